What follows belongs to an exercise in optimizing a design on an open flow for small area, a short achievable clock period and few clock cycles per item; a production flow would make more cautious choices. RTL that was checked went through simulation tests only; none was proved equivalent to the original. Order is by start time. A run may have started before the one above it ended, and the first run may already hold edits. The series may have gaps, and a smaller design here may also do less where the tests do not look. No functional check of the RTL was part of runs 10 and 15. Power is estimated from default activity; no workload was simulated.

==> design.v <==
`timescale 1ns / 1ps
package css_pkg;
   localparam int TIME_W    = 17;
   localparam int DATE_W    = 21;
   localparam int TOL_W     = 17;
   localparam int HOLD_W    = 32;
   localparam int TMO_W     = 16;
   localparam int STAMP_W   = 32;
   localparam int CSR_AW    = 4;
   localparam int CSR_DW    = 32;
   localparam logic [TOL_W-1:0]  TOL_RESET  = TOL_W'(1);
   localparam logic [HOLD_W-1:0] HOLD_RESET = HOLD_W'(43200);
   localparam logic [TMO_W-1:0]  TMO_RESET  = TMO_W'(1);
   localparam int F_RADIO = 0;
   localparam int F_RTC   = 1;
   localparam int F_INT   = 2;
   localparam int F_FINAL = 3;
   typedef enum logic [1:0] {
      SRC_NONE  = 2'd0,
      SRC_RADIO = 2'd1,
      SRC_RTC   = 2'd2,
      SRC_INT   = 2'd3
   } src_type;
   typedef enum logic [1:0] {
      CSR_TOLERANCE = 2'd0,
      CSR_HOLDOVER  = 2'd1,
      CSR_TIMEOUT   = 2'd2
   } csr_index_type;
   typedef struct packed {
      logic [TOL_W-1:0]  sync_tolerance_s;
      logic [HOLD_W-1:0] radio_holdover_s;
      logic [TMO_W-1:0]  source_timeout_s;
   } cfg_type;
   typedef struct packed {
      logic              radio_new;
      logic [TIME_W-1:0] radio_time;
      logic [DATE_W-1:0] radio_date;
      logic              rtc_new;
      logic [TIME_W-1:0] rtc_time;
      logic [DATE_W-1:0] rtc_date;
      logic              internal_new;
      logic [TIME_W-1:0] internal_time;
      logic [DATE_W-1:0] internal_date;
      logic              second_tick;
      logic              rtc_write_done;
      logic              internal_write_ok;
   } req_item_type;
   typedef struct packed {
      logic [TIME_W-1:0] final_time;
      logic [DATE_W-1:0] final_date;
      logic              final_synced;
      src_type           final_source;
      logic              rtc_write_req;
      logic              internal_write_req;
      logic              radio_synced;
      logic              rtc_synced;
      logic              internal_synced;
   } rsp_item_type;
endpackage
`timescale 1ns / 1ps
import css_pkg::*;
module css_core (
   input  logic                  clock,
   input  logic                  reset,
   input  logic                  step,
   input  css_pkg::req_item_type item,
   input  css_pkg::cfg_type      cfg,
   output css_pkg::rsp_item_type result
);
   logic [STAMP_W-1:0] sec_ff, sec_in;
   logic [STAMP_W-1:0] radio_stamp_ff, radio_stamp_in;
   logic [STAMP_W-1:0] rtc_stamp_ff, rtc_stamp_in;
   logic [STAMP_W-1:0] int_stamp_ff, int_stamp_in;
   logic [STAMP_W-1:0] fin_stamp_ff, fin_stamp_in;
   logic [3:0]         flags_ff, flags_in;
   logic [TIME_W-1:0]  rtc_time_ff, rtc_time_in;
   logic [DATE_W-1:0]  rtc_date_ff, rtc_date_in;
   logic [TIME_W-1:0]  int_time_ff, int_time_in;
   logic [DATE_W-1:0]  int_date_ff, int_date_in;
   logic [TIME_W-1:0]  ch_time_ff, ch_time_in;
   logic [DATE_W-1:0]  ch_date_ff, ch_date_in;
   css_pkg::src_type ch_src_ff;
   css_pkg::src_type ch_src_in;
   logic               fin_set;
   logic               rtc_req;
   logic               int_req;
   function automatic logic differs(input logic [TIME_W-1:0] at,
                                    input logic [DATE_W-1:0] ad,
                                    input logic [TIME_W-1:0] bt,
                                    input logic [DATE_W-1:0] bd,
                                    input logic [TOL_W-1:0]  tol);
      logic [TIME_W-1:0] mag;
      mag = (at >= bt) ? (at - bt) : (bt - at);
      differs = (mag > tol) || (ad != bd);
   endfunction
   function automatic logic expired(input logic [STAMP_W-1:0] now,
                                    input logic [STAMP_W-1:0] stamp,
                                    input logic [STAMP_W-1:0] limit);
      logic [STAMP_W-1:0] age;
      age = now - stamp;
      expired = age > limit;
   endfunction
   always_comb begin
      flags_in       = flags_ff;
      sec_in         = sec_ff;
      radio_stamp_in = radio_stamp_ff;
      rtc_stamp_in   = rtc_stamp_ff;
      int_stamp_in   = int_stamp_ff;
      fin_stamp_in   = fin_stamp_ff;
      rtc_time_in    = rtc_time_ff;
      rtc_date_in    = rtc_date_ff;
      int_time_in    = int_time_ff;
      int_date_in    = int_date_ff;
      ch_time_in     = ch_time_ff;
      ch_date_in     = ch_date_ff;
      ch_src_in      = ch_src_ff;
      fin_set        = 1'b0;
      rtc_req        = 1'b0;
      int_req        = 1'b0;
      if (item.rtc_write_done) flags_in[F_RTC] = 1'b1;
      if (item.second_tick) sec_in = sec_ff + STAMP_W'(1);
      if (item.radio_new) radio_stamp_in = sec_in;
      if (item.rtc_new) begin
         rtc_time_in  = item.rtc_time;
         rtc_date_in  = item.rtc_date;
         rtc_stamp_in = sec_in;
      end
      if (item.internal_new) begin
         int_time_in  = item.internal_time;
         int_date_in  = item.internal_date;
         int_stamp_in = sec_in;
      end
      if (item.radio_new) begin
         ch_time_in   = item.radio_time;
         ch_date_in   = item.radio_date;
         ch_src_in    = SRC_RADIO;
         fin_stamp_in = sec_in;
         fin_set      = 1'b1;
         if (differs(item.radio_time, item.radio_date, rtc_time_in, rtc_date_in,
                     cfg.sync_tolerance_s)) begin
            rtc_req         = 1'b1;
            flags_in[F_RTC] = 1'b0;
         end
         flags_in[F_RADIO] = 1'b1;
      end
      if (item.rtc_new) begin
         if (!flags_in[F_RTC]) begin
            if (!flags_in[F_RADIO]) flags_in[F_RTC] = 1'b1;
         end else if (!fin_set) begin
            ch_time_in   = rtc_time_in;
            ch_date_in   = rtc_date_in;
            ch_src_in    = SRC_RTC;
            fin_stamp_in = sec_in;
            fin_set      = 1'b1;
         end
      end
      if (item.internal_new && (flags_in[F_FINAL] || fin_set) && ch_src_in != SRC_INT) begin
         if (differs(int_time_in, int_date_in, ch_time_in, ch_date_in,
                     cfg.sync_tolerance_s)) begin
            int_req         = 1'b1;
            flags_in[F_INT] = item.internal_write_ok;
         end
      end
      if (fin_set) flags_in[F_FINAL] = 1'b1;
      if (item.second_tick) begin
         if (flags_in[F_RADIO] && expired(sec_in, radio_stamp_in, cfg.radio_holdover_s))
            flags_in[F_RADIO] = 1'b0;
         if (flags_in[F_RTC] && expired(sec_in, rtc_stamp_in,
                                        STAMP_W'(cfg.source_timeout_s)))
            flags_in[F_RTC] = 1'b0;
         if (flags_in[F_INT] && expired(sec_in, int_stamp_in,
                                        STAMP_W'(cfg.source_timeout_s)))
            flags_in[F_INT] = 1'b0;
         if (flags_in[F_FINAL] && expired(sec_in, fin_stamp_in,
                                          STAMP_W'(cfg.source_timeout_s)))
            flags_in[F_FINAL] = 1'b0;
         if (!flags_in[F_FINAL]) begin
            ch_time_in   = int_time_in;
            ch_date_in   = int_date_in;
            ch_src_in    = SRC_INT;
            fin_stamp_in = sec_in;
            if (flags_in[F_INT]) flags_in[F_FINAL] = 1'b1;
         end
      end
      result.final_time         = ch_time_in;
      result.final_date         = ch_date_in;
      result.final_synced       = flags_in[F_FINAL];
      result.final_source       = ch_src_in;
      result.rtc_write_req      = rtc_req;
      result.internal_write_req = int_req;
      result.radio_synced       = flags_in[F_RADIO];
      result.rtc_synced         = flags_in[F_RTC];
      result.internal_synced    = flags_in[F_INT];
   end
   always_ff @(posedge clock) begin
      if (reset) begin
         sec_ff         <= '0;
         radio_stamp_ff <= '0;
         rtc_stamp_ff   <= '0;
         int_stamp_ff   <= '0;
         fin_stamp_ff   <= '0;
         flags_ff       <= '0;
         rtc_time_ff    <= '0;
         rtc_date_ff    <= '0;
         int_time_ff    <= '0;
         int_date_ff    <= '0;
         ch_time_ff     <= '0;
         ch_date_ff     <= '0;
         ch_src_ff      <= SRC_NONE;
      end else if (step) begin
         sec_ff         <= sec_in;
         radio_stamp_ff <= radio_stamp_in;
         rtc_stamp_ff   <= rtc_stamp_in;
         int_stamp_ff   <= int_stamp_in;
         fin_stamp_ff   <= fin_stamp_in;
         flags_ff       <= flags_in;
         rtc_time_ff    <= rtc_time_in;
         rtc_date_ff    <= rtc_date_in;
         int_time_ff    <= int_time_in;
         int_date_ff    <= int_date_in;
         ch_time_ff     <= ch_time_in;
         ch_date_ff     <= ch_date_in;
         ch_src_ff      <= ch_src_in;
      end
   end
endmodule
`timescale 1ns / 1ps
import css_pkg::*;
module clock_source_selector_unit (
   input  logic                        clock,
   input  logic                        reset,
   input  logic                        req_valid,
   output logic                        req_stall,
   input  logic                        req_radio_new,
   input  logic [css_pkg::TIME_W-1:0]  req_radio_time,
   input  logic [css_pkg::DATE_W-1:0]  req_radio_date,
   input  logic                        req_rtc_new,
   input  logic [css_pkg::TIME_W-1:0]  req_rtc_time,
   input  logic [css_pkg::DATE_W-1:0]  req_rtc_date,
   input  logic                        req_internal_new,
   input  logic [css_pkg::TIME_W-1:0]  req_internal_time,
   input  logic [css_pkg::DATE_W-1:0]  req_internal_date,
   input  logic                        req_second_tick,
   input  logic                        req_rtc_write_done,
   input  logic                        req_internal_write_ok,
   output logic                        rsp_valid,
   input  logic                        rsp_stall,
   output logic [css_pkg::TIME_W-1:0]  rsp_final_time,
   output logic [css_pkg::DATE_W-1:0]  rsp_final_date,
   output logic                        rsp_final_synced,
   output logic [1:0]                  rsp_final_source,
   output logic                        rsp_rtc_write_req,
   output logic                        rsp_internal_write_req,
   output logic                        rsp_radio_synced,
   output logic                        rsp_rtc_synced,
   output logic                        rsp_internal_synced,
   input  logic                        csr_psel,
   input  logic                        csr_penable,
   input  logic                        csr_pwrite,
   input  logic [css_pkg::CSR_AW-1:0]  csr_paddr,
   input  logic [css_pkg::CSR_DW-1:0]  csr_pwdata,
   output logic [css_pkg::CSR_DW-1:0]  csr_prdata,
   output logic                        csr_pready
);
   css_pkg::cfg_type cfg_ff;
   css_pkg::cfg_type cfg_in;
   logic         in_valid_ff, in_valid_in;
   css_pkg::req_item_type in_item_ff;
   logic         out_valid_ff, out_valid_in;
   css_pkg::rsp_item_type out_item_ff;
   css_pkg::rsp_item_type core_result;
   logic         req_take;
   logic         move;
   logic         csr_write;
   assign csr_pready = 1'b1;
   assign csr_write  = csr_psel && csr_penable && csr_pwrite && csr_pready;
   always_comb begin
      cfg_in = cfg_ff;
      if (csr_write) begin
         case (csr_paddr[3:2])
            CSR_TOLERANCE: cfg_in.sync_tolerance_s = csr_pwdata[TOL_W-1:0];
            CSR_HOLDOVER:  cfg_in.radio_holdover_s = csr_pwdata[HOLD_W-1:0];
            CSR_TIMEOUT:   cfg_in.source_timeout_s = csr_pwdata[TMO_W-1:0];
            default:       cfg_in = cfg_ff;    
         endcase
      end
   end
   always_comb begin
      case (csr_paddr[3:2])
         CSR_TOLERANCE: csr_prdata = CSR_DW'(cfg_ff.sync_tolerance_s);
         CSR_HOLDOVER:  csr_prdata = CSR_DW'(cfg_ff.radio_holdover_s);
         CSR_TIMEOUT:   csr_prdata = CSR_DW'(cfg_ff.source_timeout_s);
         default:       csr_prdata = '0;
      endcase
   end
   always_ff @(posedge clock) begin
      if (reset) begin
         cfg_ff.sync_tolerance_s <= TOL_RESET;
         cfg_ff.radio_holdover_s <= HOLD_RESET;
         cfg_ff.source_timeout_s <= TMO_RESET;
      end else begin
         cfg_ff <= cfg_in;
      end
   end
   assign move      = in_valid_ff && (!out_valid_ff || !rsp_stall);
   assign req_stall = in_valid_ff && !move;
   assign req_take  = req_valid && !req_stall;
   always_comb begin
      in_valid_in = in_valid_ff;
      if (req_take)  in_valid_in = 1'b1;
      else if (move) in_valid_in = 1'b0;
      out_valid_in = out_valid_ff;
      if (move)            out_valid_in = 1'b1;
      else if (!rsp_stall) out_valid_in = 1'b0;
   end
   always_ff @(posedge clock) begin
      if (reset) begin
         in_valid_ff  <= 1'b0;
         out_valid_ff <= 1'b0;
      end else begin
         in_valid_ff  <= in_valid_in;
         out_valid_ff <= out_valid_in;
      end
   end
   always_ff @(posedge clock) begin
      if (req_take) begin
         in_item_ff.radio_new         <= req_radio_new;
         in_item_ff.radio_time        <= req_radio_time;
         in_item_ff.radio_date        <= req_radio_date;
         in_item_ff.rtc_new           <= req_rtc_new;
         in_item_ff.rtc_time          <= req_rtc_time;
         in_item_ff.rtc_date          <= req_rtc_date;
         in_item_ff.internal_new      <= req_internal_new;
         in_item_ff.internal_time     <= req_internal_time;
         in_item_ff.internal_date     <= req_internal_date;
         in_item_ff.second_tick       <= req_second_tick;
         in_item_ff.rtc_write_done    <= req_rtc_write_done;
         in_item_ff.internal_write_ok <= req_internal_write_ok;
      end
      if (move) out_item_ff <= core_result;
   end
   css_core u_core (
      .clock  (clock),
      .reset  (reset),
      .step   (move),
      .item   (in_item_ff),
      .cfg    (cfg_ff),
      .result (core_result)
   );
   assign rsp_valid              = out_valid_ff;
   assign rsp_final_time         = out_item_ff.final_time;
   assign rsp_final_date         = out_item_ff.final_date;
   assign rsp_final_synced       = out_item_ff.final_synced;
   assign rsp_final_source       = out_item_ff.final_source;
   assign rsp_rtc_write_req      = out_item_ff.rtc_write_req;
   assign rsp_internal_write_req = out_item_ff.internal_write_req;
   assign rsp_radio_synced       = out_item_ff.radio_synced;
   assign rsp_rtc_synced         = out_item_ff.rtc_synced;
   assign rsp_internal_synced    = out_item_ff.internal_synced;
endmodule
==> run.sh <==
#!/bin/bash
# synth_recipe.tcl (not shown) runs the flow's synth.tcl, then flattens the netlist and writes it again
# the make line also repeats each setting of config.mk as NAME=value (left out here)
make -C /OpenROAD-flow-scripts/flow DESIGN_CONFIG=/design/flow/config.mk WORK_HOME=/design/flow/orfs CLKGATE_MAP_FILE= SYNTH_SCRIPT=/design/flow/synth_recipe.tcl finish
==> config.mk <==
export PLATFORM = sky130hd
export DESIGN_NAME = clock_source_selector_unit
export DESIGN_NICKNAME = clock_source_selector_unit
export VERILOG_FILES = /design/flow/design.v
export SDC_FILE = /design/flow/constraint.sdc
export NUM_CORES = 4
export LEC_CHECK = 0
export CAP_MARGIN = 20
export CORE_MARGIN = 2
export CORE_UTILIZATION = 40
export SLEW_MARGIN = 20
==> constraint.sdc <==
create_clock -name core_clock -period 9.0 [get_ports {clock}]
set_input_delay 1.8000 -clock core_clock [delete_from_list [all_inputs] [get_ports {clock}]]
set_output_delay 1.8000 -clock core_clock [all_outputs]
set_load 0.01 [all_outputs]
==> flow_summary.toml, run 1 <==
[worst_hold_path]
hold_depth = 2
hold_end = "u_core.int_time_ff[10]$_SDFFE_PP0P_"
hp-class = "register to register"
holdCritStartpoint = "u_core.int_time_ff[10]$_SDFFE_PP0P_"

[synth]
yosysSeqAreaShare_pct = 34.0
ys.flop_type = "dfxtp_1"
async_flop_share_pct = 0
avgSynthCellArea_um2 = 8.25
synth_top_area_share_pct = 19.8
syn_inst = 4255
syn_nets = 4731
synth_edf_count = 166
yosys.area.top_type = "dfxtp_1"
ys_seq_elements = 513
synth_warnings = 2
ys_types = 101
synthTopCellsByArea = "dfxtp_1 (20%), edfxtp_1 (14%), ha_1 (11%)"
syn_area_um2 = 35100

[clock_tree]
root_buffer = "clkbuf_16"
insertion_delay_ps = 690
postCtsHoldBufs = 0
cts_max_path_buffers = 3
cts_resized = 0
cts.clk_slew.worst_paths_ps = 60
htree_levels = 2
cts_setup_buffers = 0
clock_sinks = 513
cts_tree = "built"
numCtsBuffers = 60

[floorplan]
die_w_um = 300
dieHeight_um = 300
core_area_um2 = 86900
ioPinCount = 244
start_util_pct = 40.4
die-area_um2 = 90200
std_cell_rows = 108

[setup_path]
worstPathMaxFanout = 19
cp-end-kind = "register"
cpLargestDelayFamily = "compound AO/OA/AOI/OAI gates"
max_stage_delay_ps = 690
critPathRequiredTime_ps = 9500
worstSetupPathType = "register to register"
critPathSlowestCell = "edfxtp_1"
path_buf_inv = 1
critPathArrivalTime_ps = 8600
start_kind = "register"
rr_startpoint = "in_item_ff[80]$_DFFE_PP_"
r2r_cells = 27
critPathMostFrequentCell = "o21ai_0"
r2r_end = "u_core.flags_ff[3]$_SDFFE_PP0P_"
reg2reg_slack_ps = 900

[pwr]
leakagePower_nw = 16.6
cellPowerDensity_nw_per_um2 = 166
ir_drop_v = 0.000150

[routing]
vias = 30600
routed_wl_um = 107000
drcViolationCount = 0
via_per_inst = 5.49
wl_per_cell_um = 19.2
drt-initial-drc-count = 2340
ant_nets = 0
firstDrtPassIters = 5

[cells_and_area]
layout_commonest_cell = "nand2_1"
insertedDiodeCount = 0
fillers = 8478
drive_gt1_share_pct = 4.91
nNetsFinal = 4848
area_growth_pct = 15.7
layout_common_cells = "nand2_1 (521), nor2_1 (458), a21oi_1 (416)"

[place]
routabilityCongestion = 0.917
dpl.hpwl_um = 78900
io_buffers = 240
place_ws_ps = 1010

[timing]
drv_slew = 0
maxSlewHeadroom_pct = 34.7
rsz0062_at_grt = "no"
tightest_slew_ps = 979
skew_ps = 107
hold_violations = 0
setup_viol = 0
max_freq_mhz = 123
setup_ws_ps = 898
tns_ps = 0
fin_crit_ps = 8100
period_share_pct = 90.0

[outcome]
status = "finished clean"

[global_route]
grt-ovfl-total = 0
grt_pass1_vias = 28700
grt_max_degree = 194
track_usage_pct = 23.2
grt_first_pass_wirelength_um = 165000
antenna_found_initial = 2

[job]
cap_violations = 0
-- Yosys cell counts, types with 74 or more instances --
cell type / number
xnor2_1: 123
ha_1: 305
inv_1: 256
mux2i_1: 155
nor2_1: 459
a21oi_1: 416
dfxtp_1: 347
nand2_1: 523
clkbuf_1: 187
a21o_1: 76
o21a_1: 74
xor2_1: 88
edfxtp_1: 166
a211oi_1: 152
o21ai_0: 231
-- layout make-up --
type	instances	area, µm²	area share (%)
clock buffers	84	1720	4.24
clock inverters	28	372	0.915
inverters	259	978	2.41
multi-input cells	3243	21300	52.4
flip-flops and latches	513	11900	29.4
well taps	1155	1450	3.56
repair buffers	295	2900	7.13
-- state kept, by name (all words and copies together), names as in the netlist, 2 cells and up --
register / cells
cfg_ff: 65
in_item_ff: 120
out_item_ff: 46
u_core.ch_date_ff: 21
u_core.ch_src_ff: 2
u_core.ch_time_ff: 17
u_core.fin_stamp_ff: 32
u_core.flags_ff: 4
u_core.int_date_ff: 21
u_core.int_stamp_ff: 32
u_core.int_time_ff: 17
u_core.radio_stamp_ff: 32
u_core.rtc_date_ff: 21
u_core.rtc_stamp_ff: 32
u_core.rtc_time_ff: 17
u_core.sec_ff: 32
-- power by group --
part           internal, mW  leakage, nW  total [mW]  switching (mW)
combinational         0.658         11.2        1.60           0.944
sequential             2.50         4.43        2.56          0.0626
clock                  1.51         1.02        2.58            1.06
total                  4.67         16.6        6.74            2.07
-- layer usage --
layer	share of wire, %	GRT usage (%)	vias to the layer above
met5	0.015	0	-
met2	46	37.4	734
li1	-	-	15300
met1	45	31.2	14300
met3	4.9	3.36	200
met4	4.0	8.85	2
-- worst min-delay path: cells and delay by family, from the launching register on --
family	cells	cell delay, ps
compound gates	1	50
simple gates	1	50
flops	1	310
-- kinds of logic after synthesis --
| logic type | count (synthesis) | synth area share [%] |
|---|---|---|
| and+or+nand+nor | 1389 | 18.1 |
| AOI/OAI and AO/OA | 1158 | 20.8 |
| DFF | 513 | 34.0 |
| buffers and inverters | 499 | 5.56 |
| adders and majority gates | 313 | 11.3 |
| xor gates and xnor gates | 214 | 5.42 |
| muxes | 168 | 4.84 |
| other | 1 | 0.0107 |
-- worst max path at each step --
stage	from	endpoint	cells after the start
final	in_item_ff[80]$_DFFE_PP_	u_core.flags_ff[3]$_SDFFE_PP0P_	27
after global routing	in_item_ff[80]$_DFFE_PP_	out_item_ff[7]$_DFFE_PP_	27
after CTS	in_item_ff[80]$_DFFE_PP_	u_core.flags_ff[3]$_SDFFE_PP0P_	27
after detailed placement	in_item_ff[80]$_DFFE_PP_	u_core.flags_ff[3]$_SDFFE_PP0P_	27
after global placement	in_item_ff[80]$_DFFE_PP_	u_core.flags_ff[3]$_SDFFE_PP0P_	27
after floorplan	rsp_stall	in_item_ff[0]$_DFFE_PP_	2
-- metrics by stage --
| stage | utilization [%] | instances | power, mW | hold slack, ps | instance area (µm²) |
|---|---|---|---|---|---|
| finish | 46.8 | 5577 | 6.74 | 452 | 40600 |
| global route | 46.8 | 5577 | 7.07 | 463 | 40600 |
| CTS | 46.7 | 5577 | 6.79 | 453 | 40600 |
| detailed placement | 44.3 | 5465 | 4.19 | 441 | 38500 |
| global placement | 44.3 | 5465 | 4.17 | 440 | 38500 |
| floorplan | - | 4255 | 3.71 | 431 | 35100 |
Testbench counts, summed over its fixed seeds: cycles 12,016, items 12,000.
==> inputs of run 2 (changes only) <==
==> design.v (replaced) <==
`timescale 1ns / 1ps
package css_pkg;
   localparam int TIME_W    = 17;
   localparam int DATE_W    = 21;
   localparam int TOL_W     = 17;
   localparam int HOLD_W    = 32;
   localparam int TMO_W     = 16;
   localparam int STAMP_W   = 32;
   localparam int CSR_AW    = 4;
   localparam int CSR_DW    = 32;
   localparam logic [TOL_W-1:0]  TOL_RESET  = TOL_W'(1);
   localparam logic [HOLD_W-1:0] HOLD_RESET = HOLD_W'(43200);
   localparam logic [TMO_W-1:0]  TMO_RESET  = TMO_W'(1);
   localparam int F_RADIO = 0;
   localparam int F_RTC   = 1;
   localparam int F_INT   = 2;
   localparam int F_FINAL = 3;
   typedef enum logic [1:0] {
      SRC_NONE  = 2'd0,
      SRC_RADIO = 2'd1,
      SRC_RTC   = 2'd2,
      SRC_INT   = 2'd3
   } src_type;
   typedef enum logic [1:0] {
      CSR_TOLERANCE = 2'd0,
      CSR_HOLDOVER  = 2'd1,
      CSR_TIMEOUT   = 2'd2
   } csr_index_type;
   typedef struct packed {
      logic [TOL_W-1:0]  sync_tolerance_s;
      logic [HOLD_W-1:0] radio_holdover_s;
      logic [TMO_W-1:0]  source_timeout_s;
   } cfg_type;
   typedef struct packed {
      logic              radio_new;
      logic [TIME_W-1:0] radio_time;
      logic [DATE_W-1:0] radio_date;
      logic              rtc_new;
      logic [TIME_W-1:0] rtc_time;
      logic [DATE_W-1:0] rtc_date;
      logic              internal_new;
      logic [TIME_W-1:0] internal_time;
      logic [DATE_W-1:0] internal_date;
      logic              second_tick;
      logic              rtc_write_done;
      logic              internal_write_ok;
   } req_item_type;
   typedef struct packed {
      logic [TIME_W-1:0] final_time;
      logic [DATE_W-1:0] final_date;
      logic              final_synced;
      src_type           final_source;
      logic              rtc_write_req;
      logic              internal_write_req;
      logic              radio_synced;
      logic              rtc_synced;
      logic              internal_synced;
   } rsp_item_type;
endpackage
`timescale 1ns / 1ps
import css_pkg::*;
module css_core (
   input  logic                  clock,
   input  logic                  reset,
   input  logic                  step,
   input  css_pkg::req_item_type item,
   input  css_pkg::cfg_type      cfg,
   output css_pkg::rsp_item_type result
);
   localparam int RADIO_AGE_W = 20;
   logic [RADIO_AGE_W-1:0] radio_age_ff;
   logic [16:0]        rtc_age_ff;
   logic [15:0]        int_age_ff;
   logic [15:0]        fin_age_ff;
   logic [3:0]         flags_ff, flags_in;
   logic [TIME_W-1:0]  rtc_time_ff, rtc_time_in;
   logic [DATE_W-1:0]  rtc_date_ff, rtc_date_in;
   logic [TIME_W-1:0]  int_time_ff, int_time_in;
   logic [DATE_W-1:0]  int_date_ff, int_date_in;
   logic [TIME_W-1:0]  ch_time_ff, ch_time_in;
   logic [DATE_W-1:0]  ch_date_ff, ch_date_in;
   logic [TIME_W-1:0]  mid_time;
   logic [DATE_W-1:0]  mid_date;
   logic [1:0]         ch_src_ff, ch_src_in, mid_src;
   logic               rtc_req_ff, int_req_ff;
   logic               fin_set, rtc_pick, int_pick;
   logic               rtc_req, int_req;
   logic               r1;
   logic               radio_exp, rtc_exp, int_exp, fin_exp;
   function automatic logic differs(input logic [TIME_W-1:0] at,
                                    input logic [DATE_W-1:0] ad,
                                    input logic [TIME_W-1:0] bt,
                                    input logic [DATE_W-1:0] bd,
                                    input logic [TOL_W-1:0]  tol);
      logic [TIME_W-1:0] mag;
      mag = (at >= bt) ? (at - bt) : (bt - at);
      differs = (mag > tol) || (ad != bd);
   endfunction
   assign radio_exp = (cfg.radio_holdover_s[HOLD_W-1:RADIO_AGE_W] == '0) &&
                      (radio_age_ff >= cfg.radio_holdover_s[RADIO_AGE_W-1:0]);
   assign rtc_exp   = rtc_age_ff[16] || (rtc_age_ff[15:0] >= cfg.source_timeout_s);
   assign int_exp   = int_age_ff >= cfg.source_timeout_s;
   assign fin_exp   = fin_age_ff >= cfg.source_timeout_s;
   assign rtc_time_in = item.rtc_new ? item.rtc_time : rtc_time_ff;
   assign rtc_date_in = item.rtc_new ? item.rtc_date : rtc_date_ff;
   assign int_time_in = item.internal_new ? item.internal_time : int_time_ff;
   assign int_date_in = item.internal_new ? item.internal_date : int_date_ff;
   assign r1       = flags_ff[F_RTC] || item.rtc_write_done;
   assign rtc_pick = !item.radio_new && item.rtc_new && r1;
   assign fin_set  = item.radio_new || rtc_pick;
   assign rtc_req  = item.radio_new &&
                     differs(item.radio_time, item.radio_date, rtc_time_in, rtc_date_in,
                             cfg.sync_tolerance_s);
   always_comb begin
      if (item.radio_new) begin
         mid_time = item.radio_time;
         mid_date = item.radio_date;
         mid_src  = SRC_RADIO;
      end else if (rtc_pick) begin
         mid_time = item.rtc_time;
         mid_date = item.rtc_date;
         mid_src  = SRC_RTC;
      end else begin
         mid_time = ch_time_ff;
         mid_date = ch_date_ff;
         mid_src  = ch_src_ff;
      end
   end
   assign int_req = item.internal_new && (flags_ff[F_FINAL] || fin_set) && mid_src != SRC_INT &&
                    differs(item.internal_time, item.internal_date, mid_time, mid_date,
                            cfg.sync_tolerance_s);
   always_comb begin
      flags_in = flags_ff;
      if (item.radio_new) begin
         flags_in[F_RADIO] = 1'b1;
         flags_in[F_RTC]   = r1 && !rtc_req;
      end else begin
         flags_in[F_RTC]   = r1 || (item.rtc_new && !flags_ff[F_RADIO]);
      end
      if (int_req) flags_in[F_INT] = item.internal_write_ok;
      if (fin_set) flags_in[F_FINAL] = 1'b1;
      int_pick = 1'b0;
      if (item.second_tick) begin
         if (!item.radio_new && radio_exp) flags_in[F_RADIO] = 1'b0;
         if (!item.rtc_new && rtc_exp) flags_in[F_RTC] = 1'b0;
         if (!item.internal_new && int_exp) flags_in[F_INT] = 1'b0;
         if (!fin_set && fin_exp) flags_in[F_FINAL] = 1'b0;
         if (!flags_in[F_FINAL]) begin
            int_pick = 1'b1;
            flags_in[F_FINAL] = flags_in[F_INT];
         end
      end
   end
   always_comb begin
      if (int_pick) begin
         ch_time_in = int_time_in;
         ch_date_in = int_date_in;
         ch_src_in  = SRC_INT;
      end else begin
         ch_time_in = mid_time;
         ch_date_in = mid_date;
         ch_src_in  = mid_src;
      end
   end
   always_ff @(posedge clock) begin
      if (reset) begin
         radio_age_ff <= '0;
         rtc_age_ff   <= '0;
         int_age_ff   <= '0;
         fin_age_ff   <= '0;
         flags_ff     <= '0;
         rtc_time_ff  <= '0;
         rtc_date_ff  <= '0;
         int_time_ff  <= '0;
         int_date_ff  <= '0;
         ch_time_ff   <= '0;
         ch_date_ff   <= '0;
         ch_src_ff    <= SRC_NONE;
         rtc_req_ff   <= 1'b0;
         int_req_ff   <= 1'b0;
      end else if (step) begin
         if (item.radio_new)        radio_age_ff <= '0;
         else if (item.second_tick) radio_age_ff <= radio_age_ff + 1'b1;
         if (item.rtc_new)          rtc_age_ff <= '0;
         else if (item.second_tick && !rtc_age_ff[16]) rtc_age_ff <= rtc_age_ff + 1'b1;
         if (item.internal_new)     int_age_ff <= '0;
         else if (item.second_tick) int_age_ff <= int_age_ff + 1'b1;
         if (fin_set || int_pick)   fin_age_ff <= '0;
         else if (item.second_tick) fin_age_ff <= fin_age_ff + 1'b1;
         flags_ff     <= flags_in;
         rtc_time_ff  <= rtc_time_in;
         rtc_date_ff  <= rtc_date_in;
         int_time_ff  <= int_time_in;
         int_date_ff  <= int_date_in;
         ch_time_ff   <= ch_time_in;
         ch_date_ff   <= ch_date_in;
         ch_src_ff    <= ch_src_in;
         rtc_req_ff   <= rtc_req;
         int_req_ff   <= int_req;
      end
   end
   assign result.final_time         = ch_time_ff;
   assign result.final_date         = ch_date_ff;
   assign result.final_synced       = flags_ff[F_FINAL];
   assign result.final_source       = css_pkg::src_type'(ch_src_ff);
   assign result.rtc_write_req      = rtc_req_ff;
   assign result.internal_write_req = int_req_ff;
   assign result.radio_synced       = flags_ff[F_RADIO];
   assign result.rtc_synced         = flags_ff[F_RTC];
   assign result.internal_synced    = flags_ff[F_INT];
endmodule
`timescale 1ns / 1ps
import css_pkg::*;
module clock_source_selector_unit (
   input  logic                        clock,
   input  logic                        reset,
   input  logic                        req_valid,
   output logic                        req_stall,
   input  logic                        req_radio_new,
   input  logic [css_pkg::TIME_W-1:0]  req_radio_time,
   input  logic [css_pkg::DATE_W-1:0]  req_radio_date,
   input  logic                        req_rtc_new,
   input  logic [css_pkg::TIME_W-1:0]  req_rtc_time,
   input  logic [css_pkg::DATE_W-1:0]  req_rtc_date,
   input  logic                        req_internal_new,
   input  logic [css_pkg::TIME_W-1:0]  req_internal_time,
   input  logic [css_pkg::DATE_W-1:0]  req_internal_date,
   input  logic                        req_second_tick,
   input  logic                        req_rtc_write_done,
   input  logic                        req_internal_write_ok,
   output logic                        rsp_valid,
   input  logic                        rsp_stall,
   output logic [css_pkg::TIME_W-1:0]  rsp_final_time,
   output logic [css_pkg::DATE_W-1:0]  rsp_final_date,
   output logic                        rsp_final_synced,
   output logic [1:0]                  rsp_final_source,
   output logic                        rsp_rtc_write_req,
   output logic                        rsp_internal_write_req,
   output logic                        rsp_radio_synced,
   output logic                        rsp_rtc_synced,
   output logic                        rsp_internal_synced,
   input  logic                        csr_psel,
   input  logic                        csr_penable,
   input  logic                        csr_pwrite,
   input  logic [css_pkg::CSR_AW-1:0]  csr_paddr,
   input  logic [css_pkg::CSR_DW-1:0]  csr_pwdata,
   output logic [css_pkg::CSR_DW-1:0]  csr_prdata,
   output logic                        csr_pready
);
   css_pkg::cfg_type cfg_ff;
   css_pkg::cfg_type cfg_in;
   css_pkg::req_item_type item;
   css_pkg::rsp_item_type core_result;
   logic         out_valid_ff;
   logic         req_take;
   logic         csr_write;
   assign csr_pready = 1'b1;
   assign csr_write  = csr_psel && csr_penable && csr_pwrite && csr_pready;
   always_comb begin
      cfg_in = cfg_ff;
      if (csr_write) begin
         case (csr_paddr[3:2])
            CSR_TOLERANCE: cfg_in.sync_tolerance_s = csr_pwdata[TOL_W-1:0];
            CSR_HOLDOVER:  cfg_in.radio_holdover_s = csr_pwdata[HOLD_W-1:0];
            CSR_TIMEOUT:   cfg_in.source_timeout_s = csr_pwdata[TMO_W-1:0];
            default:       cfg_in = cfg_ff;    
         endcase
      end
   end
   always_comb begin
      case (csr_paddr[3:2])
         CSR_TOLERANCE: csr_prdata = CSR_DW'(cfg_ff.sync_tolerance_s);
         CSR_HOLDOVER:  csr_prdata = CSR_DW'(cfg_ff.radio_holdover_s);
         CSR_TIMEOUT:   csr_prdata = CSR_DW'(cfg_ff.source_timeout_s);
         default:       csr_prdata = '0;
      endcase
   end
   always_ff @(posedge clock) begin
      if (reset) begin
         cfg_ff.sync_tolerance_s <= TOL_RESET;
         cfg_ff.radio_holdover_s <= HOLD_RESET;
         cfg_ff.source_timeout_s <= TMO_RESET;
      end else begin
         cfg_ff <= cfg_in;
      end
   end
   assign req_stall = out_valid_ff && rsp_stall;
   assign req_take  = req_valid && !req_stall;
   always_ff @(posedge clock) begin
      if (reset) out_valid_ff <= 1'b0;
      else       out_valid_ff <= req_take || req_stall;
   end
   assign item.radio_new         = req_radio_new;
   assign item.radio_time        = req_radio_time;
   assign item.radio_date        = req_radio_date;
   assign item.rtc_new           = req_rtc_new;
   assign item.rtc_time          = req_rtc_time;
   assign item.rtc_date          = req_rtc_date;
   assign item.internal_new      = req_internal_new;
   assign item.internal_time     = req_internal_time;
   assign item.internal_date     = req_internal_date;
   assign item.second_tick       = req_second_tick;
   assign item.rtc_write_done    = req_rtc_write_done;
   assign item.internal_write_ok = req_internal_write_ok;
   css_core u_core (
      .clock  (clock),
      .reset  (reset),
      .step   (req_take),
      .item   (item),
      .cfg    (cfg_ff),
      .result (core_result)
   );
   assign rsp_valid              = out_valid_ff;
   assign rsp_final_time         = core_result.final_time;
   assign rsp_final_date         = core_result.final_date;
   assign rsp_final_synced       = core_result.final_synced;
   assign rsp_final_source       = core_result.final_source;
   assign rsp_rtc_write_req      = core_result.rtc_write_req;
   assign rsp_internal_write_req = core_result.internal_write_req;
   assign rsp_radio_synced       = core_result.radio_synced;
   assign rsp_rtc_synced         = core_result.rtc_synced;
   assign rsp_internal_synced    = core_result.internal_synced;
endmodule
==> run 2 against run 1 <==
Still clean on timing, DRC and antenna. Flip-flop and latch count fell by 256. Synthesized area fell by 47%. Via count fell by 42%. First-iteration DRC count fell by 47%. Combinational power fell by 39%. Register-to-register slack improved by 1800 ps. Die area fell by 46%. Global-route usage rose by 2.7 points. Critical path type is now input port to register. Highest routed layer unchanged.
==> flow_summary.toml, run 2 <==
[outcome]
status = "finished clean"

[cells_and_area]
layout_common_cells = "nand2_1 (371), dfxtp_1 (257), clkdlybuf4s50_1 (236)"
largest_register_ffs = 65
drive_gt1_share_pct = 5.03
nNetsFinal = 2899
area_growth_pct = 21.2
layout_commonest_cell = "nand2_1"
final_cell_area_um2 = 22600
fillers = 4574
max_flop_register = "cfg_ff"

[synth]
yosysMostFrequentCell = "nand2_1"
yosys-top-cells-count = "nand2_1 (371), dfxtp_1 (257), a21oi_1 (232), ha_1 (171), nor2_1 (164)"
ys.flop_type = "dfxtp_1"
syn_nets = 2736
synth_top_area_share_pct = 27.6
ys_types = 76
synthTopCellsByArea = "dfxtp_1 (28%), ha_1 (11%), nand2_1 (7.5%)"
yosys.area.top_type = "dfxtp_1"
yosysSeqAreaShare_pct = 27.6
async_flop_share_pct = 0
syn_area_um2 = 18600
synth_edf_count = 0
ys_seq_elements = 257
syn_inst = 2398
avgSynthCellArea_um2 = 7.76
synth_warnings = 2

[floorplan]
die_w_um = 220
std_cell_rows = 79
die-area_um2 = 48300
ioPinCount = 244
dieHeight_um = 220
core_area_um2 = 46300
start_util_pct = 40.2

[timing]
drv_slew = 0
fin_crit_ps = 7620
maxSlewHeadroom_pct = 26.6
period_share_pct = 84.7
tns_ps = 0
rsz0062_at_grt = "no"
hold_violations = 0
setup_viol = 0
max_freq_mhz = 131
tightest_slew_ps = 1100
skew_ps = 20.1

[setup_path]
cpLargestDelayFamily = "compound AO/OA/AOI/OAI gates"
crit_chain = "clkdlybuf4s50_1 > o21a_2 > mux2i_1 > o21ai_0 > inv_1 > fa_1 > a21o_1 > a211oi_1 > o21ai_0 > a221oi_1 > o21ai_1 > a31oi_1 > xnor2_1 > ha_1 > a21o_1 > a21o_1 > a21oi_1 > nand2_1 > o31ai_1 > a31oi_1 > mux2i_1 > o211a_1 > nor3_1"
cp-end-kind = "register"
max_stage_delay_ps = 650
start_kind = "input port"
worstPathMaxFanout = 17
critPathRequiredTime_ps = 9480
critPathMostFrequentCell = "a21o_1"
worstSetupPathType = "input port to register"
path_buf_inv = 2
critPathArrivalTime_ps = 8100
critPathSlowestCell = "a211oi_1"

[clock_tree]
cts_setup_buffers = 0
clock_sinks = 257
root_buffer = "clkbuf_16"
numCtsBuffers = 35
cts_tree = "built"
cts_resized = 0
htree_levels = 2
postCtsHoldBufs = 0
cts.clk_slew.worst_paths_ps = 50
insertion_delay_ps = 560
cts_max_path_buffers = 3

[routing]
drcViolationCount = 0
firstDrtPassIters = 5
drt-initial-drc-count = 1248
wl_per_cell_um = 19.9
via_per_inst = 5.55
routed_wl_um = 63700
vias = 17700
ant_nets = 0

[global_route]
grt_first_pass_wirelength_um = 96600
grt-ovfl-total = 0
grt_pass1_vias = 16800
grt_max_degree = 124
antenna_found_initial = 3
track_usage_pct = 25.9

[pwr]
leakagePower_nw = 9.01
cellPowerDensity_nw_per_um2 = 158
p_total_mw = 3.57
ir_drop_v = 0.000115

[job]
cap_violations = 0

[place]
dpl-instance-area_um2 = 21400
io_buffers = 240
dpl.hpwl_um = 46900
routabilityCongestion = 0.891

[worst_hold_path]
hp-class = "register to register"
-- run 2: path summary, 6_finish.rpt --
kind                                                    startpoint                                  to  slack, ps  depth (start not counted)
worst max-delay path                            req_rtc_write_done     u_core.flags_ff[3]$_SDFFE_PP0P_       1380                         23
worst min-delay path            u_core.int_date_ff[2]$_SDFFE_PP0P_  u_core.int_date_ff[2]$_SDFFE_PP0P_        450                          2
worst max register to register     u_core.flags_ff[1]$_SDFFE_PP0P_     u_core.flags_ff[3]$_SDFFE_PP0P_       2720                         22
worst min register to register  u_core.int_date_ff[2]$_SDFFE_PP0P_  u_core.int_date_ff[2]$_SDFFE_PP0P_        450                          2
-- run 2: cell families (layout without fill, tap and decap cells) --
kind of cell | count (synthesis) | count (layout) | share of synthesized area, %
simple gates | 819 | 819 | 20.4
other cells | 1 | 3 | 0.0201
compound gates | 564 | 564 | 18.9
fa+ha+maj | 175 | 175 | 11.9
xor+xnor | 147 | 147 | 6.92
flops | 257 | 257 | 27.6
buf+inv | 289 | 478 | 6.11
mux | 146 | 146 | 8.09
-- run 2: worst register-to-register path, stage by stage (launching register included) --
cell      delay, ps
dfxtp_1         430
o21a_2          600
mux2i_1         150
o21ai_0         490
inv_1           170
fa_1            440
a21o_1          170
a211oi_1        650
o21ai_0         290
a221oi_1        380
o21ai_1         110
a31oi_1         200
xnor2_1         190
ha_1            290
a21o_1          190
a21o_1          170
a21oi_1         190
nand2_1          80
o31ai_1         250
a31oi_1         260
mux2i_1         200
o211a_1         220
nor3_1          110
-- run 2: through the flow --
| stage | util [%] | setup WS (ps) | hold WS [ps] | instances |
|---|---|---|---|---|
| after global placement | 46.3 | 922 | 438 | 3131 |
| after detailed placement | 46.3 | 821 | 443 | 3131 |
| after floorplan | - | 2180 | 432 | 2398 |
| after CTS | 48.8 | 1380 | 450 | 3194 |
| after global routing | 48.8 | 826 | 467 | 3195 |
| final | 48.8 | 1380 | 450 | 3196 |
-- run 2: layout make-up --
class                   instances  area [µm²]  share of cell area [%]
well taps                     607         759                    3.37
multi-input cells            1852       12400                    54.8
clock inverters                12         136                   0.605
diodes                          2        5.00                  0.0222
clock buffers                  51        1020                    4.50
repair buffers                262        2560                    11.3
inverters                     153         574                    2.55
flip-flops and latches        257        5140                    22.8
-- run 2: power by group --
part           internal [mW]  leakage (nW)  total [mW]  switching, mW
registers               1.18          2.09        1.21         0.0343
clock network          0.821         0.555        1.39          0.568
logic                  0.421          6.36       0.971          0.551
total                   2.42          9.01        3.57           1.15
-- run 2: routing by layer --
metal	GRT usage [%]	part of all wire (%)	routed length [µm]	vias to the layer above
li1	-	-	-	8660
met1	34.4	45	28300	8433
met2	43.4	47	29900	528
met3	3.22	5.7	3640	102
met4	8.28	2.8	1770	2
met5	0	0.013	8	-
Testbench counts for the RTL of run 2, summed over its fixed seeds: cycles 12,008, items 12,000.
==> inputs of run 3 (changes only) <==
--- a/design.v
+++ b/design.v
@@ -88,4 +88,12 @@
    logic               r1;
    logic               radio_exp, rtc_exp, int_exp, fin_exp;
+   function automatic logic carry_out(input logic [TIME_W-1:0] p,
+                                      input logic [TIME_W-1:0] q,
+                                      input logic              cin);
+      logic c;
+      c = cin;
+      for (int i = 0; i < TIME_W; i++) c = (p[i] & q[i]) | ((p[i] | q[i]) & c);
+      carry_out = c;
+   endfunction
    function automatic logic differs(input logic [TIME_W-1:0] at,
                                     input logic [DATE_W-1:0] ad,
@@ -93,13 +101,25 @@
                                     input logic [DATE_W-1:0] bd,
                                     input logic [TOL_W-1:0]  tol);
-      logic [TIME_W-1:0] mag;
-      mag = (at >= bt) ? (at - bt) : (bt - at);
-      differs = (mag > tol) || (ad != bd);
+      logic [TIME_W-1:0] s, ca, cb;
+      logic a_gt, b_gt;
+      s  = ~(at ^ bt ^ tol);
+      ca = (bt & tol) | (bt & ~at) | (tol & ~at);
+      cb = (at & tol) | (at & ~bt) | (tol & ~bt);
+      a_gt = !(ca[TIME_W-1] | carry_out(s, {ca[TIME_W-2:0], 1'b1}, 1'b0));
+      b_gt = !(cb[TIME_W-1] | carry_out(s, {cb[TIME_W-2:0], 1'b1}, 1'b0));
+      differs = a_gt || b_gt || (ad != bd);
+   endfunction
+   function automatic logic at_least(input logic [TMO_W-1:0] a,
+                                     input logic [TMO_W-1:0] b);
+      logic c;
+      c = 1'b1;
+      for (int i = 0; i < TMO_W; i++) c = (a[i] & ~b[i]) | ((a[i] | ~b[i]) & c);
+      at_least = c;
    endfunction
    assign radio_exp = (cfg.radio_holdover_s[HOLD_W-1:RADIO_AGE_W] == '0) &&
                       (radio_age_ff >= cfg.radio_holdover_s[RADIO_AGE_W-1:0]);
-   assign rtc_exp   = rtc_age_ff[16] || (rtc_age_ff[15:0] >= cfg.source_timeout_s);
-   assign int_exp   = int_age_ff >= cfg.source_timeout_s;
-   assign fin_exp   = fin_age_ff >= cfg.source_timeout_s;
+   assign rtc_exp   = rtc_age_ff[16] || at_least(rtc_age_ff[15:0], cfg.source_timeout_s);
+   assign int_exp   = at_least(int_age_ff, cfg.source_timeout_s);
+   assign fin_exp   = at_least(fin_age_ff, cfg.source_timeout_s);
    assign rtc_time_in = item.rtc_new ? item.rtc_time : rtc_time_ff;
    assign rtc_date_in = item.rtc_new ? item.rtc_date : rtc_date_ff;
@@ -165,8 +185,5 @@
    always_ff @(posedge clock) begin
       if (reset) begin
-         radio_age_ff <= '0;
          rtc_age_ff   <= '0;
-         int_age_ff   <= '0;
-         fin_age_ff   <= '0;
          flags_ff     <= '0;
          rtc_time_ff  <= '0;
@@ -177,15 +194,7 @@
          ch_date_ff   <= '0;
          ch_src_ff    <= SRC_NONE;
-         rtc_req_ff   <= 1'b0;
-         int_req_ff   <= 1'b0;
       end else if (step) begin
-         if (item.radio_new)        radio_age_ff <= '0;
-         else if (item.second_tick) radio_age_ff <= radio_age_ff + 1'b1;
          if (item.rtc_new)          rtc_age_ff <= '0;
          else if (item.second_tick && !rtc_age_ff[16]) rtc_age_ff <= rtc_age_ff + 1'b1;
-         if (item.internal_new)     int_age_ff <= '0;
-         else if (item.second_tick) int_age_ff <= int_age_ff + 1'b1;
-         if (fin_set || int_pick)   fin_age_ff <= '0;
-         else if (item.second_tick) fin_age_ff <= fin_age_ff + 1'b1;
          flags_ff     <= flags_in;
          rtc_time_ff  <= rtc_time_in;
@@ -196,4 +205,14 @@
          ch_date_ff   <= ch_date_in;
          ch_src_ff    <= ch_src_in;
+      end
+   end
+   always_ff @(posedge clock) begin
+      if (step) begin
+         if (item.radio_new)        radio_age_ff <= '0;
+         else if (item.second_tick) radio_age_ff <= radio_age_ff + 1'b1;
+         if (item.internal_new)     int_age_ff <= '0;
+         else if (item.second_tick) int_age_ff <= int_age_ff + 1'b1;
+         if (fin_set || int_pick)   fin_age_ff <= '0;
+         else if (item.second_tick) fin_age_ff <= fin_age_ff + 1'b1;
          rtc_req_ff   <= rtc_req;
          int_req_ff   <= int_req;
@@ -255,4 +274,5 @@
    logic         req_take;
    logic         csr_write;
+   logic [1:0]   rd_sel_ff;
    assign csr_pready = 1'b1;
    assign csr_write  = csr_psel && csr_penable && csr_pwrite && csr_pready;
@@ -268,6 +288,7 @@
       end
    end
+   always_ff @(posedge clock) rd_sel_ff <= csr_paddr[3:2];
    always_comb begin
-      case (csr_paddr[3:2])
+      case (rd_sel_ff)
          CSR_TOLERANCE: csr_prdata = CSR_DW'(cfg_ff.sync_tolerance_s);
          CSR_HOLDOVER:  csr_prdata = CSR_DW'(cfg_ff.radio_holdover_s);
==> run 3 against run 2 <==
Wire length decreased by 13%. Still clean. Combinational power decreased by 31%. Largest cell class unchanged. Critical path type unchanged. Clock skew decreased by 3.3 ps. First-iteration DRC count decreased by 6.2%. Highest routed layer is now met4. Via count is 11% lower.
==> flow_summary.toml, run 3 <==
[pwr]
seqPwrFrac_pct = 39.4
p_total_mw = 3.30
p_clk_share_pct = 40.2
cellPowerDensity_nw_per_um2 = 158
p_int_mw = 2.32
p_sw_mw = 0.981
switching_share_pct = 29.7
ir_drop_v = 0.000126
p_comb_share_pct = 20.4
leakagePower_nw = 8.07

[floorplan]
std_cell_rows = 75
dieHeight_um = 210
ioPinCount = 244
start_util_pct = 40.5
core_area_um2 = 42000
die_w_um = 210
die-area_um2 = 44300

[timing]
tns_ps = 0
drv_slew = 0
worst_hold_slack_ps = 454
maxSlewHeadroom_pct = 24.1
setup_viol = 0
period_share_pct = 63.3
setup_ws_ps = 3300
hold_violations = 0
rsz0062_at_grt = "no"
skew_ps = 16.8
tightest_slew_ps = 1140
max_freq_mhz = 175
fin_crit_ps = 5700

[clock_tree]
cts_resized = 0
root_buffer = "clkbuf_16"
numCtsBuffers = 34
cts_setup_buffers = 0
insertion_delay_ps = 550
cts_tree = "built"
postCtsHoldBufs = 0
clock_sinks = 259
cts.clk_slew.worst_paths_ps = 60
cts_max_path_buffers = 3
htree_levels = 2

[routing]
drcViolationCount = 0
ant_nets = 0
wl_per_cell_um = 19.5
via_per_inst = 5.53
vias = 15700
routed_wl_um = 55400
firstDrtPassIters = 5
drt-initial-drc-count = 1171

[setup_path]
startpoint = "req_rtc_write_done"
start_kind = "input port"
cp-end-kind = "register"
r2r_cells = 15
worstSetupPathType = "input port to register"
critPathRequiredTime_ps = 9460
rr_startpoint = "u_core.flags_ff[1]$_SDFFE_PP0P_"
critPathArrivalTime_ps = 6160
worstPathMaxFanout = 25

[global_route]
grt_first_pass_wirelength_um = 85800
track_usage_pct = 24.8
grt_pass1_vias = 15200
grt_max_degree = 92
grt-ovfl-total = 0
antenna_found_initial = 5

[worst_hold_path]
holdCritStartpoint = "u_core.rtc_date_ff[0]$_SDFFE_PP0P_"
hp-class = "register to register"
hold_depth = 2

[outcome]
status = "finished clean"

[synth]
yosys.area.top_type = "dfxtp_1"
syn_area_um2 = 17000
async_flop_share_pct = 0
ys.flop_type = "dfxtp_1"
syn_inst = 2090
yosysSeqAreaShare_pct = 33.6
syn_nets = 2341
synth_top_area_share_pct = 24.1
ys_types = 74
ys_seq_elements = 259
synth_edf_count = 54
yosys-top-cells-count = "nand2_1 (336), dfxtp_1 (205), a21oi_1 (196), nor2_1 (189), inv_1 (147)"
yosysMostFrequentCell = "nand2_1"
avgSynthCellArea_um2 = 8.15
synthTopCellsByArea = "dfxtp_1 (24%), edfxtp_1 (9.5%), mux2i_1 (7.9%)"
synth_warnings = 2

[cells_and_area]
area_growth_pct = 22.9
layout_common_cells = "nand2_1 (335), clkdlybuf4s50_1 (236), dfxtp_1 (205)"
nNetsFinal = 2521
layout_commonest_cell = "nand2_1"
drive_gt1_share_pct = 4.49
largest_register_ffs = 65
max_flop_register = "cfg_ff"
utilization_pct = 49.8

[place]
io_buffers = 240
routabilityCongestion = 0.886
place_ws_ps = 2780
dpl.hpwl_um = 40000

[job]
cap_violations = 0
[run 3: cell count changes in the layout (fill, tap and decap cells not counted), sizes merged, moves of 35 or more]
cell    previous run  this run
a21o              58        12
nand3b            39         3
edfxtp             0        54
fa                 4        64
o21ai            110        68
dfxtp            257       205
ha               171        24
nand2            371       336
xnor2             75        32
a21oi            234       196
[run 3: per-stage QoR]
stage / cell area, µm² / instances
6_report: 20900 / 2841
3_3_place_gp: 19800 / 2773
4_1_cts: 20900 / 2835
3_5_place_dp: 19800 / 2773
2_1_floorplan: 17000 / 2090
5_1_grt: 20900 / 2839
[run 3: per-layer routing]
| layer | part of all wire, % | global-route usage [%] | up-vias | routed length, µm |
|---|---|---|---|---|
| li1 | - | - | 7612 | - |
| met3 | 6.1 | 3.86 | 78 | 3380 |
| met1 | 44 | 32.8 | 7518 | 24500 |
| met2 | 47 | 41.0 | 503 | 26000 |
| met5 | 0 | 0 | - | 0 |
| met4 | 2.8 | 9.28 | 0 | 1560 |
[run 3: cells by family (layout without fill, tap and decap cells)]
kind of cell,Yosys count,in the layout,share of synthesized area [%]
simple gates,741,741,19.1
compound gates,490,490,18.1
buf+inv,261,467,5.85
flops,259,259,33.6
mux,139,139,8.20
fa+ha+maj,108,108,10.5
xor+xnor,91,91,4.68
other cells,1,7,0.0220
[run 3: final timing paths]
path,to,slack [ps]
worst max-delay path,u_core.flags_ff[2]$_SDFFE_PP0P_,3300
worst min-delay path,u_core.rtc_date_ff[0]$_SDFFE_PP0P_,450
worst max register to register,u_core.flags_ff[2]$_SDFFE_PP0P_,4680
worst min register to register,u_core.rtc_date_ff[0]$_SDFFE_PP0P_,450
[run 3: worst max-delay path, cell delays in order]
cell and delay [ps]:
clkdlybuf4s50_1 530, o21ai_4 510, buf_4 450, nand2_1 100, a21oi_1 150, a21oi_1 100
fa_1 570, o31ai_1 260, nand2_1 90, maj3_1 360, maj3_1 350, o22a_1 220
nand4_1 140, o211ai_2 150, a2bb2oi_1 210, o21ai_0 160
[run 3: layout make-up]
class / count / area [µm²]
clock buffer: 50 / 1000
clock inverter: 12 / 80.1
multi-input combinational: 1570 / 10400
antenna: 6 / 15.0
inverter: 148 / 558
timing repair buffer: 257 / 2520
sequential: 259 / 5730
tap: 539 / 674
fill: 4024 / 21100
[run 3: power by group through the flow]
stage          Combinational, mW  Clock, mW  Sequential [mW]
5_1_grt                    0.739       1.40             1.31
3_5_place_dp               0.665          0             1.33
4_1_cts                    0.669       1.35             1.30
3_3_place_gp               0.654          0             1.32
6_report                   0.674       1.33             1.30
2_1_floorplan              0.409          0             1.32
Testbench counts for the RTL of run 3, summed over its fixed seeds: cycles 12,008, items 12,000.
==> inputs of run 4 (changes only) <==
--- a/config.mk
+++ b/config.mk
@@ -9,3 +9,4 @@
 export CORE_MARGIN = 2
 export CORE_UTILIZATION = 40
+export SETUP_SLACK_MARGIN = 4
 export SLEW_MARGIN = 20
==> run 4 against run 3 <==
Still clean on timing, DRC and antenna. Flip-flop and latch count unchanged. Register-to-register slack better by 110 ps. Combinational power is 4.7% higher. Count of clock-buffer cells in the layout decreased by 1. Total power rose by 3.9%. Via count is 1.9% higher. Global-route usage up 0.64 points. Sequential power hardly changed. Non-clock buffer count increased by 20. Core utilization up 1.2 points. Sequential share of layout area is 0.65 points lower. Synthesized cell count did not move. Critical path type unchanged. Critical endpoint is now u_core.flags_ff[3]$_SDFFE_PP0P_. Largest cell class unchanged. Highest routed layer is now met5.
==> flow_summary.toml, run 4 <==
[outcome]
status = "finished clean"

[synth]
yosysMostFrequentCell = "nand2_1"
yosys.area.top_type = "dfxtp_1"
ys_types = 74
syn_area_um2 = 17000
yosys-top-cells-count = "nand2_1 (336), dfxtp_1 (205), a21oi_1 (196), nor2_1 (189), inv_1 (147)"
ys.flop_type = "dfxtp_1"
yosysSeqAreaShare_pct = 33.6
synthTopCellsByArea = "dfxtp_1 (24%), edfxtp_1 (9.5%), mux2i_1 (7.9%)"
async_flop_share_pct = 0
avgSynthCellArea_um2 = 8.15
synth_edf_count = 54
synth_top_area_share_pct = 24.1
syn_nets = 2341
syn_inst = 2090
ys_seq_elements = 259
synth_warnings = 2

[floorplan]
dieHeight_um = 210
std_cell_rows = 75
start_util_pct = 40.5
ioPinCount = 244
core_area_um2 = 42000
die_w_um = 210
die-area_um2 = 44300

[worst_hold_path]
holdCritStartpoint = "u_core.rtc_date_ff[14]$_SDFFE_PP0P_"
hp-class = "register to register"
hold_depth = 2
hold_end = "u_core.rtc_date_ff[14]$_SDFFE_PP0P_"

[timing]
setup_ws_ps = 4050
tightest_slew_ps = 952
maxSlewHeadroom_pct = 36.6
max_freq_mhz = 202
rsz0062_at_grt = "no"
tns_ps = 0
skew_ps = 12.4
period_share_pct = 54.9
fin_crit_ps = 4950
setup_viol = 0
hold_violations = 0
drv_slew = 0

[clock_tree]
postCtsHoldBufs = 0
insertion_delay_ps = 540
numCtsBuffers = 34
clock_sinks = 259
cts_tree = "built"
htree_levels = 2
cts.clk_slew.worst_paths_ps = 50
root_buffer = "clkbuf_16"
cts_max_path_buffers = 3

[cells_and_area]
area_growth_pct = 25.9
drive_gt1_share_pct = 6.56
largest_register_ffs = 65
final_cell_area_um2 = 21500
max_flop_register = "cfg_ff"
ff_latch_area_um2 = 5730
nNetsFinal = 2542
layout_common_cells = "nand2_1 (333), clkdlybuf4s50_1 (235), dfxtp_1 (205)"
fillers = 4019
layout_commonest_cell = "nand2_1"
multi_input_area_um2 = 10500

[pwr]
p_sw_mw = 0.995
seqPwrFrac_pct = 38.0
switching_share_pct = 29.0
leakagePower_nw = 8.28
p_clk_share_pct = 41.4
cellPowerDensity_nw_per_um2 = 160
p_int_mw = 2.44
p_comb_share_pct = 20.6
ir_drop_v = 0.000147

[routing]
wl_per_cell_um = 20.1
routed_wl_um = 57600
ant_nets = 0
drcViolationCount = 0
via_per_inst = 5.59
firstDrtPassIters = 5
vias = 16000
drt-initial-drc-count = 1312

[setup_path]
start_kind = "input port"
critPathArrivalTime_ps = 5370
r2r_cells = 15
worstSetupPathType = "input port to register"
r2r_end = "u_core.flags_ff[3]$_SDFFE_PP0P_"
worstPathMaxFanout = 4
crit_chain = "clkdlybuf4s50_1 > nand2_1 > a21oi_4 > a21oi_4 > fa_2 > or2_4 > o221a_4 > a31oi_1 > a21boi_2 > a22o_1 > nor4_2 > nand4_1 > o211ai_2 > mux2i_1 > o21ai_1"
rr_startpoint = "u_core.flags_ff[1]$_SDFFE_PP0P_"
critPathMostFrequentCell = "a21oi_4"
max_stage_delay_ps = 630
critPathSlowestCell = "fa_2"
critPathRequiredTime_ps = 9420
cp-end-kind = "register"
reg2reg_slack_ps = 4790

[global_route]
grt-ovfl-total = 0
antenna_found_initial = 12
grt_first_pass_wirelength_um = 87700
grt_pass1_vias = 15400
grt_max_degree = 110
track_usage_pct = 25.5

[place]
dpl-instance-area_um2 = 19900
routabilityCongestion = 0.875
place_ws_ps = 2760
dpl.hpwl_um = 41400
io_buffers = 240

[job]
cap_violations = 0
-- run 4: changes by cell type in the layout (fill, tap and decap cells not counted), moves of 3 or more --
cell,previous run,this run
a21oi_1,195,186
clkbuf_1,9,5
a21oi_2,0,7
clkbuf_16,36,40
buf_12,0,5
fa_1,64,57
diode_2,6,9
fa_2,0,7
buf_4,18,30
-- run 4: stage by stage --
stage	hold slack, ps	power (mW)	cells	util (%)
2_1_floorplan	434	1.73	2090	-
3_5_place_dp	446	2.00	2775	47.3
6_report	454	3.43	2864	51.0
4_1_cts	453	3.43	2839	50.3
5_1_grt	476	3.58	2864	51.0
3_3_place_gp	441	1.98	2775	47.3
-- run 4: kinds of logic (layout without fill, tap and decap cells) --
logic type	count (synthesis)	after routing	share of synthesized area, %
AND/OR/NAND/NOR	741	741	19.1
AO/OA/AOI/OAI	490	491	18.1
adder cells (fa/ha/maj)	108	108	10.5
other	1	10	0.0220
XOR/XNOR	91	91	4.68
buffers and inverters	261	486	5.85
multiplexers	139	139	8.20
flip-flops	259	259	33.6
-- run 4: worst max-delay path: cells and delay by family --
family / cells / cell delay (ps)
simple gates: 4 / 810
compound gates: 8 / 1390
buf+inv: 1 / 500
fa+ha+maj: 1 / 630
mux: 1 / 230
-- run 4: area by class of cell --
cell class / instances / area share (%)
antenna: 9 / 0.105
clock buffer: 49 / 4.90
clock inverter: 12 / 0.554
inverter: 148 / 2.60
multi-input combinational: 1571 / 49.0
sequential: 259 / 26.7
tap: 539 / 3.14
timing repair buffer: 277 / 13.0
-- run 4: metal layers --
metal	track usage [%]	vias to the layer above	wire [µm]
li1	-	7660	-
met1	34.1	7739	25200
met2	40.8	502	27100
met3	4.23	105	3590
met4	10.6	6	1770
met5	0	-	46
-- run 4: repair_timing --
item                                    in CTS  in global routing
pin swaps                                    1                 12
cloned                                       0                  3
resized for setup                           15                 37
endpoints found under the setup margin       5                  4
setup buffers                                3                 12
-- run 4: how the worst max path moves through the flow --
| stage | start | to | slack (ps) | depth (start not counted) |
|---|---|---|---|---|
| after CTS | req_radio_new | u_core.flags_ff[2]$_SDFFE_PP0P_ | 4010 | 15 |
| after global routing | req_rtc_write_done | u_core.flags_ff[3]$_SDFFE_PP0P_ | 3890 | 17 |
| after global placement | req_rtc_write_done | u_core.flags_ff[3]$_SDFFE_PP0P_ | 2730 | 16 |
| final | req_rtc_time[12] | u_core.flags_ff[3]$_SDFFE_PP0P_ | 4050 | 15 |
| after detailed placement | req_rtc_write_done | u_core.flags_ff[3]$_SDFFE_PP0P_ | 2760 | 16 |
| after floorplan | req_rtc_write_done | u_core.flags_ff[3]$_SDFFE_PP0P_ | 4000 | 18 |
-- run 4: power by group through the flow --
| stage | registers, mW | clock network [mW] | logic, mW |
|---|---|---|---|
| after global placement | 1.33 | 0 | 0.657 |
| after detailed placement | 1.33 | 0 | 0.669 |
| after floorplan | 1.32 | 0 | 0.417 |
| after global routing | 1.31 | 1.49 | 0.774 |
| final | 1.31 | 1.42 | 0.706 |
| after CTS | 1.30 | 1.45 | 0.679 |
==> inputs of run 5 (changes only) <==
==> flow/run.sh (new file) <==
#!/bin/bash
# The standard layout, with plain buffers on the ports instead of the delay
# buffers buffer_ports picks by default. Each tool's output goes to its own log.
set -euo pipefail
export BUFFER_PORTS_ARGS="-buffer_cell sky130_fd_sc_hd__buf_1"
bash standard.sh > standard.log 2>&1
==> standard.sh (new file) <==
#!/bin/bash
# synth_recipe.tcl (not shown) runs the flow's synth.tcl, then flattens the netlist and writes it again
# the make line also repeats each setting of config.mk as NAME=value (left out here)
make -C /OpenROAD-flow-scripts/flow DESIGN_CONFIG=/design/flow/config.mk WORK_HOME=/design/flow/orfs CLKGATE_MAP_FILE= SYNTH_SCRIPT=/design/flow/synth_recipe.tcl "${@:-finish}"
--- a/config.mk
+++ b/config.mk
@@ -9,4 +9,3 @@
 export CORE_MARGIN = 2
 export CORE_UTILIZATION = 40
-export SETUP_SLACK_MARGIN = 4
 export SLEW_MARGIN = 20
removed: run.sh
==> run 5 against run 4 <==
Synthesized area stayed put. Combinational power is 14% lower. Critical path depth is 2 higher. Synthesized cell count stayed put. First-iteration DRC count is 14% lower. Die area stayed put. Global-route usage is 1.3 points lower. Sequential power hardly changed. Fmax is 14% lower. Critical path type unchanged.
==> flow_summary.toml, run 5 <==
[synth]
yosys.area.top_type = "dfxtp_1"
ys.flop_type = "dfxtp_1"
synth_top_area_share_pct = 24.1
ys_seq_elements = 259
yosysSeqAreaShare_pct = 33.6
avgSynthCellArea_um2 = 8.15
syn_nets = 2341
yosysMostFrequentCell = "nand2_1"
async_flop_share_pct = 0
syn_inst = 2090
synth_edf_count = 54
synth_warnings = 2
ys_types = 74
synthTopCellsByArea = "dfxtp_1 (24%), edfxtp_1 (9.5%), mux2i_1 (7.9%)"
yosys-top-cells-count = "nand2_1 (336), dfxtp_1 (205), a21oi_1 (196), nor2_1 (189), inv_1 (147)"
syn_area_um2 = 17000

[pwr]
leakagePower_nw = 7.40
p_clk_share_pct = 39.0
p_sw_mw = 0.954
ir_drop_v = 0.000153
cellPowerDensity_nw_per_um2 = 162
p_int_mw = 2.18
p_comb_share_pct = 19.4
seqPwrFrac_pct = 41.6
switching_share_pct = 30.5

[clock_tree]
cts.clk_slew.worst_paths_ps = 60
cts_setup_buffers = 0
cts_max_path_buffers = 3
cts_resized = 0
insertion_delay_ps = 590
cts_tree = "built"
numCtsBuffers = 31
root_buffer = "clkbuf_16"
postCtsHoldBufs = 0
clock_sinks = 259
htree_levels = 1

[timing]
fin_crit_ps = 5770
setup_ws_ps = 3230
maxSlewHeadroom_pct = 28.7
rsz0062_at_grt = "no"
period_share_pct = 64.1
skew_ps = 16.7
setup_viol = 0
max_freq_mhz = 173
tightest_slew_ps = 1070
tns_ps = 0
hold_violations = 0
drv_slew = 0

[setup_path]
reg2reg_slack_ps = 4560
worstPathMaxFanout = 27
crit_chain = "buf_2 > o21ai_4 > buf_4 > nand2_1 > a21oi_1 > a21oi_1 > fa_1 > nor2b_1 > maj3_1 > a221oi_1 > o31ai_1 > a21oi_1 > o21bai_1 > nand4_1 > o211ai_2 > a2bb2oi_1 > o21ai_0"
max_stage_delay_ps = 650
cpLargestDelayFamily = "compound AO/OA/AOI/OAI gates"
start_kind = "input port"
r2r_cells = 16
path_buf_inv = 2
cp-end-kind = "register"
critPathSlowestCell = "buf_2"
critPathRequiredTime_ps = 9500
rr_startpoint = "u_core.flags_ff[1]$_SDFFE_PP0P_"
critPathMostFrequentCell = "a21oi_1"
r2r_end = "u_core.flags_ff[2]$_SDFFE_PP0P_"
critPathArrivalTime_ps = 6270
worstSetupPathType = "input port to register"

[cells_and_area]
multi_input_area_um2 = 10400
nNetsFinal = 2519
max_flop_register = "cfg_ff"
drive_gt1_share_pct = 4.19
fillers = 4223
ff_latch_area_um2 = 5730
area_growth_pct = 13.5
final_cell_area_um2 = 19300
utilization_pct = 46.0
layout_commonest_cell = "nand2_1"
layout_common_cells = "nand2_1 (335), buf_1 (236), dfxtp_1 (205)"
final_cells = 2834
largest_register_ffs = 65

[worst_hold_path]
hp-class = "register to register"
hold_end = "u_core.rtc_date_ff[0]$_SDFFE_PP0P_"
hold_depth = 2
holdCritStartpoint = "u_core.rtc_date_ff[0]$_SDFFE_PP0P_"

[routing]
drcViolationCount = 0
firstDrtPassIters = 8
routed_wl_um = 54900
via_per_inst = 5.56
wl_per_cell_um = 19.4
vias = 15800
drt-initial-drc-count = 1131
ant_nets = 0

[global_route]
antenna_found_initial = 8
grt_pass1_vias = 15100
grt-ovfl-total = 0
grt_first_pass_wirelength_um = 84800
grt_max_degree = 84
track_usage_pct = 24.2

[floorplan]
std_cell_rows = 75
start_util_pct = 40.5
ioPinCount = 244
dieHeight_um = 210
die-area_um2 = 44300
die_w_um = 210
core_area_um2 = 42000

[place]
io_buffers = 240
dpl-instance-area_um2 = 18400
routabilityCongestion = 0.874
dp_cells = 2774
place_ws_ps = 2740
dpl.hpwl_um = 39300

[outcome]
status = "finished clean"

[job]
cap_violations = 0
[run 5: worst reg2reg max path, stage by stage, from the launching register on]
cell and delay [ps]:
dfxtp_1 420, o21ai_4 550, buf_4 450, nand2_1 110, a21oi_1 150, a21oi_1 120
fa_1 620, or2_2 140, o221a_2 180, a31oi_1 80, a21boi_0 170, a22o_1 270
nor4_1 250, nand4_1 200, o211ai_2 300, a2bb2oi_1 200, o21ai_0 90
[run 5: per-layer routing]
layer / GRT usage [%] / vias up / wire [µm]
met1: 32.4 / 7622 / 24700
met2: 40.6 / 443 / 25700
li1: - / 7600 / -
met3: 3.90 / 80 / 3070
met4: 6.39 / 10 / 1250
met5: 0 / - / 63
[run 5: how the worst max path moves through the flow]
stage                     start  slack (ps)                              end  cells after the start
finish              req_rtc_new        3230  u_core.flags_ff[2]$_SDFFE_PP0P_                     17
global route        req_rtc_new        3020  u_core.flags_ff[2]$_SDFFE_PP0P_                     17
CTS                 req_rtc_new        3330  u_core.flags_ff[2]$_SDFFE_PP0P_                     17
detailed placement  req_rtc_new        2740  u_core.flags_ff[2]$_SDFFE_PP0P_                     17
global placement    req_rtc_new        2780  u_core.flags_ff[3]$_SDFFE_PP0P_                     17
floorplan           req_rtc_new        2900  u_core.flags_ff[1]$_SDFFE_PP0P_                     17
[run 5: power by group through the flow]
stage | combinational, mW | sequential, mW | clock [mW]
after detailed placement | 0.598 | 1.33 | 0
final | 0.607 | 1.30 | 1.22
after CTS | 0.602 | 1.30 | 1.24
after global routing | 0.673 | 1.31 | 1.29
after floorplan | 0.409 | 1.32 | 0
after global placement | 0.586 | 1.32 | 0
[run 5: stage by stage]
stage / hold slack (ps) / power [mW]
after global routing: 474 / 3.27
after CTS: 455 / 3.15
final: 453 / 3.13
after global placement: 441 / 1.91
after floorplan: 434 / 1.73
after detailed placement: 446 / 1.92
[run 5: final cells by class]
class                   instances  share of cell area [%]
well taps                     539                    3.49
clock buffers                  46                    4.56
repair buffers                258                    5.41
multi-input cells            1570                    53.6
inverters                     148                    2.88
diodes                          3                  0.0388
clock inverters                11                   0.427
flip-flops and latches        259                    29.6
[run 5: kinds of logic (layout without fill, tap and decap cells)]
| kind of cell | count (synthesis) | count (layout) | synth area share (%) |
|---|---|---|---|
| AO/OA/AOI/OAI | 490 | 490 | 18.1 |
| XOR/XNOR | 91 | 91 | 4.68 |
| adder cells (fa/ha/maj) | 108 | 108 | 10.5 |
| buffers and inverters | 261 | 463 | 5.85 |
| flip-flops | 259 | 259 | 33.6 |
| multiplexers | 139 | 139 | 8.20 |
| other | 1 | 4 | 0.0220 |
| AND/OR/NAND/NOR | 741 | 741 | 19.1 |
==> inputs of run 6 (changes only) <==
==> run.sh (new file) <==
#!/bin/bash
# synth_recipe.tcl (not shown) runs the flow's synth.tcl, then flattens the netlist and writes it again
# the make line also repeats each setting of config.mk as NAME=value (left out here)
make -C /OpenROAD-flow-scripts/flow DESIGN_CONFIG=/design/flow/config.mk WORK_HOME=/design/flow/orfs CLKGATE_MAP_FILE= SYNTH_SCRIPT=/design/flow/synth_recipe.tcl finish
--- a/config.mk
+++ b/config.mk
@@ -9,3 +9,4 @@
 export CORE_MARGIN = 2
 export CORE_UTILIZATION = 40
+export SETUP_SLACK_MARGIN = 5
 export SLEW_MARGIN = 20
removed: flow/run.sh
removed: standard.sh
==> run 6 against run 5 <==
Still clean. Synthesized area did not move. Critical path depth did not move. Final cell count rose by 2.1%. Sequential share of layout area shrank 3.3 points. Cell area increased by 13%. Die area did not move. Critical path type unchanged.
==> flow_summary.toml, run 6 <==
[synth]
synth_edf_count = 54
yosysMostFrequentCell = "nand2_1"
synth_top_area_share_pct = 24.1
synthTopCellsByArea = "dfxtp_1 (24%), edfxtp_1 (9.5%), mux2i_1 (7.9%)"
yosysSeqAreaShare_pct = 33.6
yosys.area.top_type = "dfxtp_1"
synth_warnings = 2
syn_inst = 2090
avgSynthCellArea_um2 = 8.15
async_flop_share_pct = 0
ys.flop_type = "dfxtp_1"
yosys-top-cells-count = "nand2_1 (336), dfxtp_1 (205), a21oi_1 (196), nor2_1 (189), inv_1 (147)"
syn_area_um2 = 17000
ys_types = 74
ys_seq_elements = 259
syn_nets = 2341

[clock_tree]
postCtsHoldBufs = 0
cts.clk_slew.worst_paths_ps = 60
numCtsBuffers = 31
insertion_delay_ps = 580
clock_sinks = 259
root_buffer = "clkbuf_16"
cts_tree = "built"
cts_max_path_buffers = 3
htree_levels = 1

[setup_path]
cp-endpoint = "u_core.flags_ff[3]$_SDFFE_PP0P_"
critPathArrivalTime_ps = 4970
startpoint = "req_rtc_new"
start_kind = "input port"
r2r_cells = 16
cp-end-kind = "register"
r2r_end = "u_core.flags_ff[3]$_SDFFE_PP0P_"
critPathRequiredTime_ps = 9470
worstSetupPathType = "input port to register"
reg2reg_slack_ps = 5230
worstPathMaxFanout = 8
rr_startpoint = "u_core.flags_ff[1]$_SDFFE_PP0P_"

[pwr]
p_int_mw = 2.25
seqPwrFrac_pct = 40.3
switching_share_pct = 30.4
p_sw_mw = 0.987
cellPowerDensity_nw_per_um2 = 149
ir_drop_v = 0.000143
p_clk_share_pct = 36.2
leakagePower_nw = 8.53
p_comb_share_pct = 23.5

[floorplan]
core_area_um2 = 42000
die-area_um2 = 44300
dieHeight_um = 210
die_w_um = 210
ioPinCount = 244
start_util_pct = 40.5
std_cell_rows = 75

[timing]
fin_crit_ps = 4500
tns_ps = 0
skew_ps = 8.00
worst_hold_slack_ps = 454
rsz0062_at_grt = "yes"
tightest_slew_ps = 1100
hold_violations = 0
max_freq_mhz = 222
drv_slew = 0
setup_viol = 0
maxSlewHeadroom_pct = 26.2
period_share_pct = 50.0

[routing]
routed_wl_um = 57900
firstDrtPassIters = 9
drt-initial-drc-count = 1374
vias = 16300
drcViolationCount = 0
wl_per_cell_um = 20.0
ant_nets = 0
via_per_inst = 5.62

[worst_hold_path]
holdCritStartpoint = "u_core.rtc_date_ff[16]$_SDFFE_PP0P_"
hp-class = "register to register"

[place]
routabilityCongestion = 0.914
io_buffers = 240
dpl.hpwl_um = 41100

[cells_and_area]
layout_common_cells = "nand2_1 (329), dfxtp_1 (201), clkdlybuf4s50_1 (197)"
largest_register_ffs = 65
max_flop_register = "cfg_ff"
drive_gt1_share_pct = 9.80
nNetsFinal = 2575
utilization_pct = 51.9
area_growth_pct = 28.0
layout_commonest_cell = "nand2_1"
multi_input_area_um2 = 10800
fillers = 4005
ff_latch_area_um2 = 5730

[global_route]
grt_max_degree = 85
grt-ovfl-total = 0
antenna_found_initial = 8
grt_first_pass_wirelength_um = 88400
grt_pass1_vias = 15400
track_usage_pct = 25.4

[job]
cap_violations = 0

[outcome]
status = "finished clean"
-- run 6: cell type report --
| cell class | instances | share of cell area (%) |
|---|---|---|
| tap | 539 | 3.09 |
| multi-input combinational | 1570 | 49.4 |
| clock inverter | 6 | 0.155 |
| clock buffer | 49 | 4.01 |
| inverter | 148 | 2.57 |
| sequential | 259 | 26.3 |
| timing repair buffer | 314 | 14.4 |
| antenna | 8 | 0.0918 |
-- run 6: worst min-delay path by stage --
stage	slack (ps)	end	depth (start not counted)
finish	450	u_core.rtc_date_ff[16]$_SDFFE_PP0P_	2
detailed placement	450	u_core.rtc_date_ff[17]$_SDFFE_PP0P_	2
global route	480	u_core.rtc_date_ff[14]$_SDFFE_PP0P_	2
global placement	440	u_core.rtc_date_ff[17]$_SDFFE_PP0P_	2
floorplan	430	u_core.int_time_ff[1]$_SDFFE_PP0P_	2
CTS	450	u_core.rtc_date_ff[17]$_SDFFE_PP0P_	2
-- run 6: cells by family (layout without fill, tap and decap cells) --
| logic type | Yosys count | in the layout | share of synthesized area [%] |
|---|---|---|---|
| DFF | 259 | 259 | 33.6 |
| muxes | 139 | 139 | 8.20 |
| and+or+nand+nor | 741 | 741 | 19.1 |
| adders and majority gates | 108 | 108 | 10.5 |
| other | 1 | 9 | 0.0220 |
| AOI/OAI and AO/OA | 490 | 490 | 18.1 |
| buffers and inverters | 261 | 517 | 5.85 |
| xor gates and xnor gates | 91 | 91 | 4.68 |
-- run 6: repair_timing --
item	4_1_cts	5_1_grt
cloned	3	0
setup buffers	42	13
pin swaps	34	30
gates resized for setup	133	47
endpoints found under the setup margin	132	77
-- run 6: worst max-delay path, cell delays in order --
cell and delay (ps):
buf_16 120, o21a_4 160, buf_12 120, buf_4 130, nand2_1 70, a21oi_2 160
a21oi_2 80, fa_2 690, o31ai_1 110, nand2_1 70, o211ai_1 130, a22o_4 320
nor4_4 180, nand4_1 210, o211ai_4 320, mux2i_1 220, o21ai_1 70
-- run 6: power groups by stage --
stage,sequential (mW),clock (mW),combinational (mW)
3_3_place_gp,1.33,0,0.657
3_5_place_dp,1.33,0,0.669
4_1_cts,1.31,1.19,0.732
5_1_grt,1.31,1.24,0.825
2_1_floorplan,1.32,0,0.421
6_report,1.31,1.17,0.761
-- run 6: metal layers --
layer / track usage (%) / vias up / part of all wire, %
met5: 0 / - / 0
met4: 9.23 / 0 / 3.6
met3: 2.98 / 95 / 6.0
met2: 40.5 / 570 / 45
met1: 35.4 / 7890 / 45
li1: - / 7718 / -
-- run 6: per-stage QoR --
stage                     power [mW]  setup slack [ps]  cells  instance area (µm²)
after CTS                       3.23              4400   2872                21500
after floorplan                 1.74              4090   2090                17200
after global placement          1.99              2820   2772                19900
final                           3.24              4500   2893                21800
after detailed placement        2.00              2740   2772                19900
after global routing            3.38              4370   2892                21800
==> inputs of run 7 (changes only) <==
--- a/design.v
+++ b/design.v
@@ -87,4 +87,6 @@
    logic               rtc_req, int_req;
    logic               r1;
+   logic               fin_keep, int_keep;
+   logic               int_seen_ff, ch_zero;
    logic               radio_exp, rtc_exp, int_exp, fin_exp;
    function automatic logic carry_out(input logic [TIME_W-1:0] p,
@@ -151,25 +153,20 @@
                             cfg.sync_tolerance_s);
    always_comb begin
-      flags_in = flags_ff;
       if (item.radio_new) begin
          flags_in[F_RADIO] = 1'b1;
          flags_in[F_RTC]   = r1 && !rtc_req;
       end else begin
+         flags_in[F_RADIO] = flags_ff[F_RADIO] && !(item.second_tick && radio_exp);
          flags_in[F_RTC]   = r1 || (item.rtc_new && !flags_ff[F_RADIO]);
       end
-      if (int_req) flags_in[F_INT] = item.internal_write_ok;
-      if (fin_set) flags_in[F_FINAL] = 1'b1;
-      int_pick = 1'b0;
-      if (item.second_tick) begin
-         if (!item.radio_new && radio_exp) flags_in[F_RADIO] = 1'b0;
-         if (!item.rtc_new && rtc_exp) flags_in[F_RTC] = 1'b0;
-         if (!item.internal_new && int_exp) flags_in[F_INT] = 1'b0;
-         if (!fin_set && fin_exp) flags_in[F_FINAL] = 1'b0;
-         if (!flags_in[F_FINAL]) begin
-            int_pick = 1'b1;
-            flags_in[F_FINAL] = flags_in[F_INT];
-         end
-      end
+      if (item.second_tick && !item.rtc_new && rtc_exp) flags_in[F_RTC] = 1'b0;
+      fin_keep = fin_set || (flags_ff[F_FINAL] && !(item.second_tick && fin_exp));
+      int_pick = item.second_tick && !fin_keep;
+      int_keep = flags_ff[F_INT] &&
+                 !(item.second_tick && !item.internal_new && int_exp);
+      flags_in[F_INT]   = int_req ? item.internal_write_ok : int_keep;
+      flags_in[F_FINAL] = int_pick ? flags_in[F_INT] : fin_keep;
    end
+   assign ch_zero = int_pick && !item.internal_new && !int_seen_ff;
    always_comb begin
       if (int_pick) begin
@@ -189,6 +186,5 @@
          rtc_time_ff  <= '0;
          rtc_date_ff  <= '0;
-         int_time_ff  <= '0;
-         int_date_ff  <= '0;
+         int_seen_ff  <= 1'b0;
          ch_time_ff   <= '0;
          ch_date_ff   <= '0;
@@ -200,8 +196,12 @@
          rtc_time_ff  <= rtc_time_in;
          rtc_date_ff  <= rtc_date_in;
-         int_time_ff  <= int_time_in;
-         int_date_ff  <= int_date_in;
-         ch_time_ff   <= ch_time_in;
-         ch_date_ff   <= ch_date_in;
+         if (item.internal_new) int_seen_ff <= 1'b1;
+         if (ch_zero) begin
+            ch_time_ff <= '0;
+            ch_date_ff <= '0;
+         end else begin
+            ch_time_ff <= ch_time_in;
+            ch_date_ff <= ch_date_in;
+         end
          ch_src_ff    <= ch_src_in;
       end
@@ -215,4 +215,8 @@
          if (fin_set || int_pick)   fin_age_ff <= '0;
          else if (item.second_tick) fin_age_ff <= fin_age_ff + 1'b1;
+         if (item.internal_new) begin
+            int_time_ff <= item.internal_time;
+            int_date_ff <= item.internal_date;
+         end
          rtc_req_ff   <= rtc_req;
          int_req_ff   <= int_req;
==> run 7 against run 6 <==
Hold slack worse by 1.8 ps. Clock skew is 4.6 ps higher. Largest cell class unchanged. Wire length is 0.60% lower. Still clean. Largest power group is now clock. Highest routed layer is now met5. Worst setup slack worse by 120 ps. Core utilization is 0.41 points higher. Synthesized cell count is 5.6% lower.
==> flow_summary.toml, run 7 <==
[timing]
rsz0062_at_grt = "yes"
fin_crit_ps = 4620
setup_viol = 0
maxSlewHeadroom_pct = 37.3
max_freq_mhz = 216
tightest_slew_ps = 941
hold_violations = 0
tns_ps = 0
drv_slew = 0
skew_ps = 12.6
period_share_pct = 51.4

[floorplan]
die-area_um2 = 43900
core_area_um2 = 41900
std_cell_rows = 75
dieHeight_um = 210
die_w_um = 210
start_util_pct = 40.4
ioPinCount = 244

[pwr]
ir_drop_v = 0.000146
leakagePower_nw = 8.45
cellPowerDensity_nw_per_um2 = 157

[synth]
synthTopCellsByArea = "dfxtp_1 (20%), edfxtp_1 (16%), fa_1 (7.6%)"
async_flop_share_pct = 0
ys_seq_elements = 260
syn_nets = 2225
synth_edf_count = 92
yosysSeqAreaShare_pct = 36.2
syn_area_um2 = 16900
yosysMostFrequentCell = "nand2_1"
syn_inst = 1974
ys.flop_type = "dfxtp_1"
yosys-top-cells-count = "nand2_1 (322), dfxtp_1 (168), a21oi_1 (154), nor2_1 (154), inv_1 (142)"
ys_types = 72
avgSynthCellArea_um2 = 8.57
synth_top_area_share_pct = 19.9
synth_warnings = 2
yosys.area.top_type = "dfxtp_1"

[setup_path]
cp-end-kind = "register"
critPathRequiredTime_ps = 9430
critPathSlowestCell = "clkdlybuf4s50_1"
path_buf_inv = 2
cp_num_cells = 14
worstPathMaxFanout = 4
worstSetupPathType = "input port to register"
critPathArrivalTime_ps = 5050
start_kind = "input port"
cpLargestDelayFamily = "compound AO/OA/AOI/OAI gates"
crit_chain = "clkdlybuf4s50_1 > mux2i_1 > o21ai_1 > inv_1 > fa_1 > or2_2 > maj3_1 > a21oi_1 > nor3_1 > o21ai_0 > o21ai_0 > a31oi_4 > mux2i_1 > o22ai_1"
max_stage_delay_ps = 540
r2r_cells = 16

[cells_and_area]
fillers = 3885
max_flop_register = "cfg_ff"
drive_gt1_share_pct = 11.5
largest_register_ffs = 65
ff_latch_area_um2 = 6140
final_cell_area_um2 = 21900
area_growth_pct = 29.4
multi_input_area_um2 = 10200
layout_commonest_cell = "nand2_1"
nNetsFinal = 2486
layout_common_cells = "nand2_1 (317), clkdlybuf4s50_1 (209), dfxtp_1 (157)"
utilization_pct = 52.3

[worst_hold_path]
hp-class = "register to register"
hold_depth = 2

[routing]
routed_wl_um = 57600
firstDrtPassIters = 6
via_per_inst = 5.55
vias = 15500
drcViolationCount = 0
wl_per_cell_um = 20.6
ant_nets = 0
drt-initial-drc-count = 1236

[place]
io_buffers = 240
dpl-instance-area_um2 = 19800
dpl.hpwl_um = 41200
routabilityCongestion = 0.910

[clock_tree]
htree_levels = 1
cts_tree = "built"
root_buffer = "clkbuf_16"
clock_sinks = 260
insertion_delay_ps = 580
postCtsHoldBufs = 0
cts_max_path_buffers = 3
numCtsBuffers = 31
cts.clk_slew.worst_paths_ps = 60

[global_route]
antenna_found_initial = 3
grt_pass1_vias = 15300
grt_max_degree = 84
grt-ovfl-total = 0
grt_first_pass_wirelength_um = 87700
track_usage_pct = 25.6

[outcome]
status = "finished clean"

[job]
cap_violations = 0
## run 7: cell count changes after synthesis, sizes merged, moves of 11 or more
cell	before	now
mux2	5	40
a211oi	66	27
a21oi	196	154
nand2b	30	19
nor2	189	154
nand2	336	322
o21ai	68	132
edfxtp	54	92
xnor2	32	45
mux2i	134	101
dfxtp	205	168
## run 7: through the flow
step	power, mW	setup WS, ps	hold WS (ps)	std cells
after detailed placement	2.00	2260	446	2673
final	3.43	4380	453	2800
after CTS	3.43	4340	454	2781
after floorplan	1.74	3920	436	1974
after global placement	1.99	2310	441	2672
after global routing	3.56	4210	469	2800
## run 7: logic make-up (layout without fill, tap and decap cells)
group / after synthesis / in the layout / share of synthesized area (%)
buffers and inverters: 240 / 525 / 5.48
AOI/OAI and AO/OA: 444 / 445 / 15.9
and+or+nand+nor: 678 / 678 / 17.8
DFF: 260 / 260 / 36.2
xor gates and xnor gates: 96 / 96 / 4.97
other: 1 / 2 / 0.0222
adders and majority gates: 114 / 114 / 10.9
muxes: 141 / 141 / 8.64
## run 7: routing by layer
| metal | track usage [%] | share of wire [%] |
|---|---|---|
| met1 | 35.2 | 44 |
| met3 | 4.13 | 6.2 |
| met2 | 41.5 | 46 |
| met5 | 0 | 0.023 |
| met4 | 7.80 | 3.3 |
## run 7: what timing repair did
action | 4_1_cts | 5_1_grt
setup buffers | 47 | 18
gates resized for setup | 103 | 39
pin swaps | 29 | 14
setup endpoints to repair | 79 | 99
cloned | 3 | 0
## run 7: worst min-delay path, delay by kind of cell, from the launching register on
kind / cells / cell delay (ps)
compound gates: 1 / 50
simple gates: 1 / 50
flops: 1 / 300
## run 7: worst paths after layout
check / start / end / slack [ps]
setup / recovery: req_rtc_time[4] / u_core.flags_ff[3]$_SDFFE_PP0P_ / 4380
hold / removal: u_core.rtc_date_ff[16]$_SDFFE_PP0P_ / u_core.rtc_date_ff[16]$_SDFFE_PP0P_ / 450
setup reg to reg: u_core.flags_ff[1]$_SDFFE_PP0P_ / u_core.flags_ff[3]$_SDFFE_PP0P_ / 5220
hold reg to reg: u_core.rtc_date_ff[16]$_SDFFE_PP0P_ / u_core.rtc_date_ff[16]$_SDFFE_PP0P_ / 450
## run 7: area by class of cell
cell class / count / share of cell area [%]
tap: 539 / 3.08
sequential: 260 / 28.1
clock inverter: 17 / 1.00
clock buffer: 41 / 4.10
inverter: 144 / 2.47
multi-input combinational: 1475 / 46.4
antenna: 1 / 0.0114
timing repair buffer: 323 / 14.9
## run 7: power breakdown
| group | total, mW | leakage [nW] | internal [mW] | switching (mW) |
|---|---|---|---|---|
| Clock | 1.38 | 0.555 | 0.843 | 0.537 |
| Combinational | 0.711 | 5.62 | 0.328 | 0.383 |
| Sequential | 1.34 | 2.27 | 1.28 | 0.0548 |
Testbench counts for the RTL of run 7, summed over its fixed seeds: cycles 12,008, items 12,000.
==> inputs of run 8 (changes only) <==
==> flow/run.sh (new file) <==
#!/bin/bash
# The standard layout, with plain buffers on the ports instead of the delay
# buffers buffer_ports picks by default. Each tool's output goes to its own log.
set -euo pipefail
export BUFFER_PORTS_ARGS="-buffer_cell sky130_fd_sc_hd__buf_1"
bash standard.sh > standard.log 2>&1
==> standard.sh (new file) <==
#!/bin/bash
# synth_recipe.tcl (not shown) runs the flow's synth.tcl, then flattens the netlist and writes it again
# the make line also repeats each setting of config.mk as NAME=value (left out here)
make -C /OpenROAD-flow-scripts/flow DESIGN_CONFIG=/design/flow/config.mk WORK_HOME=/design/flow/orfs CLKGATE_MAP_FILE= SYNTH_SCRIPT=/design/flow/synth_recipe.tcl "${@:-finish}"
removed: run.sh
==> run 8 against run 7 <==
Still clean on timing, DRC and antenna. Global-route usage shrank 0.77 points. Worst setup slack lost 190 ps. Wire length fell by 2.5%. Final cell count decreased by 1.1%. Highest routed layer unchanged.
==> flow_summary.toml, run 8 <==
[outcome]
status = "finished clean"

[setup_path]
reg2reg_slack_ps = 5070
crit_chain = "buf_8 > o21a_4 > buf_16 > mux2i_1 > o21ai_2 > inv_1 > fa_2 > o21a_1 > nor2_1 > o21ai_2 > nand4_1 > nor2_2 > nand4_1 > nor4_2 > a31oi_2 > buf_4 > or4_4 > nand2_1"
worstSetupPathType = "input port to register"
worstPathMaxFanout = 8
rr_startpoint = "u_core.flags_ff[1]$_SDFFE_PP0P_"
cpLargestDelayFamily = "simple AND/OR/NAND/NOR gates"
r2r_end = "u_core.flags_ff[2]$_SDFFE_PP0P_"
critPathSlowestCell = "fa_2"
path_buf_inv = 4
critPathArrivalTime_ps = 5330
critPathRequiredTime_ps = 9530
start_kind = "input port"
max_stage_delay_ps = 640
r2r_cells = 17
cp-end-kind = "register"

[cells_and_area]
layout_commonest_cell = "nand2_1"
largest_register_ffs = 65
ff_latch_area_um2 = 6130
multi_input_area_um2 = 10100
area_growth_pct = 18.3
fillers = 4035
max_flop_register = "cfg_ff"
drive_gt1_share_pct = 9.38
utilization_pct = 47.8
nNetsFinal = 2453
layout_common_cells = "nand2_1 (321), buf_1 (234), dfxtp_1 (167)"

[synth]
yosys-top-cells-count = "nand2_1 (322), dfxtp_1 (168), a21oi_1 (154), nor2_1 (154), inv_1 (142)"
synthTopCellsByArea = "dfxtp_1 (20%), edfxtp_1 (16%), fa_1 (7.6%)"
avgSynthCellArea_um2 = 8.57
synth_edf_count = 92
ys.flop_type = "dfxtp_1"
async_flop_share_pct = 0
syn_inst = 1974
synth_warnings = 2
yosysMostFrequentCell = "nand2_1"
ys_seq_elements = 260
syn_nets = 2225
ys_types = 72
syn_area_um2 = 16900
synth_top_area_share_pct = 19.9
yosys.area.top_type = "dfxtp_1"
yosysSeqAreaShare_pct = 36.2

[routing]
ant_nets = 0
vias = 15500
drt-initial-drc-count = 1343
via_per_inst = 5.58
wl_per_cell_um = 20.3
routed_wl_um = 56100
drcViolationCount = 0
firstDrtPassIters = 5

[timing]
fin_crit_ps = 4810
setup_viol = 0
maxSlewHeadroom_pct = 28.1
max_freq_mhz = 208
drv_slew = 0
period_share_pct = 53.4
hold_violations = 0
skew_ps = 10.7
tns_ps = 0
rsz0062_at_grt = "yes"
tightest_slew_ps = 1080

[place]
io_buffers = 240
dpl.hpwl_um = 40200
routabilityCongestion = 0.907

[floorplan]
dieHeight_um = 210
die-area_um2 = 43900
die_w_um = 210
core_area_um2 = 41900
ioPinCount = 244
start_util_pct = 40.4
std_cell_rows = 75

[worst_hold_path]
hold_end = "u_core.rtc_date_ff[17]$_SDFFE_PP0P_"
holdCritStartpoint = "u_core.rtc_date_ff[17]$_SDFFE_PP0P_"
hold_depth = 2
hp-class = "register to register"

[global_route]
antenna_found_initial = 5
grt_pass1_vias = 14800
grt_first_pass_wirelength_um = 85000
track_usage_pct = 24.8
grt_max_degree = 79
grt-ovfl-total = 0

[pwr]
p_int_mw = 2.29
switching_share_pct = 29.8
ir_drop_v = 0.000124
p_clk_share_pct = 39.7
cellPowerDensity_nw_per_um2 = 163
p_total_mw = 3.26
p_sw_mw = 0.970
seqPwrFrac_pct = 41.0
leakagePower_nw = 7.42
p_comb_share_pct = 19.3

[clock_tree]
htree_levels = 1
insertion_delay_ps = 590
root_buffer = "clkbuf_16"
cts.clk_slew.worst_paths_ps = 60
numCtsBuffers = 31
cts_tree = "built"
cts_max_path_buffers = 3
postCtsHoldBufs = 0
clock_sinks = 260

[job]
cap_violations = 0
==> run 8: changes by cell type in the layout (fill, tap and decap cells not counted), moves of 5 or more <==
cell,before,now
buf_4,66,38
o21ai_2,3,8
dfxtp_2,10,1
dlymetal6s2s_1,13,0
dfxtp_1,157,167
buf_1,0,234
clkdlybuf4s50_1,209,0
o21ai_1,35,21
clkbuf_8,2,8
o21ai_0,93,102
dlygate4sd2_1,9,0
buf_12,7,1
==> run 8: routing by layer <==
layer / track usage, % / vias up / share of wire (%)
met5: 0 / - / 0.046
met4: 8.88 / 4 / 3.7
met3: 4.56 / 115 / 7.9
met2: 39.3 / 614 / 45
met1: 34.1 / 7437 / 43
li1: - / 7299 / -
==> run 8: logic make-up after synthesis <==
group           count (synthesis)  synth area share, %
compound gates                444                 15.9
other cells                     1               0.0222
xor+xnor                       96                 4.97
flops                         260                 36.2
simple gates                  678                 17.8
mux                           141                 8.64
fa+ha+maj                     114                 10.9
buf+inv                       240                 5.48
==> run 8: per-stage QoR <==
step	instances	area (µm²)	hold slack, ps	worst slack, ps
after floorplan	1974	17100	436	3920
after global placement	2675	18300	442	2890
after detailed placement	2676	18300	446	2780
after CTS	2752	19800	454	4270
after global routing	2768	20000	469	4090
final	2770	20000	453	4190
==> run 8: final cells by class <==
cell class                 count  area share [%]
multi-input combinational   1474            50.4
sequential                   260            30.6
timing repair buffer         291            7.67
clock buffer                  44            4.52
tap                          539            3.37
inverter                     144            2.71
clock inverter                14           0.632
antenna                        4          0.0500
==> run 8: how the worst max path moves through the flow <==
stage,from,endpoint,cells after the start
global route,req_rtc_write_done,u_core.flags_ff[2]$_SDFFE_PP0P_,18
detailed placement,req_rtc_write_done,u_core.flags_ff[3]$_SDFFE_PP0P_,16
global placement,req_rtc_write_done,u_core.flags_ff[3]$_SDFFE_PP0P_,16
CTS,req_rtc_write_done,u_core.flags_ff[3]$_SDFFE_PP0P_,17
finish,req_rtc_write_done,u_core.flags_ff[2]$_SDFFE_PP0P_,18
floorplan,req_rtc_write_done,u_core.flags_ff[3]$_SDFFE_PP0P_,18
==> run 8: repair_timing <==
action / in CTS / in global routing
gates resized for setup: 46 / 25
setup buffers: 15 / 13
endpoints found under the setup margin: 76 / 24
pin swaps: 21 / 22
gates cloned: 3 / 1
hold endpoints to repair: 0 / 0
==> run 8: power groups by stage <==
stage	clock network (mW)	logic, mW	registers, mW
2_1_floorplan	0	0.393	1.35
3_5_place_dp	0	0.575	1.36
3_3_place_gp	0	0.563	1.36
4_1_cts	1.31	0.609	1.33
6_report	1.30	0.629	1.34
5_1_grt	1.36	0.690	1.34
==> run 8: worst register-to-register path: cells and delay by family (launching register included) <==
kind | cells | cell delay (ps)
compound gates | 5 | 880
fa+ha+maj | 1 | 640
buf+inv | 3 | 430
flops | 1 | 470
mux | 1 | 120
simple gates | 7 | 1320
==> inputs of run 9 (changes only) <==
--- a/config.mk
+++ b/config.mk
@@ -9,4 +9,5 @@
 export CORE_MARGIN = 2
 export CORE_UTILIZATION = 40
+export CTS_BUF_LIST = sky130_fd_sc_hd__clkbuf_4 sky130_fd_sc_hd__clkbuf_8
 export SETUP_SLACK_MARGIN = 5
 export SLEW_MARGIN = 20
==> run 9 against run 8 <==
Register-to-register slack better by 20 ps. Still clean on timing, DRC and antenna. First-iteration DRC count grew 5.1%. Highest routed layer unchanged. Synthesized cell count stayed put. Largest power group unchanged. Sequential share of layout area grew 0.11 points. Non-clock buffer count shrank 6. Critical path depth fell by 1.
==> flow_summary.toml, run 9 <==
[setup_path]
critPathSlowestCell = "fa_2"
worstSetupPathType = "input port to register"
path_buf_inv = 3
cpLargestDelayFamily = "simple AND/OR/NAND/NOR gates"
max_stage_delay_ps = 640
start_kind = "input port"
cp-end-kind = "register"
crit_chain = "buf_8 > o21a_4 > buf_16 > mux2i_1 > o21ai_1 > inv_1 > fa_2 > o21a_1 > nor2_1 > o21ai_2 > nand4_1 > nor2_2 > nand4_1 > nor4_2 > a31oi_2 > or4_1 > nand2_1"
critPathArrivalTime_ps = 5330
worstPathMaxFanout = 6
critPathRequiredTime_ps = 9580
critPathMostFrequentCell = "nand4_1"

[synth]
syn_inst = 1974
yosysSeqAreaShare_pct = 36.2
yosysMostFrequentCell = "nand2_1"
yosys.area.top_type = "dfxtp_1"
synth_warnings = 2
synth_edf_count = 92
synthTopCellsByArea = "dfxtp_1 (20%), edfxtp_1 (16%), fa_1 (7.6%)"
ys.flop_type = "dfxtp_1"
async_flop_share_pct = 0
syn_area_um2 = 16900
ys_types = 72
ys_seq_elements = 260
avgSynthCellArea_um2 = 8.57
syn_nets = 2225
synth_top_area_share_pct = 19.9
yosys-top-cells-count = "nand2_1 (322), dfxtp_1 (168), a21oi_1 (154), nor2_1 (154), inv_1 (142)"

[global_route]
grt-ovfl-total = 0
track_usage_pct = 25.2
grt_busiest_layer = "met2"
grt_util_met2_pct = 40.1
grt_util_met3_pct = 4.06
grt_pass1_vias = 14900
antenna_found_initial = 4
grt_max_degree = 79
grt_first_pass_wirelength_um = 86000
met1_usage_pct = 34.6

[pwr]
cellPowerDensity_nw_per_um2 = 160
switching_share_pct = 30.8
p_int_mw = 2.20
p_sw_mw = 0.983
p_clk_share_pct = 38.4
seqPwrFrac_pct = 42.0
p_total_mw = 3.19
leakagePower_nw = 7.42
ir_drop_v = 0.000103
p_comb_share_pct = 19.7

[timing]
hold_violations = 0
drv_slew = 0
maxSlewHeadroom_pct = 27.1
max_freq_mhz = 210
skew_ps = 25.2
rsz0062_at_grt = "yes"
tightest_slew_ps = 1090
period_share_pct = 52.8
tns_ps = 0
fin_crit_ps = 4750
setup_viol = 0

[clock_tree]
cts_max_path_buffers = 3
numCtsBuffers = 49
insertion_delay_ps = 640
root_buffer = "clkbuf_8"
htree_levels = 2
cts_tree = "built"
clock_sinks = 260
cts.clk_slew.worst_paths_ps = 70

[place]
io_buffers = 240
routabilityCongestion = 0.907
dpl-instance-area_um2 = 18300
dpl.hpwl_um = 40200

[cells_and_area]
drive_gt1_share_pct = 10.2
largest_register_ffs = 65
nNetsFinal = 2465
ff_latch_area_um2 = 6130
layout_common_cells = "nand2_1 (322), buf_1 (234), dfxtp_1 (167)"
final_cell_area_um2 = 19900
layout_commonest_cell = "nand2_1"
fillers = 4085
multi_input_area_um2 = 10100
area_growth_pct = 17.9
max_flop_register = "cfg_ff"

[outcome]
status = "finished clean"

[floorplan]
ioPinCount = 244
dieHeight_um = 210
die-area_um2 = 43900
core_area_um2 = 41900
start_util_pct = 40.4
die_w_um = 210
std_cell_rows = 75

[job]
cap_violations = 0

[routing]
drcViolationCount = 0
routed_wl_um = 56500
vias = 15600
firstDrtPassIters = 7
via_per_inst = 5.58
ant_nets = 0
drt-initial-drc-count = 1412
wl_per_cell_um = 20.2

[worst_hold_path]
hp-class = "register to register"
run 9: final cells by class:
cell class,instances,share of cell area (%)
well taps,539,3.38
diodes,2,0.0251
inverters,144,2.72
multi-input cells,1474,50.5
clock buffers,77,4.75
repair buffers,285,7.55
clock inverters,11,0.289
flip-flops and latches,260,30.7
run 9: kinds of logic (layout without fill, tap and decap cells):
| group | after synthesis | after routing | share of synthesized area (%) |
|---|---|---|---|
| flip-flops | 260 | 260 | 36.2 |
| XOR/XNOR | 96 | 96 | 4.97 |
| adder cells (fa/ha/maj) | 114 | 114 | 10.9 |
| other | 1 | 3 | 0.0222 |
| buffers and inverters | 240 | 517 | 5.48 |
| AND/OR/NAND/NOR | 678 | 678 | 17.8 |
| AO/OA/AOI/OAI | 444 | 444 | 15.9 |
| multiplexers | 141 | 141 | 8.64 |
run 9: final timing paths:
path                                                          start                                  end  slack, ps  cells after the start
worst min-delay path            u_core.rtc_date_ff[17]$_SDFFE_PP0P_  u_core.rtc_date_ff[17]$_SDFFE_PP0P_        450                      2
worst min register to register  u_core.rtc_date_ff[17]$_SDFFE_PP0P_  u_core.rtc_date_ff[17]$_SDFFE_PP0P_        450                      2
worst max-delay path                             req_rtc_write_done      u_core.flags_ff[2]$_SDFFE_PP0P_       4250                     17
worst max register to register      u_core.flags_ff[1]$_SDFFE_PP0P_      u_core.flags_ff[2]$_SDFFE_PP0P_       5090                     16
run 9: per-stage QoR:
step | setup WS (ps) | hold slack (ps) | std cells | util, %
global placement | 2890 | 442 | 2675 | 43.8
detailed placement | 2780 | 446 | 2676 | 43.8
finish | 4250 | 454 | 2792 | 47.6
global route | 4110 | 469 | 2791 | 47.6
CTS | 4310 | 455 | 2784 | 47.3
floorplan | 3920 | 436 | 1974 | -
run 9: per-layer routing:
metal	share of wire [%]	up-vias
li1	-	7309
met1	44	7557
met2	46	608
met3	7.1	109
met4	3.3	4
met5	0.048	-
run 9: repair_timing:
action                                  CTS  global route
setup buffers                            16             6
resized for setup                        50            15
endpoints found under the setup margin   76            14
cloned                                    4             0
pin swaps                                24            16
hold buffers                              0             0
run 9: power groups by stage:
stage	clock, mW	combinational [mW]	sequential, mW
after CTS	1.25	0.614	1.34
after floorplan	0	0.393	1.35
after detailed placement	0	0.575	1.36
final	1.22	0.628	1.34
after global placement	0	0.563	1.36
after global routing	1.29	0.688	1.34
run 9: tightest hold or removal path, stage by stage, from the launching register on:
cell	delay, ps
dfxtp_1	310
nand2_1	50
a21oi_1	50
==> inputs of run 10 (changes only) <==
--- a/design.v
+++ b/design.v
@@ -60,4 +60,38 @@
 `timescale 1ns / 1ps
 import css_pkg::*;
+module css_differs (
+   input  logic [css_pkg::TIME_W-1:0] at,
+   input  logic [css_pkg::DATE_W-1:0] ad,
+   input  logic [css_pkg::TIME_W-1:0] bt,
+   input  logic [css_pkg::DATE_W-1:0] bd,
+   input  logic [css_pkg::TOL_W-1:0]  tol,
+   output logic                       y
+);
+   function automatic logic carry_out(input logic [TIME_W-1:0] p,
+                                      input logic [TIME_W-1:0] q);
+      logic c;
+      c = 1'b0;
+      for (int i = 0; i < TIME_W; i++) c = (p[i] & q[i]) | ((p[i] | q[i]) & c);
+      carry_out = c;
+   endfunction
+   logic [TIME_W-1:0] s, ca, cb;
+   logic a_gt, b_gt;
+   always_comb begin
+      s  = ~(at ^ bt ^ tol);
+      ca = (bt & tol) | (bt & ~at) | (tol & ~at);
+      cb = (at & tol) | (at & ~bt) | (tol & ~bt);
+      a_gt = !(ca[TIME_W-1] | carry_out(s, {ca[TIME_W-2:0], 1'b1}));
+      b_gt = !(cb[TIME_W-1] | carry_out(s, {cb[TIME_W-2:0], 1'b1}));
+      y = a_gt || b_gt || (ad != bd);
+   end
+endmodule
+module css_pick (
+   input  logic s,
+   input  logic a,
+   input  logic b,
+   output logic y
+);
+   assign y = s ? a : b;
+endmodule
 module css_core (
    input  logic                  clock,
@@ -73,5 +107,5 @@
    logic [15:0]        int_age_ff;
    logic [15:0]        fin_age_ff;
-   logic [3:0]         flags_ff, flags_in;
+   logic [3:0]         flags_ff;
    logic [TIME_W-1:0]  rtc_time_ff, rtc_time_in;
    logic [DATE_W-1:0]  rtc_date_ff, rtc_date_in;
@@ -85,31 +119,11 @@
    logic               rtc_req_ff, int_req_ff;
    logic               fin_set, rtc_pick, int_pick;
-   logic               rtc_req, int_req;
-   logic               r1;
+   logic               r1, int_gate;
    logic               fin_keep, int_keep;
    logic               int_seen_ff, ch_zero;
    logic               radio_exp, rtc_exp, int_exp, fin_exp;
-   function automatic logic carry_out(input logic [TIME_W-1:0] p,
-                                      input logic [TIME_W-1:0] q,
-                                      input logic              cin);
-      logic c;
-      c = cin;
-      for (int i = 0; i < TIME_W; i++) c = (p[i] & q[i]) | ((p[i] | q[i]) & c);
-      carry_out = c;
-   endfunction
-   function automatic logic differs(input logic [TIME_W-1:0] at,
-                                    input logic [DATE_W-1:0] ad,
-                                    input logic [TIME_W-1:0] bt,
-                                    input logic [DATE_W-1:0] bd,
-                                    input logic [TOL_W-1:0]  tol);
-      logic [TIME_W-1:0] s, ca, cb;
-      logic a_gt, b_gt;
-      s  = ~(at ^ bt ^ tol);
-      ca = (bt & tol) | (bt & ~at) | (tol & ~at);
-      cb = (at & tol) | (at & ~bt) | (tol & ~bt);
-      a_gt = !(ca[TIME_W-1] | carry_out(s, {ca[TIME_W-2:0], 1'b1}, 1'b0));
-      b_gt = !(cb[TIME_W-1] | carry_out(s, {cb[TIME_W-2:0], 1'b1}, 1'b0));
-      differs = a_gt || b_gt || (ad != bd);
-   endfunction
+   logic               d_radio_rtc, d_int_mid;
+   logic               radio_d, rtc_d0, rtc_d1, int_d0, int_d1, fin_d0, fin_d1;
+   logic               rreq_d0, rreq_d1, ireq_d0, ireq_d1;
    function automatic logic at_least(input logic [TMO_W-1:0] a,
                                      input logic [TMO_W-1:0] b);
@@ -131,7 +145,4 @@
    assign rtc_pick = !item.radio_new && item.rtc_new && r1;
    assign fin_set  = item.radio_new || rtc_pick;
-   assign rtc_req  = item.radio_new &&
-                     differs(item.radio_time, item.radio_date, rtc_time_in, rtc_date_in,
-                             cfg.sync_tolerance_s);
    always_comb begin
       if (item.radio_new) begin
@@ -149,24 +160,79 @@
       end
    end
-   assign int_req = item.internal_new && (flags_ff[F_FINAL] || fin_set) && mid_src != SRC_INT &&
-                    differs(item.internal_time, item.internal_date, mid_time, mid_date,
-                            cfg.sync_tolerance_s);
+   css_differs u_radio_rtc (
+      .at  (item.radio_time),
+      .ad  (item.radio_date),
+      .bt  (rtc_time_in),
+      .bd  (rtc_date_in),
+      .tol (cfg.sync_tolerance_s),
+      .y   (d_radio_rtc)
+   );
+   css_differs u_int_mid (
+      .at  (item.internal_time),
+      .ad  (item.internal_date),
+      .bt  (mid_time),
+      .bd  (mid_date),
+      .tol (cfg.sync_tolerance_s),
+      .y   (d_int_mid)
+   );
+   assign int_gate = item.internal_new && (flags_ff[F_FINAL] || fin_set) && mid_src != SRC_INT;
    always_comb begin
-      if (item.radio_new) begin
-         flags_in[F_RADIO] = 1'b1;
-         flags_in[F_RTC]   = r1 && !rtc_req;
-      end else begin
-         flags_in[F_RADIO] = flags_ff[F_RADIO] && !(item.second_tick && radio_exp);
-         flags_in[F_RTC]   = r1 || (item.rtc_new && !flags_ff[F_RADIO]);
-      end
-      if (item.second_tick && !item.rtc_new && rtc_exp) flags_in[F_RTC] = 1'b0;
       fin_keep = fin_set || (flags_ff[F_FINAL] && !(item.second_tick && fin_exp));
       int_pick = item.second_tick && !fin_keep;
-      int_keep = flags_ff[F_INT] &&
-                 !(item.second_tick && !item.internal_new && int_exp);
-      flags_in[F_INT]   = int_req ? item.internal_write_ok : int_keep;
-      flags_in[F_FINAL] = int_pick ? flags_in[F_INT] : fin_keep;
+      int_keep = flags_ff[F_INT] && !(item.second_tick && !item.internal_new && int_exp);
+      radio_d = item.radio_new ||
+                (flags_ff[F_RADIO] && !(item.second_tick && radio_exp));
+      rtc_d1 = !item.radio_new && (r1 || (item.rtc_new && !flags_ff[F_RADIO]));
+      rtc_d0 = r1 || (!item.radio_new && item.rtc_new && !flags_ff[F_RADIO]);
+      if (item.second_tick && !item.rtc_new && rtc_exp) begin
+         rtc_d0 = 1'b0;
+         rtc_d1 = 1'b0;
+      end
+      int_d0 = int_keep;
+      int_d1 = int_gate ? item.internal_write_ok : int_keep;
+      fin_d0 = int_pick ? int_d0 : fin_keep;
+      fin_d1 = int_pick ? int_d1 : fin_keep;
+      rreq_d0 = 1'b0;
+      rreq_d1 = item.radio_new;
+      ireq_d0 = 1'b0;
+      ireq_d1 = int_gate;
+      if (reset) begin
+         radio_d = 1'b0;
+         rtc_d0  = 1'b0;
+         rtc_d1  = 1'b0;
+         int_d0  = 1'b0;
+         int_d1  = 1'b0;
+         fin_d0  = 1'b0;
+         fin_d1  = 1'b0;
+      end else if (!step) begin
+         radio_d = flags_ff[F_RADIO];
+         rtc_d0  = flags_ff[F_RTC];
+         rtc_d1  = flags_ff[F_RTC];
+         int_d0  = flags_ff[F_INT];
+         int_d1  = flags_ff[F_INT];
+         fin_d0  = flags_ff[F_FINAL];
+         fin_d1  = flags_ff[F_FINAL];
+      end
+      if (!step) begin
+         rreq_d0 = rtc_req_ff;
+         rreq_d1 = rtc_req_ff;
+         ireq_d0 = int_req_ff;
+         ireq_d1 = int_req_ff;
+      end
+   end
+   logic rtc_next, int_next, fin_next, rreq_next, ireq_next;
+   css_pick u_pick_rtc  (.s(d_radio_rtc), .a(rtc_d1),  .b(rtc_d0),  .y(rtc_next));
+   css_pick u_pick_int  (.s(d_int_mid),   .a(int_d1),  .b(int_d0),  .y(int_next));
+   css_pick u_pick_fin  (.s(d_int_mid),   .a(fin_d1),  .b(fin_d0),  .y(fin_next));
+   css_pick u_pick_rreq (.s(d_radio_rtc), .a(rreq_d1), .b(rreq_d0), .y(rreq_next));
+   css_pick u_pick_ireq (.s(d_int_mid),   .a(ireq_d1), .b(ireq_d0), .y(ireq_next));
+   always_ff @(posedge clock) begin
+      flags_ff[F_RADIO] <= radio_d;
+      flags_ff[F_RTC]   <= rtc_next;
+      flags_ff[F_INT]   <= int_next;
+      flags_ff[F_FINAL] <= fin_next;
+      rtc_req_ff        <= rreq_next;
+      int_req_ff        <= ireq_next;
    end
-   assign ch_zero = int_pick && !item.internal_new && !int_seen_ff;
    always_comb begin
       if (int_pick) begin
@@ -180,8 +246,8 @@
       end
    end
+   assign ch_zero = int_pick && !item.internal_new && !int_seen_ff;
    always_ff @(posedge clock) begin
       if (reset) begin
          rtc_age_ff   <= '0;
-         flags_ff     <= '0;
          rtc_time_ff  <= '0;
          rtc_date_ff  <= '0;
@@ -193,5 +259,4 @@
          if (item.rtc_new)          rtc_age_ff <= '0;
          else if (item.second_tick && !rtc_age_ff[16]) rtc_age_ff <= rtc_age_ff + 1'b1;
-         flags_ff     <= flags_in;
          rtc_time_ff  <= rtc_time_in;
          rtc_date_ff  <= rtc_date_in;
@@ -219,6 +284,4 @@
             int_date_ff <= item.internal_date;
          end
-         rtc_req_ff   <= rtc_req;
-         int_req_ff   <= int_req;
       end
    end
--- a/config.mk
+++ b/config.mk
@@ -9,5 +9,6 @@
 export CORE_MARGIN = 2
 export CORE_UTILIZATION = 40
-export CTS_BUF_LIST = sky130_fd_sc_hd__clkbuf_4 sky130_fd_sc_hd__clkbuf_8
 export SETUP_SLACK_MARGIN = 5
 export SLEW_MARGIN = 20
+export SYNTH_HIERARCHICAL = 1
+export SYNTH_MINIMUM_KEEP_SIZE = 0
==> run 10 against run 9 <==
Still clean on timing, DRC and antenna. Total power rose by 9.4%. Hold slack about the same. Die area grew 0.92%. Non-clock buffer count up 28. Wire length decreased by 2.5%. Flip-flop and latch count stayed put. Register-to-register slack improved by 90 ps. Fmax down 0.67%. Sequential power is essentially flat. Core utilization increased by 1.9 points. Synthesized area up 0.94%.
==> flow_summary.toml, run 10 <==
[outcome]
status = "finished clean"

[timing]
tightest_slew_ps = 1130
period_share_pct = 53.1
tns_ps = 0
setup_viol = 0
maxSlewHeadroom_pct = 24.9
drv_slew = 0
skew_ps = 13.2
max_freq_mhz = 209
rsz0062_at_grt = "yes"
hold_violations = 0
fin_crit_ps = 4780

[pwr]
p_total_mw = 3.49
ir_drop_v = 0.000140
leakagePower_nw = 8.04
cellPowerDensity_nw_per_um2 = 168

[floorplan]
std_cell_rows = 75
dieHeight_um = 211
start_util_pct = 40.6
core_area_um2 = 42000
die_w_um = 211
die-area_um2 = 44300
ioPinCount = 244

[global_route]
grt_max_degree = 99
grt_first_pass_wirelength_um = 82400
antenna_found_initial = 6
track_usage_pct = 24.2
grt-ovfl-total = 0
grt_pass1_vias = 14100

[setup_path]
rr_startpoint = "u_core.flags_ff[1]$_DFF_P_"
cp-endpoint = "u_core.flags_ff[2]$_DFF_P_"
r2r_end = "u_core.flags_ff[2]$_DFF_P_"
critPathArrivalTime_ps = 5210
worstPathMaxFanout = 5
start_kind = "input port"
reg2reg_slack_ps = 5180
worstSetupPathType = "input port to register"
cp-end-kind = "register"
critPathRequiredTime_ps = 9430
r2r_cells = 16
startpoint = "req_rtc_new"

[cells_and_area]
layout_common_cells = "buf_1 (235), nand2_1 (212), dfxtp_1 (169)"
max_flop_register = "cfg_ff"
layout_commonest_cell = "buf_1"
drive_gt1_share_pct = 15.8
largest_register_ffs = 65
nNetsFinal = 2328
utilization_pct = 49.5
fillers = 3937
area_growth_pct = 21.9
final_cell_area_um2 = 20800

[routing]
routed_wl_um = 55100
drcViolationCount = 0
vias = 14300
drt-initial-drc-count = 1082
firstDrtPassIters = 5
via_per_inst = 5.42
wl_per_cell_um = 20.8
ant_nets = 0

[synth]
ys_types = 68
synth_warnings = 9
yosys.area.top_type = "dfxtp_1"
synth_top_area_share_pct = 19.9
syn_nets = 2066
synth_edf_count = 90
ys.flop_type = "dfxtp_1"
yosysSeqAreaShare_pct = 35.8
ys_seq_elements = 260
async_flop_share_pct = 0
syn_area_um2 = 17100
yosys-top-cells-count = "nand2_1 (222), dfxtp_1 (170), inv_1 (149), nor2_1 (123), nand2b_1 (108)"
avgSynthCellArea_um2 = 9.43
synthTopCellsByArea = "dfxtp_1 (20%), edfxtp_1 (16%), fa_1 (8.0%)"
syn_inst = 1811
yosysMostFrequentCell = "nand2_1"

[clock_tree]
numCtsBuffers = 34
insertion_delay_ps = 540
cts_tree = "built"
cts.clk_slew.worst_paths_ps = 60
clock_sinks = 260
htree_levels = 2
root_buffer = "clkbuf_16"
cts_max_path_buffers = 3

[place]
dpl.hpwl_um = 37000
routabilityCongestion = 0.898
io_buffers = 240
dpl-instance-area_um2 = 18500

[job]
cap_violations = 0

[worst_hold_path]
hp-class = "register to register"
[run 10: changes by cell type after synthesis, sizes merged, moves of 41 or more]
cell / before / now
nand2b: 19 / 109
o21ai: 132 / 43
nand2: 322 / 222
a21oi: 154 / 73
a22oi: 7 / 48
mux2: 40 / 119
[run 10: modules after synthesis, one instance, submodules excluded]
module                      times used  cells inside  area [µm²]  flip-flops and latches
clock_source_selector_unit           1           339        3260                      68
css_core                             1          1123       10700                     192
css_pick                             5             1        15.0                       0
css_differs                          2           172        1520                       0
[run 10: kinds of logic (layout without fill, tap and decap cells)]
kind of cell / Yosys count / count (layout) / synth area share [%]
other: 1 / 6 / 0.0220
AO/OA/AOI/OAI: 302 / 302 / 12.3
adder cells (fa/ha/maj): 119 / 119 / 11.3
multiplexers: 201 / 201 / 13.2
flip-flops: 260 / 260 / 35.8
XOR/XNOR: 93 / 93 / 4.77
AND/OR/NAND/NOR: 598 / 599 / 16.8
buffers and inverters: 237 / 524 / 5.81
[run 10: power by group]
group | switching [mW] | internal [mW]
clock network | 0.556 | 0.949
registers | 0.0470 | 1.28
logic | 0.360 | 0.295
[run 10: worst max-delay path, cell delays in order]
cell and delay, ps:
clkbuf_16 120, buf_12 120, nand2b_4 70, nor2_4 50, buf_12 140, buf_8 130, clkbuf_16 150, a22oi_1 220
nand2_1 170, xnor2_2 260, nand4_1 180, nor4_4 460, o311ai_1 160, or4_1 420, a311o_2 410, mux2_4 320
[run 10: worst min path at each step]
stage / from / to / depth (start not counted)
final: u_core.rtc_date_ff[6]$_SDFFE_PP0P_ / u_core.rtc_date_ff[6]$_SDFFE_PP0P_ / 2
after global routing: u_core.rtc_time_ff[4]$_SDFFE_PP0P_ / u_core.rtc_time_ff[4]$_SDFFE_PP0P_ / 2
after CTS: u_core.rtc_date_ff[19]$_SDFFE_PP0P_ / u_core.rtc_date_ff[19]$_SDFFE_PP0P_ / 2
after detailed placement: u_core.rtc_time_ff[2]$_SDFFE_PP0P_ / u_core.rtc_time_ff[2]$_SDFFE_PP0P_ / 2
after global placement: u_core.rtc_date_ff[18]$_SDFFE_PP0P_ / u_core.rtc_date_ff[18]$_SDFFE_PP0P_ / 2
after floorplan: u_core.rtc_date_ff[0]$_SDFFE_PP0P_ / u_core.rtc_date_ff[0]$_SDFFE_PP0P_ / 2
[run 10: area by class of cell]
class | instances | area, µm² | share of cell area, %
Inverter | 149 | 559 | 2.69
Tap cell | 539 | 674 | 3.24
Clock buffer | 54 | 1090 | 5.25
Multi-Input combinational cell | 1315 | 10400 | 49.8
Clock inverter | 8 | 138 | 0.661
Timing Repair Buffer | 313 | 1860 | 8.93
Antenna cell | 5 | 12.5 | 0.0601
Sequential cell | 260 | 6110 | 29.3
[run 10: metrics by stage]
step | hold slack, ps | std cells | worst slack [ps]
2_1_floorplan | 434 | 1811 | 4050
3_3_place_gp | 439 | 2518 | 2240
3_5_place_dp | 447 | 2518 | 2160
4_1_cts | 454 | 2619 | 4290
5_1_grt | 474 | 2643 | 4170
6_report | 454 | 2643 | 4220
[run 10: routing by layer]
layer	track usage (%)	share of wire (%)
met1	31.3	42
met2	39.0	47
met3	5.81	7.4
met4	9.91	3.6
met5	0	0.027
[run 10: timing repair]
| item | 4_1_cts | 5_1_grt |
|---|---|---|
| gates resized for setup | 70 | 34 |
| cloned | 8 | 4 |
| pin swaps | 27 | 33 |
| hold buffers | 0 | 0 |
| setup buffers | 31 | 15 |
| setup endpoints to repair | 70 | 16 |
==> inputs of run 11 (changes only) <==
==> design.v: back to that of run 7 <==
--- a/config.mk
+++ b/config.mk
@@ -6,4 +6,5 @@
 export NUM_CORES = 4
 export LEC_CHECK = 0
+export ABC_AREA = 1
 export CAP_MARGIN = 20
 export CORE_MARGIN = 2
@@ -11,4 +12,2 @@
 export SETUP_SLACK_MARGIN = 5
 export SLEW_MARGIN = 20
-export SYNTH_HIERARCHICAL = 1
-export SYNTH_MINIMUM_KEEP_SIZE = 0
==> run 11 against run 10 <==
Still clean on timing, DRC and antenna. Wire length rose by 2.5%. Critical path depth rose by 20. Clock skew rose by 12 ps. Core utilization fell by 1.4 points. Sequential share of layout area rose by 2.0 points. Die area fell by 3.7%. First-iteration DRC count rose by 17%. Critical endpoint is now u_core.flags_ff[3]$_SDFFE_PP0P_.
==> flow_summary.toml, run 11 <==
[floorplan]
die-area_um2 = 42700
std_cell_rows = 74
dieHeight_um = 207
ioPinCount = 244
die_w_um = 207
core_area_um2 = 40600
start_util_pct = 40.4

[clock_tree]
cts_tree = "built"
insertion_delay_ps = 600
clock_sinks = 260
root_buffer = "clkbuf_16"
cts_max_path_buffers = 3
htree_levels = 1
numCtsBuffers = 31
cts.clk_slew.worst_paths_ps = 60

[timing]
period_share_pct = 49.7
tns_ps = 0
setup_ws_ps = 4520
max_freq_mhz = 223
drv_slew = 0
setup_viol = 0
hold_violations = 0
skew_ps = 25.2
fin_crit_ps = 4480
maxSlewHeadroom_pct = 27.7
rsz0062_at_grt = "yes"
tightest_slew_ps = 1080

[routing]
drt-initial-drc-count = 1262
vias = 16100
drcViolationCount = 0
routed_wl_um = 56500
firstDrtPassIters = 5
ant_nets = 0
wl_per_cell_um = 18.9
via_per_inst = 5.38

[pwr]
leakagePower_nw = 8.14
switching_share_pct = 30.4
p_comb_share_pct = 19.7
p_clk_share_pct = 39.9
ir_drop_v = 0.000144
p_int_mw = 2.32
p_sw_mw = 1.01
cellPowerDensity_nw_per_um2 = 171
seqPwrFrac_pct = 40.4

[synth]
ys_types = 53
synth_warnings = 2
yosysMostFrequentCell = "nand2_1"
synth_top_area_share_pct = 20.5
syn_nets = 2453
syn_inst = 2202
async_flop_share_pct = 0
yosys.area.top_type = "dfxtp_1"
synth_edf_count = 92
yosys-top-cells-count = "nand2_1 (478), inv_1 (302), o21ai_0 (206), a21oi_1 (180)"
yosysSeqAreaShare_pct = 37.3
syn_area_um2 = 16400
synthTopCellsByArea = "dfxtp_1 (20%), edfxtp_1 (17%), nand2_1 (11%)"
ys.flop_type = "dfxtp_1"
avgSynthCellArea_um2 = 7.46
ys_seq_elements = 260

[place]
io_buffers = 240
place_ws_ps = 3040
routabilityCongestion = 0.880
dpl-instance-area_um2 = 17800
dpl.hpwl_um = 39800

[global_route]
grt_max_degree = 69
grt_first_pass_wirelength_um = 84400
grt-ovfl-total = 0
antenna_found_initial = 0
track_usage_pct = 25.7
grt_pass1_vias = 15000

[setup_path]
critPathRequiredTime_ps = 9510
worstSetupPathType = "input port to register"
worstPathMaxFanout = 6
start_kind = "input port"
critPathMostFrequentCell = "nand2_1"
critPathArrivalTime_ps = 4990
cp-end-kind = "register"
max_stage_delay_ps = 490
critPathSlowestCell = "fa_1"

[cells_and_area]
nNetsFinal = 2679
largest_register_ffs = 65
final_cell_area_um2 = 19500
utilization_pct = 48.1
layout_common_cells = "nand2_1 (464), inv_1 (298), buf_1 (235)"
max_flop_register = "cfg_ff"
area_growth_pct = 19.0
drive_gt1_share_pct = 9.29
layout_commonest_cell = "nand2_1"

[job]
cap_violations = 0

[worst_hold_path]
hp-class = "register to register"

[outcome]
status = "finished clean"
-- run 11: cell types whose count changed after synthesis, moves of 73 or more --
cell	previous run	this run
a21oi_1	71	180
nand2b_1	108	0
mux2i_1	82	1
mux2_2	94	0
inv_1	149	302
nand3_1	22	95
o21ai_0	43	206
nand2_1	222	478
-- run 11: stage by stage --
step	power, mW	hold slack (ps)	std cells
after floorplan	1.77	424	2202
after global placement	1.96	435	2894
after detailed placement	1.97	442	2894
after CTS	3.33	451	2977
after global routing	3.47	475	2985
final	3.34	454	2986
-- run 11: area by class of cell --
type / count / area [µm²]
Tap cell: 532 / 666
Multi-Input combinational cell: 1533 / 9020
Antenna cell: 1 / 2.50
Fill cell: 4036 / 21100
Timing Repair inverter: 3 / 26.3
Clock inverter: 11 / 108
Clock buffer: 47 / 970
Timing Repair Buffer: 286 / 1390
Sequential cell: 260 / 6130
Inverter: 313 / 1230
-- run 11: power by group through the flow --
| stage | registers, mW | clock network, mW | logic, mW |
|---|---|---|---|
| after detailed placement | 1.37 | 0 | 0.604 |
| after global placement | 1.37 | 0 | 0.593 |
| final | 1.35 | 1.33 | 0.656 |
| after CTS | 1.35 | 1.35 | 0.633 |
| after global routing | 1.36 | 1.39 | 0.729 |
| after floorplan | 1.36 | 0 | 0.411 |
-- run 11: routing by layer --
| metal | track usage [%] | part of all wire (%) | vias up |
|---|---|---|---|
| li1 | - | - | 7706 |
| met1 | 35.5 | 44 | 7626 |
| met2 | 41.9 | 46 | 636 |
| met3 | 3.88 | 7.5 | 91 |
| met4 | 6.86 | 2.5 | 0 |
| met5 | 0 | 0 | - |
-- run 11: final timing paths --
| check | start | slack [ps] | cells past startpoint | end |
|---|---|---|---|---|
| worst min register to register | u_core.rtc_date_ff[2]$_SDFFE_PP0P_ | 450 | 2 | u_core.rtc_date_ff[2]$_SDFFE_PP0P_ |
| worst max register to register | u_core.flags_ff[1]$_SDFFE_PP0P_ | 5400 | 34 | u_core.flags_ff[3]$_SDFFE_PP0P_ |
| worst max-delay path | req_rtc_write_done | 4520 | 36 | u_core.flags_ff[3]$_SDFFE_PP0P_ |
| worst min-delay path | u_core.rtc_date_ff[2]$_SDFFE_PP0P_ | 450 | 2 | u_core.rtc_date_ff[2]$_SDFFE_PP0P_ |
-- run 11: worst max-delay path, delay by kind of cell --
| kind | cells | cell delay, ps |
|---|---|---|
| simple gates | 28 | 2050 |
| fa+ha+maj | 1 | 490 |
| buf+inv | 5 | 400 |
| compound gates | 2 | 260 |
-- run 11: timing repair --
action                     CTS  global route
setup endpoints to repair   55            11
gates cloned                 5             0
resized for setup           53            44
hold buffers                 0             0
hold endpoints to repair     0             0
pin swaps                   18            19
setup buffers               20             7
-- run 11: cells by family (layout without fill, tap and decap cells) --
group           count (synthesis)  in the layout  share of synthesized area (%)
compound gates                516            516                           17.9
mux                             1              1                         0.0609
buf+inv                       410            660                           9.51
flops                         260            260                           37.3
other cells                     1              2                         0.0228
simple gates                  878            879                           23.0
xor+xnor                       48             48                           2.56
fa+ha+maj                      88             88                           9.63
Testbench counts for the RTL of run 11, summed over its fixed seeds: cycles 12,008, items 12,000.
==> inputs of run 12 (changes only) <==
--- a/config.mk
+++ b/config.mk
@@ -6,5 +6,4 @@
 export NUM_CORES = 4
 export LEC_CHECK = 0
-export ABC_AREA = 1
 export CAP_MARGIN = 20
 export CORE_MARGIN = 2
@@ -12,2 +11,3 @@
 export SETUP_SLACK_MARGIN = 5
 export SLEW_MARGIN = 20
+export TNS_END_PERCENT = 5
==> run 12 against run 11 <==
Via count decreased by 3.5%. Synthesized cell count decreased by 10%. Core utilization decreased by 0.46 points. Critical endpoint unchanged. Non-clock buffer count increased by 10. Total power decreased by 3.8%. Final cell count decreased by 7.0%. Still clean on timing, DRC and antenna. Sequential power about the same. Fmax decreased by 4.9%. Synthesized area increased by 3.0%. Highest routed layer is now met5. Combinational power decreased by 3.8%. Cell area increased by 2.0%. Hold slack improved by 0.79 ps.
==> flow_summary.toml, run 12 <==
[synth]
yosys.area_share.simple_pct = 17.8
synth_xor_area_share_pct = 4.97
ys_seq_elements = 260
syn_area_um2 = 16900
synth_warnings = 2
syn_nets = 2225
synth-compound-area-share_pct = 15.9
async_flop_share_pct = 0
synth_top_area_share_pct = 19.9
synthMuxAreaShare_pct = 8.64
yosys.area.top_type = "dfxtp_1"
ys_types = 72
ys.flop_type = "dfxtp_1"
yosys-top-cells-count = "nand2_1 (322), dfxtp_1 (168), a21oi_1 (154), nor2_1 (154), inv_1 (142)"
yosys.area_share.adder_pct = 10.9
avgSynthCellArea_um2 = 8.57
yosysSeqAreaShare_pct = 36.2
yosysMostFrequentCell = "nand2_1"
synth_comb_area_leader = "simple AND/OR/NAND/NOR gates"
synth_edf_count = 92
syn_inst = 1974
synthTopCellsByArea = "dfxtp_1 (20%), edfxtp_1 (16%), fa_1 (7.6%)"

[timing]
setup_viol = 0
fin_crit_ps = 4710
drv_slew = 0
skew_ps = 17.3
tns_ps = 0
period_share_pct = 52.3
max_freq_mhz = 212
tightest_slew_ps = 916
maxSlewHeadroom_pct = 39.0
hold_violations = 0
rsz0062_at_grt = "yes"
worst_hold_slack_ps = 455

[clock_tree]
htree_levels = 1
clock_sinks = 260
cts_max_path_buffers = 3
insertion_delay_ps = 600
numCtsBuffers = 31
cts.clk_slew.worst_paths_ps = 60
root_buffer = "clkbuf_16"
cts_tree = "built"

[routing]
via_per_inst = 5.58
ant_nets = 0
drt-initial-drc-count = 1175
vias = 15500
firstDrtPassIters = 6
wl_per_cell_um = 20.1
routed_wl_um = 56000
drcViolationCount = 0

[setup_path]
start_kind = "input port"
reg2reg_slack_ps = 4990
cp-end-kind = "register"
worstSetupPathType = "input port to register"
critPathRequiredTime_ps = 9450
critPathArrivalTime_ps = 5160
r2r_cells = 17
r2r_end = "u_core.flags_ff[3]$_SDFFE_PP0P_"
worstPathMaxFanout = 7
rr_startpoint = "u_core.flags_ff[1]$_SDFFE_PP0P_"

[cells_and_area]
nNetsFinal = 2459
layout_common_cells = "nand2_1 (321), buf_1 (235), dfxtp_1 (168)"
fillers = 4123
area_growth_pct = 17.9
multi_input_area_um2 = 10100
utilization_pct = 47.6
ff_latch_area_um2 = 6130
largest_register_ffs = 65
drive_gt1_share_pct = 9.45
layout_commonest_cell = "nand2_1"
max_flop_register = "cfg_ff"

[pwr]
p_comb_share_pct = 19.7
p_total_mw = 3.21
ir_drop_v = 0.000133
p_int_mw = 2.25
p_sw_mw = 0.960
p_clk_share_pct = 38.7
switching_share_pct = 29.9
cellPowerDensity_nw_per_um2 = 161
leakagePower_nw = 7.34
seqPwrFrac_pct = 41.7

[global_route]
antenna_found_initial = 12
grt_busiest_layer = "met2"
grt_first_pass_wirelength_um = 85000
grt-ovfl-total = 0
grt_max_degree = 70
grt_pass1_vias = 14800
grt_util_met3_pct = 5.30
track_usage_pct = 24.8
met1_usage_pct = 33.0
grt_util_met2_pct = 40.2

[place]
io_buffers = 240
dpl.hpwl_um = 40400
routabilityCongestion = 0.920

[worst_hold_path]
hold_end = "u_core.rtc_date_ff[20]$_SDFFE_PP0P_"
holdCritStartpoint = "u_core.rtc_date_ff[20]$_SDFFE_PP0P_"
hold_depth = 2
hp-class = "register to register"

[floorplan]
dieHeight_um = 210
ioPinCount = 244
start_util_pct = 40.4
std_cell_rows = 75
core_area_um2 = 41900
die-area_um2 = 43900
die_w_um = 210

[job]
cap_violations = 0

[outcome]
status = "finished clean"
## run 12: changes by cell type after synthesis, sizes merged, moves of 19 or more
| cell | delta |
|---|---|
| o21ai | -79 |
| inv | -167 |
| xnor2 | +36 |
| nor2 | -19 |
| or2 | -31 |
| nand2b | +19 |
| mux2i | +100 |
| and2 | +24 |
| mux2 | +40 |
| maj3 | +26 |
| nand2 | -158 |
| nor2b | +22 |
| nand3 | -62 |
| a21oi | -26 |
## run 12: how the worst max path moves through the flow
stage                                   from                              end  slack, ps
after floorplan           req_rtc_write_done  u_core.flags_ff[3]$_SDFFE_PP0P_       3920
after global placement           req_rtc_new  u_core.flags_ff[2]$_SDFFE_PP0P_       2460
after detailed placement         req_rtc_new  u_core.flags_ff[2]$_SDFFE_PP0P_       2360
after CTS                        req_rtc_new  u_core.flags_ff[3]$_SDFFE_PP0P_       4230
after global routing             req_rtc_new  u_core.flags_ff[3]$_SDFFE_PP0P_       4180
final                            req_rtc_new  u_core.flags_ff[3]$_SDFFE_PP0P_       4290
## run 12: stage by stage
step | setup WS (ps) | std cells | area, µm²
finish | 4290 | 2778 | 19900
global placement | 2460 | 2677 | 18300
CTS | 4230 | 2760 | 19700
global route | 4180 | 2776 | 19900
detailed placement | 2360 | 2678 | 18400
floorplan | 3920 | 1974 | 17100
## run 12: repair_timing
item | CTS | global route
pin swaps | 21 | 18
endpoints found under the hold margin | 0 | 0
endpoints found under the setup margin | 67 | 92
hold buffers | 0 | 0
cloned | 2 | 0
setup buffers | 22 | 12
gates resized for setup | 32 | 37
## run 12: cell type report
class / count / share of cell area (%)
sequential: 260 / 30.7
multi-input combinational: 1475 / 50.9
inverter: 144 / 2.72
clock inverter: 9 / 0.308
antenna: 6 / 0.0753
tap: 539 / 3.38
timing repair buffer: 296 / 7.20
clock buffer: 49 / 4.69
## run 12: kinds of logic after synthesis
kind of cell	count (synthesis)
AOI/OAI and AO/OA	444
xor gates and xnor gates	96
adders and majority gates	114
buffers and inverters	240
DFF	260
muxes	141
other	1
and+or+nand+nor	678
## run 12: critical path: stages
cell      delay [ps]
buf_8             80
buf_12           100
o21a_4           250
buf_6            130
buf_6            120
mux2i_2          210
o21ai_2           90
inv_1            110
fa_2             470
a22oi_1          160
nand4_1          190
a21oi_2          170
o2111a_1         230
o21a_1           150
and4_4           220
nor4_4            50
a31oi_4          290
mux2i_1          240
o22ai_1           80
## run 12: power groups by stage
stage	Clock, mW	Sequential, mW	Combinational (mW)
3_3_place_gp	0	1.36	0.561
2_1_floorplan	0	1.35	0.392
5_1_grt	1.30	1.34	0.691
3_5_place_dp	0	1.36	0.575
6_report	1.24	1.34	0.631
4_1_cts	1.26	1.34	0.604
## run 12: per-layer routing
metal / share of wire [%] / vias up
met4: 3.4 / 12
met1: 43 / 7484
met5: 0.15 / -
met2: 46 / 566
li1: - / 7310
met3: 7.7 / 127
==> inputs of run 13 (changes only) <==
--- a/config.mk
+++ b/config.mk
@@ -6,4 +6,5 @@
 export NUM_CORES = 4
 export LEC_CHECK = 0
+export ABC_AREA = 1
 export CAP_MARGIN = 20
 export CORE_MARGIN = 2
==> run 13 against run 12 <==
Still clean. Fmax is 5.5% higher. First-iteration DRC count increased by 17%. Non-clock buffer count decreased by 13. Sequential share of layout area increased by 0.84 points. Critical path depth is 17 higher. Die area shrank 2.8%. Worst setup slack gained 240 ps. Synthesized cell count grew 12%. Total power rose by 4.9%. Critical path type unchanged.
==> flow_summary.toml, run 13 <==
[setup_path]
start_kind = "input port"
critPathMostFrequentCell = "nand2_1"
max_stage_delay_ps = 490
critPathRequiredTime_ps = 9520
worstPathMaxFanout = 7
reg2reg_slack_ps = 4940
cp-end-kind = "register"
rr_startpoint = "u_core.fin_age_ff[1]$_SDFFCE_PP0P_"
r2r_end = "u_core.ch_date_ff[1]$_SDFFE_PP0P_"
critPathSlowestCell = "fa_1"
r2r_cells = 25
critPathArrivalTime_ps = 4980
worstSetupPathType = "input port to register"

[global_route]
grt_pass1_vias = 15500
grt-ovfl-total = 0
grt_max_degree = 71
grt_first_pass_wirelength_um = 86000
track_usage_pct = 26.1
antenna_found_initial = 2

[place]
place_ws_ps = 2790
dpl-instance-area_um2 = 17800
io_buffers = 240
routabilityCongestion = 0.898
dp_cells = 2894
dpl.hpwl_um = 39900

[clock_tree]
insertion_delay_ps = 600
numCtsBuffers = 31
htree_levels = 1
root_buffer = "clkbuf_16"
postCtsHoldBufs = 0
clock_sinks = 260
cts.clk_slew.worst_paths_ps = 60
cts_max_path_buffers = 3
cts_tree = "built"

[pwr]
p_sw_mw = 1.01
cellPowerDensity_nw_per_um2 = 174
p_comb_share_pct = 19.1
leakagePower_nw = 8.10
seqPwrFrac_pct = 40.0
p_int_mw = 2.36
switching_share_pct = 30.0
p_total_mw = 3.37
p_clk_share_pct = 41.0
ir_drop_v = 0.000138

[synth]
syn_inst = 2202
synth_edf_count = 92
yosys-top-cells-count = "nand2_1 (478), inv_1 (302), o21ai_0 (206), a21oi_1 (180)"
synth_warnings = 2
avgSynthCellArea_um2 = 7.46
syn_area_um2 = 16400
yosysSeqAreaShare_pct = 37.3
async_flop_share_pct = 0
ys_seq_elements = 260
synth_top_area_share_pct = 20.5
syn_nets = 2453
yosysMostFrequentCell = "nand2_1"
ys.flop_type = "dfxtp_1"
ys_types = 53
synthTopCellsByArea = "dfxtp_1 (20%), edfxtp_1 (17%), nand2_1 (11%)"
yosys.area.top_type = "dfxtp_1"

[worst_hold_path]
hold_depth = 2
holdCritStartpoint = "u_core.rtc_date_ff[13]$_SDFFE_PP0P_"
hp-class = "register to register"
hold_end = "u_core.rtc_date_ff[13]$_SDFFE_PP0P_"

[routing]
via_per_inst = 5.39
ant_nets = 0
vias = 16100
wl_per_cell_um = 18.9
firstDrtPassIters = 5
routed_wl_um = 56400
drt-initial-drc-count = 1372
drcViolationCount = 0

[floorplan]
start_util_pct = 40.4
core_area_um2 = 40600
die_w_um = 207
dieHeight_um = 207
ioPinCount = 244
std_cell_rows = 74
die-area_um2 = 42700

[cells_and_area]
layout_commonest_cell = "nand2_1"
area_growth_pct = 18.1
largest_register_ffs = 65
max_flop_register = "cfg_ff"
drive_gt1_share_pct = 8.24
final_cell_area_um2 = 19400
layout_common_cells = "nand2_1 (467), inv_1 (299), buf_1 (236)"
utilization_pct = 47.7
final_cells = 2984
nNetsFinal = 2676

[job]
cap_violations = 0

[timing]
drv_slew = 0
fin_crit_ps = 4460
tns_ps = 0
skew_ps = 31.3
max_freq_mhz = 224
hold_violations = 0
maxSlewHeadroom_pct = 32.9
rsz0062_at_grt = "yes"
tightest_slew_ps = 1000
period_share_pct = 49.6
setup_viol = 0
setup_ws_ps = 4540
worst_hold_slack_ps = 454

[outcome]
status = "finished clean"
==> run 13: cell count changes after synthesis, moves of 36 or more <==
| cell | change |
|---|---|
| inv_1 | +160 |
| xnor2_1 | -36 |
| mux2i_1 | -100 |
| nand2_1 | +156 |
| nand3_1 | +60 |
| o21ai_0 | +90 |
| mux2_2 | -40 |
==> run 13: logic make-up after synthesis <==
group                    Yosys count  synth area share, %
other                              1               0.0228
AND/OR/NAND/NOR                  878                 23.0
AO/OA/AOI/OAI                    516                 17.9
buffers and inverters            410                 9.51
flip-flops                       260                 37.3
XOR/XNOR                          48                 2.56
multiplexers                       1               0.0609
adder cells (fa/ha/maj)           88                 9.63
==> run 13: worst max-delay path by stage <==
stage             startpoint                               to  slack, ps
2_1_floorplan  req_radio_new  u_core.flags_ff[2]$_SDFFE_PP0P_       4250
3_5_place_dp     req_rtc_new  u_core.flags_ff[3]$_SDFFE_PP0P_       2790
3_3_place_gp     req_rtc_new  u_core.flags_ff[2]$_SDFFE_PP0P_       2860
6_report         req_rtc_new  u_core.flags_ff[3]$_SDFFE_PP0P_       4540
5_1_grt          req_rtc_new  u_core.flags_ff[3]$_SDFFE_PP0P_       4270
4_1_cts          req_rtc_new  u_core.flags_ff[3]$_SDFFE_PP0P_       4610
==> run 13: layer usage <==
layer / global-route usage, % / share of wire, %
met1: 35.2 / 43
met2: 42.0 / 46
met3: 5.37 / 8.1
met4: 8.21 / 2.9
met5: 0 / 0.018
==> run 13: layout make-up <==
class / count / area [µm²]
timing repair inverter: 3 / 26.3
timing repair buffer: 283 / 1350
inverter: 313 / 1220
clock buffer: 44 / 937
tap: 532 / 666
multi-input combinational: 1533 / 8890
fill: 4037 / 21200
antenna: 2 / 5.00
clock inverter: 14 / 179
sequential: 260 / 6130
==> run 13: power groups by stage <==
| stage | Sequential, mW | Clock, mW | Combinational, mW |
|---|---|---|---|
| 2_1_floorplan | 1.36 | 0 | 0.407 |
| 3_3_place_gp | 1.37 | 0 | 0.589 |
| 3_5_place_dp | 1.37 | 0 | 0.599 |
| 4_1_cts | 1.35 | 1.39 | 0.632 |
| 5_1_grt | 1.35 | 1.44 | 0.718 |
| 6_report | 1.35 | 1.38 | 0.642 |
==> run 13: worst max-delay path: cells and delay by family <==
family,cells,cell delay (ps)
buffers and inverters,6,500
AND/OR/NAND/NOR,26,1860
AO/OA/AOI/OAI,3,330
adder cells (fa/ha/maj),1,490
==> run 13: repair_timing <==
action,CTS,global route
gates resized for setup,71,2
pin swaps,14,3
hold endpoints to repair,0,0
gates cloned,5,0
setup endpoints to repair,102,41
setup buffers,20,5
==> inputs of run 14 (changes only) <==
--- a/config.mk
+++ b/config.mk
@@ -9,6 +9,5 @@
 export CAP_MARGIN = 20
 export CORE_MARGIN = 2
-export CORE_UTILIZATION = 40
+export CORE_UTILIZATION = 60
 export SETUP_SLACK_MARGIN = 5
 export SLEW_MARGIN = 20
-export TNS_END_PERCENT = 5
==> run 14 against run 13 <==
Still clean. Total power is 4.6% lower. Global-route usage is 9.8 points higher. Cell area is 0.12% higher.
==> flow_summary.toml, run 14 <==
[outcome]
status = "finished clean"

[clock_tree]
postCtsHoldBufs = 0
cts_tree = "built"
clock_sinks = 260
insertion_delay_ps = 570
cts_max_path_buffers = 3
numCtsBuffers = 29
root_buffer = "clkbuf_16"
cts.clk_slew.worst_paths_ps = 70
htree_levels = 1

[cells_and_area]
layout_commonest_cell = "nand2_1"
nNetsFinal = 2693
layout_common_cells = "nand2_1 (468), inv_1 (297), buf_1 (235)"
max_flop_register = "cfg_ff"
area_growth_pct = 18.2
drive_gt1_share_pct = 9.29
largest_register_ffs = 65
fillers = 2259

[floorplan]
dieHeight_um = 169
std_cell_rows = 60
ioPinCount = 244
start_util_pct = 60.9
core_area_um2 = 27000
die-area_um2 = 28700
die_w_um = 169

[synth]
yosysMostFrequentCell = "nand2_1"
yosys-top-cells-count = "nand2_1 (478), inv_1 (302), o21ai_0 (206), a21oi_1 (180)"
ys_types = 53
ys.flop_type = "dfxtp_1"
avgSynthCellArea_um2 = 7.46
syn_inst = 2202
synth_edf_count = 92
synth_top_area_share_pct = 20.5
syn_nets = 2453
yosys.area.top_type = "dfxtp_1"
ys_seq_elements = 260
async_flop_share_pct = 0
yosysSeqAreaShare_pct = 37.3
syn_area_um2 = 16400
synth_warnings = 2
synthTopCellsByArea = "dfxtp_1 (20%), edfxtp_1 (17%), nand2_1 (11%)"

[pwr]
switching_share_pct = 30.1
cellPowerDensity_nw_per_um2 = 165
p_int_mw = 2.25
p_comb_share_pct = 20.6
p_sw_mw = 0.967
ir_drop_v = 0.000203
seqPwrFrac_pct = 41.9
p_clk_share_pct = 37.5
leakagePower_nw = 8.25
p_total_mw = 3.21

[timing]
setup_viol = 0
tightest_slew_ps = 989
drv_slew = 0
fin_crit_ps = 4590
skew_ps = 24.9
rsz0062_at_grt = "yes"
max_freq_mhz = 218
hold_violations = 0
tns_ps = 0
period_share_pct = 51.0
maxSlewHeadroom_pct = 34.1

[setup_path]
critPathRequiredTime_ps = 9500
critPathArrivalTime_ps = 5090
worstSetupPathType = "input port to register"
worstPathMaxFanout = 32
cp-end-kind = "register"
start_kind = "input port"

[global_route]
grt_util_met2_pct = 55.9
grt_first_pass_wirelength_um = 81000
grt_max_degree = 100
grt-ovfl-total = 0
track_usage_pct = 35.9
grt_pass1_vias = 15100
met1_usage_pct = 49.7
grt_util_met3_pct = 6.02
grt_busiest_layer = "met2"
antenna_found_initial = 1

[routing]
routed_wl_um = 53300
ant_nets = 0
vias = 16400
drcViolationCount = 0
via_per_inst = 5.83
firstDrtPassIters = 7
drt-initial-drc-count = 1480
wl_per_cell_um = 19.0

[place]
io_buffers = 240
dpl.hpwl_um = 35700
routabilityCongestion = 0.988

[worst_hold_path]
hp-class = "register to register"

[job]
cap_violations = 0
-- run 14: worst paths after layout --
check                                      from  cells past startpoint                                 end  slack, ps
max                               req_radio_new                     20     u_core.flags_ff[3]$_SDFFE_PP0P_       4410
min             u_core.int_seen_ff$_SDFFE_PP0P_                      2     u_core.int_seen_ff$_SDFFE_PP0P_        460
min reg2reg     u_core.int_seen_ff$_SDFFE_PP0P_                      2     u_core.int_seen_ff$_SDFFE_PP0P_        460
max reg2reg  u_core.fin_age_ff[1]$_SDFFCE_PP0P_                     25  u_core.fin_age_ff[9]$_SDFFCE_PP0P_       5380
-- run 14: power by group through the flow --
stage          sequential [mW]  clock [mW]  combinational, mW
2_1_floorplan             1.36           0              0.411
3_5_place_dp              1.37           0              0.587
6_report                  1.35        1.21              0.661
3_3_place_gp              1.37           0              0.574
5_1_grt                   1.36        1.25              0.730
4_1_cts                   1.35        1.21              0.629
-- run 14: kinds of logic (layout without fill, tap and decap cells) --
logic type               count (synthesis)  in the layout  share of synthesized area, %
AND/OR/NAND/NOR                        878            878                          23.0
AO/OA/AOI/OAI                          516            516                          17.9
buffers and inverters                  410            673                          9.51
flip-flops                             260            260                          37.3
adder cells (fa/ha/maj)                 88             88                          9.63
XOR/XNOR                                48             48                          2.56
other                                    1              3                        0.0228
multiplexers                             1              1                        0.0609
-- run 14: final cells by class --
class	count	area, µm²	area share [%]
antenna	2	5.00	0.0258
sequential	260	6130	31.5
tap	341	427	2.20
timing repair buffer	302	1650	8.49
multi-input combinational	1532	8960	46.1
clock inverter	6	37.5	0.193
inverter	313	1240	6.38
clock buffer	48	941	4.84
timing repair inverter	4	35.0	0.180
-- run 14: stage by stage --
| step | cells | cell area [µm²] | worst slack [ps] | hold slack [ps] | util [%] |
|---|---|---|---|---|---|
| floorplan | 2202 | 16500 | 4260 | 424 | - |
| global placement | 2702 | 17600 | 3180 | 435 | 65.1 |
| detailed placement | 2702 | 17600 | 3150 | 443 | 65.1 |
| CTS | 2783 | 19100 | 4580 | 453 | 70.9 |
| global route | 2807 | 19400 | 4220 | 477 | 72.1 |
| finish | 2808 | 19400 | 4410 | 456 | 72.1 |
-- run 14: per-layer routing --
layer,vias up,share of wire (%),wire length [µm]
li1,7730,-,-
met1,7563,41,21600
met2,941,44,23700
met3,144,11,5700
met4,0,4.3,2280
met5,-,0,0
-- run 14: what timing repair did --
item | CTS | global route
pin swaps | 29 | 37
gates resized for setup | 61 | 34
setup endpoints to repair | 42 | 15
setup buffers | 19 | 21
gates cloned | 8 | 2
-- run 14: worst max-delay path, cell delays in order --
cell and delay, ps:
clkbuf_16 120, buf_12 140, nor2_4 150, nand2_8 110
nand2_8 90, clkinv_8 70, buf_4 140, buf_12 170
a221oi_1 630, xor2_1 210, nand4_1 100, nor4_1 340
nand4_1 280, a21oi_1 230, nand2_2 90, nand2_2 90
nand2_2 50, nand2_2 70, nand2_1 50, a21oi_1 120
==> inputs of run 15 (changes only) <==
--- a/design.v
+++ b/design.v
@@ -73,5 +73,11 @@
    logic [15:0]        int_age_ff;
    logic [15:0]        fin_age_ff;
-   logic [3:0]         flags_ff, flags_in;
+   logic               radio_f_ff, radio_d;
+   logic               d1_ff, d2_ff, d1, d2;
+   logic               rtc_x1_ff, rtc_x0_ff, int_x1_ff, int_x0_ff, fin_x1_ff, fin_x0_ff;
+   logic               rreq_x1_ff, rreq_x0_ff, ireq_x1_ff, ireq_x0_ff;
+   logic               rtc_x1, rtc_x0, int_x1, int_x0, fin_x1, fin_x0;
+   logic               f_radio, f_rtc, f_int, f_fin, rtc_req_q, int_req_q;
+   logic               int_gate;
    logic [TIME_W-1:0]  rtc_time_ff, rtc_time_in;
    logic [DATE_W-1:0]  rtc_date_ff, rtc_date_in;
@@ -83,7 +89,5 @@
    logic [DATE_W-1:0]  mid_date;
    logic [1:0]         ch_src_ff, ch_src_in, mid_src;
-   logic               rtc_req_ff, int_req_ff;
    logic               fin_set, rtc_pick, int_pick;
-   logic               rtc_req, int_req;
    logic               r1;
    logic               fin_keep, int_keep;
@@ -128,10 +132,13 @@
    assign int_time_in = item.internal_new ? item.internal_time : int_time_ff;
    assign int_date_in = item.internal_new ? item.internal_date : int_date_ff;
-   assign r1       = flags_ff[F_RTC] || item.rtc_write_done;
+   assign f_radio   = radio_f_ff;
+   assign f_rtc     = d1_ff ? rtc_x1_ff : rtc_x0_ff;
+   assign f_int     = d2_ff ? int_x1_ff : int_x0_ff;
+   assign f_fin     = d2_ff ? fin_x1_ff : fin_x0_ff;
+   assign rtc_req_q = d1_ff ? rreq_x1_ff : rreq_x0_ff;
+   assign int_req_q = d2_ff ? ireq_x1_ff : ireq_x0_ff;
+   assign r1       = f_rtc || item.rtc_write_done;
    assign rtc_pick = !item.radio_new && item.rtc_new && r1;
    assign fin_set  = item.radio_new || rtc_pick;
-   assign rtc_req  = item.radio_new &&
-                     differs(item.radio_time, item.radio_date, rtc_time_in, rtc_date_in,
-                             cfg.sync_tolerance_s);
    always_comb begin
       if (item.radio_new) begin
@@ -149,22 +156,24 @@
       end
    end
-   assign int_req = item.internal_new && (flags_ff[F_FINAL] || fin_set) && mid_src != SRC_INT &&
-                    differs(item.internal_time, item.internal_date, mid_time, mid_date,
-                            cfg.sync_tolerance_s);
+   assign d1 = differs(item.radio_time, item.radio_date, rtc_time_in, rtc_date_in,
+                       cfg.sync_tolerance_s);
+   assign d2 = differs(item.internal_time, item.internal_date, mid_time, mid_date,
+                       cfg.sync_tolerance_s);
+   assign int_gate = item.internal_new && (f_fin || fin_set) && mid_src != SRC_INT;
    always_comb begin
-      if (item.radio_new) begin
-         flags_in[F_RADIO] = 1'b1;
-         flags_in[F_RTC]   = r1 && !rtc_req;
-      end else begin
-         flags_in[F_RADIO] = flags_ff[F_RADIO] && !(item.second_tick && radio_exp);
-         flags_in[F_RTC]   = r1 || (item.rtc_new && !flags_ff[F_RADIO]);
-      end
-      if (item.second_tick && !item.rtc_new && rtc_exp) flags_in[F_RTC] = 1'b0;
-      fin_keep = fin_set || (flags_ff[F_FINAL] && !(item.second_tick && fin_exp));
+      fin_keep = fin_set || (f_fin && !(item.second_tick && fin_exp));
       int_pick = item.second_tick && !fin_keep;
-      int_keep = flags_ff[F_INT] &&
-                 !(item.second_tick && !item.internal_new && int_exp);
-      flags_in[F_INT]   = int_req ? item.internal_write_ok : int_keep;
-      flags_in[F_FINAL] = int_pick ? flags_in[F_INT] : fin_keep;
+      int_keep = f_int && !(item.second_tick && !item.internal_new && int_exp);
+      radio_d = item.radio_new || (f_radio && !(item.second_tick && radio_exp));
+      rtc_x1 = !item.radio_new && (r1 || (item.rtc_new && !f_radio));
+      rtc_x0 = r1 || (!item.radio_new && item.rtc_new && !f_radio);
+      if (item.second_tick && !item.rtc_new && rtc_exp) begin
+         rtc_x1 = 1'b0;
+         rtc_x0 = 1'b0;
+      end
+      int_x0 = int_keep;
+      int_x1 = int_gate ? item.internal_write_ok : int_keep;
+      fin_x0 = int_pick ? int_x0 : fin_keep;
+      fin_x1 = int_pick ? int_x1 : fin_keep;
    end
    assign ch_zero = int_pick && !item.internal_new && !int_seen_ff;
@@ -181,7 +190,49 @@
    end
    always_ff @(posedge clock) begin
+      d1_ff <= d1;
+      d2_ff <= d2;
+   end
+   always_ff @(posedge clock) begin
+      if (reset) begin
+         radio_f_ff <= 1'b0;
+         rtc_x1_ff  <= 1'b0;
+         rtc_x0_ff  <= 1'b0;
+         int_x1_ff  <= 1'b0;
+         int_x0_ff  <= 1'b0;
+         fin_x1_ff  <= 1'b0;
+         fin_x0_ff  <= 1'b0;
+      end else if (step) begin
+         radio_f_ff <= radio_d;
+         rtc_x1_ff  <= rtc_x1;
+         rtc_x0_ff  <= rtc_x0;
+         int_x1_ff  <= int_x1;
+         int_x0_ff  <= int_x0;
+         fin_x1_ff  <= fin_x1;
+         fin_x0_ff  <= fin_x0;
+      end else begin
+         rtc_x1_ff  <= f_rtc;
+         rtc_x0_ff  <= f_rtc;
+         int_x1_ff  <= f_int;
+         int_x0_ff  <= f_int;
+         fin_x1_ff  <= f_fin;
+         fin_x0_ff  <= f_fin;
+      end
+   end
+   always_ff @(posedge clock) begin
+      if (step) begin
+         rreq_x1_ff <= item.radio_new;
+         rreq_x0_ff <= 1'b0;
+         ireq_x1_ff <= int_gate;
+         ireq_x0_ff <= 1'b0;
+      end else begin
+         rreq_x1_ff <= rtc_req_q;
+         rreq_x0_ff <= rtc_req_q;
+         ireq_x1_ff <= int_req_q;
+         ireq_x0_ff <= int_req_q;
+      end
+   end
+   always_ff @(posedge clock) begin
       if (reset) begin
          rtc_age_ff   <= '0;
-         flags_ff     <= '0;
          rtc_time_ff  <= '0;
          rtc_date_ff  <= '0;
@@ -193,5 +244,4 @@
          if (item.rtc_new)          rtc_age_ff <= '0;
          else if (item.second_tick && !rtc_age_ff[16]) rtc_age_ff <= rtc_age_ff + 1'b1;
-         flags_ff     <= flags_in;
          rtc_time_ff  <= rtc_time_in;
          rtc_date_ff  <= rtc_date_in;
@@ -219,17 +269,15 @@
             int_date_ff <= item.internal_date;
          end
-         rtc_req_ff   <= rtc_req;
-         int_req_ff   <= int_req;
       end
    end
    assign result.final_time         = ch_time_ff;
    assign result.final_date         = ch_date_ff;
-   assign result.final_synced       = flags_ff[F_FINAL];
+   assign result.final_synced       = f_fin;
    assign result.final_source       = css_pkg::src_type'(ch_src_ff);
-   assign result.rtc_write_req      = rtc_req_ff;
-   assign result.internal_write_req = int_req_ff;
-   assign result.radio_synced       = flags_ff[F_RADIO];
-   assign result.rtc_synced         = flags_ff[F_RTC];
-   assign result.internal_synced    = flags_ff[F_INT];
+   assign result.rtc_write_req      = rtc_req_q;
+   assign result.internal_write_req = int_req_q;
+   assign result.radio_synced       = f_radio;
+   assign result.rtc_synced         = f_rtc;
+   assign result.internal_synced    = f_int;
 endmodule
 `timescale 1ns / 1ps
--- a/config.mk
+++ b/config.mk
@@ -9,5 +9,5 @@
 export CAP_MARGIN = 20
 export CORE_MARGIN = 2
-export CORE_UTILIZATION = 60
+export CORE_UTILIZATION = 40
 export SETUP_SLACK_MARGIN = 5
 export SLEW_MARGIN = 20
==> run 15 against run 14 <==
Still clean on timing, DRC and antenna. Cell area is 4.1% higher. Synthesized area is 3.5% higher. Global-route usage is 11 points lower. Via count is 0.56% higher. Wire length is 6.0% higher. Sequential share of layout area is 0.66 points lower. Largest power group is now clock.
==> flow_summary.toml, run 15 <==
[outcome]
status = "finished clean"

[setup_path]
critPathArrivalTime_ps = 4650
worstSetupPathType = "input port to register"
r2r_end = "u_core.d1_ff$_DFF_P_"
worstPathMaxFanout = 11
rr_startpoint = "cfg_ff[49]$_SDFFE_PP0P_"
start_kind = "input port"
cp-end-kind = "register"
reg2reg_slack_ps = 5790
critPathRequiredTime_ps = 9490
r2r_cells = 19

[cells_and_area]
nNetsFinal = 2791
ff_latch_area_um2 = 6250
drive_gt1_share_pct = 9.51
max_flop_register = "cfg_ff"
fillers = 4200
area_growth_pct = 19.0
final_cells = 3110
layout_commonest_cell = "nand2_1"
multi_input_area_um2 = 9150
largest_register_ffs = 65
final_cell_area_um2 = 20200
layout_common_cells = "nand2_1 (495), inv_1 (354), buf_1 (231)"

[pwr]
p_total_mw = 3.56
switching_share_pct = 30.4
p_comb_share_pct = 19.5
p_sw_mw = 1.08
p_int_mw = 2.48
seqPwrFrac_pct = 38.9
cellPowerDensity_nw_per_um2 = 176
p_clk_share_pct = 41.7
leakagePower_nw = 8.75
ir_drop_v = 0.000114

[place]
dp_cells = 2998
routabilityCongestion = 0.905
dpl-instance-area_um2 = 18300
dpl.hpwl_um = 38800
place_ws_ps = 3080
io_buffers = 240

[floorplan]
core_area_um2 = 41900
ioPinCount = 244
start_util_pct = 40.5
die-area_um2 = 44200
die_w_um = 210
dieHeight_um = 210
std_cell_rows = 75

[timing]
rsz0062_at_grt = "yes"
setup_viol = 0
fin_crit_ps = 4170
max_freq_mhz = 240
hold_violations = 0
maxSlewHeadroom_pct = 37.0
tns_ps = 0
tightest_slew_ps = 943
skew_ps = 21.9
setup_ws_ps = 4830
period_share_pct = 46.3
drv_slew = 0

[clock_tree]
cts_tree = "built"
postCtsHoldBufs = 0
cts.clk_slew.worst_paths_ps = 50
clock_sinks = 267
numCtsBuffers = 35
insertion_delay_ps = 560
htree_levels = 2
root_buffer = "clkbuf_16"
cts_max_path_buffers = 3

[synth]
syn_area_um2 = 17000
ys_types = 60
synthTopCellsByArea = "dfxtp_1 (21%), edfxtp_1 (16%), nand2_1 (11%)"
synth_warnings = 2
syn_nets = 2554
yosysSeqAreaShare_pct = 36.7
yosysMostFrequentCell = "nand2_1"
syn_inst = 2303
yosys-top-cells-count = "nand2_1 (501), inv_1 (357), o21ai_0 (202), nor2_1 (189), dfxtp_1 (177)"
yosys.area.top_type = "dfxtp_1"
ys.flop_type = "dfxtp_1"
synth_edf_count = 90
synth_top_area_share_pct = 20.8
avgSynthCellArea_um2 = 7.38
ys_seq_elements = 267
async_flop_share_pct = 0

[routing]
firstDrtPassIters = 6
wl_per_cell_um = 18.2
routed_wl_um = 56600
vias = 16500
drcViolationCount = 0
drt-initial-drc-count = 1053
ant_nets = 0
via_per_inst = 5.30

[worst_hold_path]
hp-class = "register to register"
holdCritStartpoint = "cfg_ff[36]$_SDFFE_PP0P_"
hold_end = "cfg_ff[36]$_SDFFE_PP0P_"
hold_depth = 2

[global_route]
grt_pass1_vias = 15600
grt_max_degree = 73
track_usage_pct = 24.9
grt-ovfl-total = 0
antenna_found_initial = 6
grt_first_pass_wirelength_um = 85800

[job]
cap_violations = 0
==> run 15: cell count changes after synthesis, sizes merged, moves of 12 or more <==
cell	delta
o22ai	+21
inv	+53
a221oi	-13
nand3	-14
nand2	+47
nor2	+22
o221ai	+12
and3	-12
or2	-20
==> run 15: layer usage <==
| layer | vias to the layer above | global-route usage [%] | part of all wire, % |
|---|---|---|---|
| met4 | 4 | 11.9 | 4.5 |
| met3 | 144 | 6.85 | 9.0 |
| met5 | - | 0 | 0.048 |
| li1 | 7976 | - | - |
| met2 | 593 | 39.4 | 45 |
| met1 | 7753 | 31.7 | 42 |
==> run 15: logic make-up (layout without fill, tap and decap cells) <==
group | count (synthesis) | after routing | share of synthesized area [%]
AO/OA/AOI/OAI | 537 | 537 | 18.3
adder cells (fa/ha/maj) | 88 | 88 | 9.30
AND/OR/NAND/NOR | 898 | 901 | 22.5
buffers and inverters | 466 | 727 | 10.7
flip-flops | 267 | 267 | 36.7
other | 1 | 5 | 0.0221
XOR/XNOR | 44 | 44 | 2.27
multiplexers | 2 | 2 | 0.125
==> run 15: power groups by stage <==
stage	clock [mW]	sequential, mW	combinational, mW
CTS	1.51	1.38	0.662
finish	1.48	1.38	0.693
global placement	0	1.40	0.621
floorplan	0	1.40	0.452
detailed placement	0	1.41	0.633
global route	1.55	1.39	0.777
==> run 15: stage by stage <==
step           hold WS [ps]  utilization (%)
3_5_place_dp            467             43.6
5_1_grt                 500             48.2
4_1_cts                 479             47.3
2_1_floorplan           444                -
3_3_place_gp            457             43.6
6_report                476             48.2
==> run 15: area by class of cell <==
type	instances	share of cell area, %
Multi-Input combinational cell	1573	45.3
Sequential cell	267	30.9
Timing Repair Buffer	292	7.31
Inverter	368	7.05
Clock buffer	57	5.65
Tap cell	539	3.33
Clock inverter	7	0.365
Timing Repair inverter	3	0.105
Antenna cell	4	0.0495
==> run 15: timing repair <==
| action | in CTS | in global routing |
|---|---|---|
| setup buffers | 11 | 21 |
| endpoints found under the setup margin | 109 | 31 |
| gates cloned | 7 | 4 |
| pin swaps | 9 | 22 |
| resized for setup | 34 | 45 |
==> run 15: worst max-delay path: stages <==
cell and delay, ps:
clkbuf_16 140, inv_12 90, nor2_1 70, nor2_1 160, inv_1 90, fa_1 510, a21oi_1 50, or2_2 300
a21oi_4 160, o31ai_2 80, o21ai_1 90, a31oi_2 120, o22ai_2 160, nand2_1 100, a21oi_2 170, o21ai_2 80
nand2_1 60, nand3_1 80, nand2_2 90, nand2_1 50, nand2_1 50, nand2_1 70, nand3_1 60
==> run 15: worst max path at each step <==
stage                  startpoint                    to
floorplan             req_rtc_new  u_core.d2_ff$_DFF_P_
global placement      req_rtc_new  u_core.d2_ff$_DFF_P_
detailed placement    req_rtc_new  u_core.d2_ff$_DFF_P_
CTS                 req_radio_new  u_core.d2_ff$_DFF_P_
global route          req_rtc_new  u_core.d1_ff$_DFF_P_
finish                req_rtc_new  u_core.d1_ff$_DFF_P_
==> inputs of run 16 (changes only) <==
--- a/design.v
+++ b/design.v
@@ -97,8 +97,28 @@
                                       input logic [TIME_W-1:0] q,
                                       input logic              cin);
-      logic c;
-      c = cin;
-      for (int i = 0; i < TIME_W; i++) c = (p[i] & q[i]) | ((p[i] | q[i]) & c);
-      carry_out = c;
+      logic [31:0] g0, p0;
+      logic [15:0] g1, p1;
+      logic [7:0]  g2, p2;
+      logic [3:0]  g3, p3;
+      logic [1:0]  g4, p4;
+      g0 = {15'b0, p & q};
+      p0 = {15'h7fff, p | q};
+      for (int i = 0; i < 16; i++) begin
+         g1[i] = g0[2*i+1] | (p0[2*i+1] & g0[2*i]);
+         p1[i] = p0[2*i+1] & p0[2*i];
+      end
+      for (int i = 0; i < 8; i++) begin
+         g2[i] = g1[2*i+1] | (p1[2*i+1] & g1[2*i]);
+         p2[i] = p1[2*i+1] & p1[2*i];
+      end
+      for (int i = 0; i < 4; i++) begin
+         g3[i] = g2[2*i+1] | (p2[2*i+1] & g2[2*i]);
+         p3[i] = p2[2*i+1] & p2[2*i];
+      end
+      for (int i = 0; i < 2; i++) begin
+         g4[i] = g3[2*i+1] | (p3[2*i+1] & g3[2*i]);
+         p4[i] = p3[2*i+1] & p3[2*i];
+      end
+      carry_out = g4[1] | (p4[1] & (g4[0] | (p4[0] & cin)));
    endfunction
    function automatic logic differs(input logic [TIME_W-1:0] at,
--- a/config.mk
+++ b/config.mk
@@ -12,2 +12,3 @@
 export SETUP_SLACK_MARGIN = 5
 export SLEW_MARGIN = 20
+export TNS_END_PERCENT = 5
==> run 16 against run 15 <==
Still clean. Synthesized area decreased by 2.1%. Sequential share of layout area is 0.94 points higher. Wire length down 3.7%. Register-to-register slack got worse by 380 ps. Count of clock-buffer cells in the layout down 17. Critical endpoint is now u_core.d2_ff$_DFF_P_. Largest power group is now registers.
==> flow_summary.toml, run 16 <==
[synth]
synth_warnings = 2
synthTopCellsByArea = "dfxtp_1 (21%), edfxtp_1 (16%), nand2_1 (9.5%)"
synth_top_area_share_pct = 21.3
ys_seq_elements = 267
yosysSeqAreaShare_pct = 37.5
yosysMostFrequentCell = "nand2_1"
ys.flop_type = "dfxtp_1"
async_flop_share_pct = 0
synth_edf_count = 90
syn_inst = 2214
yosys.area.top_type = "dfxtp_1"
ys_types = 52
syn_area_um2 = 16600
yosys-top-cells-count = "nand2_1 (421), inv_1 (342), o21ai_0 (215), a21oi_1 (207), dfxtp_1 (177)"
avgSynthCellArea_um2 = 7.52
syn_nets = 2469

[routing]
wl_per_cell_um = 18.2
drt-initial-drc-count = 1355
ant_nets = 0
vias = 16100
routed_wl_um = 54400
drcViolationCount = 0
via_per_inst = 5.37
firstDrtPassIters = 5

[cells_and_area]
final_cells = 2988
layout_commonest_cell = "nand2_1"
area_growth_pct = 17.9
max_flop_register = "cfg_ff"
layout_common_cells = "nand2_1 (418), inv_1 (331), buf_1 (236)"
largest_register_ffs = 65
drive_gt1_share_pct = 7.09
nNetsFinal = 2684
utilization_pct = 48.0

[floorplan]
std_cell_rows = 74
die-area_um2 = 43300
ioPinCount = 244
die_w_um = 208
start_util_pct = 40.7
dieHeight_um = 208
core_area_um2 = 40900

[timing]
tightest_slew_ps = 1040
hold_violations = 0
skew_ps = 19.0
maxSlewHeadroom_pct = 30.7
rsz0062_at_grt = "yes"
setup_viol = 0
max_freq_mhz = 241
fin_crit_ps = 4160
period_share_pct = 46.2
drv_slew = 0
tns_ps = 0

[outcome]
status = "finished clean"

[place]
io_buffers = 240
dp_cells = 2906
dpl.hpwl_um = 38700
routabilityCongestion = 0.914

[clock_tree]
root_buffer = "clkbuf_16"
cts_tree = "built"
insertion_delay_ps = 600
clock_sinks = 267
htree_levels = 1
postCtsHoldBufs = 0
cts.clk_slew.worst_paths_ps = 60
numCtsBuffers = 31
cts_max_path_buffers = 3

[pwr]
leakagePower_nw = 8.06
ir_drop_v = 0.000183
cellPowerDensity_nw_per_um2 = 169

[setup_path]
start_kind = "input port"
worstPathMaxFanout = 5
cp-end-kind = "register"
critPathArrivalTime_ps = 4620
worstSetupPathType = "input port to register"
critPathRequiredTime_ps = 9460

[global_route]
grt_pass1_vias = 15400
grt_max_degree = 101
grt-ovfl-total = 0
grt_first_pass_wirelength_um = 84900
track_usage_pct = 24.6
antenna_found_initial = 3

[worst_hold_path]
hp-class = "register to register"

[job]
cap_violations = 0
[run 16: changes by cell type after synthesis, sizes merged, moves of 7 or more]
cell    delta
a21oi     +17
inv       -14
nand2    -103
nand3     +11
nand4      +7
nor2      -35
o21ai     +12
o21bai     +8
xnor2      -7
[run 16: per-layer routing]
| metal | up-vias | share of wire [%] | global-route usage, % |
|---|---|---|---|
| li1 | 7774 | - | - |
| met1 | 7619 | 44 | 33.0 |
| met2 | 577 | 46 | 40.5 |
| met3 | 79 | 7.4 | 3.88 |
| met4 | 2 | 3.0 | 7.92 |
| met5 | - | 0.024 | 0 |
[run 16: final timing paths]
path / slack [ps] / from / end / cells past startpoint
max reg2reg: 5410 / u_core.d1_ff$_DFF_P_ / u_core.d2_ff$_DFF_P_ / 23
min reg2reg: 450 / u_core.rtc_time_ff[7]$_SDFFE_PP0P_ / u_core.rtc_time_ff[7]$_SDFFE_PP0P_ / 2
max: 4840 / req_rtc_write_done / u_core.d2_ff$_DFF_P_ / 21
min: 450 / u_core.rtc_time_ff[7]$_SDFFE_PP0P_ / u_core.rtc_time_ff[7]$_SDFFE_PP0P_ / 2
[run 16: area by class of cell]
class                   instances  area [µm²]
fillers                      4098       21300
clock inverters                18         188
well taps                     532         666
multi-input cells            1496        8930
clock buffers                  40         851
flip-flops and latches        267        6250
repair buffers                281        1410
inverters                     352        1340
diodes                          2        5.00
[run 16: worst max-delay path: stages]
cell and delay (ps):
buf_1 80, nor2_2 130, inv_2 100, nand2_4 100
inv_4 40, nor2_4 140, buf_12 170, a21oi_4 70
fa_2 610, maj3_2 190, o211ai_1 80, o211ai_1 180
nand3_2 120, nand2_2 100, a21oi_2 60, a21oi_1 130
nor2_1 60, nor3_2 200, o22ai_1 100, nand2_1 80
nand4_1 80
[run 16: metrics by stage]
stage / power (mW) / hold WS (ps) / setup WS, ps / instance area [µm²]
after floorplan: 1.79 / 424 / 4590 / 16700
after CTS: 3.32 / 452 / 4890 / 19500
after global placement: 1.96 / 435 / 3090 / 18000
after detailed placement: 1.98 / 443 / 3110 / 18000
final: 3.31 / 450 / 4840 / 19600
after global routing: 3.47 / 474 / 4730 / 19600
[run 16: logic make-up after synthesis]
family	after synthesis	share of synthesized area, %
other cells	1	0.0225
xor+xnor	43	2.26
simple gates	774	19.9
mux	2	0.128
flops	267	37.5
fa+ha+maj	93	10.0
compound gates	583	19.8
buf+inv	451	10.3
[run 16: report_power, final]
part | total (mW) | switching, mW | leakage, nW | internal (mW)
clock network | 1.30 | 0.548 | 0.496 | 0.754
logic | 0.639 | 0.414 | 5.24 | 0.224
registers | 1.37 | 0.0482 | 2.32 | 1.32
total | 3.31 | 1.01 | 8.06 | 2.30
[run 16: timing repair]
action                                  in CTS  in global routing
pin swaps                                   20                 17
endpoints found under the setup margin      65                 36
resized for setup                           51                 25
gates cloned                                 4                  0
setup buffers                               12                  6
Testbench counts for the RTL of run 16, summed over its fixed seeds: cycles 12,008, items 12,000.
==> inputs of run 17 (changes only) <==
--- a/config.mk
+++ b/config.mk
@@ -10,5 +10,5 @@
 export CORE_MARGIN = 2
 export CORE_UTILIZATION = 40
-export SETUP_SLACK_MARGIN = 5
+export SETUP_SLACK_MARGIN = 4.7
 export SLEW_MARGIN = 20
 export TNS_END_PERCENT = 5
==> run 17 against run 16 <==
Hold slack is essentially flat. First-iteration DRC count shrank 14%. Final cell count decreased by 0.40%. Register-to-register slack better by 30 ps. Sequential power hardly changed. Global-route usage is 0.36 points lower. Fmax decreased by 1.5%. Critical path depth up 2. Wire length shrank 0.90%. Die area unchanged. Critical path type unchanged. Still clean on timing, DRC and antenna.
==> flow_summary.toml, run 17 <==
[outcome]
status = "finished clean"

[synth]
avgSynthCellArea_um2 = 7.52
synth_edf_count = 90
ys_seq_elements = 267
syn_area_um2 = 16600
yosys.area.top_type = "dfxtp_1"
yosysMostFrequentCell = "nand2_1"
syn_nets = 2469
yosys-top-cells-count = "nand2_1 (421), inv_1 (342), o21ai_0 (215), a21oi_1 (207), dfxtp_1 (177)"
ys_types = 52
synth_top_area_share_pct = 21.3
synth_warnings = 2
yosysSeqAreaShare_pct = 37.5
syn_inst = 2214
synthTopCellsByArea = "dfxtp_1 (21%), edfxtp_1 (16%), nand2_1 (9.5%)"
ys.flop_type = "dfxtp_1"
async_flop_share_pct = 0

[pwr]
ir_drop_v = 0.000183
p_total_mw = 3.28
cellPowerDensity_nw_per_um2 = 170
leakagePower_nw = 7.95

[timing]
worst_hold_slack_ps = 451
maxSlewHeadroom_pct = 30.6
setup_viol = 0
skew_ps = 16.0
max_freq_mhz = 237
period_share_pct = 46.9
hold_violations = 0
drv_slew = 0
rsz0062_at_grt = "yes"
tns_ps = 0
tightest_slew_ps = 1040
fin_crit_ps = 4220

[clock_tree]
insertion_delay_ps = 600
numCtsBuffers = 31
clock_sinks = 267
root_buffer = "clkbuf_16"
cts_tree = "built"
cts_max_path_buffers = 3
postCtsHoldBufs = 0
htree_levels = 1
cts.clk_slew.worst_paths_ps = 60

[cells_and_area]
layout_common_cells = "nand2_1 (419), inv_1 (335), buf_1 (236)"
drive_gt1_share_pct = 5.98
utilization_pct = 47.3
max_flop_register = "cfg_ff"
multi_input_area_um2 = 8830
nNetsFinal = 2672
ff_latch_area_um2 = 6250
final_cells = 2976
area_growth_pct = 16.2
layout_commonest_cell = "nand2_1"
largest_register_ffs = 65
fillers = 4134

[floorplan]
std_cell_rows = 74
die_w_um = 208
die-area_um2 = 43300
start_util_pct = 40.7
ioPinCount = 244
core_area_um2 = 40900
dieHeight_um = 208

[setup_path]
cp-end-kind = "register"
worstSetupPathType = "input port to register"
critPathArrivalTime_ps = 4680
critPathRequiredTime_ps = 9460
start_kind = "input port"
worstPathMaxFanout = 10

[routing]
vias = 16000
drcViolationCount = 0
firstDrtPassIters = 5
ant_nets = 0
via_per_inst = 5.36
wl_per_cell_um = 18.1
routed_wl_um = 53900
drt-initial-drc-count = 1167

[global_route]
grt_pass1_vias = 15300
grt_max_degree = 101
grt_first_pass_wirelength_um = 83800
grt-ovfl-total = 0
antenna_found_initial = 3
track_usage_pct = 24.2

[place]
routabilityCongestion = 0.914
dp_cells = 2906
io_buffers = 240
dpl.hpwl_um = 38700

[worst_hold_path]
hp-class = "register to register"

[job]
cap_violations = 0
run 17: cell counts after synthesis:
Identical to the previous run, type by type.
run 17: power breakdown:
group | switching (mW) | internal [mW] | leakage (nW)
logic | 0.405 | 0.208 | 5.13
clock network | 0.545 | 0.754 | 0.496
registers | 0.0476 | 1.32 | 2.32
run 17: worst paths after layout:
| kind | cells past startpoint | to | slack (ps) | from |
|---|---|---|---|---|
| worst min register to register | 2 | u_core.rtc_date_ff[15]$_SDFFE_PP0P_ | 450 | u_core.rtc_date_ff[15]$_SDFFE_PP0P_ |
| worst min-delay path | 2 | u_core.rtc_date_ff[15]$_SDFFE_PP0P_ | 450 | u_core.rtc_date_ff[15]$_SDFFE_PP0P_ |
| worst max register to register | 24 | u_core.d2_ff$_DFF_P_ | 5440 | u_core.d1_ff$_DFF_P_ |
| worst max-delay path | 23 | u_core.d2_ff$_DFF_P_ | 4780 | req_rtc_new |
run 17: repair_timing:
action	in CTS	in global routing
setup endpoints to repair	59	35
pin swaps	4	7
setup buffers	3	5
hold endpoints to repair	0	0
gates resized for setup	21	25
gates cloned	0	2
run 17: final cells by class:
class                      count  area share [%]
antenna                        2          0.0259
clock buffer                  40            4.40
clock inverter                18           0.970
inverter                     352            6.87
multi-input combinational   1496            45.6
sequential                   267            32.3
tap                          532            3.44
timing repair buffer         269            6.38
run 17: critical path, cell delays in order:
cell and delay (ps):
clkbuf_2 120, inv_2 80, buf_12 130, nor2_4 110, nand2_4 80, inv_4 70
nor2_4 40, buf_12 140, buf_8 150, a21oi_4 140, inv_2 60, fa_1 440
inv_2 80, or2_2 110, o21ai_0 100, o311ai_1 320, a21oi_2 60, a21oi_1 130
nor2_1 70, nor3_2 190, o22ai_1 90, nand2_1 80, nand4_1 90
run 17: cells by family after synthesis:
logic type / count (synthesis) / share of synthesized area, %
other: 1 / 0.0225
adder cells (fa/ha/maj): 93 / 10.0
buffers and inverters: 451 / 10.3
AO/OA/AOI/OAI: 583 / 19.8
AND/OR/NAND/NOR: 774 / 19.9
XOR/XNOR: 43 / 2.26
flip-flops: 267 / 37.5
multiplexers: 2 / 0.128
run 17: per-layer routing:
metal	vias to the layer above	wire length (µm)	GRT usage (%)
li1	7746	-	-
met1	7569	23900	32.6
met2	560	24600	39.6
met3	88	3680	4.12
met4	2	1720	7.83
met5	-	13	0
run 17: through the flow:
step | area [µm²] | setup slack (ps)
2_1_floorplan | 16700 | 4590
3_3_place_gp | 18000 | 3090
3_5_place_dp | 18000 | 3110
4_1_cts | 19200 | 4700
5_1_grt | 19300 | 4600
6_report | 19300 | 4780
==> inputs of run 18 (changes only) <==
--- a/config.mk
+++ b/config.mk
@@ -10,5 +10,7 @@
 export CORE_MARGIN = 2
 export CORE_UTILIZATION = 40
-export SETUP_SLACK_MARGIN = 4.7
+export SETUP_SLACK_MARGIN = 5
 export SLEW_MARGIN = 20
+export SYNTH_HIERARCHICAL = 1
+export SYNTH_MINIMUM_KEEP_SIZE = 0
 export TNS_END_PERCENT = 5
==> run 18 against run 17 <==
Still clean on timing, DRC and antenna. Core utilization is 0.23 points higher. Cell area increased by 5.3%. Fmax down 0.32%. Critical path depth down 4. Worst setup slack got worse by 14 ps. Sequential share of layout area is 1.6 points lower. Combinational power is 7.7% higher. Count of clock-buffer cells in the layout rose by 9. Critical path type unchanged. Largest cell class unchanged. Largest power group is now clock. Highest routed layer unchanged.
==> flow_summary.toml, run 18 <==
[global_route]
grt_max_degree = 66
antenna_found_initial = 4
grt_pass1_vias = 15900
track_usage_pct = 25.1
grt-ovfl-total = 0
grt_first_pass_wirelength_um = 87600

[timing]
max_freq_mhz = 236
tns_ps = 0
tightest_slew_ps = 1070
worst_hold_slack_ps = 457
drv_slew = 0
hold_violations = 0
period_share_pct = 47.0
setup_viol = 0
fin_crit_ps = 4230
rsz0062_at_grt = "yes"
skew_ps = 25.4
maxSlewHeadroom_pct = 28.7

[clock_tree]
postCtsHoldBufs = 0
htree_levels = 2
numCtsBuffers = 34
root_buffer = "clkbuf_16"
insertion_delay_ps = 540
cts_max_path_buffers = 3
cts_tree = "built"
clock_sinks = 267
cts.clk_slew.worst_paths_ps = 60

[routing]
vias = 16800
ant_nets = 0
via_per_inst = 5.20
drcViolationCount = 0
routed_wl_um = 57700
wl_per_cell_um = 17.8
drt-initial-drc-count = 1406
firstDrtPassIters = 5

[pwr]
leakagePower_nw = 8.56
ir_drop_v = 0.000105
cellPowerDensity_nw_per_um2 = 168
p_comb_share_pct = 19.3
p_clk_share_pct = 40.5
seqPwrFrac_pct = 40.2
p_sw_mw = 1.04
p_int_mw = 2.38
p_total_mw = 3.42
switching_share_pct = 30.4

[synth]
ys.flop_type = "dfxtp_1"
synth_edf_count = 90
syn_inst = 2404
yosys.area.top_type = "dfxtp_1"
ys_seq_elements = 267
async_flop_share_pct = 0
yosys-top-cells-count = "nand2_1 (540), inv_1 (390), nor2_1 (236), nand3_1 (181), dfxtp_1 (177)"
yosysMostFrequentCell = "nand2_1"
avgSynthCellArea_um2 = 7.21
ys_types = 58
synth_top_area_share_pct = 20.5
synth_warnings = 8
yosysSeqAreaShare_pct = 36.1
synthTopCellsByArea = "dfxtp_1 (20%), edfxtp_1 (16%), nand2_1 (12%)"
syn_nets = 2659
syn_area_um2 = 17300

[job]
cap_violations = 0

[floorplan]
dieHeight_um = 212
core_area_um2 = 42900
std_cell_rows = 76
die_w_um = 212
start_util_pct = 40.4
ioPinCount = 244
die-area_um2 = 45000

[cells_and_area]
drive_gt1_share_pct = 6.95
fillers = 4347
layout_common_cells = "nand2_1 (537), inv_1 (384), buf_1 (235)"
nNetsFinal = 2879
area_growth_pct = 17.6
layout_commonest_cell = "nand2_1"
largest_register_ffs = 65
max_flop_register = "cfg_ff"

[setup_path]
worstPathMaxFanout = 17
max_stage_delay_ps = 590
cpLargestDelayFamily = "compound AO/OA/AOI/OAI gates"
path_buf_inv = 3
start_kind = "input port"
critPathArrivalTime_ps = 4610
worstSetupPathType = "input port to register"
cp-end-kind = "register"
critPathRequiredTime_ps = 9370
crit_chain = "clkbuf_16 > inv_2 > nor2_4 > nand2_4 > inv_8 > nor2_4 > a21oi_2 > fa_2 > o22ai_2 > o221ai_1 > o211ai_1 > a21oi_2 > nor2_1 > o22ai_1 > a21oi_1 > o21ai_1 > o21ai_1 > nand2_1 > nand4_1"
critPathSlowestCell = "fa_2"

[place]
dpl.hpwl_um = 39100
routabilityCongestion = 0.914
io_buffers = 240

[worst_hold_path]
hp-class = "register to register"

[outcome]
status = "finished clean"
run 18: power by group through the flow:
stage	Combinational, mW	Clock (mW)	Sequential [mW]
3_5_place_dp	0.601	0	1.40
3_3_place_gp	0.590	0	1.40
2_1_floorplan	0.416	0	1.39
6_report	0.660	1.38	1.37
5_1_grt	0.737	1.45	1.38
4_1_cts	0.632	1.40	1.37
run 18: stage by stage:
stage / utilization, % / instance area, µm² / setup slack (ps) / std cells
floorplan: - / 17400 / 4570 / 2404
global placement: 43.4 / 18600 / 2850 / 3142
detailed placement: 43.4 / 18600 / 2860 / 3142
CTS: 46.8 / 20100 / 4760 / 3218
global route: 47.5 / 20400 / 4650 / 3235
finish: 47.5 / 20400 / 4770 / 3236
run 18: worst paths after layout:
path                                    from                         endpoint  slack, ps  cells past startpoint
max                              req_rtc_new             u_core.d2_ff$_DFF_P_       4770                     19
min          u_core.int_seen_ff$_SDFFE_PP0P_  u_core.int_seen_ff$_SDFFE_PP0P_        460                      2
max reg2reg             u_core.d1_ff$_DFF_P_             u_core.d2_ff$_DFF_P_       5520                     20
min reg2reg  u_core.int_seen_ff$_SDFFE_PP0P_  u_core.int_seen_ff$_SDFFE_PP0P_        460                      2
run 18: per-module statistics from Yosys (local to each module, per instance):
module,flops+latches,area [µm²],copies in the design
clock_source_selector_unit,68,3190,1
css_core,199,14100,1
run 18: routing by layer:
layer | up-vias | GRT usage [%] | wire length (µm)
li1 | 8199 | - | -
met1 | 7909 | 33.4 | 24800
met2 | 637 | 41.1 | 26700
met3 | 96 | 3.93 | 4430
met4 | 2 | 9.47 | 1830
met5 | - | 0 | 13
run 18: logic make-up after synthesis:
group / synth area share (%)
xor gates and xnor gates: 2.28
other: 0.0216
adders and majority gates: 9.65
DFF: 36.1
and+or+nand+nor: 26.1
buffers and inverters: 11.7
AOI/OAI and AO/OA: 14.3
run 18: final cells by class:
cell class / instances / area [µm²] / share of cell area [%]
repair buffers: 286 / 1490 / 7.33
inverters: 400 / 1530 / 7.50
clock buffers: 49 / 957 / 4.70
flip-flops and latches: 267 / 6250 / 30.7
clock inverters: 11 / 141 / 0.694
multi-input cells: 1634 / 9260 / 45.5
repair inverters: 1 / 5.00 / 0.0246
well taps: 585 / 732 / 3.59
diodes: 3 / 7.51 / 0.0368
run 18: what timing repair did:
item                                    in CTS  in global routing
gates cloned                                 5                  4
pin swaps                                   15                 19
gates resized for setup                     45                 38
setup buffers                               11                 11
endpoints found under the setup margin      94                 81
run 18: tightest hold or removal path, delay by kind of cell, from the launching register on:
kind	cells	cell delay [ps]
DFF	1	310
buffers and inverters	1	50
AOI/OAI and AO/OA	1	50
==> inputs of run 19 (changes only) <==
--- a/config.mk
+++ b/config.mk
@@ -7,10 +7,8 @@
 export LEC_CHECK = 0
 export ABC_AREA = 1
-export CAP_MARGIN = 20
+export CAP_MARGIN = 5
 export CORE_MARGIN = 2
 export CORE_UTILIZATION = 40
 export SETUP_SLACK_MARGIN = 5
-export SLEW_MARGIN = 20
-export SYNTH_HIERARCHICAL = 1
-export SYNTH_MINIMUM_KEEP_SIZE = 0
+export SLEW_MARGIN = 5
 export TNS_END_PERCENT = 5
==> run 19 against run 18 <==
Still clean. Wire length is 4.7% lower. Critical path depth is 2 higher. Hold slack worse by 10 ps. Worst setup slack better by 45 ps. Fmax is 1.1% higher. Register-to-register slack better by 20 ps. Combinational power is 3% lower. Core utilization is 0.70 points higher. Clock power is 4% higher. Non-clock buffer count is 5 lower. Critical endpoint unchanged.
==> flow_summary.toml, run 19 <==
[outcome]
status = "finished clean"

[setup_path]
worstPathMaxFanout = 7
worstSetupPathType = "input port to register"
critPathRequiredTime_ps = 9390
critPathArrivalTime_ps = 4580
startpoint = "req_rtc_new"
cp-end-kind = "register"
reg2reg_slack_ps = 5540
cp-endpoint = "u_core.d2_ff$_DFF_P_"
rr_startpoint = "u_core.d1_ff$_DFF_P_"
r2r_end = "u_core.d2_ff$_DFF_P_"
start_kind = "input port"
r2r_cells = 24

[floorplan]
die_w_um = 208
start_util_pct = 40.7
ioPinCount = 244
core_area_um2 = 40900
die-area_um2 = 43300
std_cell_rows = 74
dieHeight_um = 208

[pwr]
cellPowerDensity_nw_per_um2 = 175
seqPwrFrac_pct = 39.7
ir_drop_v = 0.000166
p_sw_mw = 1.01
leakagePower_nw = 8.13
p_clk_share_pct = 41.7
switching_share_pct = 29.4
p_comb_share_pct = 18.6
p_int_mw = 2.43

[synth]
yosysMostFrequentCell = "nand2_1"
syn_area_um2 = 16600
ys_seq_elements = 267
async_flop_share_pct = 0
synth_edf_count = 90
syn_inst = 2214
yosysSeqAreaShare_pct = 37.5
yosys.area.top_type = "dfxtp_1"
synth_top_area_share_pct = 21.3
synthTopCellsByArea = "dfxtp_1 (21%), edfxtp_1 (16%), nand2_1 (9.5%)"
syn_nets = 2469
ys.flop_type = "dfxtp_1"
synth_warnings = 2
avgSynthCellArea_um2 = 7.52
ys_types = 52
yosys-top-cells-count = "nand2_1 (421), inv_1 (342), o21ai_0 (215), a21oi_1 (207), dfxtp_1 (177)"

[timing]
rsz0062_at_grt = "yes"
drv_slew = 0
skew_ps = 20.6
setup_viol = 0
max_freq_mhz = 239
tightest_slew_ps = 1160
maxSlewHeadroom_pct = 22.8
period_share_pct = 46.5
tns_ps = 0
worst_hold_slack_ps = 447
fin_crit_ps = 4190
hold_violations = 0

[routing]
ant_nets = 0
vias = 16000
wl_per_cell_um = 18.4
drcViolationCount = 0
firstDrtPassIters = 5
via_per_inst = 5.34
drt-initial-drc-count = 1385
routed_wl_um = 55000

[global_route]
grt_pass1_vias = 15400
antenna_found_initial = 3
track_usage_pct = 24.6
grt-ovfl-total = 0
grt_first_pass_wirelength_um = 84400
grt_max_degree = 101

[clock_tree]
htree_levels = 2
postCtsHoldBufs = 0
root_buffer = "clkbuf_16"
insertion_delay_ps = 520
numCtsBuffers = 34
cts_tree = "built"
cts.clk_slew.worst_paths_ps = 50
clock_sinks = 267
cts_max_path_buffers = 3

[job]
cap_violations = 0

[place]
dpl.hpwl_um = 38700
routabilityCongestion = 0.914
dp_cells = 2906
io_buffers = 240

[cells_and_area]
max_flop_register = "cfg_ff"
largest_register_ffs = 65
layout_common_cells = "nand2_1 (418), inv_1 (332), buf_1 (236)"
layout_commonest_cell = "nand2_1"
drive_gt1_share_pct = 7.12
area_growth_pct = 18.5
nNetsFinal = 2687
final_cells = 2991

[worst_hold_path]
holdCritStartpoint = "u_core.rtc_date_ff[15]$_SDFFE_PP0P_"
hold_depth = 2
hp-class = "register to register"
run 19: repair_timing:
item / in CTS / in global routing
pin swaps: 25 / 12
gates resized for setup: 55 / 19
setup endpoints to repair: 67 / 47
cloned: 2 / 2
setup buffers: 13 / 5
run 19: area by class of cell:
| type | instances | area [µm²] |
|---|---|---|
| fillers | 4097 | 21200 |
| multi-input cells | 1496 | 8910 |
| flip-flops and latches | 267 | 6250 |
| repair buffers | 281 | 1400 |
| inverters | 352 | 1330 |
| clock buffers | 48 | 997 |
| well taps | 532 | 666 |
| clock inverters | 13 | 169 |
| diodes | 2 | 5.00 |
run 19: kinds of logic after synthesis:
kind of cell	Yosys count	synth area share, %
flops	267	37.5
buf+inv	451	10.3
fa+ha+maj	93	10.0
xor+xnor	43	2.26
mux	2	0.128
other cells	1	0.0225
compound gates	583	19.8
simple gates	774	19.9
run 19: metrics by stage:
step	utilization [%]	power (mW)	cell area [µm²]	setup slack, ps
after global routing	48.2	3.60	19700	4630
after detailed placement	44.0	1.98	18000	3110
after global placement	44.0	1.96	18000	3090
after CTS	47.8	3.45	19600	4800
after floorplan	-	1.79	16700	4590
final	48.2	3.45	19700	4810
run 19: worst min path at each step:
stage                                                      to  slack (ps)
after global routing       u_core.rtc_time_ff[7]$_SDFFE_PP0P_         470
after global placement    u_core.rtc_time_ff[11]$_SDFFE_PP0P_         430
final                     u_core.rtc_date_ff[15]$_SDFFE_PP0P_         450
after floorplan            u_core.rtc_date_ff[0]$_SDFFE_PP0P_         420
after CTS                  u_core.rtc_date_ff[0]$_SDFFE_PP0P_         450
after detailed placement  u_core.rtc_date_ff[12]$_SDFFE_PP0P_         440
run 19: power groups by stage:
stage	combinational (mW)	sequential, mW	clock (mW)
floorplan	0.400	1.38	0
global route	0.716	1.38	1.51
detailed placement	0.586	1.39	0
global placement	0.574	1.39	0
finish	0.640	1.37	1.44
CTS	0.619	1.37	1.46
run 19: metal layers:
metal	wire length, µm	up-vias	track usage [%]
met5	13	-	0
met4	2140	2	10.0
met3	3690	114	4.15
met2	24700	561	39.4
met1	24400	7531	32.9
li1	-	7777	-
run 19: worst max-delay path, stage by stage:
cell and delay (ps):
clkbuf_8 120, inv_4 40, buf_12 110, nor2_4 100, nand2_4 80, inv_4 70, nor2_4 40, buf_12 140
buf_6 140, a21oi_2 170, inv_1 80, fa_1 590, o21ai_2 120, o311ai_2 370, a21oi_4 60, a21oi_2 110
nor2_1 60, nor3_2 130, o22ai_1 90, nand2_1 80, nand4_1 90
==> inputs of run 20 (changes only) <==
--- a/config.mk
+++ b/config.mk
@@ -7,8 +7,10 @@
 export LEC_CHECK = 0
 export ABC_AREA = 1
-export CAP_MARGIN = 5
+export CAP_MARGIN = 20
 export CORE_MARGIN = 2
 export CORE_UTILIZATION = 40
+export CTS_CLUSTER_DIAMETER = 80
+export CTS_CLUSTER_SIZE = 28
 export SETUP_SLACK_MARGIN = 5
-export SLEW_MARGIN = 5
+export SLEW_MARGIN = 20
 export TNS_END_PERCENT = 5
==> run 20 against run 19 <==
Register-to-register slack worse by 110 ps. Cell area down 2.2%. Combinational power about the same. Still clean on timing, DRC and antenna. Critical path depth unchanged.
==> flow_summary.toml, run 20 <==
[outcome]
status = "finished clean"

[routing]
via_per_inst = 5.38
drt-initial-drc-count = 1282
wl_per_cell_um = 18.2
routed_wl_um = 54000
firstDrtPassIters = 6
vias = 15900
drcViolationCount = 0
ant_nets = 0

[floorplan]
ioPinCount = 244
dieHeight_um = 208
die-area_um2 = 43300
die_w_um = 208
core_area_um2 = 40900
start_util_pct = 40.7
std_cell_rows = 74

[clock_tree]
cts_tree = "built"
cts.clk_slew.worst_paths_ps = 100
cts_max_path_buffers = 3
numCtsBuffers = 18
insertion_delay_ps = 540
htree_levels = 1
postCtsHoldBufs = 0
root_buffer = "clkbuf_16"
clock_sinks = 267

[synth]
synth_comb_area_leader = "simple AND/OR/NAND/NOR gates"
yosys.area.top_type = "dfxtp_1"
syn_area_um2 = 16600
avgSynthCellArea_um2 = 7.52
async_flop_share_pct = 0
synth_top_area_share_pct = 21.3
synth_warnings = 2
synth_xor_area_share_pct = 2.26
yosysSeqAreaShare_pct = 37.5
synthTopCellsByArea = "dfxtp_1 (21%), edfxtp_1 (16%), nand2_1 (9.5%)"
synth-compound-area-share_pct = 19.8
yosys.area_share.simple_pct = 19.9
synth_edf_count = 90
syn_nets = 2469
synthMuxAreaShare_pct = 0.128
syn_inst = 2214
yosys.area_share.adder_pct = 10.0
ys.flop_type = "dfxtp_1"
yosys-top-cells-count = "nand2_1 (421), inv_1 (342), o21ai_0 (215), a21oi_1 (207), dfxtp_1 (177)"
ys_types = 52
ys_seq_elements = 267
yosysMostFrequentCell = "nand2_1"

[worst_hold_path]
hp-class = "register to register"
holdCritStartpoint = "u_core.rtc_date_ff[15]$_SDFFE_PP0P_"

[timing]
worst_hold_slack_ps = 454
tightest_slew_ps = 1020
max_freq_mhz = 238
setup_viol = 0
maxSlewHeadroom_pct = 32.2
fin_crit_ps = 4210
drv_slew = 0
skew_ps = 23.9
period_share_pct = 46.8
tns_ps = 0
rsz0062_at_grt = "yes"
hold_violations = 0

[job]
cap_violations = 0

[setup_path]
worstPathMaxFanout = 8
r2r_end = "u_core.d2_ff$_DFF_P_"
reg2reg_slack_ps = 5430
cp-endpoint = "u_core.d2_ff$_DFF_P_"
startpoint = "req_rtc_new"
cp-end-kind = "register"
critPathArrivalTime_ps = 4620
worstSetupPathType = "input port to register"
start_kind = "input port"
r2r_cells = 24
rr_startpoint = "u_core.d1_ff$_DFF_P_"
critPathRequiredTime_ps = 9410

[pwr]
ir_drop_v = 0.000108
cellPowerDensity_nw_per_um2 = 155
p_total_mw = 2.98
leakagePower_nw = 7.90

[cells_and_area]
layout_common_cells = "nand2_1 (418), inv_1 (330), buf_1 (236)"
utilization_pct = 47.1
area_growth_pct = 15.9
layout_commonest_cell = "nand2_1"
largest_register_ffs = 65
nNetsFinal = 2671
drive_gt1_share_pct = 6.55
final_cells = 2962
max_flop_register = "cfg_ff"

[global_route]
grt_pass1_vias = 15200
grt_max_degree = 101
grt_first_pass_wirelength_um = 84000
track_usage_pct = 24.3
antenna_found_initial = 3
grt-ovfl-total = 0

[place]
routabilityCongestion = 0.914
dp_cells = 2906
io_buffers = 240
dpl.hpwl_um = 38700
[run 20: changes by cell type in the layout (fill, tap and decap cells not counted), moves of 3 or more]
cell       previous run  this run
clkbuf_1              8         1
inv_12                0         4
bufinv_16             4         0
clkbuf_8              4         0
clkinv_1              5         2
clkinv_2              4         0
clkbuf_16            39        21
[run 20: logic make-up (layout without fill, tap and decap cells)]
family | Yosys count | in the layout
AND/OR/NAND/NOR | 774 | 774
AO/OA/AOI/OAI | 583 | 583
buffers and inverters | 451 | 665
flip-flops | 267 | 267
adder cells (fa/ha/maj) | 93 | 93
XOR/XNOR | 43 | 43
multiplexers | 2 | 2
other | 1 | 3
[run 20: what timing repair did]
action,4_1_cts,5_1_grt
pin swaps,20,18
cloned,4,0
endpoints found under the setup margin,68,47
resized for setup,52,28
setup buffers,12,6
[run 20: worst min path at each step]
stage	to	slack [ps]	cells after the start
after CTS	u_core.rtc_date_ff[0]$_SDFFE_PP0P_	460	2
after global routing	u_core.rtc_time_ff[7]$_SDFFE_PP0P_	480	2
final	u_core.rtc_date_ff[15]$_SDFFE_PP0P_	450	2
after global placement	u_core.rtc_time_ff[11]$_SDFFE_PP0P_	430	2
after floorplan	u_core.rtc_date_ff[0]$_SDFFE_PP0P_	420	2
after detailed placement	u_core.rtc_time_ff[7]$_SDFFE_PP0P_	440	2
[run 20: area by class of cell]
class	instances	area, µm²
Multi-Input combinational cell	1496	8940
Fill cell	4113	21600
Inverter	352	1340
Tap cell	532	666
Antenna cell	2	5.00
Clock inverter	10	141
Clock buffer	22	529
Timing Repair Buffer	281	1420
Sequential cell	267	6250
[run 20: routing by layer]
layer  GRT usage [%]  vias up  routed length, µm
li1                -     7738                  -
met1            32.9     7565              23800
met2            40.1      531              24800
met3            3.18       93               3550
met4            7.90        2               1800
met5               0        -                 13
[run 20: worst max-delay path, stage by stage]
cell	delay [ps]
buf_12	90
inv_6	30
buf_12	110
nor2_4	120
nand2_4	80
inv_4	70
nor2_4	40
buf_12	140
buf_6	150
a21oi_4	140
inv_2	60
fa_2	600
a22oi_1	90
o311ai_1	360
a21oi_2	70
a21oi_1	130
nor2_1	60
nor3_2	200
o22ai_1	100
nand2_1	80
nand4_1	80
[run 20: through the flow]
stage,worst slack [ps],cell area (µm²)
after floorplan,4590,16700
after global placement,3090,18000
after detailed placement,3110,18000
after CTS,4840,19100
after global routing,4680,19300
final,4790,19300
[run 20: power breakdown]
part | internal (mW) | total, mW | switching, mW
Sequential | 1.32 | 1.37 | 0.0483
Clock | 0.458 | 0.973 | 0.515
Combinational | 0.225 | 0.640 | 0.415
Total | 2.00 | 2.98 | 0.978
==> inputs of run 21 (changes only) <==
--- a/config.mk
+++ b/config.mk
@@ -12,4 +12,5 @@
 export CTS_CLUSTER_DIAMETER = 80
 export CTS_CLUSTER_SIZE = 28
+export PLACE_DENSITY = 0.72
 export SETUP_SLACK_MARGIN = 5
 export SLEW_MARGIN = 20
==> run 21 against run 20 <==
Still clean. Final cell count increased by 0.47%. Cell area is 1.3% higher. Global-route usage grew 0.16 points. Critical endpoint is now u_core.d1_ff$_DFF_P_.
==> flow_summary.toml, run 21 <==
[clock_tree]
insertion_delay_ps = 560
cts_max_path_buffers = 3
cts.clk_slew.worst_paths_ps = 100
root_buffer = "clkbuf_16"
clock_sinks = 267
htree_levels = 1
cts_tree = "built"
postCtsHoldBufs = 0
numCtsBuffers = 21

[timing]
maxSlewHeadroom_pct = 33.0
fin_crit_ps = 4160
period_share_pct = 46.2
max_freq_mhz = 240
tightest_slew_ps = 998
setup_viol = 0
hold_violations = 0
setup_ws_ps = 4840
worst_hold_slack_ps = 457
tns_ps = 0
rsz0062_at_grt = "yes"
drv_slew = 0
skew_ps = 29.5

[routing]
ant_nets = 0
drt-initial-drc-count = 1547
via_per_inst = 5.44
firstDrtPassIters = 6
wl_per_cell_um = 18.5
vias = 16200
drcViolationCount = 0
routed_wl_um = 55100

[synth]
async_flop_share_pct = 0
synth_top_area_share_pct = 21.3
syn_area_um2 = 16600
syn_inst = 2214
avgSynthCellArea_um2 = 7.52
ys_types = 52
ys_seq_elements = 267
syn_nets = 2469
synthTopCellsByArea = "dfxtp_1 (21%), edfxtp_1 (16%), nand2_1 (9.5%)"
yosys.area.top_type = "dfxtp_1"
yosysSeqAreaShare_pct = 37.5
yosys-top-cells-count = "nand2_1 (421), inv_1 (342), o21ai_0 (215), a21oi_1 (207), dfxtp_1 (177)"
yosysMostFrequentCell = "nand2_1"
synth_warnings = 2
synth_edf_count = 90
ys.flop_type = "dfxtp_1"

[pwr]
cellPowerDensity_nw_per_um2 = 157
leakagePower_nw = 8.00
p_sw_mw = 1.04
p_comb_share_pct = 21.6
ir_drop_v = 0.000114
p_total_mw = 3.08
switching_share_pct = 34.0
p_clk_share_pct = 34.0
seqPwrFrac_pct = 44.5
p_int_mw = 2.03

[floorplan]
dieHeight_um = 208
std_cell_rows = 74
die-area_um2 = 43300
ioPinCount = 244
start_util_pct = 40.7
core_area_um2 = 40900
die_w_um = 208

[global_route]
grt-ovfl-total = 0
grt_first_pass_wirelength_um = 84800
grt_max_degree = 89
track_usage_pct = 24.4
antenna_found_initial = 1
grt_pass1_vias = 15600

[place]
dpl-instance-area_um2 = 18000
dp_cells = 2905
dpl.hpwl_um = 38600
place_ws_ps = 3240
routabilityCongestion = 0.874
io_buffers = 240

[cells_and_area]
final_cells = 2976
final_cell_area_um2 = 19500
largest_register_ffs = 65
layout_commonest_cell = "nand2_1"
utilization_pct = 47.8
max_flop_register = "cfg_ff"
drive_gt1_share_pct = 7.62
layout_common_cells = "nand2_1 (418), inv_1 (329), buf_1 (236)"
ff_latch_area_um2 = 6250
fillers = 4048
area_growth_pct = 17.4
nNetsFinal = 2681
multi_input_area_um2 = 9010

[setup_path]
critPathRequiredTime_ps = 9450
max_stage_delay_ps = 480
path_buf_inv = 4
critPathMostFrequentCell = "o21ai_0"
start_kind = "input port"
reg2reg_slack_ps = 5530
worstPathMaxFanout = 14
cp-end-kind = "register"
r2r_cells = 23
critPathSlowestCell = "fa_1"
critPathArrivalTime_ps = 4610
r2r_end = "u_core.d2_ff$_DFF_P_"
rr_startpoint = "u_core.d1_ff$_DFF_P_"
crit_chain = "clkbuf_16 > buf_12 > buf_6 > o21ai_0 > fa_1 > inv_1 > or2_2 > o21ai_0 > o311ai_0 > a31oi_1 > o31ai_1 > o21ai_0 > nand2_1 > nand3_1"
worstSetupPathType = "input port to register"
cpLargestDelayFamily = "compound AO/OA/AOI/OAI gates"

[worst_hold_path]
hold_end = "u_core.rtc_time_ff[10]$_SDFFE_PP0P_"
hp-class = "register to register"
holdCritStartpoint = "u_core.rtc_time_ff[10]$_SDFFE_PP0P_"
hold_depth = 2

[job]
cap_violations = 0

[outcome]
status = "finished clean"
[run 21: final cells by class]
class	count	area share, %
Multi-Input combinational cell	1497	46.1
Tap cell	532	3.41
Antenna cell	3	0.0384
Clock inverter	17	1.23
Sequential cell	267	32.0
Clock buffer	21	2.69
Inverter	352	6.96
Timing Repair inverter	2	0.115
Timing Repair Buffer	285	7.49
[run 21: timing repair]
item                       in CTS  in global routing
setup endpoints to repair      91                 65
pin swaps                      31                 25
cloned                          5                  2
resized for setup              62                 43
setup buffers                  19                  4
[run 21: logic make-up (layout without fill, tap and decap cells)]
kind of cell / Yosys count / after routing / synth area share, %
AOI/OAI and AO/OA: 583 / 583 / 19.8
xor gates and xnor gates: 43 / 43 / 2.26
adders and majority gates: 93 / 93 / 10.0
buffers and inverters: 451 / 677 / 10.3
DFF: 267 / 267 / 37.5
muxes: 2 / 2 / 0.128
other: 1 / 4 / 0.0225
and+or+nand+nor: 774 / 775 / 19.9
[run 21: power by group through the flow]
stage               Sequential [mW]  Combinational [mW]  Clock [mW]
CTS                            1.37               0.630        1.06
global route                   1.38               0.733        1.11
finish                         1.37               0.664        1.04
detailed placement             1.39               0.585           0
floorplan                      1.38               0.400           0
global placement               1.39               0.569           0
[run 21: worst register-to-register path, delay by kind of cell, from the launching register on]
family                     cells  cell delay [ps]
and+or+nand+nor               11             1160
adders and majority gates      2              760
AOI/OAI and AO/OA              6              600
DFF                            1              430
buffers and inverters          4              400
[run 21: worst max-delay path by stage]
stage	end	slack, ps	start	cells after the start
after floorplan	u_core.d2_ff$_DFF_P_	4590	req_rtc_new	21
after detailed placement	u_core.fin_age_ff[3]$_SDFFCE_PP0P_	3240	req_rtc_new	16
final	u_core.d1_ff$_DFF_P_	4840	req_rtc_new	14
after CTS	u_core.d2_ff$_DFF_P_	4860	req_rtc_new	22
after global placement	u_core.d2_ff$_DFF_P_	3230	req_rtc_new	22
after global routing	u_core.d2_ff$_DFF_P_	4750	req_rtc_write_done	21
[run 21: per-layer routing]
metal / GRT usage, % / share of wire (%) / up-vias
met5: 0 / 0 / -
met4: 8.49 / 3.7 / 0
met3: 3.70 / 7.9 / 117
met2: 39.8 / 46 / 711
met1: 33.1 / 43 / 7617
li1: - / - / 7745
==> inputs of run 22 (changes only) <==
--- a/design.v
+++ b/design.v
@@ -143,6 +143,13 @@
       at_least = c;
    endfunction
+   function automatic logic at_least20(input logic [19:0] a,
+                                       input logic [19:0] b);
+      logic c;
+      c = 1'b1;
+      for (int i = 0; i < 20; i++) c = (a[i] & ~b[i]) | ((a[i] | ~b[i]) & c);
+      at_least20 = c;
+   endfunction
    assign radio_exp = (cfg.radio_holdover_s[HOLD_W-1:RADIO_AGE_W] == '0) &&
-                      (radio_age_ff >= cfg.radio_holdover_s[RADIO_AGE_W-1:0]);
+                      at_least20(radio_age_ff, cfg.radio_holdover_s[RADIO_AGE_W-1:0]);
    assign rtc_exp   = rtc_age_ff[16] || at_least(rtc_age_ff[15:0], cfg.source_timeout_s);
    assign int_exp   = at_least(int_age_ff, cfg.source_timeout_s);
--- a/config.mk
+++ b/config.mk
@@ -12,5 +12,4 @@
 export CTS_CLUSTER_DIAMETER = 80
 export CTS_CLUSTER_SIZE = 28
-export PLACE_DENSITY = 0.72
 export SETUP_SLACK_MARGIN = 5
 export SLEW_MARGIN = 20
==> run 22 against run 21 <==
Total power is 4.1% higher. Synthesized area is 0.77% lower. Clock skew is 7.1 ps higher. Largest power group unchanged. Final cell count is 1.2% higher. Count of clock-buffer cells in the layout is 4 higher. Clock power is 12% higher. Critical path type unchanged. Critical path depth is 7 higher. Flip-flop and latch count stayed put.
==> flow_summary.toml, run 22 <==
[timing]
hold_violations = 0
setup_viol = 0
fin_crit_ps = 4200
tns_ps = 0
maxSlewHeadroom_pct = 38.1
setup_ws_ps = 4800
period_share_pct = 46.6
skew_ps = 36.6
drv_slew = 0
tightest_slew_ps = 926
rsz0062_at_grt = "yes"
worst_hold_slack_ps = 453
max_freq_mhz = 238

[clock_tree]
htree_levels = 1
root_buffer = "clkbuf_16"
cts_tree = "built"
insertion_delay_ps = 580
postCtsHoldBufs = 0
cts.clk_slew.worst_paths_ps = 90
numCtsBuffers = 24
cts_max_path_buffers = 3
clock_sinks = 267

[setup_path]
worstSetupPathType = "input port to register"
critPathArrivalTime_ps = 4650
critPathRequiredTime_ps = 9450
cp-end-kind = "register"
crit_chain = "clkbuf_16 > inv_16 > nor2_4 > nand2_4 > inv_4 > nor2_4 > buf_12 > buf_8 > a21oi_1 > fa_1 > inv_1 > o221ai_2 > o211ai_1 > a21oi_1 > a211oi_2 > o22ai_1 > nand2_1 > a21oi_2 > o22ai_1 > nand2_1 > nand4_1"
max_stage_delay_ps = 500
critPathSlowestCell = "fa_1"
start_kind = "input port"
worstPathMaxFanout = 15

[cells_and_area]
max_flop_register = "cfg_ff"
final_cells = 3012
fillers = 4143
layout_commonest_cell = "nand2_1"
area_growth_pct = 17.4
nNetsFinal = 2696
drive_gt1_share_pct = 7.10
layout_common_cells = "nand2_1 (461), inv_1 (342), buf_1 (235)"
largest_register_ffs = 65

[synth]
yosysMostFrequentCell = "nand2_1"
ys_seq_elements = 267
ys_types = 53
syn_inst = 2243
yosysSeqAreaShare_pct = 37.8
synth_edf_count = 90
synth_top_area_share_pct = 21.5
synthTopCellsByArea = "dfxtp_1 (21%), edfxtp_1 (16%), nand2_1 (11%)"
syn_nets = 2478
syn_area_um2 = 16500
yosys-top-cells-count = "nand2_1 (465), inv_1 (353), o21ai_0 (205), a21oi_1 (201), dfxtp_1 (177)"
async_flop_share_pct = 0
synth_warnings = 2
avgSynthCellArea_um2 = 7.36
yosys.area.top_type = "dfxtp_1"
ys.flop_type = "dfxtp_1"

[global_route]
grt_pass1_vias = 15400
antenna_found_initial = 3
grt_max_degree = 85
track_usage_pct = 24.8
grt-ovfl-total = 0
grt_first_pass_wirelength_um = 85400

[routing]
routed_wl_um = 55800
drt-initial-drc-count = 1238
firstDrtPassIters = 5
ant_nets = 0
drcViolationCount = 0
via_per_inst = 5.33
wl_per_cell_um = 18.5
vias = 16000

[pwr]
seqPwrFrac_pct = 43.1
switching_share_pct = 33.7
p_sw_mw = 1.08
p_total_mw = 3.20
leakagePower_nw = 8.05
p_comb_share_pct = 20.7
ir_drop_v = 0.000134
p_clk_share_pct = 36.3
p_int_mw = 2.13
cellPowerDensity_nw_per_um2 = 165

[floorplan]
core_area_um2 = 40800
std_cell_rows = 74
die-area_um2 = 42900
ioPinCount = 244
start_util_pct = 40.5
dieHeight_um = 207
die_w_um = 207

[place]
place_ws_ps = 2970
dpl.hpwl_um = 39500
io_buffers = 240
dp_cells = 2934
routabilityCongestion = 0.935

[worst_hold_path]
hp-class = "register to register"

[job]
cap_violations = 0

[outcome]
status = "finished clean"
[run 22: final timing paths]
| check | start | end | slack, ps | cells after the start |
|---|---|---|---|---|
| worst max-delay path | req_rtc_new | u_core.d2_ff$_DFF_P_ | 4800 | 21 |
| worst min-delay path | u_core.rtc_time_ff[9]$_SDFFE_PP0P_ | u_core.rtc_time_ff[9]$_SDFFE_PP0P_ | 450 | 2 |
| worst min register to register | u_core.rtc_time_ff[9]$_SDFFE_PP0P_ | u_core.rtc_time_ff[9]$_SDFFE_PP0P_ | 450 | 2 |
| worst max register to register | u_core.d1_ff$_DFF_P_ | u_core.d2_ff$_DFF_P_ | 5510 | 23 |
[run 22: through the flow]
step	cell area, µm²	util (%)
after floorplan	16600	-
after global placement	17800	43.6
after detailed placement	17800	43.6
after CTS	18900	46.4
after global routing	19400	47.5
final	19400	47.5
[run 22: power by group through the flow]
stage          clock [mW]  combinational, mW  sequential [mW]
4_1_cts              1.18              0.620             1.38
3_5_place_dp            0              0.600             1.41
3_3_place_gp            0              0.589             1.40
2_1_floorplan           0              0.418             1.39
6_report             1.16              0.662             1.38
5_1_grt              1.23              0.740             1.39
[run 22: repair_timing]
| item | 4_1_cts | 5_1_grt |
|---|---|---|
| resized for setup | 23 | 68 |
| endpoints found under the setup margin | 121 | 110 |
| pin swaps | 3 | 21 |
| setup buffers | 11 | 16 |
| cloned | 3 | 3 |
[run 22: critical path, delay by kind of cell]
family	cells	cell delay (ps)
buffers and inverters	6	670
adder cells (fa/ha/maj)	1	500
AO/OA/AOI/OAI	8	1100
AND/OR/NAND/NOR	6	560
[run 22: logic make-up after synthesis]
group	count (synthesis)	synth area share, %
compound gates	558	19.1
simple gates	845	21.5
mux	1	0.0682
xor+xnor	38	2.02
flops	267	37.8
fa+ha+maj	73	8.61
other cells	1	0.0227
buf+inv	460	10.9
[run 22: routing by layer]
layer  global-route usage (%)  part of all wire [%]  vias up
li1                         -                     -     7818
met2                     40.4                    46      575
met5                        0                 0.054        -
met1                     34.2                    44     7552
met3                     3.93                   7.6       90
met4                     6.97                   2.7        4
[run 22: layout make-up]
cell class	count	area [µm²]	share of cell area, %
antenna	1	2.50	0.0129
inverter	361	1380	7.11
timing repair buffer	290	1520	7.86
sequential	267	6250	32.2
clock buffer	25	604	3.12
tap	532	666	3.43
multi-input combinational	1516	8670	44.7
clock inverter	19	284	1.47
timing repair inverter	1	6.26	0.0323
Testbench counts for the RTL of run 22, summed over its fixed seeds: cycles 12,008, items 12,000.
==> inputs of run 23 (changes only) <==
--- a/config.mk
+++ b/config.mk
@@ -12,4 +12,5 @@
 export CTS_CLUSTER_DIAMETER = 80
 export CTS_CLUSTER_SIZE = 28
+export GPL_ROUTABILITY_DRIVEN = 0
 export SETUP_SLACK_MARGIN = 5
 export SLEW_MARGIN = 20
==> run 23 against run 22 <==
Still clean on timing, DRC and antenna. First-iteration DRC count increased by 5.1%. Non-clock buffer count shrank 12. Via count is 0.51% higher. Sequential power barely moved.
==> flow_summary.toml, run 23 <==
[timing]
rsz0062_at_grt = "yes"
period_share_pct = 46.1
maxSlewHeadroom_pct = 28.1
tightest_slew_ps = 1070
fin_crit_ps = 4150
max_freq_mhz = 241
tns_ps = 0
skew_ps = 30.8
setup_ws_ps = 4850
worst_hold_slack_ps = 450
setup_viol = 0
hold_violations = 0
drv_slew = 0

[place]
place_ws_ps = 3030
dpl.hpwl_um = 38700
io_buffers = 240

[synth]
ys_seq_elements = 267
ys.flop_type = "dfxtp_1"
syn_nets = 2478
async_flop_share_pct = 0
yosys-top-cells-count = "nand2_1 (465), inv_1 (353), o21ai_0 (205), a21oi_1 (201), dfxtp_1 (177)"
yosysSeqAreaShare_pct = 37.8
yosysMostFrequentCell = "nand2_1"
synth_top_area_share_pct = 21.5
yosys.area.top_type = "dfxtp_1"
ys_types = 53
avgSynthCellArea_um2 = 7.36
syn_inst = 2243
synth_edf_count = 90
synthTopCellsByArea = "dfxtp_1 (21%), edfxtp_1 (16%), nand2_1 (11%)"
syn_area_um2 = 16500
synth_warnings = 2

[global_route]
grt_pass1_vias = 15200
grt_first_pass_wirelength_um = 85200
track_usage_pct = 24.8
grt_max_degree = 82
antenna_found_initial = 2
grt-ovfl-total = 0

[setup_path]
r2r_cells = 22
critPathArrivalTime_ps = 4590
cp-end-kind = "register"
worstPathMaxFanout = 5
critPathRequiredTime_ps = 9430
worstSetupPathType = "input port to register"
start_kind = "input port"

[cells_and_area]
largest_register_ffs = 65
nNetsFinal = 2680
drive_gt1_share_pct = 6.22
layout_commonest_cell = "nand2_1"
layout_common_cells = "nand2_1 (462), inv_1 (344), buf_1 (235)"
area_growth_pct = 15.7
max_flop_register = "cfg_ff"

[floorplan]
core_area_um2 = 40800
die_w_um = 207
ioPinCount = 244
std_cell_rows = 74
die-area_um2 = 42900
start_util_pct = 40.5
dieHeight_um = 207

[clock_tree]
htree_levels = 1
insertion_delay_ps = 560
cts_tree = "built"
cts.clk_slew.worst_paths_ps = 90
numCtsBuffers = 20
postCtsHoldBufs = 0
cts_max_path_buffers = 3
root_buffer = "clkbuf_16"
clock_sinks = 267

[routing]
drcViolationCount = 0
drt-initial-drc-count = 1301
ant_nets = 0
wl_per_cell_um = 18.5
via_per_inst = 5.39
vias = 16100
routed_wl_um = 55300
firstDrtPassIters = 5

[pwr]
p_int_mw = 2.01
p_sw_mw = 1.04
cellPowerDensity_nw_per_um2 = 160
leakagePower_nw = 7.91
p_clk_share_pct = 33.4
p_total_mw = 3.06
switching_share_pct = 34.2
p_comb_share_pct = 21.5
seqPwrFrac_pct = 45.2
ir_drop_v = 0.000153

[worst_hold_path]
hp-class = "register to register"
hold_depth = 2

[outcome]
status = "finished clean"

[job]
cap_violations = 0
## run 23: final timing paths
kind | startpoint | end | slack, ps
setup / recovery | req_rtc_new | u_core.d2_ff$_DFF_P_ | 4850
hold / removal | u_core.rtc_date_ff[11]$_SDFFE_PP0P_ | u_core.rtc_date_ff[11]$_SDFFE_PP0P_ | 450
setup reg to reg | u_core.d1_ff$_DFF_P_ | u_core.d2_ff$_DFF_P_ | 5640
hold reg to reg | u_core.rtc_date_ff[11]$_SDFFE_PP0P_ | u_core.rtc_date_ff[11]$_SDFFE_PP0P_ | 450
## run 23: kinds of logic after synthesis
| kind of cell | synth area share [%] |
|---|---|
| compound gates | 19.1 |
| other cells | 0.0227 |
| xor+xnor | 2.02 |
| fa+ha+maj | 8.61 |
| simple gates | 21.5 |
| mux | 0.0682 |
| flops | 37.8 |
| buf+inv | 10.9 |
## run 23: worst max-delay path: stages
cell	delay, ps
clkbuf_16	120
buf_12	140
inv_16	60
nor2_4	40
nand2_4	80
inv_4	40
nor2_4	180
buf_12	170
a21oi_2	70
fa_1	550
o22ai_1	120
o221ai_1	160
o211ai_1	130
a21oi_2	160
a211oi_2	60
o22ai_1	150
nand2_1	130
a21oi_2	150
o22ai_1	70
nand2_1	110
nand4_1	70
## run 23: power by group through the flow
stage               registers [mW]  clock network, mW  logic (mW)
floorplan                     1.39                  0       0.418
global placement              1.40                  0       0.589
detailed placement            1.41                  0       0.599
CTS                           1.38               1.04       0.638
global route                  1.39               1.08       0.731
finish                        1.38               1.02       0.656
## run 23: repair_timing
item / in CTS / in global routing
gates cloned: 7 / 0
setup buffers: 10 / 5
setup endpoints to repair: 78 / 69
pin swaps: 18 / 20
gates resized for setup: 53 / 24
## run 23: area by class of cell
class / count / area [µm²]
sequential: 267 / 6250
timing repair inverter: 1 / 8.76
multi-input combinational: 1516 / 8640
tap: 532 / 666
antenna: 1 / 2.50
clock inverter: 15 / 223
fill: 4098 / 21700
timing repair buffer: 278 / 1450
inverter: 361 / 1380
clock buffer: 21 / 504
## run 23: metrics by stage
step                      cells  instance area, µm²  utilization, %
after CTS                  2986               19000            46.5
after floorplan            2243               16600               -
after global placement     2933               17800            43.6
after detailed placement   2933               17800            43.6
after global routing       2992               19100            46.8
final                      2992               19100            46.8
## run 23: metal layers
layer  track usage [%]  share of wire [%]
met1              34.3                 44
met2              41.0                 46
met3              3.24                7.6
met4              6.87                2.3
met5                 0                  0
==> inputs of run 24 (changes only) <==
--- a/design.v
+++ b/design.v
@@ -143,13 +143,6 @@
       at_least = c;
    endfunction
-   function automatic logic at_least20(input logic [19:0] a,
-                                       input logic [19:0] b);
-      logic c;
-      c = 1'b1;
-      for (int i = 0; i < 20; i++) c = (a[i] & ~b[i]) | ((a[i] | ~b[i]) & c);
-      at_least20 = c;
-   endfunction
    assign radio_exp = (cfg.radio_holdover_s[HOLD_W-1:RADIO_AGE_W] == '0) &&
-                      at_least20(radio_age_ff, cfg.radio_holdover_s[RADIO_AGE_W-1:0]);
+                      (radio_age_ff >= cfg.radio_holdover_s[RADIO_AGE_W-1:0]);
    assign rtc_exp   = rtc_age_ff[16] || at_least(rtc_age_ff[15:0], cfg.source_timeout_s);
    assign int_exp   = at_least(int_age_ff, cfg.source_timeout_s);
==> run 24 against run 23 <==
Cell area grew 1.5%. Hold slack better by 3.6 ps. Final cell count fell by 0.53%. Via count barely moved. Global-route usage decreased by 0.51 points. Synthesized area up 0.78%. Critical endpoint unchanged. Largest cell class unchanged.
==> flow_summary.toml, run 24 <==
[global_route]
grt_first_pass_wirelength_um = 84200
grt-ovfl-total = 0
track_usage_pct = 24.3
grt_max_degree = 101
antenna_found_initial = 3
grt_pass1_vias = 15400

[timing]
skew_ps = 39.6
hold_violations = 0
period_share_pct = 46.8
maxSlewHeadroom_pct = 32.8
max_freq_mhz = 238
tightest_slew_ps = 1010
tns_ps = 0
rsz0062_at_grt = "yes"
drv_slew = 0
setup_viol = 0
fin_crit_ps = 4210

[setup_path]
cp-end-kind = "register"
r2r_end = "u_core.d2_ff$_DFF_P_"
startpoint = "req_rtc_new"
reg2reg_slack_ps = 5550
critPathArrivalTime_ps = 4610
critPathSlowestCell = "fa_1"
start_kind = "input port"
critPathRequiredTime_ps = 9410
critPathMostFrequentCell = "nor2_4"
rr_startpoint = "u_core.d1_ff$_DFF_P_"
max_stage_delay_ps = 490
worstPathMaxFanout = 6
cp-endpoint = "u_core.d2_ff$_DFF_P_"
worstSetupPathType = "input port to register"
r2r_cells = 23

[floorplan]
ioPinCount = 244
die_w_um = 208
std_cell_rows = 74
die-area_um2 = 43300
core_area_um2 = 40900
start_util_pct = 40.7
dieHeight_um = 208

[cells_and_area]
layout_common_cells = "nand2_1 (415), inv_1 (331), buf_1 (234)"
fillers = 4081
final_cells = 2976
layout_commonest_cell = "nand2_1"
area_growth_pct = 16.5
nNetsFinal = 2682
largest_register_ffs = 65
max_flop_register = "cfg_ff"
drive_gt1_share_pct = 7.25

[synth]
yosys-top-cells-count = "nand2_1 (421), inv_1 (342), o21ai_0 (215), a21oi_1 (207), dfxtp_1 (177)"
synthMuxAreaShare_pct = 0.128
yosys.area_share.simple_pct = 19.9
yosysSeqAreaShare_pct = 37.5
syn_inst = 2214
synth_warnings = 2
syn_nets = 2469
synth_comb_area_leader = "simple AND/OR/NAND/NOR gates"
ys_types = 52
yosys.area.top_type = "dfxtp_1"
synthTopCellsByArea = "dfxtp_1 (21%), edfxtp_1 (16%), nand2_1 (9.5%)"
yosys.area_share.adder_pct = 10.0
async_flop_share_pct = 0
avgSynthCellArea_um2 = 7.52
yosysMostFrequentCell = "nand2_1"
synth-compound-area-share_pct = 19.8
synth_edf_count = 90
synth_top_area_share_pct = 21.3
synth_xor_area_share_pct = 2.26
syn_area_um2 = 16600
ys.flop_type = "dfxtp_1"
ys_seq_elements = 267

[outcome]
status = "finished clean"

[routing]
firstDrtPassIters = 6
drt-initial-drc-count = 1466
drcViolationCount = 0
vias = 16100
routed_wl_um = 54800
via_per_inst = 5.41
wl_per_cell_um = 18.4
ant_nets = 0

[pwr]
leakagePower_nw = 7.96
p_int_mw = 2.01
p_sw_mw = 1.01
switching_share_pct = 33.4
cellPowerDensity_nw_per_um2 = 156
p_clk_share_pct = 33.4
ir_drop_v = 0.000161
p_total_mw = 3.02
p_comb_share_pct = 21.4
seqPwrFrac_pct = 45.3

[job]
cap_violations = 0

[clock_tree]
numCtsBuffers = 20
root_buffer = "clkbuf_16"
postCtsHoldBufs = 0
clock_sinks = 267
insertion_delay_ps = 560
cts_max_path_buffers = 3
htree_levels = 1
cts_tree = "built"
cts.clk_slew.worst_paths_ps = 80

[place]
dp_cells = 2906
io_buffers = 240
dpl.hpwl_um = 38700

[worst_hold_path]
hp-class = "register to register"
run 24: cell types whose count changed after synthesis, sizes merged, moves of 8 or more:
cell,change
ha,+20
o221ai,-9
inv,-10
o21bai,+12
nor3,-9
nor2,-18
nor3b,+9
nand2,-46
nand3,-8
o21ai,+10
run 24: worst min path at each step:
stage / from / end / slack, ps / cells past startpoint
after floorplan: u_core.rtc_date_ff[0]$_SDFFE_PP0P_ / u_core.rtc_date_ff[0]$_SDFFE_PP0P_ / 420 / 2
after global placement: u_core.rtc_time_ff[6]$_SDFFE_PP0P_ / u_core.rtc_time_ff[6]$_SDFFE_PP0P_ / 430 / 2
after detailed placement: u_core.rtc_date_ff[0]$_SDFFE_PP0P_ / u_core.rtc_date_ff[0]$_SDFFE_PP0P_ / 440 / 2
after CTS: u_core.rtc_date_ff[0]$_SDFFE_PP0P_ / u_core.rtc_date_ff[0]$_SDFFE_PP0P_ / 450 / 2
after global routing: u_core.rtc_date_ff[0]$_SDFFE_PP0P_ / u_core.rtc_date_ff[0]$_SDFFE_PP0P_ / 470 / 2
final: u_core.rtc_time_ff[10]$_SDFFE_PP0P_ / u_core.rtc_time_ff[10]$_SDFFE_PP0P_ / 450 / 2
run 24: routing by layer:
metal  up-vias  share of wire [%]  routed length [µm]  track usage, %
met2       594                 46               25100            39.3
met4         2                3.6                1970            9.10
met1      7644                 44               24100            33.2
met3        97                6.5                3580            3.49
li1       7771                  -                   -               -
met5         -              0.024                  13               0
run 24: final cells by class:
cell class / count / area (µm²) / share of cell area [%]
diodes: 3 / 7.51 / 0.0387
multi-input cells: 1496 / 8940 / 46.1
clock buffers: 22 / 529 / 2.73
well taps: 532 / 666 / 3.43
inverters: 352 / 1350 / 6.97
flip-flops and latches: 267 / 6250 / 32.2
repair buffers: 290 / 1470 / 7.60
clock inverters: 14 / 181 / 0.935
run 24: power by group through the flow:
stage	combinational, mW	clock (mW)	sequential (mW)
after floorplan	0.400	0	1.38
after global placement	0.574	0	1.39
after CTS	0.616	1.03	1.37
after global routing	0.722	1.06	1.38
final	0.645	1.01	1.37
after detailed placement	0.586	0	1.39
run 24: cell families after synthesis:
group,count (synthesis)
AO/OA/AOI/OAI,583
flip-flops,267
buffers and inverters,451
other,1
XOR/XNOR,43
AND/OR/NAND/NOR,774
multiplexers,2
adder cells (fa/ha/maj),93
run 24: timing repair:
action,in CTS,in global routing
gates resized for setup,49,45
setup buffers,11,16
cloned,2,2
pin swaps,24,38
endpoints found under the setup margin,84,47
run 24: critical path, delay by kind of cell:
kind	cells	cell delay (ps)
compound gates	4	440
simple gates	11	1010
buf+inv	9	840
fa+ha+maj	1	490
run 24: per-stage QoR:
| step | setup slack (ps) | hold WS [ps] | utilization [%] | area [µm²] |
|---|---|---|---|---|
| floorplan | 4590 | 424 | - | 16700 |
| global placement | 3110 | 435 | 44.0 | 18000 |
| CTS | 4820 | 455 | 46.6 | 19100 |
| finish | 4790 | 454 | 47.4 | 19400 |
| global route | 4650 | 466 | 47.4 | 19400 |
| detailed placement | 3110 | 442 | 44.0 | 18000 |
Testbench counts for the RTL of run 24, summed over its fixed seeds: cycles 12,008, items 12,000.
==> inputs of run 25 (changes only) <==
--- a/design.v
+++ b/design.v
@@ -143,6 +143,13 @@
       at_least = c;
    endfunction
+   function automatic logic at_least20(input logic [19:0] a,
+                                       input logic [19:0] b);
+      logic c;
+      c = 1'b1;
+      for (int i = 0; i < 20; i++) c = (a[i] & ~b[i]) | ((a[i] | ~b[i]) & c);
+      at_least20 = c;
+   endfunction
    assign radio_exp = (cfg.radio_holdover_s[HOLD_W-1:RADIO_AGE_W] == '0) &&
-                      (radio_age_ff >= cfg.radio_holdover_s[RADIO_AGE_W-1:0]);
+                      at_least20(radio_age_ff, cfg.radio_holdover_s[RADIO_AGE_W-1:0]);
    assign rtc_exp   = rtc_age_ff[16] || at_least(rtc_age_ff[15:0], cfg.source_timeout_s);
    assign int_exp   = at_least(int_age_ff, cfg.source_timeout_s);
--- a/config.mk
+++ b/config.mk
@@ -13,4 +13,5 @@
 export CTS_CLUSTER_SIZE = 28
 export GPL_ROUTABILITY_DRIVEN = 0
+export GPL_TIMING_DRIVEN = 0
 export SETUP_SLACK_MARGIN = 5
 export SLEW_MARGIN = 20
==> run 25 against run 24 <==
Combinational power is 3% higher. Sequential power hardly changed. Global-route usage is 2.6 points higher. Largest power group unchanged. Largest cell class unchanged.
==> flow_summary.toml, run 25 <==
[setup_path]
r2r_end = "u_core.d2_ff$_DFF_P_"
reg2reg_slack_ps = 5390
r2r_cells = 22
worstPathMaxFanout = 7
critPathRequiredTime_ps = 9440
worstSetupPathType = "input port to register"
start_kind = "input port"
critPathArrivalTime_ps = 4720
cp-end-kind = "register"
rr_startpoint = "u_core.d1_ff$_DFF_P_"

[timing]
tightest_slew_ps = 936
maxSlewHeadroom_pct = 37.4
drv_slew = 0
hold_violations = 0
rsz0062_at_grt = "yes"
skew_ps = 24.8
setup_viol = 0
fin_crit_ps = 4280
max_freq_mhz = 233
period_share_pct = 47.6
tns_ps = 0

[cells_and_area]
area_growth_pct = 16.4
ff_latch_area_um2 = 6250
layout_common_cells = "nand2_1 (462), inv_1 (347), buf_1 (239)"
drive_gt1_share_pct = 5.53
multi_input_area_um2 = 8550
fillers = 4183
insertedDiodeCount = 0
nNetsFinal = 2749
final_cells = 3062
largest_register_ffs = 65
max_flop_register = "cfg_ff"
layout_commonest_cell = "nand2_1"

[synth]
synthTopCellsByArea = "dfxtp_1 (21%), edfxtp_1 (16%), nand2_1 (11%)"
yosysMostFrequentCell = "nand2_1"
ys_seq_elements = 267
synth_top_area_share_pct = 21.5
synth_edf_count = 90
syn_area_um2 = 16500
ys.flop_type = "dfxtp_1"
async_flop_share_pct = 0
syn_nets = 2478
yosysSeqAreaShare_pct = 37.8
syn_inst = 2243
avgSynthCellArea_um2 = 7.36
ys_types = 53
synth_warnings = 2
yosys-top-cells-count = "nand2_1 (465), inv_1 (353), o21ai_0 (205), a21oi_1 (201), dfxtp_1 (177)"
yosys.area.top_type = "dfxtp_1"

[floorplan]
dieHeight_um = 207
die_w_um = 207
ioPinCount = 244
core_area_um2 = 40800
die-area_um2 = 42900
start_util_pct = 40.5
std_cell_rows = 74

[clock_tree]
root_buffer = "clkbuf_16"
cts.clk_slew.worst_paths_ps = 80
numCtsBuffers = 22
htree_levels = 1
insertion_delay_ps = 570
cts_tree = "built"
postCtsHoldBufs = 0
clock_sinks = 267
cts_max_path_buffers = 3

[routing]
vias = 16500
drt-initial-drc-count = 1450
via_per_inst = 5.40
ant_nets = 0
firstDrtPassIters = 7
routed_wl_um = 59100
drcViolationCount = 0
wl_per_cell_um = 19.3

[place]
dp_cells = 3015
io_buffers = 238
dpl.hpwl_um = 46400

[global_route]
grt-ovfl-total = 0
grt_first_pass_wirelength_um = 90800
track_usage_pct = 26.9
antenna_found_initial = 0
grt_max_degree = 38
grt_pass1_vias = 16100

[pwr]
p_total_mw = 3.20
leakagePower_nw = 7.94
cellPowerDensity_nw_per_um2 = 166
ir_drop_v = 0.000148

[worst_hold_path]
holdCritStartpoint = "u_core.rtc_time_ff[5]$_SDFFE_PP0P_"
hp-class = "register to register"
hold_end = "u_core.rtc_time_ff[5]$_SDFFE_PP0P_"
hold_depth = 2

[job]
cap_violations = 0

[outcome]
status = "finished clean"
run 25: cell count changes after synthesis, sizes merged, moves of 10 or more:
cell and delta:
ha -20, inv +10, nand2 +46, nor2 +18
o21ai -10, o21bai -12
run 25: repair_timing:
item,in CTS,in global routing
setup endpoints to repair,18,14
setup buffers,7,0
pin swaps,12,1
resized for setup,45,4
run 25: area by class of cell:
| type | instances | share of cell area (%) |
|---|---|---|
| timing repair buffer | 247 | 5.13 |
| inverter | 361 | 7.12 |
| sequential | 267 | 32.5 |
| tap | 532 | 3.46 |
| clock buffer | 23 | 2.99 |
| multi-input combinational | 1516 | 44.5 |
| buffer | 99 | 2.91 |
| clock inverter | 17 | 1.37 |
run 25: report_power, final:
| part | switching (mW) | leakage (nW) | internal, mW |
|---|---|---|---|
| registers | 0.0543 | 2.33 | 1.33 |
| clock network | 0.586 | 0.405 | 0.571 |
| logic | 0.442 | 5.21 | 0.221 |
| total | 1.08 | 7.94 | 2.12 |
run 25: metrics by stage:
step / hold slack (ps) / area (µm²) / util, % / worst slack, ps
after floorplan: 424 / 16600 / - / 4660
after global placement: 438 / 18100 / 44.4 / 3280
after detailed placement: 442 / 18200 / 44.5 / 3230
after CTS: 455 / 19200 / 47.0 / 4820
after global routing: 470 / 19200 / 47.1 / 4560
final: 453 / 19200 / 47.1 / 4720
run 25: cell families (layout without fill, tap and decap cells):
| kind of cell | count (synthesis) | after routing | synth area share [%] |
|---|---|---|---|
| AOI/OAI and AO/OA | 558 | 558 | 19.1 |
| xor gates and xnor gates | 38 | 38 | 2.02 |
| adders and majority gates | 73 | 73 | 8.61 |
| buffers and inverters | 460 | 747 | 10.9 |
| DFF | 267 | 267 | 37.8 |
| muxes | 1 | 1 | 0.0682 |
| other | 1 | 1 | 0.0227 |
| and+or+nand+nor | 845 | 845 | 21.5 |
run 25: how the worst max path moves through the flow:
stage	start	endpoint	slack (ps)	cells past startpoint
after floorplan	req_rtc_new	u_core.d1_ff$_DFF_P_	4660	21
after global placement	req_radio_new	u_core.d2_ff$_DFF_P_	3280	19
after detailed placement	req_radio_new	u_core.d2_ff$_DFF_P_	3230	19
after CTS	req_rtc_write_done	u_core.d2_ff$_DFF_P_	4820	20
after global routing	req_rtc_write_done	u_core.d2_ff$_DFF_P_	4560	22
final	req_rtc_write_done	u_core.d2_ff$_DFF_P_	4720	20
run 25: critical path, cell delays in order:
cell      delay, ps
buf_1            80
nor2_2          180
inv_2           130
nand2_4          80
inv_2            60
nor2_4          130
buf_8           170
a21oi_1         100
fa_1            550
o22ai_1         110
o221ai_1        190
o211ai_1        130
a21oi_1         170
a211oi_1         80
o22ai_1         130
nand2_1         100
a21oi_2         200
o22ai_1         100
nand2_1         120
nand4_1          80
run 25: per-layer routing:
| metal | routed length, µm | share of wire, % | up-vias | GRT usage [%] |
|---|---|---|---|---|
| met2 | 27200 | 46 | 661 | 44.0 |
| met5 | 0 | 0 | - | 0 |
| met4 | 2410 | 4.1 | 0 | 10.5 |
| li1 | - | - | 7924 | - |
| met1 | 25100 | 43 | 7808 | 35.7 |
| met3 | 4370 | 7.4 | 130 | 4.31 |
Testbench counts for the RTL of run 25, summed over its fixed seeds: cycles 12,008, items 12,000.
==> inputs of run 26 (changes only) <==
--- a/config.mk
+++ b/config.mk
@@ -11,7 +11,6 @@
 export CORE_UTILIZATION = 40
 export CTS_CLUSTER_DIAMETER = 80
-export CTS_CLUSTER_SIZE = 28
+export CTS_CLUSTER_SIZE = 32
 export GPL_ROUTABILITY_DRIVEN = 0
-export GPL_TIMING_DRIVEN = 0
 export SETUP_SLACK_MARGIN = 5
 export SLEW_MARGIN = 20
==> run 26 against run 25 <==
Still clean. Die area unchanged. Core utilization down 0.25 points. Sequential power about the same. Combinational power down 0.9%. Fmax up 3.2%. Sequential share of layout area up 0.17 points. Clock skew up 6.0 ps. Worst setup slack better by 130 ps. Count of clock-buffer cells in the layout down 2. Via count down 2.4%. Critical path type unchanged. Largest power group unchanged. Highest routed layer unchanged.
==> flow_summary.toml, run 26 <==
[worst_hold_path]
holdCritStartpoint = "u_core.rtc_date_ff[11]$_SDFFE_PP0P_"
hold_end = "u_core.rtc_date_ff[11]$_SDFFE_PP0P_"
hold_depth = 2
hp-class = "register to register"

[synth]
yosys-top-cells-count = "nand2_1 (465), inv_1 (353), o21ai_0 (205), a21oi_1 (201), dfxtp_1 (177)"
syn_inst = 2243
ys_seq_elements = 267
ys_types = 53
avgSynthCellArea_um2 = 7.36
syn_area_um2 = 16500
syn_nets = 2478
async_flop_share_pct = 0
yosys.area.top_type = "dfxtp_1"
yosysMostFrequentCell = "nand2_1"
synthTopCellsByArea = "dfxtp_1 (21%), edfxtp_1 (16%), nand2_1 (11%)"
synth_edf_count = 90
synth_top_area_share_pct = 21.5
synth_warnings = 2
ys.flop_type = "dfxtp_1"
yosysSeqAreaShare_pct = 37.8

[cells_and_area]
max_flop_register = "cfg_ff"
layout_commonest_cell = "nand2_1"
layout_common_cells = "nand2_1 (462), inv_1 (344), buf_1 (235)"
utilization_pct = 46.8
nNetsFinal = 2680
final_cells = 2992
largest_register_ffs = 65
drive_gt1_share_pct = 6.22
area_growth_pct = 15.7

[setup_path]
r2r_end = "u_core.d2_ff$_DFF_P_"
critPathArrivalTime_ps = 4590
reg2reg_slack_ps = 5640
critPathSlowestCell = "fa_1"
worstPathMaxFanout = 5
worstSetupPathType = "input port to register"
cp-end-kind = "register"
r2r_cells = 22
cpLargestDelayFamily = "compound AO/OA/AOI/OAI gates"
crit_chain = "clkbuf_16 > buf_12 > inv_16 > nor2_4 > nand2_4 > inv_4 > nor2_4 > buf_12 > a21oi_2 > fa_1 > o22ai_1 > o221ai_1 > o211ai_1 > a21oi_2 > a211oi_2 > o22ai_1 > nand2_1 > a21oi_2 > o22ai_1 > nand2_1 > nand4_1"
start_kind = "input port"
critPathRequiredTime_ps = 9430
rr_startpoint = "u_core.d1_ff$_DFF_P_"
max_stage_delay_ps = 550
path_buf_inv = 5

[place]
io_buffers = 240
dpl.hpwl_um = 38700
dp_cells = 2933

[timing]
tightest_slew_ps = 1070
skew_ps = 30.8
setup_viol = 0
fin_crit_ps = 4150
max_freq_mhz = 241
period_share_pct = 46.1
rsz0062_at_grt = "yes"
hold_violations = 0
drv_slew = 0
tns_ps = 0
maxSlewHeadroom_pct = 28.1

[floorplan]
std_cell_rows = 74
die-area_um2 = 42900
core_area_um2 = 40800
die_w_um = 207
ioPinCount = 244
dieHeight_um = 207
start_util_pct = 40.5

[routing]
vias = 16100
drt-initial-drc-count = 1301
drcViolationCount = 0
routed_wl_um = 55300
firstDrtPassIters = 5
wl_per_cell_um = 18.5
ant_nets = 0
via_per_inst = 5.39

[global_route]
grt_max_degree = 82
track_usage_pct = 24.8
grt_first_pass_wirelength_um = 85200
grt-ovfl-total = 0
grt_pass1_vias = 15200
antenna_found_initial = 2

[clock_tree]
cts_tree = "built"
insertion_delay_ps = 560
htree_levels = 1
root_buffer = "clkbuf_16"
cts.clk_slew.worst_paths_ps = 90
cts_max_path_buffers = 3
clock_sinks = 267
numCtsBuffers = 20

[pwr]
leakagePower_nw = 7.91
ir_drop_v = 0.000153
p_total_mw = 3.06
cellPowerDensity_nw_per_um2 = 160

[job]
cap_violations = 0

[outcome]
status = "finished clean"
==> run 26: cell count changes in the layout (fill, tap and decap cells not counted), moves of 5 or more <==
cell       before  now
clkbuf_8        5    0
buf_4          10   24
bufbuf_16       0    6
clkbuf_1       66    1
buf_12          1    6
a21oi_1       193  187
buf_2          10    1
==> run 26: worst register-to-register path, delay by kind of cell (launching register included) <==
family | cells | cell delay (ps)
AOI/OAI and AO/OA | 9 | 1070
adders and majority gates | 1 | 550
buffers and inverters | 4 | 370
DFF | 1 | 370
and+or+nand+nor | 8 | 860
==> run 26: stage by stage <==
stage / worst slack (ps) / hold WS (ps) / area [µm²]
floorplan: 4660 / 424 / 16600
detailed placement: 3030 / 439 / 17800
CTS: 4780 / 451 / 19000
global route: 4770 / 478 / 19100
finish: 4850 / 450 / 19100
global placement: 3040 / 435 / 17800
==> run 26: cell families (layout without fill, tap and decap cells) <==
logic type                 count (synthesis)  count (layout)  synth area share [%]
AOI/OAI and AO/OA                        558             558                  19.1
muxes                                      1               1                0.0682
and+or+nand+nor                          845             845                  21.5
buffers and inverters                    460             676                  10.9
xor gates and xnor gates                  38              38                  2.02
other                                      1               2                0.0227
adders and majority gates                 73              73                  8.61
DFF                                      267             267                  37.8
==> run 26: power by group <==
part / internal, mW / switching [mW]
Clock: 0.458 / 0.562
Combinational: 0.227 / 0.429
Sequential: 1.33 / 0.0536
Total: 2.01 / 1.04
==> run 26: worst max path at each step <==
stage,startpoint,end,slack (ps),cells after the start
detailed placement,req_rtc_new,u_core.d2_ff$_DFF_P_,3030,23
global placement,req_rtc_new,u_core.d2_ff$_DFF_P_,3040,23
CTS,req_rtc_new,u_core.d2_ff$_DFF_P_,4780,21
global route,req_rtc_new,u_core.d2_ff$_DFF_P_,4770,23
floorplan,req_rtc_new,u_core.d1_ff$_DFF_P_,4660,21
finish,req_rtc_new,u_core.d2_ff$_DFF_P_,4850,21
==> run 26: metal layers <==
metal,track usage (%),wire length [µm],vias up
met3,3.24,4210,68
met1,34.3,24300,7666
met2,41.0,25600,601
met5,0,0,-
met4,6.87,1250,0
li1,-,-,7786
==> run 26: layout make-up <==
cell class / instances / area [µm²]
multi-input cells: 1516 / 8640
clock buffers: 21 / 504
fillers: 4098 / 21700
diodes: 1 / 2.50
inverters: 361 / 1380
well taps: 532 / 666
repair inverters: 1 / 8.76
repair buffers: 278 / 1450
flip-flops and latches: 267 / 6250
clock inverters: 15 / 223
==> run 26: timing repair <==
action                                  4_1_cts  5_1_grt
cloned                                        7        0
pin swaps                                    18       20
setup buffers                                10        5
endpoints found under the setup margin       78       69
hold buffers                                  0        0
resized for setup                            53       24
==> inputs of run 27 (changes only) <==
--- a/config.mk
+++ b/config.mk
@@ -11,6 +11,7 @@
 export CORE_UTILIZATION = 40
 export CTS_CLUSTER_DIAMETER = 80
-export CTS_CLUSTER_SIZE = 32
+export CTS_CLUSTER_SIZE = 28
 export GPL_ROUTABILITY_DRIVEN = 0
+export PLACE_DENSITY = 0.5
 export SETUP_SLACK_MARGIN = 5
 export SLEW_MARGIN = 20
==> run 27 against run 26 <==
Via count down 0.62%. Cell area up 0.70%. Die area unchanged. Total power up 1.8%.
==> flow_summary.toml, run 27 <==
[outcome]
status = "finished clean"

[setup_path]
worstSetupPathType = "input port to register"
reg2reg_slack_ps = 5640
max_stage_delay_ps = 480
worstPathMaxFanout = 7
cp-end-kind = "register"
cpLargestDelayFamily = "compound AO/OA/AOI/OAI gates"
r2r_cells = 23
critPathSlowestCell = "fa_1"
path_buf_inv = 6
crit_chain = "buf_8 > buf_12 > nor2_4 > nand2_4 > inv_4 > nor2_4 > buf_12 > a21oi_4 > inv_2 > fa_1 > inv_2 > o22ai_2 > o221ai_1 > o211ai_1 > a21oi_2 > a211oi_2 > o22ai_1 > nand2_1 > a21oi_2 > o22ai_1 > nand2_1 > nand4_1"
critPathArrivalTime_ps = 4570
start_kind = "input port"
critPathRequiredTime_ps = 9420
cp_num_cells = 22

[timing]
worst_hold_slack_ps = 453
setup_ws_ps = 4860
rsz0062_at_grt = "yes"
hold_violations = 0
period_share_pct = 46.0
max_freq_mhz = 241
setup_viol = 0
fin_crit_ps = 4140
tns_ps = 0
maxSlewHeadroom_pct = 40.2
tightest_slew_ps = 895
skew_ps = 16.2
drv_slew = 0

[synth]
synth_top_area_share_pct = 21.5
yosys-top-cells-count = "nand2_1 (465), inv_1 (353), o21ai_0 (205), a21oi_1 (201), dfxtp_1 (177)"
synthTopCellsByArea = "dfxtp_1 (21%), edfxtp_1 (16%), nand2_1 (11%)"
async_flop_share_pct = 0
yosys.area.top_type = "dfxtp_1"
avgSynthCellArea_um2 = 7.36
yosysSeqAreaShare_pct = 37.8
synth_edf_count = 90
ys_seq_elements = 267
syn_nets = 2478
synth_warnings = 2
ys_types = 53
yosysMostFrequentCell = "nand2_1"
ys.flop_type = "dfxtp_1"
syn_inst = 2243
syn_area_um2 = 16500

[cells_and_area]
ff_latch_area_um2 = 6250
area_growth_pct = 16.5
max_flop_register = "cfg_ff"
fillers = 4200
largest_register_ffs = 65
drive_gt1_share_pct = 6.84
layout_common_cells = "nand2_1 (461), inv_1 (344), buf_1 (234)"
utilization_pct = 47.1
nNetsFinal = 2690
multi_input_area_um2 = 8670
layout_commonest_cell = "nand2_1"

[global_route]
antenna_found_initial = 2
grt_pass1_vias = 14900
track_usage_pct = 25.8
grt-ovfl-total = 0
grt_max_degree = 57
grt_first_pass_wirelength_um = 87000

[routing]
routed_wl_um = 58400
ant_nets = 0
firstDrtPassIters = 6
drt-initial-drc-count = 1096
vias = 16000
drcViolationCount = 0
via_per_inst = 5.33
wl_per_cell_um = 19.4

[place]
place_ws_ps = 2720
dpl.hpwl_um = 40900
io_buffers = 240

[pwr]
leakagePower_nw = 7.98
p_total_mw = 3.11
cellPowerDensity_nw_per_um2 = 162
ir_drop_v = 0.000113

[floorplan]
start_util_pct = 40.5
die_w_um = 207
std_cell_rows = 74
die-area_um2 = 42900
core_area_um2 = 40800
dieHeight_um = 207
ioPinCount = 244

[clock_tree]
root_buffer = "clkbuf_16"
htree_levels = 1
postCtsHoldBufs = 0
cts_tree = "built"
clock_sinks = 267
insertion_delay_ps = 560
cts.clk_slew.worst_paths_ps = 80
numCtsBuffers = 23
cts_max_path_buffers = 3

[job]
cap_violations = 0

[worst_hold_path]
hp-class = "register to register"
hold_depth = 2
## run 27: cell counts after synthesis
No cell type changed its count.
## run 27: layout make-up
class	count	area share, %
Timing Repair Buffer	286	7.85
Clock buffer	28	3.25
Inverter	361	7.18
Multi-Input combinational cell	1516	45.1
Antenna cell	2	0.0260
Sequential cell	267	32.4
Clock inverter	13	0.734
Tap cell	532	3.46
## run 27: timing repair
action	4_1_cts	5_1_grt
endpoints found under the setup margin	107	92
gates cloned	3	3
pin swaps	2	20
gates resized for setup	38	48
setup buffers	1	21
## run 27: worst paths after layout
path | startpoint | end
max | req_radio_new | u_core.d2_ff$_DFF_P_
min | u_core.rtc_time_ff[7]$_SDFFE_PP0P_ | u_core.rtc_time_ff[7]$_SDFFE_PP0P_
max reg2reg | u_core.d1_ff$_DFF_P_ | u_core.d2_ff$_DFF_P_
min reg2reg | u_core.rtc_time_ff[7]$_SDFFE_PP0P_ | u_core.rtc_time_ff[7]$_SDFFE_PP0P_
## run 27: layer usage
layer / GRT usage [%] / vias up / wire [µm]
met5: 0 / - / 0
met4: 7.78 / 0 / 1650
met3: 3.24 / 84 / 3340
met2: 41.9 / 525 / 27400
met1: 36.0 / 7612 / 26100
li1: - / 7800 / -
## run 27: cell families after synthesis
kind of cell,Yosys count,synth area share (%)
other,1,0.0227
DFF,267,37.8
and+or+nand+nor,845,21.5
xor gates and xnor gates,38,2.02
adders and majority gates,73,8.61
buffers and inverters,460,10.9
muxes,1,0.0682
AOI/OAI and AO/OA,558,19.1
## run 27: stage by stage
step | cells | instance area, µm²
4_1_cts | 2979 | 18800
2_1_floorplan | 2243 | 16600
3_5_place_dp | 2934 | 17800
5_1_grt | 3005 | 19200
3_3_place_gp | 2934 | 17800
6_report | 3005 | 19200
## run 27: report_power, final
| part | internal [mW] | leakage [nW] | switching, mW | total (mW) |
|---|---|---|---|---|
| clock network | 0.520 | 0.376 | 0.543 | 1.06 |
| logic | 0.230 | 5.27 | 0.435 | 0.665 |
| registers | 1.33 | 2.33 | 0.0554 | 1.38 |
| total | 2.08 | 7.98 | 1.03 | 3.11 |
## run 27: worst reg2reg max path, stage by stage, from the launching register on
cell	delay, ps
dfxtp_1	360
inv_1	60
nand2_1	50
nand2_1	90
nor2_2	150
inv_2	80
buf_12	130
nand2_8	130
buf_12	140
o22ai_1	80
a21oi_2	150
inv_1	90
fa_1	550
inv_2	80
or2_2	290
o21ai_0	90
a21oi_1	70
o21ai_1	80
a21oi_1	50
a21oi_1	230
o21ai_1	100
o21ai_0	80
nand2_1	100
nand4_1	90
==> inputs of run 28 (changes only) <==
--- a/config.mk
+++ b/config.mk
@@ -9,9 +9,8 @@
 export CAP_MARGIN = 20
 export CORE_MARGIN = 2
-export CORE_UTILIZATION = 40
+export CORE_UTILIZATION = 30
 export CTS_CLUSTER_DIAMETER = 80
 export CTS_CLUSTER_SIZE = 28
 export GPL_ROUTABILITY_DRIVEN = 0
-export PLACE_DENSITY = 0.5
 export SETUP_SLACK_MARGIN = 5
 export SLEW_MARGIN = 20
==> run 28 against run 27 <==
Count of clock-buffer cells in the layout down 4. Via count is 1.5% lower. Largest cell class unchanged. Core utilization is 12 points lower. Synthesized area unchanged. Largest power group unchanged. Global-route usage decreased by 6.1 points. Sequential share of layout area down 0.36 points. Combinational power about the same. Total power is 2.7% higher. Final cell count is 5.5% higher. Sequential power is essentially flat. Synthesized cell count stayed put.
==> flow_summary.toml, run 28 <==
[place]
dpl.hpwl_um = 40800
io_buffers = 240
dpl-instance-area_um2 = 18000
place_ws_ps = 3270

[setup_path]
worstPathMaxFanout = 5
worstSetupPathType = "input port to register"
cp-end-kind = "register"
max_stage_delay_ps = 570
critPathSlowestCell = "fa_2"
start_kind = "input port"
critPathRequiredTime_ps = 9470
crit_chain = "buf_8 > buf_12 > nor2_4 > nand2_4 > inv_6 > nor2_4 > buf_4 > clkbuf_16 > a21oi_2 > inv_1 > fa_2 > o211ai_1 > a21oi_1 > a211oi_1 > o22ai_1 > nand2_1 > a21oi_2 > o22ai_1 > nand2_1 > nand4_1"
critPathArrivalTime_ps = 4630

[routing]
drt-initial-drc-count = 1186
wl_per_cell_um = 18.6
routed_wl_um = 58800
vias = 15800
via_per_inst = 4.98
ant_nets = 0
firstDrtPassIters = 7
drcViolationCount = 0

[synth]
yosys-top-cells-count = "nand2_1 (465), inv_1 (353), o21ai_0 (205), a21oi_1 (201), dfxtp_1 (177)"
ys_seq_elements = 267
yosysSeqAreaShare_pct = 37.8
syn_inst = 2243
yosysMostFrequentCell = "nand2_1"
synth_top_area_share_pct = 21.5
synth_warnings = 2
avgSynthCellArea_um2 = 7.36
async_flop_share_pct = 0
synthTopCellsByArea = "dfxtp_1 (21%), edfxtp_1 (16%), nand2_1 (11%)"
ys_types = 53
syn_nets = 2478
synth_edf_count = 90
yosys.area.top_type = "dfxtp_1"
syn_area_um2 = 16500
ys.flop_type = "dfxtp_1"

[clock_tree]
htree_levels = 1
root_buffer = "clkbuf_16"
postCtsHoldBufs = 0
numCtsBuffers = 23
cts_tree = "built"
cts_max_path_buffers = 3
clock_sinks = 267
insertion_delay_ps = 600
cts.clk_slew.worst_paths_ps = 100

[floorplan]
dieHeight_um = 239
start_util_pct = 30.2
std_cell_rows = 86
die_w_um = 239
ioPinCount = 244
die-area_um2 = 56900
core_area_um2 = 54800

[timing]
setup_viol = 0
hold_violations = 0
rsz0062_at_grt = "yes"
worst_hold_slack_ps = 463
period_share_pct = 46.3
tightest_slew_ps = 1100
max_freq_mhz = 240
setup_ws_ps = 4840
tns_ps = 0
maxSlewHeadroom_pct = 27.0
drv_slew = 0
fin_crit_ps = 4160
skew_ps = 53.0

[global_route]
grt_first_pass_wirelength_um = 87000
grt-ovfl-total = 0
track_usage_pct = 19.7
grt_max_degree = 104
grt_pass1_vias = 14900
antenna_found_initial = 5

[cells_and_area]
max_flop_register = "cfg_ff"
drive_gt1_share_pct = 6.74
nNetsFinal = 2682
largest_register_ffs = 65
final_cell_area_um2 = 19500
layout_commonest_cell = "nand2_1"
fillers = 5804
area_growth_pct = 17.9
layout_common_cells = "nand2_1 (460), inv_1 (345), buf_1 (235)"

[pwr]
ir_drop_v = 0.000129
cellPowerDensity_nw_per_um2 = 164
p_total_mw = 3.19
leakagePower_nw = 7.97

[outcome]
status = "finished clean"

[job]
cap_violations = 0

[worst_hold_path]
hp-class = "register to register"
[run 28: cell types whose count changed in the layout (fill, tap and decap cells not counted), moves of 3 or more]
cell	change
buf_6	-3
buf_12	-3
clkbuf_16	+3
o21ai_0	-7
o21ai_2	+4
buf_4	-5
a21oi_2	+3
clkbuf_1	-3
inv_16	+3
o21ai_1	+3
[run 28: kinds of logic after synthesis]
logic type,Yosys count,share of synthesized area (%)
simple gates,845,21.5
compound gates,558,19.1
buf+inv,460,10.9
flops,267,37.8
fa+ha+maj,73,8.61
xor+xnor,38,2.02
other cells,1,0.0227
mux,1,0.0682
[run 28: worst paths after layout]
path | start | to | slack (ps) | cells past startpoint
worst max register to register | u_core.d1_ff$_DFF_P_ | u_core.d2_ff$_DFF_P_ | 5590 | 22
worst max-delay path | req_radio_new | u_core.d2_ff$_DFF_P_ | 4840 | 20
worst min register to register | u_core.rtc_date_ff[2]$_SDFFE_PP0P_ | u_core.rtc_date_ff[2]$_SDFFE_PP0P_ | 460 | 2
worst min-delay path | u_core.rtc_date_ff[2]$_SDFFE_PP0P_ | u_core.rtc_date_ff[2]$_SDFFE_PP0P_ | 460 | 2
[run 28: cell type report]
type                    instances  area, µm²  share of cell area [%]
diodes                          2       5.00                  0.0257
clock buffers                  24        601                    3.08
clock inverters                18        256                    1.32
inverters                     361       1400                    7.17
multi-input cells            1516       8670                    44.5
flip-flops and latches        267       6250                    32.1
well taps                     704        881                    4.52
repair buffers                277       1410                    7.22
repair inverters                1       11.3                  0.0578
[run 28: critical path: cells and delay by family]
family / cells / cell delay [ps]
and+or+nand+nor: 6 / 600
AOI/OAI and AO/OA: 7 / 890
buffers and inverters: 6 / 750
adders and majority gates: 1 / 570
[run 28: power breakdown]
group          internal, mW  switching, mW  leakage [nW]  total (mW)
sequential             1.33         0.0515          2.33        1.38
clock                 0.540          0.612         0.415        1.15
combinational         0.224          0.440          5.22       0.664
total                  2.09           1.10          7.97        3.19
[run 28: layer usage]
metal	up-vias	global-route usage (%)	share of wire, %
li1	7799	-	-
met1	7422	27.0	46
met2	482	32.4	46
met3	74	3.35	6.0
met4	6	4.49	2.2
met5	-	0	0.068
[run 28: stage by stage]
step,utilization [%],cells
detailed placement,32.9,3105
finish,35.5,3170
CTS,34.7,3150
global route,35.5,3169
floorplan,-,2243
global placement,32.9,3105
[run 28: timing repair]
action | in CTS | in global routing
setup buffers | 2 | 11
hold endpoints to repair | 0 | 0
pin swaps | 2 | 21
endpoints found under the setup margin | 128 | 97
gates cloned | 1 | 7
resized for setup | 26 | 64

## afterwards: timing with drivers on the ports
How much do the figures lean on ideal ports? The routed layouts below were timed once more, with nothing changed but the port constraints.
Step 1, drivers: a clkbuf_16 drives clock and a buf_2 each remaining input, both assumed.
Step 2 times the ports against the registers' clock, not the clock port: input delays grow and output delays shrink by t, the midpoint of the rising clock arrivals with the driver on.
Slacks: no drivers / after step 1 / after step 2; pairs: no drivers / after step 1.
| run | shift t [ns] | slack for setup (ns) | worst setup path at the end | worst data-port slew with drivers (ns) | cell pins on the clock port's net |
|---|---|---|---|---|---|
| run 1 | 0.702 | 0.898 / 0.898 / 0.898 | register to register | 0.13 | 1 |
| run 2 | 0.609 | 1.381 / 1.374 / 0.765 | input to register | 0.10 | 1 |
| run 3 | 0.595 | 3.300 / 3.276 / 2.680 | input to register | 0.11 | 1 |
| run 4 | 0.593 | 4.055 / 4.071 / 3.477 | input to register | 0.11 | 1 |
| run 5 | 0.633 | 3.228 / 3.240 / 2.607 | input to register | 0.11 | 1 |
| run 6 | 0.635 | 4.502 / 4.473 / 3.837 | input to register | 0.13 | 1 |
| run 7 | 0.631 | 4.378 / 4.367 / 3.737 | input to register | 0.14 | 1 |
| run 8 | 0.639 | 4.193 / 4.176 / 3.538 | input to register | 0.10 | 1 |
| run 9 | 0.674 | 4.249 / 4.225 / 3.551 | input to register | 0.10 | 1 |
| run 10 | 0.593 | 4.217 / 4.209 / 3.616 | input to register | 0.14 | 1 |
| run 11 | 0.641 | 4.523 / 4.525 / 3.884 | input to register | 0.07 | 1 |
| run 12 | 0.644 | 4.293 / 4.297 / 3.653 | input to register | 0.10 | 1 |
| run 13 | 0.641 | 4.538 / 4.544 / 3.903 | input to register | 0.09 | 1 |
| run 14 | 0.611 | 4.409 / 4.406 / 3.795 | input to register | 0.10 | 1 |
| run 15 | 0.608 | 4.834 / 4.852 / 4.244 | input to register | 0.13 | 1 |
| run 16 | 0.647 | 4.842 / 4.851 / 4.205 | input to register | 0.10 | 1 |
| run 17 | 0.649 | 4.779 / 4.811 / 4.162 | input to register | 0.11 | 1 |
| run 18 | 0.581 | 4.766 / 4.586 / 4.005 | input to register | 0.23 | 1 |
| run 19 | 0.570 | 4.811 / 4.828 / 4.258 | input to register | 0.10 | 1 |
| run 20 | 0.583 | 4.792 / 4.787 / 4.204 | input to register | 0.10 | 1 |
| run 21 | 0.599 | 4.838 / 4.855 / 4.256 | input to register | 0.09 | 1 |
| run 22 | 0.624 | 4.802 / 4.753 / 4.129 | input to register | 0.16 | 1 |
| run 23 | 0.607 | 4.849 / 4.852 / 4.244 | input to register | 0.09 | 1 |
| run 24 | 0.597 | 4.792 / 4.779 / 4.182 | input to register | 0.08 | 1 |
| run 25 | 0.617 | 4.715 / 4.754 / 4.138 | input to register | 0.07 | 1 |
| run 26 | 0.607 | 4.849 / 4.852 / 4.244 | input to register | 0.09 | 1 |
| run 27 | 0.604 | 4.857 / 4.874 / 4.270 | input to register | 0.10 | 1 |
| run 28 | 0.629 | 4.837 / 4.845 / 4.217 | input to register | 0.14 | 1 |
After both steps every run listed still meets setup and hold. For run 18, which loses most, drivers alone change the setup slack by -0.180 ns; drivers and shift together by -0.761 ns.
